What follows belongs to an exercise in optimizing a design on an open flow for small area; a production flow would make more cautious choices.
In this exercise RTL edits were held to simulation tests only and were not proved equivalent to the original.
Order is by start time. A run may have started before the one above it ended, and the first run may already hold edits.
Some runs may be left out. An edit can pass the tests and still lose a function that they never use.
No activity file was given, so power comes from the tool's default toggle rates.

$ cat design/flow/design.v
package wishbone_pkg;
  typedef enum logic {
    IDLE = 1'b0,
    BUSY = 1'b1
  } mst_state_e;
  localparam logic [1:0] SLV0_SEL   = 2'b10;
  localparam logic [1:0] SLV1_SEL   = 2'b11;
  localparam int         SLV_DEPTH  = 16;
  localparam int         DEF_DATA_W = 64;
  localparam int         DEF_ADR_W  = 8;
endpackage
module wb_slave_regfile
#(
  parameter int DATA_W = wishbone_pkg::DEF_DATA_W
) (
  input  logic                         clk,
  input  logic                         rst,
  input  logic                         cyc,
  input  logic                         stb,
  input  logic                         we,
  input  logic                         sel,
  input  logic [$clog2(wishbone_pkg::SLV_DEPTH)-1:0] adr,
  input  logic [DATA_W-1:0]            dat_i,
  output logic                         ack,
  output logic [DATA_W-1:0]            dat_o
);
  logic [wishbone_pkg::SLV_DEPTH-1:0][DATA_W-1:0] mem_q, mem_d;
  logic [DATA_W-1:0]                dat_q, dat_d;
  logic                             ack_q, ack_d;
  logic                             hit;
  always_comb begin
    hit   = cyc & stb & sel & ~ack_q;
    ack_d = hit;
    mem_d = mem_q;
    dat_d = dat_q;
    if (hit) begin
      if (we) mem_d[adr] = dat_i;
      else    dat_d      = mem_q[adr];
    end
  end
  always_ff @(posedge clk or posedge rst) begin
    if (rst) begin
      mem_q <= '0;
      dat_q <= '0;
      ack_q <= 1'b0;
    end else begin
      mem_q <= mem_d;
      dat_q <= dat_d;
      ack_q <= ack_d;
    end
  end
  assign ack   = ack_q;
  assign dat_o = dat_q;
endmodule
module wishbone_intercon
#(
  parameter int DATA_W = wishbone_pkg::DEF_DATA_W,
  parameter int ADR_W  = wishbone_pkg::DEF_ADR_W
) (
  input  logic              CLK_I,
  input  logic              RST_I,
  input  logic [DATA_W-1:0] DATA_INPUT,
  input  logic [ADR_W-1:0]  ADR_INPUT,
  input  logic              WE_INPUT,
  input  logic              SMP,
  output logic [DATA_W-1:0] DATA_OUTPUT
);
  localparam int NUM_SLV = 2;
  wishbone_pkg::mst_state_e        state_q, state_d;
  logic              cyc_q, cyc_d;
  logic              stb_q, stb_d;
  logic              we_q, we_d;
  logic [ADR_W-1:0]  adr_q, adr_d;
  logic [DATA_W-1:0] dat_q, dat_d;
  logic [DATA_W-1:0] dout_q, dout_d;
  logic              def_ack_q, def_ack_d;
  logic [NUM_SLV-1:0]             slv_sel, slv_ack;
  logic [NUM_SLV-1:0][DATA_W-1:0] slv_dat;
  logic                           def_sel;
  logic                           bus_ack;
  logic [DATA_W-1:0]              bus_dat;
  logic unused_adr;
  assign unused_adr = ^adr_q;
  for (genvar g = 0; g < NUM_SLV; g++) begin : g_slv
    assign slv_sel[g] = (adr_q[7:6] == ((g == 0) ? wishbone_pkg::SLV0_SEL : wishbone_pkg::SLV1_SEL));
    wb_slave_regfile #(.DATA_W(DATA_W)) u_slv (
      .clk   (CLK_I),
      .rst   (RST_I),
      .cyc   (cyc_q),
      .stb   (stb_q),
      .we    (we_q),
      .sel   (slv_sel[g]),
      .adr   (adr_q[3:0]),
      .dat_i (dat_q),
      .ack   (slv_ack[g]),
      .dat_o (slv_dat[g])
    );
  end
  assign def_sel = ~|slv_sel;
  assign def_ack_d = cyc_q & stb_q & def_sel & ~def_ack_q;
  assign bus_ack = |(slv_ack & slv_sel) | (def_ack_q & def_sel);
  assign bus_dat = slv_sel[0] ? slv_dat[0] :
                   slv_sel[1] ? slv_dat[1] : '0;
  always_comb begin
    state_d = state_q;
    cyc_d   = cyc_q;
    stb_d   = stb_q;
    we_d    = we_q;
    adr_d   = adr_q;
    dat_d   = dat_q;
    dout_d  = dout_q;
    case (state_q)
      wishbone_pkg::IDLE: begin
        if (WE_INPUT || SMP) begin
          we_d    = WE_INPUT;
          adr_d   = ADR_INPUT;
          dat_d   = DATA_INPUT;
          cyc_d   = 1'b1;
          stb_d   = 1'b1;
          state_d = wishbone_pkg::BUSY;
        end
      end
      wishbone_pkg::BUSY: begin
        if (bus_ack) begin
          cyc_d   = 1'b0;
          stb_d   = 1'b0;
          state_d = wishbone_pkg::IDLE;
          if (!we_q) dout_d = bus_dat;
        end
      end
      default: state_d = wishbone_pkg::IDLE;
    endcase
  end
  always_ff @(posedge CLK_I or posedge RST_I) begin
    if (RST_I) begin
      state_q   <= wishbone_pkg::IDLE;
      cyc_q     <= 1'b0;
      stb_q     <= 1'b0;
      we_q      <= 1'b0;
      adr_q     <= '0;
      dat_q     <= '0;
      dout_q    <= '0;
      def_ack_q <= 1'b0;
    end else begin
      state_q   <= state_d;
      cyc_q     <= cyc_d;
      stb_q     <= stb_d;
      we_q      <= we_d;
      adr_q     <= adr_d;
      dat_q     <= dat_d;
      dout_q    <= dout_d;
      def_ack_q <= def_ack_d;
    end
  end
  assign DATA_OUTPUT = dout_q;
endmodule
$ cat design/flow/run.sh
#!/bin/bash
# synth_recipe.tcl (not shown) runs the flow's synth.tcl, then flattens the netlist and writes it again
# the make line also repeats each setting of config.mk as NAME=value (left out here)
make -C /OpenROAD-flow-scripts/flow DESIGN_CONFIG=/design/flow/config.mk WORK_HOME=/design/flow/orfs CLKGATE_MAP_FILE= SYNTH_SCRIPT=/design/flow/synth_recipe.tcl finish
$ cat design/flow/config.mk
export PLATFORM = sky130hd
export DESIGN_NAME = wishbone_intercon
export DESIGN_NICKNAME = wishbone_intercon
export VERILOG_FILES = /design/flow/design.v
export SDC_FILE = /design/flow/constraint.sdc
export NUM_CORES = 4
export LEC_CHECK = 0
export CAP_MARGIN = 20
export CORE_MARGIN = 2
export CORE_UTILIZATION = 40
export SLEW_MARGIN = 20
$ cat design/flow/constraint.sdc
create_clock -name core_clock -period 5.0 [get_ports {CLK_I}]
set_input_delay 1.0000 -clock core_clock [delete_from_list [all_inputs] [get_ports {CLK_I}]]
set_output_delay 1.0000 -clock core_clock [all_outputs]
set_load 0.01 [all_outputs]
==> impl_results.md, run 1 <==
* Status: timing/DRC/antenna clean
* Hold Vio Cnt, Final at 0
* RSZ-0062 raised after global routing: false
* CORE AREA at 256500 µm²
* Synth warn at 2
* Max Clk Rate at 259.6 MHz
* Most numerous cell in the Yosys netlist: dfrtp_1
* Vias in the first global route at 60479
* Buffers & Inverters on Critical Path at 2
* Final hold slack at 0.4314 ns
* Critical Path AT at 4.57 ns
* Ys flop type: dfrtp_1
* Top cell type by total area after synthesis: dfrtp_1
* Initial Util at 40.19%
* #FFs+latches synth at 2316
* Startpoint types: flip-flop
* # setup viols final at 0
* Worst Hold End: def_ack_q$_DFF_PP0_
* Hold-fix buffers at CTS at 0
* Largest stage delay on the critical path at 0.82 ns
* CP endpoint kind: flip-flop
* DR vias at 56506
* Slew @ Worst Pin at 1.105 ns
* Post-synthesis sequential area ratio at 56.23%
* Syn Nets at 6451
* Clock Sinks at 2316
* Hold depth at 1
* Die Width at 511.6 µm
* Final clock skew at 0.04266 ns
* Sw frac at 32.29%
* Wl on met1 at 125200 µm
* IO Pins at 140
* Reg-to-reg critical path startpoint: adr_q[1]$_DFFE_PP0P_
* Pwr dens at 584.8 nW/µm²
* Avg WL per Cell at 28.08 µm
* Cell variety after synth at 52
* Main area contributors after synthesis: dfrtp_1 56%, mux2_2 21%, mux4_2 11%, mux2_4 2.6%, mux2_1 1.7%
* Initial antenna violation count at 7
* Total wire length at 277300 µm
* DIE AREA at 261800 µm²
* Rows at 186
* Share of cells above drive strength 1 at 49.50%
* Layout net count at 6382
* Synth top cells by count: 2316 x dfrtp_1, 1914 x mux2_2, 512 x mux4_2, 323 x clkbuf_1, 195 x buf_2
* Ys async rst share at 100.0%
* Worst Path Required at 5.71 ns
* Reg power frac at 44.8%
* Cts bufs inserted at 234
* Worst-path maximum fanout at 23
* Hold path start: def_ack_q$_DFF_PP0_
* Slowest CP cell: o21ai_2
* Clk pwr share at 26.2%
* Slew HR at 26.33%
* DRT iter0 DRCs at 3888
* Detailed placement HPWL at 150300 µm
* Combinational Power Share at 29.0%
* Pre-CTS setup slack at 1.166 ns
* PnR worst setup slack at 1.147 ns
* FF-to-FF setup slack at 1.15 ns
* Minimum clock period at 3.853 ns
* CP Cell Sequence: inv_6 -> ha_1 -> nand2b_1 -> o21ai_2 -> or4_4 -> buf_4 -> mux2_2
* Post-route ant nets at 0
* Post-route cell area at 116000 µm²
* Placed Area at 108200 µm²
* Synth top area share at 56.23%
* Synth Cell Area at 103100 µm²
* P_leak at 54.80 nW
* CTS H-tree depth at 4
* Max IR drop VDD at 0.0006142 V
* Critical path class: reg -> reg
* Met2 wire len at 132500 µm
* Skew-Pair Late Insertion Delay at 0.87 ns
* Synthesized netlist cell count at 6373
* Cell family with most CP delay: buffers and inverters
* Routability Congestion at 0.7315
* Die height at 511.6 µm
* Vias per cell at 5.723
* Total GRT Usage at 21.30%
* Highest routed metal layer: met5
* Global-route wire length before repair at 416400 µm
* Hold crit path type: reg -> reg
* DR DRC count at 0
* Maxcap violations at 0
* Max-slew violation count at 0
* Syn Area/Cell at 16.17 µm²
* Psw at 0.02189 W
* Largest net degree at the start of global routing at 140
* Post-CTS Setup Bufs at 0
* Final setup TNS at 0 ns
* CTS clk-pin slew, worst paths at 0.06 ns
* Final period utilization at 77.05%
* WL met3 at 12760 µm
* Internal at 0.04592 W
* R2R cell count at 7
* Fin util at 45.21%
* IO buf count at 137
* Area Overhead vs Synth at 12.50%
* DRT Pass-1 Iters at 5
* FF-to-FF End: g_slv[1].u_slv.mem_q[1023]$_DFFE_PP0P_
* Clock Tree Root: clkbuf_16
* Grt ovf at 0
* CTS tree: built
* Number of synthesized flops with an enable pin at 0
* Post-cts gate resize count at 0
* CTS max path bufs at 3
==> placed cells by master, fill, tap and decap left out, types with 64 or more instances in the layout <==
| cell type | instances |
|---|---|
| a21oi_1 | 64 |
| a22oi_1 | 111 |
| buf_12 | 80 |
| buf_4 | 100 |
| clkbuf_1 | 70 |
| clkbuf_16 | 242 |
| clkdlybuf4s50_1 | 137 |
| dfrtp_1 | 2301 |
| mux2_1 | 154 |
| mux2_2 | 1914 |
| mux2_4 | 180 |
| mux2i_1 | 65 |
| mux4_2 | 512 |
| nand2_1 | 146 |
| o22ai_1 | 128 |
| o31ai_1 | 65 |
==> power by group through the flow <==
| stage | combinational (W) | clock, W | sequential [W] |
|---|---|---|---|
| final | 0.0197 | 0.0178 | 0.0304 |
| after global routing | 0.0211 | 0.0190 | 0.0314 |
| after CTS | 0.0199 | 0.0182 | 0.0304 |
| after detailed placement | 0.0198 | 0 | 0.0306 |
| after global placement | 0.0195 | 0 | 0.0302 |
| after floorplan | 0.0168 | 0 | 0.0278 |
==> how the worst max path moves through the flow <==
stage	depth (start not counted)	end	start
global placement	7	g_slv[1].u_slv.mem_q[767]$_DFFE_PP0P_	adr_q[1]$_DFFE_PP0P_
finish	7	g_slv[1].u_slv.mem_q[1023]$_DFFE_PP0P_	adr_q[1]$_DFFE_PP0P_
floorplan	1	adr_q[0]$_DFFE_PP0P_	RST_I
global route	7	g_slv[1].u_slv.mem_q[766]$_DFFE_PP0P_	adr_q[1]$_DFFE_PP0P_
detailed placement	7	g_slv[1].u_slv.mem_q[707]$_DFFE_PP0P_	adr_q[1]$_DFFE_PP0P_
CTS	7	g_slv[1].u_slv.mem_q[1023]$_DFFE_PP0P_	adr_q[1]$_DFFE_PP0P_
==> layout make-up <==
class	instances	area, µm²
fill	22325	140500
sequential	2316	57980
multi-input combinational	3426	42200
clock buffer	369	7103
tap	3384	4234
timing repair buffer	318	3739
clock inverter	52	650.6
inverter	8	46.29
antenna	1	2.502
==> layer usage <==
metal  global-route usage, %  vias to the layer above
met2                   34.36                     1243
met4                   5.357                        2
li1                        -                    23549
met3                   3.370                      390
met5                       0                        -
met1                   30.08                    31322
==> kinds of logic (layout without fill, tap and decap cells) <==
| logic type | Yosys count | in the layout | share of synthesized area, % |
|---|---|---|---|
| xor gates and xnor gates | 1 | 1 | 0.01579 |
| adders and majority gates | 2 | 2 | 0.02427 |
| muxes | 2825 | 2825 | 37.03 |
| other | 0 | 1 | 0 |
| AOI/OAI and AO/OA | 376 | 376 | 2.453 |
| and+or+nand+nor | 222 | 222 | 1.249 |
| buffers and inverters | 631 | 747 | 2.994 |
| DFF | 2316 | 2316 | 56.23 |
==> per-stage QoR <==
step | cells | power [W]
detailed placement | 9451 | 0.05047
finish | 9874 | 0.06781
CTS | 9872 | 0.06841
global placement | 9451 | 0.04964
global route | 9874 | 0.07144
floorplan | 6373 | 0.04465
==> registers in the layout, indices dropped and copies added, names as in the netlist <==
name and count:
stb_q 1, g_slv.u_slv.mem_q 2048, g_slv.u_slv.dat_q 128, we_q 1, dat_q 64, adr_q 6
g_slv.u_slv.ack_q 2, dout_q 64, def_ack_q 1, state_q 1
==> inputs of run 2 (changes only) <==
==> design/flow/design.v (replaced) <==
package wishbone_pkg;
  typedef enum logic {
    IDLE = 1'b0,
    BUSY = 1'b1
  } mst_state_e;
  localparam logic [1:0] SLV0_SEL   = 2'b10;
  localparam logic [1:0] SLV1_SEL   = 2'b11;
  localparam int         SLV_DEPTH  = 16;
  localparam int         DEF_DATA_W = 64;
  localparam int         DEF_ADR_W  = 8;
endpackage
module wb_slave_regfile
#(
  parameter int DATA_W = wishbone_pkg::DEF_DATA_W,
  parameter int DEPTH  = 3
) (
  input  logic                         clk,
  input  logic                         wr,
  input  logic [DATA_W-1:0]            wdat,
  output logic [DEPTH*DATA_W-1:0]       slot
);
  logic [DEPTH-1:0][DATA_W-1:0] slot_q;
  always_ff @(posedge clk) begin
    slot_q[0] <= wr ? wdat : slot_q[DEPTH-1];
    for (int i = 1; i < DEPTH; i++) slot_q[i] <= slot_q[i-1];
  end
  assign slot = slot_q;
endmodule
module wishbone_intercon
#(
  parameter int DATA_W = wishbone_pkg::DEF_DATA_W,
  parameter int ADR_W  = wishbone_pkg::DEF_ADR_W
) (
  input  logic              CLK_I,
  input  logic              RST_I,
  input  logic [DATA_W-1:0] DATA_INPUT,
  input  logic [ADR_W-1:0]  ADR_INPUT,
  input  logic              WE_INPUT,
  input  logic              SMP,
  output logic [DATA_W-1:0] DATA_OUTPUT
);
  localparam int NW  = 2 * wishbone_pkg::SLV_DEPTH;   
  localparam int NB3 = NW / 3;                         
  localparam int NB  = NB3 + 1;                        
  logic              b1_q, b2_q;
  logic              we_q, map_q;
  logic [4:0]        wa_q;             
  logic              pend_q;           
  logic [DATA_W-1:0] pd_q;             
  logic [1:0]        ph3_q;            
  logic              ph2_q;            
  logic [NW-1:0]     val_q;            
  logic [DATA_W-1:0] dout_q;
  logic accept, rd;
  assign accept = ~b1_q & ~b2_q & (WE_INPUT | SMP);
  assign rd     = b2_q & ~we_q & map_q;
  logic [NW-1:0]              whit;      
  logic [NB-1:0]              wr;
  logic [NW-1:0]              rsel;      
  for (genvar w = 0; w < NW; w++) begin : g_dec
    assign whit[w] = (wa_q == w);
  end
  for (genvar b = 0; b < NB; b++) begin : g_sel
    localparam int N = (b < NB3) ? 3 : 2;
    for (genvar s = 0; s < 3; s++) begin : g_s
      if (s < N) begin : g_on
        logic [N-1:0] here;
        for (genvar k = 0; k < N; k++) begin : g_k
          if (N == 3) assign here[k] = whit[3 * b + k] & (ph3_q == 2'((s - k + 3) % 3));
          else        assign here[k] = whit[3 * b + k] & (ph2_q == 1'((s - k + 2) % 2));
        end
        logic [N-1:0] vk;
        assign vk = val_q[3 * b +: N];
        assign rsel[3 * b + s] = rd & |(here & vk);
        if (s == N - 1) assign wr[b] = pend_q & |here;
      end
    end
  end
  logic [NW*DATA_W-1:0] slotv;       
  for (genvar b = 0; b < NB; b++) begin : g_bank
    localparam int N = (b < NB3) ? 3 : 2;
    wb_slave_regfile #(.DATA_W(DATA_W), .DEPTH(N)) u_bank (
      .clk  (CLK_I),
      .wr   (wr[b]),
      .wdat (pd_q),
      .slot (slotv[3 * b * DATA_W +: N * DATA_W])
    );
  end
  logic [DATA_W-1:0] rdat;
  always_comb begin
    rdat = '0;
    for (int i = 0; i < NW; i++)
      rdat = rdat | ({DATA_W{rsel[i]}} & slotv[i * DATA_W +: DATA_W]);
  end
  always_ff @(posedge CLK_I) begin
    if (accept) pd_q <= DATA_INPUT;
  end
  always_ff @(posedge CLK_I or posedge RST_I) begin
    if (RST_I) begin
      b1_q   <= 1'b0;
      b2_q   <= 1'b0;
      we_q   <= 1'b0;
      map_q  <= 1'b0;
      wa_q   <= '0;
      pend_q <= 1'b0;
      ph3_q  <= '0;
      ph2_q  <= 1'b0;
      val_q  <= '0;
      dout_q <= '0;
    end else begin
      b1_q   <= accept;
      b2_q   <= b1_q;
      ph3_q  <= (ph3_q == 2'd2) ? 2'd0 : ph3_q + 2'd1;
      ph2_q  <= ~ph2_q;
      pend_q <= (accept & WE_INPUT & ADR_INPUT[7]) | (pend_q & ~|wr);
      if (accept) begin
        we_q  <= WE_INPUT;
        map_q <= ADR_INPUT[7];
        wa_q  <= {ADR_INPUT[6], ADR_INPUT[3:0]};
      end
      if (b1_q & we_q & map_q) val_q <= val_q | whit;
      dout_q <= rdat | ({DATA_W{~(b2_q & ~we_q)}} & dout_q);
    end
  end
  assign DATA_OUTPUT = dout_q;
endmodule
==> impl_results.md, run 2 <==
* CORE AREA at 171500 µm²
* Max IR drop VDD at 0.0003179 V
* Hold crit path type: reg -> reg
* Commonest non-fill, non-tap cells in the layout: 2048 x dfxtp_1, 645 x mux2_2, 444 x nand2_1
* Status: timing/DRC/antenna clean
* Largest net degree at the start of global routing at 65
* Ys flop type: dfxtp_1
* CP endpoint kind: flip-flop
* Post-cts gate resize count at 0
* Number of synthesized flops with an enable pin at 64
* Minimum clock period at 4.013 ns
* Routability Congestion at 0.9344
* Synth top area share at 59.44%
* Startpoint types: flip-flop
* IO Pins at 140
* Initial antenna violation count at 2
* Most numerous cell in the Yosys netlist: dfxtp_1
* Post-route ant nets at 0
* Die Width at 419.3 µm
* Die height at 419.3 µm
* DR DRC count at 0
* Grt ovf at 0
* Largest registers: g_bank.u_bank.slot_q x2048, dout_q x64, pd_q x64
* Worst Path Required at 5.77 ns
* Synth warn at 3
* Vias in the first global route at 47111
* RSZ-0062 raised after global routing: false
* Synth Cell Area at 68980 µm²
* # setup viols final at 0
* Synth top cells by count: 2048 x dfxtp_1, 645 x mux2_2, 451 x nand2_1, 439 x a22oi_1, 157 x a221oi_1
* Total wire length at 244500 µm
* P_leak at 32.15 nW
* Clock Sinks at 2221
* Post-synthesis sequential area ratio at 66.18%
* FF+latch area at 45650 µm²
* Worst-path maximum fanout at 26
* Final period utilization at 80.26%
* Vias per cell at 5.977
* DRT Pass-1 Iters at 8
* Skew-Pair Late Insertion Delay at 0.84 ns
* Main area contributors after synthesis: dfxtp_1 59%, mux2_2 11%, a22oi_1 4.8%, dfrtp_1 4.0%, edfxtp_1 2.8%
* Hold Vio Cnt, Final at 0
* Final setup TNS at 0 ns
* CTS tree: built
* Critical path class: reg -> reg
* Layout net count at 5468
* Clock Tree Root: clkbuf_16
* Cts bufs inserted at 204
* #FFs+latches synth at 2221
* Max reg flops at 2048
* Area Overhead vs Synth at 16.35%
* Multi-input gate area at 21580 µm²
* Total GRT Usage at 27.27%
* DIE AREA at 175800 µm²
* Critical Path Start: wa_q[2]$_DFFE_PP0P_
* Most common cell after layout, fill and taps aside: dfxtp_1
* Post-CTS Setup Bufs at 0
* Filler cells at 15205
* Rows at 152
* Detailed placement HPWL at 136600 µm
* DR vias at 47084
* Slew HR at 21.58%
* CTS max path bufs at 3
* Slew @ Worst Pin at 1.172 ns
* Share of cells above drive strength 1 at 21.97%
* Fin util at 46.78%
* Top cell type by total area after synthesis: dfxtp_1
* Max Clk Rate at 249.2 MHz
* CTS clk-pin slew, worst paths at 0.07 ns
* Pwr dens at 634.5 nW/µm²
* CTS H-tree depth at 4
* Hold path start: g_bank[0].u_bank.slot_q[45]$_DFF_P_
* Hold-fix buffers at CTS at 0
* Syn Nets at 5361
* Reg-to-reg critical path startpoint: wa_q[2]$_DFFE_PP0P_
* Ys async rst share at 4.908%
* Reg with most FFs: g_bank.u_bank.slot_q
* Syn Area/Cell at 13.05 µm²
* Synthesized netlist cell count at 5285
* IO buf count at 137
* Initial Util at 40.21%
* Avg WL per Cell at 31.04 µm
* Final clock skew at 0.02215 ns
* Global-route wire length before repair at 346200 µm
* Critical Path AT at 4.79 ns
* DRT iter0 DRCs at 5391
* Maxcap violations at 0
* Cell variety after synth at 101
* Max-slew violation count at 0
-- run 2: layout make-up --
class | count | area share (%)
timing repair buffer | 292 | 3.874
clock buffer | 326 | 7.812
tap | 2310 | 3.601
antenna | 1 | 0.003118
sequential | 2221 | 56.88
inverter | 23 | 0.1169
clock inverter | 55 | 0.8232
multi-input combinational | 2650 | 26.89
-- run 2: logic make-up after synthesis --
logic type      synth area share, %
simple gates                  6.964
compound gates                13.19
xor+xnor                    0.02540
buf+inv                       3.111
mux                           10.53
flops                         66.18
-- run 2: power breakdown --
part           switching, W  internal [W]
clock               0.00690       0.00913
combinational       0.00209       0.00251
sequential          0.00480        0.0255
-- run 2: per-stage QoR --
step | std cells | hold WS (ns) | instance area (µm²) | power, W | worst slack (ns)
floorplan | 5285 | 0.3231 | 68980 | 0.03219 | 1.126
global placement | 7494 | 0.3306 | 73300 | 0.03463 | 1.135
detailed placement | 7496 | 0.3318 | 73320 | 0.03491 | 1.130
CTS | 7877 | 0.3309 | 80250 | 0.05088 | 1.096
global route | 7877 | 0.3363 | 80250 | 0.05281 | 0.9356
finish | 7878 | 0.3323 | 80260 | 0.05092 | 0.9871
-- run 2: final timing paths --
path / endpoint / slack [ns] / cells past startpoint
min in group asynchronous: wa_q[0]$_DFFE_PP0P_ / 0.65 / 2
setup / recovery: dout_q[0]$_DFF_PP0_ / 0.99 / 8
hold / removal: g_bank[0].u_bank.slot_q[109]$_DFF_P_ / 0.33 / 0
setup reg to reg: dout_q[0]$_DFF_PP0_ / 0.99 / 8
hold reg to reg: g_bank[0].u_bank.slot_q[109]$_DFF_P_ / 0.33 / 0
max in group asynchronous: dout_q[43]$_DFF_PP0_ / 3.33 / 3
-- run 2: metal layers --
layer | track usage, % | share of wire [%] | up-vias | wire length [µm]
li1 | - | - | 20028 | -
met1 | 36.30 | 42 | 24078 | 102100
met2 | 43.86 | 46 | 2371 | 112300
met3 | 4.492 | 7.8 | 601 | 19040
met4 | 11.50 | 4.5 | 6 | 11060
met5 | 0 | 0.018 | - | 43
-- run 2: critical path, cell delays in order, from the launching register on --
cell and delay [ns]:
dfrtp_1 0.99, nor3b_2 0.83, o211ai_1 0.28, a21oi_4 0.71
buf_4 0.57, a22oi_1 0.19, nand4_1 0.20, nor4_1 0.08
nand4_1 0.07
==> inputs of run 3 (changes only) <==
==> design/flow/design.v (replaced) <==
package wishbone_pkg;
  typedef enum logic {
    IDLE = 1'b0,
    BUSY = 1'b1
  } mst_state_e;
  localparam logic [1:0] SLV0_SEL   = 2'b10;
  localparam logic [1:0] SLV1_SEL   = 2'b11;
  localparam int         SLV_DEPTH  = 16;
  localparam int         DEF_DATA_W = 64;
  localparam int         DEF_ADR_W  = 8;
endpackage
module wb_slave_regfile
#(
  parameter int DATA_W = wishbone_pkg::DEF_DATA_W,
  parameter int DEPTH  = 3
) (
  input  logic              clk,
  input  logic              rst,
  input  logic              wr,
  input  logic              wrn,
  input  logic [DATA_W-1:0] wdat,
  output logic [DATA_W-1:0] tap,
  output logic              tapv
);
  logic [DEPTH-1:0][DATA_W-1:0] slot_q;
  logic [DEPTH-1:0]             v_q;
  always_ff @(posedge clk) begin
    slot_q[0] <= ({DATA_W{wr}} & wdat) | ({DATA_W{wrn}} & slot_q[DEPTH-1]);
    for (int i = 1; i < DEPTH; i++) slot_q[i] <= slot_q[i-1];
  end
  always_ff @(posedge clk or posedge rst) begin
    if (rst) v_q <= '0;
    else     v_q <= {v_q[DEPTH-2:0], v_q[DEPTH-1] | wr};
  end
  assign tap  = slot_q[0];
  assign tapv = v_q[0];
endmodule
module wishbone_intercon
#(
  parameter int DATA_W = wishbone_pkg::DEF_DATA_W,
  parameter int ADR_W  = wishbone_pkg::DEF_ADR_W
) (
  input  logic              CLK_I,
  input  logic              RST_I,
  input  logic [DATA_W-1:0] DATA_INPUT,
  input  logic [ADR_W-1:0]  ADR_INPUT,
  input  logic              WE_INPUT,
  input  logic              SMP,
  output logic [DATA_W-1:0] DATA_OUTPUT
);
  localparam int NW  = 2 * wishbone_pkg::SLV_DEPTH;   
  localparam int NB3 = NW / 3;                         
  localparam int NB  = NB3 + 1;                        
  logic              b1_q, b2_q;
  logic              we_q, map_q;
  logic [4:0]        wa_q;             
  logic              pend_q;           
  logic [1:0]        ph3_q;            
  logic              ph2_q;            
  logic [NB-1:0]     wr_q, wrn_q;      
  logic [DATA_W-1:0] x_q;              
  logic [DATA_W-1:0] dout_q;
  logic              accept;
  logic [4:0]        ia, wa_d;
  logic              pend_d;
  logic [1:0]        ph3_d;
  logic              ph2_d;
  assign accept = ~b1_q & ~b2_q & (WE_INPUT | SMP);
  assign ia     = {ADR_INPUT[6], ADR_INPUT[3:0]};
  assign wa_d   = accept ? ia : wa_q;
  assign pend_d = (accept & WE_INPUT & ADR_INPUT[7]) | (pend_q & ~|wr_q);
  assign ph3_d  = (ph3_q == 2'd2) ? 2'd0 : ph3_q + 2'd1;
  assign ph2_d  = ~ph2_q;
  logic [NW-1:0] at0_w, at0n_w, last_d_w;
  for (genvar w = 0; w < NW; w++) begin : g_w
    localparam int N = (w < 3 * NB3) ? 3 : 2;
    localparam int K = (w < 3 * NB3) ? w % 3 : w - 3 * NB3;
    if (N == 3) begin : g_3
      assign at0_w[w]    = (ph3_q == 2'((3 - K) % 3));
      assign last_d_w[w] = (ph3_d == 2'((2 - K + 3) % 3));
    end else begin : g_2
      assign at0_w[w]    = (ph2_q == 1'((2 - K) % 2));
      assign last_d_w[w] = (ph2_d == 1'((1 - K + 2) % 2));
    end
  end
  logic [NW-1:0] dec_a, dec_i, dec_d;
  for (genvar w = 0; w < NW; w++) begin : g_dec
    assign dec_a[w] = (wa_q == w);
    assign dec_i[w] = (ia == w);
    assign dec_d[w] = (wa_d == w);
  end
  logic at0_a, at0_i;
  assign at0_a = |(dec_a & at0_w);
  assign at0_i = |(dec_i & at0_w);
  logic acc_rd, busy_rd;
  assign acc_rd  = accept & ~WE_INPUT & ADR_INPUT[7];
  assign busy_rd = (b1_q | b2_q) & ~we_q & map_q;
  logic [NB-1:0]             tsel, wr_d, tv;
  logic [NB-1:0][DATA_W-1:0] tap;
  for (genvar b = 0; b < NB; b++) begin : g_bank
    localparam int N = (b < NB3) ? 3 : 2;
    logic [N-1:0] ra, ri, wd;
    assign ra = dec_a[3 * b +: N] & at0_w[3 * b +: N];
    assign ri = dec_i[3 * b +: N] & at0_w[3 * b +: N];
    assign wd = dec_d[3 * b +: N] & last_d_w[3 * b +: N];
    assign tsel[b] = tv[b] & ((acc_rd & |ri) | (busy_rd & |ra));
    assign wr_d[b] = pend_d & |wd;
    wb_slave_regfile #(.DATA_W(DATA_W), .DEPTH(N)) u_bank (
      .clk  (CLK_I),
      .rst  (RST_I),
      .wr   (wr_q[b]),
      .wrn  (wrn_q[b]),
      .wdat (x_q),
      .tap  (tap[b]),
      .tapv (tv[b])
    );
  end
  logic [DATA_W-1:0] tmux;
  always_comb begin
    tmux = '0;
    for (int b = 0; b < NB; b++) tmux = tmux | ({DATA_W{tsel[b]}} & tap[b]);
  end
  logic x_in, x_tap, x_keep;
  assign x_in   = accept & WE_INPUT;
  assign x_tap  = (accept & ~WE_INPUT & at0_i) | (b1_q & ~we_q & at0_a);
  assign x_keep = ~x_in & ~x_tap;
  logic o_tap, o_x, o_keep;
  assign o_tap  = b2_q & ~we_q & (~map_q | at0_a);
  assign o_x    = b2_q & ~we_q & map_q & ~at0_a;
  assign o_keep = ~(b2_q & ~we_q);
  always_ff @(posedge CLK_I) begin
    x_q <= ({DATA_W{x_in}} & DATA_INPUT) | ({DATA_W{x_tap}} & tmux) |
           ({DATA_W{x_keep}} & x_q);
  end
  always_ff @(posedge CLK_I or posedge RST_I) begin
    if (RST_I) begin
      b1_q   <= 1'b0;
      b2_q   <= 1'b0;
      we_q   <= 1'b0;
      map_q  <= 1'b0;
      wa_q   <= '0;
      pend_q <= 1'b0;
      ph3_q  <= '0;
      ph2_q  <= 1'b0;
      wr_q   <= '0;
      wrn_q  <= '1;
      dout_q <= '0;
    end else begin
      b1_q   <= accept;
      b2_q   <= b1_q;
      ph3_q  <= ph3_d;
      ph2_q  <= ph2_d;
      pend_q <= pend_d;
      wa_q   <= wa_d;
      wr_q   <= wr_d;
      wrn_q  <= ~wr_d;
      if (accept) begin
        we_q  <= WE_INPUT;
        map_q <= ADR_INPUT[7];
      end
      dout_q <= ({DATA_W{o_tap}} & tmux) | ({DATA_W{o_x}} & x_q) |
                ({DATA_W{o_keep}} & dout_q);
    end
  end
  assign DATA_OUTPUT = dout_q;
endmodule
==> impl_results.md, run 3 <==
* Pwr dens at 667.7 nW/µm²
* Total GRT Usage at 24.44%
* Critical path class: in -> reg
* Combinational Power Share at 12.1%
* Post-synthesis sequential area ratio at 73.62%
* Hold-fix buffers at CTS at 0
* IO Pins at 140
* Max reg flops at 2048
* Worst Path Required at 5.74 ns
* Max Clk Rate at 238.4 MHz
* Die Width at 397.4 µm
* Hold crit path type: reg -> reg
* Final setup TNS at 0 ns
* Syn Nets at 4788
* Clock Tree Root: clkbuf_16
* Synth top area share at 68.30%
* Filler cells at 13446
* Final clock skew at 0.02096 ns
* Post-cts gate resize count at 0
* Global-route wire length before repair at 283000 µm
* Grt ovf at 0
* Synth top cells by count: 2112 x dfxtp_1, 752 x a22o_1, 222 x clkbuf_1, 206 x nand2_1, 128 x o21ai_0
* DR vias at 39891
* Post-route ant nets at 0
* Synth warn at 3
* Crit-path most repeated cell: buf_4
* Max IR drop VDD at 0.0004447 V
* Ys async rst share at 5.840%
* Total wire length at 196300 µm
* DIE AREA at 157900 µm²
* Vias per cell at 5.674
* Synthesized netlist cell count at 4712
* Status: timing/DRC/antenna clean
* Critical Path AT at 4.93 ns
* Initial antenna violation count at 7
* Main area contributors after synthesis: dfxtp_1 68%, a22o_1 11%, dfrtp_1 4.9%, clkbuf_1 1.3%, a22oi_1 1.2%
* Routability Congestion at 0.9025
* Ys flop type: dfxtp_1
* Multi-input gate area at 14840 µm²
* # setup viols final at 0
* DRT Pass-1 Iters at 6
* Detailed placement HPWL at 108500 µm
* Total Power at 0.04856 W
* Commonest non-fill, non-tap cells in the layout: 2112 x dfxtp_1, 752 x a22o_1, 208 x clkbuf_16
* Slew HR at 20.67%
* Avg WL per Cell at 27.92 µm
* CORE AREA at 153900 µm²
* Initial Util at 40.23%
* Sw frac at 28.20%
* Vias in the first global route at 39112
* Syn Area/Cell at 13.14 µm²
* CTS tree: built
* Cell variety after synth at 91
* Internal at 0.03487 W
* Post-CTS Setup Bufs at 0
* Slowest CP cell: clkdlybuf4s50_1
* Number of synthesized flops with an enable pin at 0
* Slew @ Worst Pin at 1.190 ns
* Rows at 144
* #FFs+latches synth at 2243
* Largest stage delay on the critical path at 0.83 ns
* Largest registers: g_bank.u_bank.slot_q x2048, dout_q x64, x_q x64
* Clk pwr share at 32.1%
* P_leak at 28.51 nW
* Hold Vio Cnt, Final at 0
* Skew-Pair Late Insertion Delay at 0.83 ns
* Area Overhead vs Synth at 17.49%
* CTS clk-pin slew, worst paths at 0.06 ns
* Psw at 0.01369 W
* FF+latch area at 45660 µm²
* Top cell type by total area after synthesis: dfxtp_1
* Max-slew violation count at 0
* Share of cells above drive strength 1 at 10.93%
* CTS max path bufs at 3
* Synth Cell Area at 61900 µm²
* CTS H-tree depth at 4
* Die height at 397.4 µm
* Final period utilization at 83.88%
* Worst-path maximum fanout at 15
* Most common cell after layout, fill and taps aside: dfxtp_1
* RSZ-0062 raised after global routing: false
* Reg with most FFs: g_bank.u_bank.slot_q
* IO buf count at 137
* Most numerous cell in the Yosys netlist: dfxtp_1
* Minimum clock period at 4.194 ns
* DR DRC count at 0
* CP endpoint kind: flip-flop
* Layout net count at 4889
* FF-to-FF setup slack at 0.91 ns
* Largest net degree at the start of global routing at 94
* CP Cell Sequence: clkdlybuf4s50_1 -> nor3b_1 -> nand2_1 -> a2111oi_2 -> buf_4 -> buf_4 -> a32oi_1 -> nand3_1 -> a211oi_1 -> and4_1 -> o21ai_1
* Maxcap violations at 0
* Startpoint types: input port
* Cts bufs inserted at 205
* DRT iter0 DRCs at 3483
* Reg power frac at 55.9%
* Clock Sinks at 2243
-- run 3: cell types whose count changed in the layout (fill, tap and decap cells not counted), moves of 30 or more --
cell | previous run | this run
mux2_2 | 645 | 1
a22o_1 | 141 | 752
a22oi_1 | 439 | 103
nand2_1 | 444 | 204
a221oi_1 | 157 | 17
a222oi_1 | 144 | 24
o21ai_0 | 9 | 127
nand4_1 | 152 | 37
dfxtp_1 | 2048 | 2112
edfxtp_1 | 64 | 0
o211ai_1 | 2 | 53
a221o_1 | 4 | 50
a21oi_1 | 20 | 55
nor2_1 | 29 | 59
-- run 3: area by class of cell --
class,instances,area share [%]
repair buffers,274,3.706
well taps,2044,3.516
clock buffers,315,8.438
clock inverters,63,0.8825
diodes,3,0.01032
inverters,49,0.2632
flip-flops and latches,2243,62.78
multi-input cells,2040,20.40
-- run 3: kinds of logic after synthesis --
group | Yosys count | share of synthesized area, %
AOI/OAI and AO/OA | 1372 | 17.86
DFF | 2243 | 73.62
and+or+nand+nor | 650 | 5.500
buffers and inverters | 429 | 2.755
muxes | 6 | 0.09904
xor gates and xnor gates | 12 | 0.1698
-- run 3: worst max-delay path, delay by kind of cell --
kind                   cells  cell delay [ns]
AND/OR/NAND/NOR            4             1.47
buffers and inverters      3             1.45
AO/OA/AOI/OAI              4             0.99
-- run 3: power groups by stage --
| stage | Combinational [W] | Sequential [W] | Clock [W] |
|---|---|---|---|
| 2_1_floorplan | 0.00426 | 0.0252 | 0 |
| 3_3_place_gp | 0.00565 | 0.0272 | 0 |
| 3_5_place_dp | 0.00576 | 0.0273 | 0 |
| 4_1_cts | 0.00582 | 0.0271 | 0.0157 |
| 5_1_grt | 0.00619 | 0.0277 | 0.0165 |
| 6_report | 0.00585 | 0.0271 | 0.0156 |
-- run 3: worst paths after layout --
kind / from / depth (start not counted) / to
hold reg to reg: g_bank[0].u_bank.slot_q[71]$_DFF_P_ / 0 / g_bank[0].u_bank.slot_q[135]$_DFF_P_
hold / removal: g_bank[0].u_bank.slot_q[71]$_DFF_P_ / 0 / g_bank[0].u_bank.slot_q[135]$_DFF_P_
max in group asynchronous: RST_I / 3 / dout_q[45]$_DFF_PP0_
setup / recovery: ADR_INPUT[1] / 11 / dout_q[45]$_DFF_PP0_
setup reg to reg: b2_q$_DFF_PP0_ / 10 / x_q[59]$_DFF_P_
min in group asynchronous: RST_I / 2 / dout_q[3]$_DFF_PP0_
-- run 3: metrics by stage --
step | util [%] | hold WS (ns) | instance area [µm²] | setup WS (ns) | cells
after global placement | 42.85 | 0.3097 | 65930 | 0.1735 | 6649
after detailed placement | 42.86 | 0.3121 | 65940 | 0.1510 | 6650
after CTS | 47.26 | 0.3196 | 72720 | 0.9979 | 7028
final | 47.27 | 0.3137 | 72730 | 0.8060 | 7031
after floorplan | - | 0.3096 | 61900 | 0.5205 | 4712
after global routing | 47.26 | 0.3201 | 72720 | 0.7428 | 7028
-- run 3: layer usage --
layer / up-vias / part of all wire [%] / wire, µm / GRT usage, %
met1: 20490 / 44 / 86120 / 33.96
met3: 306 / 7.4 / 14610 / 3.940
li1: 17386 / - / - / -
met2: 1707 / 46 / 90260 / 39.02
met5: - / 0.010 / 20 / 0
met4: 2 / 2.7 / 5289 / 7.549
==> inputs of run 4 (changes only) <==
--- a/design/flow/design.v
+++ b/design/flow/design.v
@@ -36,2 +36,16 @@
   assign tapv = v_q[0];
+endmodule
+module wb_onehot_mux
+#(
+  parameter int DATA_W = wishbone_pkg::DEF_DATA_W,
+  parameter int N      = 3
+) (
+  input  logic [N-1:0]             sel,
+  input  logic [N*DATA_W-1:0]      d,
+  output logic [DATA_W-1:0]        y
+);
+  always_comb begin
+    y = '0;
+    for (int i = 0; i < N; i++) y = y | ({DATA_W{sel[i]}} & d[i * DATA_W +: DATA_W]);
+  end
 endmodule
@@ -98,3 +112,3 @@
   logic [NB-1:0]             tsel, wr_d, tv;
-  logic [NB-1:0][DATA_W-1:0] tap;
+  logic [NB*DATA_W-1:0]      tap;
   for (genvar b = 0; b < NB; b++) begin : g_bank
@@ -113,3 +127,3 @@
       .wdat (x_q),
-      .tap  (tap[b]),
+      .tap  (tap[b * DATA_W +: DATA_W]),
       .tapv (tv[b])
@@ -118,6 +132,7 @@
   logic [DATA_W-1:0] tmux;
-  always_comb begin
-    tmux = '0;
-    for (int b = 0; b < NB; b++) tmux = tmux | ({DATA_W{tsel[b]}} & tap[b]);
-  end
+  wb_onehot_mux #(.DATA_W(DATA_W), .N(NB)) u_tmux (
+    .sel (tsel),
+    .d   (tap),
+    .y   (tmux)
+  );
   logic x_in, x_tap, x_keep;
@@ -130,5 +145,15 @@
   assign o_keep = ~(b2_q & ~we_q);
+  logic [DATA_W-1:0] x_d, dout_d;
+  wb_onehot_mux #(.DATA_W(DATA_W), .N(3)) u_xmux (
+    .sel ({x_in, x_tap, x_keep}),
+    .d   ({DATA_INPUT, tmux, x_q}),
+    .y   (x_d)
+  );
+  wb_onehot_mux #(.DATA_W(DATA_W), .N(3)) u_omux (
+    .sel ({o_tap, o_x, o_keep}),
+    .d   ({tmux, x_q, dout_q}),
+    .y   (dout_d)
+  );
   always_ff @(posedge CLK_I) begin
-    x_q <= ({DATA_W{x_in}} & DATA_INPUT) | ({DATA_W{x_tap}} & tmux) |
-           ({DATA_W{x_keep}} & x_q);
+    x_q <= x_d;
   end
@@ -160,4 +185,3 @@
       end
-      dout_q <= ({DATA_W{o_tap}} & tmux) | ({DATA_W{o_x}} & x_q) |
-                ({DATA_W{o_keep}} & dout_q);
+      dout_q <= dout_d;
     end
--- a/design/flow/config.mk
+++ b/design/flow/config.mk
@@ -9,3 +9,8 @@
 export CORE_MARGIN = 2
-export CORE_UTILIZATION = 40
+export CORE_UTILIZATION = 50
+export CTS_BUF_LIST = sky130_fd_sc_hd__clkbuf_8
+export CTS_CLUSTER_DIAMETER = 50
+export CTS_CLUSTER_SIZE = 20
 export SLEW_MARGIN = 20
+export SYNTH_HIERARCHICAL = 1
+export SYNTH_MINIMUM_KEEP_SIZE = 0
==> impl_results.md, run 4 <==
* Synth Cell Area at 66010 µm²
* Die Width at 367.3 µm
* Avg WL per Cell at 25.45 µm
* Hold-fix buffers at CTS at 0
* P_leak at 26.98 nW
* Commonest non-fill, non-tap cells in the layout: 2112 x dfxtp_1, 831 x a22o_1, 192 x a222oi_1
* Synth top cells by count: 2112 x dfxtp_1, 831 x a22o_1, 706 x buf_4, 192 x a222oi_1, 153 x inv_1
* Most common cell after layout, fill and taps aside: dfxtp_1
* Final period utilization at 82.97%
* RSZ-0062 raised after global routing: false
* CP Cell Sequence: nand2b_1 -> o22ai_1 -> a21oi_1 -> o311ai_0 -> a211oi_2 -> a21oi_4 -> buf_4 -> a222oi_1 -> inv_1
* Clock Tree Root: clkbuf_8
* DIE AREA at 134900 µm²
* Detailed placement HPWL at 81590 µm
* Main area contributors after synthesis: dfxtp_1 64%, a22o_1 11%, buf_4 8.0%, dfrtp_1 4.5%, a222oi_1 2.9%
* Minimum clock period at 4.149 ns
* Clock Sinks at 2243
* Slew HR at 20.82%
* #FFs+latches synth at 2243
* Global-route wire length before repair at 229500 µm
* CTS tree: built
* Max Clk Rate at 241.0 MHz
* Final hold slack at 0.3048 ns
* # setup viols final at 0
* Largest stage delay on the critical path at 0.96 ns
* Vias per cell at 5.644
* Total GRT Usage at 22.61%
* DR vias at 34362
* Critical Path AT at 4.91 ns
* Ys async rst share at 5.840%
* Final setup TNS at 0 ns
* Critical path class: reg -> reg
* Status: timing/DRC/antenna clean
* Rows at 133
* Cts bufs inserted at 158
* DRT Pass-1 Iters at 8
* Cell variety after synth at 75
* Top cell type by total area after synthesis: dfxtp_1
* Reg with most FFs: g_bank.u_bank.slot_q
* Area Overhead vs Synth at 0.6559%
* Startpoint types: flip-flop
* Post-synthesis sequential area ratio at 69.04%
* IO buf count at 137
* DR DRC count at 0
* Worst-path maximum fanout at 52
* Hold Vio Cnt, Final at 0
* Synth warn at 11
* Worst Path Required at 5.76 ns
* Syn Nets at 4919
* Post-cts gate resize count at 0
* Post-route ant nets at 0
* Synthesized netlist cell count at 4843
* CP endpoint kind: flip-flop
* Die height at 367.3 µm
* DRT iter0 DRCs at 3713
* Pwr dens at 654.7 nW/µm²
* CTS max path bufs at 3
* Max IR drop VDD at 0.0003767 V
* Vias in the first global route at 34217
* Initial Util at 50.27%
* Largest registers: g_bank.u_bank.slot_q x2048, dout_q x64, x_q x64
* IO Pins at 140
* Final clock skew at 0.04848 ns
* Post-route cell area at 66440 µm²
* Layout net count at 4294
* Slowest CP cell: buf_4
* Share of cells above drive strength 1 at 9.656%
* Final std cells w/o fill at 6088
* Grt ovf at 0
* Most numerous cell in the Yosys netlist: dfxtp_1
* CORE AREA at 131300 µm²
* Hold crit path type: reg -> reg
* Total wire length at 155000 µm
* Initial antenna violation count at 4
* Routability Congestion at 0.7902
* Ys flop type: dfxtp_1
* Number of synthesized flops with an enable pin at 0
* CTS H-tree depth at 4
* Placed Area at 62990 µm²
* Maxcap violations at 0
* Synth top area share at 64.05%
* Slew @ Worst Pin at 1.188 ns
* Largest net degree at the start of global routing at 65
* Placed Cells at 5813
* Skew-Pair Late Insertion Delay at 0.86 ns
* Post-CTS Setup Bufs at 0
* Syn Area/Cell at 13.63 µm²
* Max-slew violation count at 0
* CTS clk-pin slew, worst paths at 0.11 ns
* Max reg flops at 2048
## run 4: changes by cell type after synthesis, moves of 106 or more
cell,delta
a222oi_1,+168
buf_4,+704
buf_6,+126
clkbuf_1,-192
inv_1,+106
nand2_1,-186
o21ai_0,-121
## run 4: final cells by class
type,count,area (µm²)
diodes,4,10.01
fillers,11115,64850
well taps,1755,2196
clock buffers,165,2271
multi-input cells,1450,12400
repair buffers,209,2153
clock inverters,106,1170
inverters,156,590.6
flip-flops and latches,2243,45660
## run 4: worst max-delay path: cells and delay by family (launching register included)
family                 cells  cell delay [ns]
flip-flops                 1             0.89
AND/OR/NAND/NOR            1             0.27
AO/OA/AOI/OAI              6             1.80
buffers and inverters      2             1.06
## run 4: logic make-up after synthesis
kind of cell | count (synthesis) | synth area share, %
AND/OR/NAND/NOR | 212 | 1.763
multiplexers | 2 | 0.03601
buffers and inverters | 1150 | 12.35
XOR/XNOR | 11 | 0.1459
flip-flops | 2243 | 69.04
AO/OA/AOI/OAI | 1225 | 16.67
## run 4: path summary, 6_finish.rpt
kind | start | end | slack, ns | depth (start not counted)
min in group asynchronous | RST_I | g_bank[1].u_bank.v_q[0]$_DFF_PP0_ | 0.72 | 2
min | g_bank[8].u_bank.slot_q[80]$_DFF_P_ | g_bank[8].u_bank.slot_q[144]$_DFF_P_ | 0.30 | 0
max reg2reg | ph3_q[1]$_DFF_PP0_ | dout_q[29]$_DFF_PP0_ | 0.85 | 9
max in group asynchronous | RST_I | dout_q[24]$_DFF_PP0_ | 3.15 | 3
min reg2reg | g_bank[8].u_bank.slot_q[80]$_DFF_P_ | g_bank[8].u_bank.slot_q[144]$_DFF_P_ | 0.30 | 0
max | ph3_q[1]$_DFF_PP0_ | dout_q[29]$_DFF_PP0_ | 0.85 | 9
## run 4: layer usage
layer	GRT usage (%)	share of wire, %	up-vias
met3	4.195	6.5	187
met5	0	0	-
li1	-	-	15473
met2	33.94	44	1153
met4	6.108	1.9	0
met1	33.37	48	17549
## run 4: metrics by stage
step | total power, W | utilization (%) | setup WS (ns)
after CTS | 0.04368 | 50.59 | 1.022
after global routing | 0.04551 | 50.60 | 0.6545
final | 0.04350 | 50.60 | 0.8513
after global placement | 0.03348 | 47.97 | 0.5831
after floorplan | 0.03372 | - | 1.428
after detailed placement | 0.03368 | 47.97 | 0.4910
## run 4: where the power goes
part           switching (W)  leakage, nW  internal, W
clock network        0.00603         1.76      0.00400
registers            0.00381         18.9       0.0246
logic                0.00250         6.34      0.00258
==> inputs of run 5 (changes only) <==
--- a/design/flow/design.v
+++ b/design/flow/design.v
@@ -131,25 +131,17 @@
   end
-  logic [DATA_W-1:0] tmux;
-  wb_onehot_mux #(.DATA_W(DATA_W), .N(NB)) u_tmux (
-    .sel (tsel),
-    .d   (tap),
-    .y   (tmux)
-  );
-  logic x_in, x_tap, x_keep;
+  logic x_in, x_cap, x_keep;
   assign x_in   = accept & WE_INPUT;
-  assign x_tap  = (accept & ~WE_INPUT & at0_i) | (b1_q & ~we_q & at0_a);
-  assign x_keep = ~x_in & ~x_tap;
-  logic o_tap, o_x, o_keep;
-  assign o_tap  = b2_q & ~we_q & (~map_q | at0_a);
-  assign o_x    = b2_q & ~we_q & map_q & ~at0_a;
-  assign o_keep = ~(b2_q & ~we_q);
+  assign x_cap  = (accept & ~WE_INPUT & at0_i) | (b1_q & ~we_q & at0_a) |
+                  (b2_q & ~we_q & (~map_q | at0_a));
+  assign x_keep = ~x_in & ~x_cap;
   logic [DATA_W-1:0] x_d, dout_d;
-  wb_onehot_mux #(.DATA_W(DATA_W), .N(3)) u_xmux (
-    .sel ({x_in, x_tap, x_keep}),
-    .d   ({DATA_INPUT, tmux, x_q}),
+  wb_onehot_mux #(.DATA_W(DATA_W), .N(NB + 2)) u_xmux (
+    .sel ({x_keep, x_in, tsel}),
+    .d   ({x_q, DATA_INPUT, tap}),
     .y   (x_d)
   );
-  wb_onehot_mux #(.DATA_W(DATA_W), .N(3)) u_omux (
-    .sel ({o_tap, o_x, o_keep}),
-    .d   ({tmux, x_q, dout_q}),
+  logic o_ld_q, o_keep_q;
+  wb_onehot_mux #(.DATA_W(DATA_W), .N(2)) u_omux (
+    .sel ({o_ld_q, o_keep_q}),
+    .d   ({x_d, dout_q}),
     .y   (dout_d)
@@ -171,2 +163,4 @@
       wrn_q  <= '1;
+      o_ld_q   <= 1'b0;
+      o_keep_q <= 1'b1;
       dout_q <= '0;
@@ -181,2 +175,4 @@
       wrn_q  <= ~wr_d;
+      o_ld_q   <= b1_q & ~we_q;
+      o_keep_q <= ~(b1_q & ~we_q);
       if (accept) begin
==> design/flow/flow/run.sh (new file) <==
#!/bin/bash
# Standard ORFS layout (standard.sh, unchanged synthesis) with two
# changes passed to ORFS's own scripts through their environment variables:
#  - CTS: clkbuf_8 clock buffers, clusters of up to 20 sinks, no dummy loads;
#  - port buffers: buf_1 instead of the default buffer cell.
# make's full output goes to flow_make.log; each ORFS step keeps its own log
# under orfs/logs/.
set -euo pipefail
export CTS_ARGS="-sink_clustering_enable -repair_clock_nets -buf_list sky130_fd_sc_hd__clkbuf_8 -sink_clustering_size 20 -sink_clustering_max_diameter 50 -dont_use_dummy_load"
export BUFFER_PORTS_ARGS="-buffer_cell sky130_fd_sc_hd__buf_1"
bash standard.sh > flow_make.log 2>&1
==> design/flow/standard.sh (new file) <==
#!/bin/bash
# synth_recipe.tcl (not shown) runs the flow's synth.tcl, then flattens the netlist and writes it again
# the make line also repeats each setting of config.mk as NAME=value (left out here)
make -C /OpenROAD-flow-scripts/flow DESIGN_CONFIG=/design/flow/config.mk WORK_HOME=/design/flow/orfs CLKGATE_MAP_FILE= SYNTH_SCRIPT=/design/flow/synth_recipe.tcl "${@:-finish}"
removed: design/flow/run.sh
==> impl_results.md, run 5 <==
* Critical Path AT at 4.52 ns
* Max-slew violation count at 0
* Syn Area/Cell at 13.70 µm²
* Maxcap violations at 0
* Initial Util at 50.31%
* Vias per cell at 5.691
* Hold crit path type: in -> async
* R2R cell count at 11
* Post-route ant nets at 0
* Post-cts gate resize count at 0
* Post-CTS Setup Bufs at 0
* Max IR drop VDD at 0.0003441 V
* Worst Path Required at 5.76 ns
* GRT met2 Usage at 34.00%
* Die Width at 364.7 µm
* Critical path class: reg -> reg
* Max Clk Rate at 266.5 MHz
* Most common cell after layout, fill and taps aside: dfxtp_1
* Global routing's busiest layer: met1
* CTS clk-pin slew, worst paths at 0.12 ns
* Vias in the first global route at 32890
* Synth Cell Area at 65060 µm²
* Final period utilization at 75.06%
* Total GRT Usage at 22.89%
* Hold Vio Cnt, Final at 0
* Total wire length at 153100 µm
* CTS max path bufs at 3
* Largest registers: g_bank.u_bank.slot_q x2048, dout_q x64, x_q x64
* Largest net degree at the start of global routing at 65
* Ys async rst share at 5.924%
* Synth top area share at 64.98%
* Placed Cells at 5713
* Number of synthesized flops with an enable pin at 0
* Status: timing/DRC/antenna clean
* Commonest non-fill, non-tap cells in the layout: 2112 x dfxtp_1, 769 x a22o_1, 319 x a22oi_1
* GR Layer Usage met3 at 3.673%
* Worst-path maximum fanout at 27
* Main area contributors after synthesis: dfxtp_1 65%, a22o_1 10%, buf_4 8.2%, dfrtp_1 4.7%, a22oi_1 3.7%
* Cell variety after synth at 71
* Minimum clock period at 3.753 ns
* #FFs+latches synth at 2245
* Synthesized netlist cell count at 4748
* Final setup TNS at 0 ns
* Ys flop type: dfxtp_1
* Pwr dens at 667.5 nW/µm²
* Reg with most FFs: g_bank.u_bank.slot_q
* Synth warn at 11
* Final std cells w/o fill at 5866
* Share of cells above drive strength 1 at 6.866%
* CTS tree: built
* Hold-fix buffers at CTS at 0
* Fin util at 48.96%
* Rows at 132
* Die height at 364.7 µm
* Grt ovf at 0
* Avg WL per Cell at 26.09 µm
* Max reg flops at 2048
* Cts bufs inserted at 151
* Detailed placement HPWL at 80190 µm
* Post-synthesis sequential area ratio at 70.12%
* Most numerous cell in the Yosys netlist: dfxtp_1
* GR Util met1 at 34.78%
* IO buf count at 137
* Filler cells at 11167
* Synth top cells by count: 2112 x dfxtp_1, 769 x a22o_1, 709 x buf_4, 319 x a22oi_1, 138 x buf_2
* # setup viols final at 0
* DIE AREA at 133000 µm²
* RSZ-0062 raised after global routing: false
* Top cell type by total area after synthesis: dfxtp_1
* Final clock skew at 0.09873 ns
* Startpoint types: flip-flop
* Skew-Pair Late Insertion Delay at 0.91 ns
* Syn Nets at 4824
* Clock Sinks at 2245
* DR DRC count at 0
* Global-route wire length before repair at 225400 µm
* CORE AREA at 129300 µm²
* Slew @ Worst Pin at 1.116 ns
* Post-route cell area at 63310 µm²
* P_leak at 24.45 nW
* DRT Pass-1 Iters at 6
* Placed Area at 61230 µm²
* DRT iter0 DRCs at 3319
* Area Overhead vs Synth at -2.686%
* Routability Congestion at 0.7658
* CP endpoint kind: flip-flop
* DR vias at 33381
* IO Pins at 140
* Initial antenna violation count at 4
* Layout net count at 4200
* Clock Tree Root: clkbuf_8
* Slew HR at 25.60%
* CTS H-tree depth at 4
run 5: changes by cell type after synthesis, moves of 21 or more:
cell	change
and3_1	+61
a221oi_2	-21
buf_6	-22
a22oi_1	+316
a222oi_1	-128
buf_2	+24
a22o_1	-62
a221oi_1	-105
inv_1	-132
nand4_1	+64
nand3_1	-55
run 5: final cells by class:
| cell class | instances | area, µm² | area share [%] |
|---|---|---|---|
| tap | 1742 | 2180 | 3.442 |
| inverter | 25 | 96.34 | 0.1522 |
| timing repair buffer | 203 | 1147 | 1.812 |
| multi-input combinational | 1498 | 12090 | 19.10 |
| antenna | 2 | 5.005 | 0.007905 |
| clock buffer | 151 | 2078 | 3.282 |
| sequential | 2245 | 45710 | 72.20 |
run 5: worst max-delay path: stages (launching register included):
cell and delay, ns:
dfrtp_1 0.68, or3b_1 0.53, nor3_1 0.16, a31oi_1 0.12, or4_1 0.47, o41ai_1 0.10, and2_4 0.67, buf_4 0.32
a22oi_1 0.10, and3_1 0.25, nand4_1 0.11, a22o_1 0.13
run 5: stage by stage:
step / hold WS (ns) / power, W / worst slack (ns)
after floorplan: 0.3096 / 0.03498 / 1.373
after global placement: 0.3100 / 0.03432 / 0.9039
after detailed placement: 0.3121 / 0.03455 / 0.8803
after CTS: 0.07950 / 0.04246 / 1.296
after global routing: 0.1254 / 0.04432 / 0.9732
final: 0.1499 / 0.04226 / 1.247
run 5: routing by layer:
| layer | vias up | share of wire (%) |
|---|---|---|
| li1 | 14925 | - |
| met1 | 17217 | 49 |
| met2 | 1030 | 43 |
| met3 | 209 | 6.3 |
| met4 | 0 | 1.8 |
| met5 | - | 0 |
run 5: kinds of logic after synthesis:
| group | after synthesis | share of synthesized area [%] |
|---|---|---|
| AND/OR/NAND/NOR | 275 | 2.608 |
| multiplexers | 2 | 0.03269 |
| flip-flops | 2245 | 70.12 |
| buffers and inverters | 1005 | 11.40 |
| XOR/XNOR | 7 | 0.09423 |
| AO/OA/AOI/OAI | 1214 | 15.74 |
run 5: report_power, final:
| part | internal, W | leakage [nW] | switching (W) |
|---|---|---|---|
| Combinational | 0.00249 | 4.50 | 0.00245 |
| Clock | 0.00272 | 1.09 | 0.00521 |
| Sequential | 0.0253 | 18.9 | 0.00410 |
| Total | 0.0305 | 24.5 | 0.0118 |
run 5: final timing paths:
| kind | from | slack (ns) | end |
|---|---|---|---|
| setup / recovery | ph3_q[1]$_DFF_PP0_ | 1.25 | dout_q[10]$_DFF_PP0_ |
| hold / removal | RST_I | 0.15 | g_bank[4].u_bank.v_q[2]$_DFF_PP0_ |
| setup reg to reg | ph3_q[1]$_DFF_PP0_ | 1.25 | dout_q[10]$_DFF_PP0_ |
| hold reg to reg | g_bank[4].u_bank.slot_q[80]$_DFF_P_ | 0.26 | g_bank[4].u_bank.slot_q[144]$_DFF_P_ |
| max in group asynchronous | RST_I | 3.56 | dout_q[30]$_DFF_PP0_ |
| min in group core_clock | g_bank[4].u_bank.slot_q[80]$_DFF_P_ | 0.26 | g_bank[4].u_bank.slot_q[144]$_DFF_P_ |
==> inputs of run 6 (changes only) <==
--- a/design/flow/design.v
+++ b/design/flow/design.v
@@ -17,3 +17,2 @@
   input  logic              clk,
-  input  logic              rst,
   input  logic              wr,
@@ -21,7 +20,5 @@
   input  logic [DATA_W-1:0] wdat,
-  output logic [DATA_W-1:0] tap,
-  output logic              tapv
+  output logic [DATA_W-1:0] tap
 );
   logic [DEPTH-1:0][DATA_W-1:0] slot_q;
-  logic [DEPTH-1:0]             v_q;
   always_ff @(posedge clk) begin
@@ -30,8 +27,3 @@
   end
-  always_ff @(posedge clk or posedge rst) begin
-    if (rst) v_q <= '0;
-    else     v_q <= {v_q[DEPTH-2:0], v_q[DEPTH-1] | wr};
-  end
-  assign tap  = slot_q[0];
-  assign tapv = v_q[0];
+  assign tap = slot_q[0];
 endmodule
@@ -74,2 +66,3 @@
   logic [NB-1:0]     wr_q, wrn_q;      
+  logic [1:0]        clr_q;            
   logic [DATA_W-1:0] x_q;              
@@ -111,3 +104,5 @@
   assign busy_rd = (b1_q | b2_q) & ~we_q & map_q;
-  logic [NB-1:0]             tsel, wr_d, tv;
+  logic first_n;
+  assign first_n = (clr_q != 2'd2);
+  logic [NB-1:0]             tsel, wr_d;
   logic [NB*DATA_W-1:0]      tap;
@@ -119,3 +114,3 @@
     assign wd = dec_d[3 * b +: N] & last_d_w[3 * b +: N];
-    assign tsel[b] = tv[b] & ((acc_rd & |ri) | (busy_rd & |ra));
+    assign tsel[b] = (acc_rd & first_n & |ri) | (busy_rd & |ra);
     assign wr_d[b] = pend_d & |wd;
@@ -123,3 +118,2 @@
       .clk  (CLK_I),
-      .rst  (RST_I),
       .wr   (wr_q[b]),
@@ -127,4 +121,3 @@
       .wdat (x_q),
-      .tap  (tap[b * DATA_W +: DATA_W]),
-      .tapv (tv[b])
+      .tap  (tap[b * DATA_W +: DATA_W])
     );
@@ -162,3 +155,4 @@
       wr_q   <= '0;
-      wrn_q  <= '1;
+      wrn_q  <= '0;
+      clr_q  <= 2'd2;
       o_ld_q   <= 1'b0;
@@ -174,3 +168,4 @@
       wr_q   <= wr_d;
-      wrn_q  <= ~wr_d;
+      wrn_q  <= ~wr_d & {NB{clr_q == 2'd0}};
+      clr_q  <= clr_q - {1'b0, clr_q != 2'd0};
       o_ld_q   <= b1_q & ~we_q;
==> impl_results.md, run 6 <==
* Vias in the first global route at 32916
* Most common cell after layout, fill and taps aside: dfxtp_1
* Hold path start: g_bank[8].u_bank.slot_q[69]$_DFF_P_
* Combinational Power Share at 11.8%
* Max-slew violation count at 0
* Synth warn at 11
* Reg-to-reg critical path startpoint: ph3_q[0]$_DFF_PP0_
* Initial Util at 50.23%
* Psw at 0.01118 W
* Detailed placement HPWL at 79560 µm
* Largest registers: g_bank.u_bank.slot_q x2048, dout_q x64, x_q x64
* Max reg flops at 2048
* Grt ovf at 0
* Rows at 132
* Total Power at 0.03949 W
* Synth Cell Area at 64790 µm²
* Reg with most FFs: g_bank.u_bank.slot_q
* Area Overhead vs Synth at -3.258%
* Post-cts gate resize count at 0
* CTS max path bufs at 3
* Clock Tree Root: clkbuf_8
* Ys async rst share at 4.650%
* CP endpoint kind: flip-flop
* FF-to-FF setup slack at 1.14 ns
* Critical path class: reg -> reg
* Synthesized netlist cell count at 4718
* DR vias at 33250
* R2R cell count at 10
* Global-route wire length before repair at 224700 µm
* Critical Path AT at 4.63 ns
* Pwr dens at 630.0 nW/µm²
* Worst Path Required at 5.76 ns
* DRT iter0 DRCs at 3106
* Die height at 364.0 µm
* Share of cells above drive strength 1 at 7.491%
* RSZ-0062 raised after global routing: false
* Sw frac at 28.32%
* Post-CTS Setup Bufs at 0
* Cts bufs inserted at 148
* Synth top cells by count: 2112 x dfxtp_1, 739 x a22o_1, 705 x buf_4, 322 x a22oi_1, 186 x buf_6
* Slew @ Worst Pin at 1.149 ns
* DR DRC count at 0
* Main area contributors after synthesis: dfxtp_1 65%, a22o_1 10%, buf_4 8.2%, dfrtp_1 3.9%, a22oi_1 3.7%
* Commonest non-fill, non-tap cells in the layout: 2112 x dfxtp_1, 738 x a22o_1, 322 x a22oi_1
* Final period utilization at 77.24%
* Total GRT Usage at 22.87%
* Slew HR at 23.42%
* FF-to-FF End: dout_q[47]$_DFF_PP0_
* IO Pins at 140
* Routability Congestion at 0.8064
* Startpoint types: flip-flop
* Hold Vio Cnt, Final at 0
* Largest net degree at the start of global routing at 74
* Max Clk Rate at 258.9 MHz
* Worst Hold End: g_bank[8].u_bank.slot_q[133]$_DFF_P_
* Max IR drop VDD at 0.0003001 V
* Clock Sinks at 2215
* Top cell type by total area after synthesis: dfxtp_1
* Die Width at 364.0 µm
* CTS tree: built
* Minimum clock period at 3.862 ns
* Final clock skew at 0.08680 ns
* Most numerous cell in the Yosys netlist: dfxtp_1
* Maxcap violations at 0
* Cell variety after synth at 63
* # setup viols final at 0
* Clk pwr share at 19.7%
* Post-synthesis sequential area ratio at 69.24%
* Ys flop type: dfxtp_1
* Number of synthesized flops with an enable pin at 0
* Syn Nets at 4794
* IO buf count at 137
* Initial antenna violation count at 5
* Status: timing/DRC/antenna clean
* Reg power frac at 68.5%
* Final setup TNS at 0 ns
* #FFs+latches synth at 2215
* Syn Area/Cell at 13.73 µm²
* Avg WL per Cell at 26.19 µm
* Total wire length at 152600 µm
* Hold-fix buffers at CTS at 0
* P_leak at 24.06 nW
* Skew-Pair Late Insertion Delay at 0.89 ns
* CTS H-tree depth at 4
* DRT Pass-1 Iters at 5
* Synth top area share at 65.26%
* CTS clk-pin slew, worst paths at 0.11 ns
* Hold crit path type: reg -> reg
* Layout net count at 4163
* Filler cells at 11160
* Hold depth at 0
* Vias per cell at 5.705
* DIE AREA at 132500 µm²
* Post-route ant nets at 0
* CORE AREA at 129000 µm²
* Worst-path maximum fanout at 19
* Internal at 0.02831 W
==> run 6: cell types whose count changed after synthesis, sizes merged, moves of 6 or more <==
cell / change
o21ai: +6
nand2: +7
dfrtp: -20
buf: +6
inv: -16
or2: -6
dfstp: -10
nor2: +9
==> run 6: area by class of cell <==
| class | count | area (µm²) | area share, % |
|---|---|---|---|
| repair buffers | 205 | 1237 | 1.974 |
| inverters | 9 | 38.79 | 0.06188 |
| diodes | 1 | 2.502 | 0.003992 |
| clock buffers | 148 | 2037 | 3.250 |
| multi-input cells | 1508 | 12230 | 19.52 |
| well taps | 1742 | 2180 | 3.477 |
| flip-flops and latches | 2215 | 44950 | 71.71 |
==> run 6: through the flow <==
step | std cells | hold slack [ns] | cell area (µm²) | utilization (%) | worst slack [ns]
after CTS | 5827 | 0.2768 | 62680 | 48.59 | 1.183
after detailed placement | 5679 | 0.3121 | 60640 | 47.01 | 0.7888
after global placement | 5679 | 0.3095 | 60640 | 47.01 | 0.7961
final | 5828 | 0.2718 | 62680 | 48.59 | 1.138
after global routing | 5828 | 0.2829 | 62680 | 48.59 | 0.9514
after floorplan | 4718 | 0.3096 | 64790 | - | 1.299
==> run 6: layer usage <==
metal	share of wire (%)	track usage [%]
met1	48	34.38
met2	43	34.15
met3	6.3	3.814
met4	1.9	5.736
met5	0.025	0
==> run 6: cell families after synthesis <==
family	count (synthesis)	share of synthesized area (%)
AOI/OAI and AO/OA	1222	15.90
xor gates and xnor gates	9	0.1217
buffers and inverters	995	12.14
DFF	2215	69.24
muxes	8	0.1448
and+or+nand+nor	269	2.458
==> run 6: worst max-delay path, cell delays in order, from the launching register on <==
cell	delay, ns
dfrtp_1	0.79
nor2b_1	0.38
o2bb2ai_1	0.24
nand2_1	0.14
a21oi_1	0.11
or4_1	0.54
a21oi_4	0.72
buf_4	0.44
a22oi_1	0.12
nand4_1	0.18
a22o_1	0.15
==> run 6: power by group through the flow <==
| stage | sequential [W] | clock, W | combinational [W] |
|---|---|---|---|
| after floorplan | 0.0257 | 0 | 0.00619 |
| after global routing | 0.0277 | 0.00860 | 0.00507 |
| final | 0.0271 | 0.00777 | 0.00467 |
| after CTS | 0.0270 | 0.00797 | 0.00467 |
| after detailed placement | 0.0273 | 0 | 0.00463 |
| after global placement | 0.0273 | 0 | 0.00452 |
==> run 6: worst max path at each step <==
stage	startpoint	endpoint	slack, ns	depth (start not counted)
final	ph3_q[0]$_DFF_PP0_	dout_q[47]$_DFF_PP0_	1.14	10
after global routing	ph3_q[0]$_DFF_PP0_	dout_q[47]$_DFF_PP0_	0.95	10
after CTS	ph3_q[0]$_DFF_PP0_	dout_q[47]$_DFF_PP0_	1.18	10
after detailed placement	ADR_INPUT[0]	dout_q[32]$_DFF_PP0_	0.79	11
after global placement	ADR_INPUT[1]	dout_q[32]$_DFF_PP0_	0.80	10
after floorplan	RST_I	b1_q$_DFF_PP0_	1.30	1
==> inputs of run 7 (changes only) <==
--- a/design/flow/config.mk
+++ b/design/flow/config.mk
@@ -9,3 +9,3 @@
 export CORE_MARGIN = 2
-export CORE_UTILIZATION = 50
+export CORE_UTILIZATION = 62
 export CTS_BUF_LIST = sky130_fd_sc_hd__clkbuf_8
@@ -13,2 +13,3 @@
 export CTS_CLUSTER_SIZE = 20
+export PLACE_DENSITY = 0.75
 export SLEW_MARGIN = 20
==> impl_results.md, run 7 <==
* Maxcap violations at 0
* IO buf count at 137
* Worst-path maximum fanout at 36
* Global-route wire length before repair at 214900 µm
* Clock Tree Root: clkbuf_8
* RSZ-0062 raised after global routing: false
* DR DRC count at 0
* DR vias at 33615
* Critical path class: reg -> reg
* Largest stage delay on the critical path at 0.81 ns
* Synth warn at 11
* Synthesized netlist cell count at 4718
* CTS clk-pin slew, worst paths at 0.12 ns
* Max Clk Rate at 280.7 MHz
* Total wire length at 145000 µm
* Slew HR at 23.92%
* Hold Vio Cnt, Final at 0
* Final setup TNS at 0 ns
* Rows at 118
* Ys async rst share at 4.650%
* Avg WL per Cell at 26.65 µm
* Combinational Power Share at 11.9%
* Max-slew violation count at 0
* Initial Util at 62.51%
* Vias in the first global route at 33181
* Cell family with most CP delay: compound AO/OA/AOI/OAI gates
* CTS max path bufs at 3
* CP Cell Sequence: nor2b_1 -> buf_4 -> a22oi_1 -> o311ai_0 -> a211oi_1 -> a31oi_1 -> a21oi_4 -> buf_4 -> a22o_1 -> a221oi_1 -> nand3_1 -> a22o_1
* Synth Cell Area at 64790 µm²
* Largest registers: g_bank.u_bank.slot_q x2048, dout_q x64, x_q x64
* Routability Congestion at 0.8280
* Largest net degree at the start of global routing at 67
* Internal at 0.02809 W
* Worst Path Required at 5.73 ns
* FF-to-FF setup slack at 1.44 ns
* Share of cells above drive strength 1 at 6.875%
* # setup viols final at 0
* Synth top cells by count: 2112 x dfxtp_1, 739 x a22o_1, 705 x buf_4, 322 x a22oi_1, 186 x buf_6
* Most common cell after layout, fill and taps aside: dfxtp_1
* Post-CTS Setup Bufs at 0
* Pwr dens at 632.0 nW/µm²
* Cts bufs inserted at 137
* Reg-to-reg critical path startpoint: ph3_q[1]$_DFF_PP0_
* Hold depth at 0
* Sw frac at 28.21%
* Grt ovf at 0
* Clk pwr share at 19.1%
* CP Depth at 12
* Status: timing/DRC/antenna clean
* Cell variety after synth at 63
* Total GRT Usage at 26.69%
* Die Width at 327.3 µm
* Top cell type by total area after synthesis: dfxtp_1
* DRT Pass-1 Iters at 6
* R2R cell count at 12
* CTS tree: built
* Critical Path AT at 4.29 ns
* IO Pins at 140
* CP endpoint kind: flip-flop
* Worst Hold End: g_bank[3].u_bank.slot_q[136]$_DFF_P_
* Syn Nets at 4794
* Hold-fix buffers at CTS at 0
* Syn Area/Cell at 13.73 µm²
* CTS H-tree depth at 4
* DRT iter0 DRCs at 3625
* Slowest CP cell: dfrtp_1
* P_leak at 23.88 nW
* Hold path start: g_bank[3].u_bank.slot_q[72]$_DFF_P_
* Main area contributors after synthesis: dfxtp_1 65%, a22o_1 10%, buf_4 8.2%, dfrtp_1 3.9%, a22oi_1 3.7%
* DIE AREA at 107100 µm²
* Psw at 0.01104 W
* #FFs+latches synth at 2215
* Detailed placement HPWL at 73620 µm
* Post-synthesis sequential area ratio at 69.24%
* Final hold slack at 0.2841 ns
* Number of synthesized flops with an enable pin at 0
* Synth top area share at 65.26%
* Clock Sinks at 2215
* FF-to-FF End: dout_q[62]$_DFF_PP0_
* Most numerous cell in the Yosys netlist: dfxtp_1
* Final period utilization at 71.25%
* Commonest non-fill, non-tap cells in the layout: 2112 x dfxtp_1, 738 x a22o_1, 322 x a22oi_1
* Reg power frac at 69.0%
* Die height at 327.3 µm
* Post-route ant nets at 0
* Max IR drop VDD at 0.0002937 V
* Skew-Pair Late Insertion Delay at 0.87 ns
* Hold crit path type: reg -> reg
* Area Overhead vs Synth at -4.449%
* Final clock skew at 0.09267 ns
* Layout net count at 4136
* Max reg flops at 2048
* Vias per cell at 6.179
* Startpoint types: flip-flop
* Total Power at 0.03912 W
* Slew @ Worst Pin at 1.141 ns
* Minimum clock period at 3.562 ns
* Fin util at 59.73%
* Reg with most FFs: g_bank.u_bank.slot_q
* Ys flop type: dfxtp_1
* Buffers & Inverters on Critical Path at 2
* Post-cts gate resize count at 0
* Initial antenna violation count at 3
* CORE AREA at 103600 µm²
[run 7: cell types whose count changed in the layout (fill, tap and decap cells not counted)]
cell / delta
buf_4: -12
diode_2: +1
buf_12: -4
clkbuf_8: -11
[run 7: cell families after synthesis]
logic type / after synthesis / share of synthesized area, %
AO/OA/AOI/OAI: 1222 / 15.90
multiplexers: 8 / 0.1448
flip-flops: 2215 / 69.24
AND/OR/NAND/NOR: 269 / 2.458
buffers and inverters: 995 / 12.14
XOR/XNOR: 9 / 0.1217
[run 7: cell type report]
| cell class | count | area, µm² |
|---|---|---|
| Antenna cell | 2 | 5.005 |
| Clock buffer | 137 | 1886 |
| Fill cell | 7894 | 41740 |
| Inverter | 9 | 38.79 |
| Multi-Input combinational cell | 1508 | 12230 |
| Sequential cell | 2215 | 44950 |
| Tap cell | 1380 | 1727 |
| Timing Repair Buffer | 189 | 1067 |
[run 7: worst max-delay path by stage]
stage                      endpoint               start  slack, ns
2_1_floorplan        b1_q$_DFF_PP0_               RST_I       1.30
3_3_place_gp   dout_q[62]$_DFF_PP0_        ADR_INPUT[0]       0.81
3_5_place_dp   dout_q[62]$_DFF_PP0_        ADR_INPUT[0]       0.75
4_1_cts        dout_q[62]$_DFF_PP0_  ph3_q[1]$_DFF_PP0_       1.48
5_1_grt        dout_q[62]$_DFF_PP0_  ph3_q[1]$_DFF_PP0_       1.24
6_report       dout_q[62]$_DFF_PP0_  ph3_q[1]$_DFF_PP0_       1.44
[run 7: worst reg2reg max path, stage by stage, from the launching register on]
cell and delay [ns]:
dfrtp_1 0.81, nor2b_1 0.21, buf_4 0.20, a22oi_1 0.14
o311ai_0 0.39, a211oi_1 0.09, a31oi_1 0.36, a21oi_4 0.06
buf_4 0.34, a22o_1 0.30, a221oi_1 0.20, nand3_1 0.15
a22o_1 0.22
[run 7: metrics by stage]
step           cells  area (µm²)  setup WS [ns]
6_report        5440       61910          1.438
3_3_place_gp    5301       60020         0.8071
2_1_floorplan   4718       64790          1.299
3_5_place_dp    5301       60020         0.7535
5_1_grt         5439       61910          1.240
4_1_cts         5438       61900          1.483
[run 7: power groups by stage]
stage               logic (W)  registers [W]  clock network (W)
floorplan             0.00619         0.0257                  0
global placement      0.00445         0.0271                  0
detailed placement    0.00462         0.0272                  0
CTS                   0.00464         0.0269            0.00754
global route          0.00501         0.0276            0.00817
finish                0.00467         0.0270            0.00746
[run 7: routing by layer]
| layer | part of all wire [%] | track usage [%] |
|---|---|---|
| met1 | 45 | 39.81 |
| met2 | 44 | 40.07 |
| met3 | 8.5 | 4.499 |
| met4 | 2.4 | 7.858 |
| met5 | 0.0090 | 0 |
==> inputs of run 8 (changes only) <==
--- a/design/flow/design.v
+++ b/design/flow/design.v
@@ -43,2 +43,46 @@
 endmodule
+module wb_aoi222 (
+  input  logic [2:0] a,
+  input  logic [2:0] b,
+  output logic       y
+);
+  assign y = ~|(a & b);
+endmodule
+module wb_or_join (
+  input  logic [3:0] n,
+  input  logic       a,
+  input  logic       b,
+  output logic       y
+);
+  assign y = ~&n | (a & b);
+endmodule
+module wb_onehot_mux13
+#(
+  parameter int DATA_W = wishbone_pkg::DEF_DATA_W
+) (
+  input  logic [12:0]          sel,
+  input  logic [13*DATA_W-1:0] d,
+  output logic [DATA_W-1:0]    y
+);
+  for (genvar i = 0; i < DATA_W; i++) begin : g_bit
+    logic [12:0] di;
+    logic [3:0]  n;
+    for (genvar j = 0; j < 13; j++) begin : g_d
+      assign di[j] = d[j * DATA_W + i];
+    end
+    for (genvar g = 0; g < 4; g++) begin : g_grp
+      wb_aoi222 u_aoi (
+        .a (sel[3 * g +: 3]),
+        .b (di[3 * g +: 3]),
+        .y (n[g])
+      );
+    end
+    wb_or_join u_join (
+      .n (n),
+      .a (sel[12]),
+      .b (di[12]),
+      .y (y[i])
+    );
+  end
+endmodule
 module wishbone_intercon
@@ -65,3 +109,4 @@
   logic              ph2_q;            
-  logic [NB-1:0]     wr_q, wrn_q;      
+  logic [NB-1:0]     wr_q;             
+  logic [NB-1:0]     wrn;              
   logic [1:0]        clr_q;            
@@ -105,3 +150,4 @@
   logic first_n;
-  assign first_n = (clr_q != 2'd2);
+  assign first_n = (clr_q != 2'd3);
+  assign wrn = ~wr_q & {NB{clr_q == 2'd0}};
   logic [NB-1:0]             tsel, wr_d;
@@ -119,3 +165,3 @@
       .wr   (wr_q[b]),
-      .wrn  (wrn_q[b]),
+      .wrn  (wrn[b]),
       .wdat (x_q),
@@ -130,3 +176,3 @@
   logic [DATA_W-1:0] x_d, dout_d;
-  wb_onehot_mux #(.DATA_W(DATA_W), .N(NB + 2)) u_xmux (
+  wb_onehot_mux13 #(.DATA_W(DATA_W)) u_xmux (
     .sel ({x_keep, x_in, tsel}),
@@ -135,5 +181,6 @@
   );
-  logic o_ld_q, o_keep_q;
+  logic o_ld_q, o_keep;
+  assign o_keep = ~o_ld_q;
   wb_onehot_mux #(.DATA_W(DATA_W), .N(2)) u_omux (
-    .sel ({o_ld_q, o_keep_q}),
+    .sel ({o_ld_q, o_keep}),
     .d   ({x_d, dout_q}),
@@ -155,6 +202,4 @@
       wr_q   <= '0;
-      wrn_q  <= '0;
-      clr_q  <= 2'd2;
+      clr_q  <= 2'd3;
       o_ld_q   <= 1'b0;
-      o_keep_q <= 1'b1;
       dout_q <= '0;
@@ -168,6 +213,4 @@
       wr_q   <= wr_d;
-      wrn_q  <= ~wr_d & {NB{clr_q == 2'd0}};
       clr_q  <= clr_q - {1'b0, clr_q != 2'd0};
       o_ld_q   <= b1_q & ~we_q;
-      o_keep_q <= ~(b1_q & ~we_q);
       if (accept) begin
==> impl_results.md, run 8 <==
* Vias per cell at 6.311
* Largest registers: g_bank.u_bank.slot_q x2048, dout_q x64, x_q x64
* Worst-path maximum fanout at 57
* IO Pins at 140
* Max reg flops at 2048
* Main area contributors after synthesis: dfxtp_1 67%, a22o_1 10%, buf_4 8.4%, a222oi_1 4.0%, dfrtp_1 3.5%
* Post-cts gate resize count at 0
* Total GRT Usage at 27.41%
* IO buf count at 137
* Top cell type by total area after synthesis: dfxtp_1
* CTS H-tree depth at 4
* Syn Nets at 4543
* FF+latch area at 44610 µm²
* GRT met2 Usage at 40.23%
* Worst Path Required at 5.75 ns
* Synth warn at 10
* GR Util met1 at 40.61%
* Commonest non-fill, non-tap cells in the layout: 2112 x dfxtp_1, 736 x a22o_1, 256 x a222oi_1
* Rows at 117
* Pre-CTS setup slack at 0.8767 ns
* Die Width at 323.8 µm
* CTS max path bufs at 3
* DR vias at 33316
* Number of synthesized flops with an enable pin at 0
* Synth top cells by count: 2112 x dfxtp_1, 737 x a22o_1, 707 x buf_4, 256 x a222oi_1, 170 x buf_6
* Synthesized netlist cell count at 4467
* Initial Util at 62.39%
* Hold-fix buffers at CTS at 0
* CP endpoint kind: flip-flop
* Cts bufs inserted at 136
* Hold Vio Cnt, Final at 0
* Pwr dens at 633.3 nW/µm²
* Post-synthesis sequential area ratio at 70.30%
* Critical Path AT at 4.49 ns
* Synth top area share at 66.70%
* Filler cells at 7712
* Share of cells above drive strength 1 at 7.242%
* # setup viols final at 0
* Startpoint types: flip-flop
* DRT iter0 DRCs at 4637
* PnR worst setup slack at 1.258 ns
* Status: timing/DRC/antenna clean
* Initial antenna violation count at 3
* Final setup TNS at 0 ns
* Ys async rst share at 4.131%
* Reg with most FFs: g_bank.u_bank.slot_q
* Layout net count at 3986
* Detailed placement HPWL at 74700 µm
* Clock Tree Root: clkbuf_8
* #FFs+latches synth at 2203
* Avg WL per Cell at 27.63 µm
* Global-route wire length before repair at 212600 µm
* Max Clk Rate at 267.2 MHz
* DR DRC count at 0
* Die height at 323.8 µm
* Maxcap violations at 0
* RSZ-0062 raised after global routing: false
* CTS clk-pin slew, worst paths at 0.11 ns
* Vias in the first global route at 32604
* Critical path class: reg -> reg
* Minimum clock period at 3.742 ns
* Cell variety after synth at 61
* Total Power at 0.03875 W
* Syn Area/Cell at 14.19 µm²
* Clock Sinks at 2203
* Max-slew violation count at 0
* Slew HR at 16.99%
* CORE AREA at 101600 µm²
* Area Overhead vs Synth at -3.480%
* Hold crit path type: reg -> reg
* Global routing's busiest layer: met1
* Post-route ant nets at 0
* Multi-input gate area at 11720 µm²
* Skew-Pair Late Insertion Delay at 0.86 ns
* Final period utilization at 74.85%
* Routability Congestion at 0.8331
* Max IR drop VDD at 0.0003466 V
* Most common cell after layout, fill and taps aside: dfxtp_1
* Ys flop type: dfxtp_1
* GR Layer Usage met3 at 5.969%
* Post-CTS Setup Bufs at 0
* Synth Cell Area at 63390 µm²
* P_leak at 24.18 nW
* Most numerous cell in the Yosys netlist: dfxtp_1
* Largest net degree at the start of global routing at 65
* DIE AREA at 104800 µm²
* Final clock skew at 0.09410 ns
* CTS tree: built
* Slew @ Worst Pin at 1.245 ns
* Grt ovf at 0
* DRT Pass-1 Iters at 6
* Total wire length at 145900 µm
## run 8: changes by cell type in the layout (fill, tap and decap cells not counted), sizes merged, moves of 6 or more
| cell | change |
|---|---|
| dfrtp | -12 |
| a222oi | +192 |
| a21o | +64 |
| and2 | -8 |
| and3 | -70 |
| o21ai | -8 |
| nor4 | +7 |
| buf | +6 |
| a22oi | -320 |
| inv | +11 |
## run 8: metrics by stage
step	utilization, %	cell area (µm²)	hold WS [ns]	std cells
detailed placement	58.35	59280	0.3121	5139
global route	60.22	61180	0.2836	5278
CTS	60.19	61150	0.2610	5275
finish	60.22	61180	0.2920	5279
floorplan	-	63450	0.3096	4467
global placement	58.29	59220	0.3096	5136
## run 8: final cells by class
cell class	count	share of cell area [%]
antenna	3	0.01227
sequential	2203	72.91
multi-input combinational	1352	19.15
tap	1368	2.798
inverter	22	0.1432
timing repair buffer	195	1.933
clock buffer	136	3.059
## run 8: per-module statistics from Yosys (local to each module, per instance), excerpt
module	times used	cells
wb_or_join	64	2
wishbone_intercon	1	395
wb_aoi222	256	1
## run 8: power by group
| part | internal [W] | switching, W |
|---|---|---|
| combinational | 0.00250 | 0.00279 |
| clock | 0.00246 | 0.00493 |
| sequential | 0.0230 | 0.00308 |
## run 8: worst max-delay path, stage by stage (launching register included)
cell,delay [ns]
dfrtp_1,0.42
nor2_1,0.61
nand2_4,0.13
inv_2,0.16
nand4b_1,0.19
inv_1,0.23
a32o_4,1.07
buf_4,0.36
a222oi_1,0.11
nand4_1,0.12
a21o_1,0.11
a22o_1,0.12
## run 8: cells by family after synthesis
family	count (synthesis)	share of synthesized area, %
flip-flops	2203	70.30
AO/OA/AOI/OAI	1147	16.17
buffers and inverters	912	11.61
AND/OR/NAND/NOR	193	1.743
XOR/XNOR	9	0.1243
multiplexers	3	0.05132
## run 8: path summary, 6_finish.rpt
check                                                     from  slack, ns  cells past startpoint                                   end
setup / recovery                                b1_q$_DFF_PP0_       1.26                     11                  dout_q[54]$_DFF_PP0_
setup reg to reg                                b1_q$_DFF_PP0_       1.26                     11                  dout_q[54]$_DFF_PP0_
hold / removal             g_bank[5].u_bank.slot_q[89]$_DFF_P_       0.29                      0  g_bank[5].u_bank.slot_q[153]$_DFF_P_
hold reg to reg            g_bank[5].u_bank.slot_q[89]$_DFF_P_       0.29                      0  g_bank[5].u_bank.slot_q[153]$_DFF_P_
min in group asynchronous                                RST_I       0.30                      2                  dout_q[33]$_DFF_PP0_
max in group asynchronous                                RST_I       3.51                      3                  dout_q[28]$_DFF_PP0_
## run 8: routing by layer
layer / wire, µm / up-vias
met5: 0 / -
met4: 3729 / 0
met3: 15800 / 256
met2: 62910 / 1813
met1: 63440 / 16830
li1: - / 14417
==> inputs of run 9 (changes only) <==
--- a/design/flow/config.mk
+++ b/design/flow/config.mk
@@ -9,3 +9,3 @@
 export CORE_MARGIN = 2
-export CORE_UTILIZATION = 62
+export CORE_UTILIZATION = 70
 export CTS_BUF_LIST = sky130_fd_sc_hd__clkbuf_8
@@ -13,3 +13,3 @@
 export CTS_CLUSTER_SIZE = 20
-export PLACE_DENSITY = 0.75
+export PLACE_DENSITY = 0.82
 export SLEW_MARGIN = 20
==> impl_results.md, run 9 <==
* CP Depth at 12
* Commonest non-fill, non-tap cells in the layout: 2112 x dfxtp_1, 736 x a22o_1, 256 x a222oi_1
* Largest registers: g_bank.u_bank.slot_q x2048, dout_q x64, x_q x64
* Maxcap violations at 0
* CTS clk-pin slew, worst paths at 0.11 ns
* Syn Nets at 4543
* Initial antenna violation count at 2
* Combinational Power Share at 13.7%
* Final clock skew at 0.1058 ns
* Share of cells above drive strength 1 at 7.242%
* Syn Area/Cell at 14.19 µm²
* Largest net degree at the start of global routing at 65
* P_leak at 24.19 nW
* Sw frac at 28.05%
* Hold depth at 0
* Max IR drop VDD at 0.0006206 V
* Ys flop type: dfxtp_1
* Most numerous cell in the Yosys netlist: dfxtp_1
* Filler cells at 5990
* Synth Cell Area at 63390 µm²
* Clock Sinks at 2203
* Vias per cell at 6.627
* Synth top cells by count: 2112 x dfxtp_1, 737 x a22o_1, 707 x buf_4, 256 x a222oi_1, 170 x buf_6
* Critical Path AT at 4.32 ns
* Reg with most FFs: g_bank.u_bank.slot_q
* Number of synthesized flops with an enable pin at 0
* Max reg flops at 2048
* #FFs+latches synth at 2203
* Top cell type by total area after synthesis: dfxtp_1
* Status: timing/DRC/antenna clean
* Synthesized netlist cell count at 4467
* Grt ovf at 0
* Hold crit path type: reg -> reg
* Slew HR at 17.61%
* Buffers & Inverters on Critical Path at 3
* RSZ-0062 raised after global routing: false
* Multi-input gate area at 11720 µm²
* Post-synthesis sequential area ratio at 70.30%
* Skew-Pair Late Insertion Delay at 0.86 ns
* CP endpoint kind: flip-flop
* CTS tree: built
* Total GRT Usage at 30.68%
* Largest stage delay on the critical path at 0.68 ns
* Die height at 304.9 µm
* FF-to-FF End: dout_q[56]$_DFF_PP0_
* Minimum clock period at 3.587 ns
* Cell variety after synth at 61
* Startpoint types: flip-flop
* CORE AREA at 89870 µm²
* Max Clk Rate at 278.8 MHz
* Most common cell after layout, fill and taps aside: dfxtp_1
* Clk pwr share at 19.2%
* DR vias at 33705
* Pwr dens at 637.9 nW/µm²
* Routability Congestion at 0.8543
* Post-cts gate resize count at 0
* Avg WL per Cell at 28.47 µm
* Initial Util at 70.53%
* IO buf count at 137
* FF+latch area at 44610 µm²
* DIE AREA at 92980 µm²
* Final setup TNS at 0 ns
* Clock Tree Root: clkbuf_8
* Rows at 110
* Slowest CP cell: o32ai_4
* Internal at 0.02798 W
* Psw at 0.01091 W
* Critical Path Start: b1_q$_DFF_PP0_
* Reg-to-reg critical path startpoint: b1_q$_DFF_PP0_
* IO Pins at 140
* DRT iter0 DRCs at 4903
* CP Cell Sequence: nor2_1 -> nand2_4 -> inv_2 -> nand4b_1 -> inv_1 -> nand2_1 -> o32ai_4 -> buf_12 -> a222oi_1 -> nand4_1 -> a21o_1 -> a22o_1
* Area Overhead vs Synth at -3.816%
* CTS H-tree depth at 4
* FF-to-FF setup slack at 1.41 ns
* Detailed placement HPWL at 73720 µm
* Cts bufs inserted at 139
* Global-route wire length before repair at 214500 µm
* Die Width at 304.9 µm
* Layout net count at 3986
* Max-slew violation count at 0
* Ys async rst share at 4.131%
* Reg power frac at 67.1%
* Worst Path Required at 5.73 ns
* Critical path class: reg -> reg
* Worst-path maximum fanout at 32
* # setup viols final at 0
* Synth top area share at 66.70%
* R2R cell count at 12
* Slew @ Worst Pin at 1.236 ns
* CTS max path bufs at 3
* Final period utilization at 71.75%
* Hold Vio Cnt, Final at 0
* Crit path to: dout_q[56]$_DFF_PP0_
* Total wire length at 144800 µm
* Hold-fix buffers at CTS at 0
* Total Power at 0.03889 W
* Post-route ant nets at 0
* Post-CTS Setup Bufs at 0
* DR DRC count at 0
* Vias in the first global route at 33590
* DRT Pass-1 Iters at 9
* Cell family with most CP delay: simple AND/OR/NAND/NOR gates
* Main area contributors after synthesis: dfxtp_1 67%, a22o_1 10%, buf_4 8.4%, a222oi_1 4.0%, dfrtp_1 3.5%
* Synth warn at 10
## run 9: area by class of cell
cell class | instances | area share [%]
Antenna cell | 2 | 0.008209
Clock buffer | 139 | 3.138
Timing Repair Buffer | 192 | 1.921
Multi-Input combinational cell | 1352 | 19.22
Inverter | 22 | 0.1437
Tap cell | 1176 | 2.413
Sequential cell | 2203 | 73.16
## run 9: power by group through the flow
stage | Sequential, W | Combinational, W | Clock [W]
2_1_floorplan | 0.0251 | 0.00586 | 0
3_3_place_gp | 0.0261 | 0.00494 | 0
3_5_place_dp | 0.0263 | 0.00518 | 0
4_1_cts | 0.0260 | 0.00523 | 0.00750
5_1_grt | 0.0266 | 0.00565 | 0.00810
6_report | 0.0261 | 0.00531 | 0.00748
## run 9: worst reg2reg max path, cell delays in order (launching register included)
cell	delay (ns)
dfrtp_1	0.39
nor2_1	0.58
nand2_4	0.13
inv_2	0.17
nand4b_1	0.21
inv_1	0.21
nand2_1	0.21
o32ai_4	0.68
buf_12	0.36
a222oi_1	0.17
nand4_1	0.13
a21o_1	0.18
a22o_1	0.15
## run 9: per-stage QoR
step	cells	setup WS (ns)	hold WS [ns]	area (µm²)	utilization [%]
3_3_place_gp	4943	0.9298	0.3096	58990	65.64
5_1_grt	5086	1.171	0.2660	60970	67.84
2_1_floorplan	4467	0.06486	0.3096	63450	-
6_report	5086	1.413	0.2654	60970	67.84
4_1_cts	5082	1.470	0.2635	60910	67.77
3_5_place_dp	4943	0.8368	0.3121	58990	65.64
## run 9: kinds of logic after synthesis
kind of cell	synth area share [%]
mux	0.05132
xor+xnor	0.1243
buf+inv	11.61
flops	70.30
simple gates	1.743
compound gates	16.17
## run 9: metal layers
layer	GRT usage, %	share of wire, %	vias up	wire (µm)
met2	45.72	44	2085	63180
met3	6.251	11	331	16580
met4	9.740	2.9	0	4145
li1	-	-	14419	-
met1	45.19	42	16870	60910
met5	0	0	-	0
## run 9: how the worst min path moves through the flow
stage | from | endpoint | slack, ns
5_1_grt | g_bank[6].u_bank.slot_q[64]$_DFF_P_ | g_bank[6].u_bank.slot_q[128]$_DFF_P_ | 0.27
2_1_floorplan | g_bank[0].u_bank.slot_q[64]$_DFF_P_ | g_bank[0].u_bank.slot_q[128]$_DFF_P_ | 0.31
3_5_place_dp | g_bank[0].u_bank.slot_q[89]$_DFF_P_ | g_bank[0].u_bank.slot_q[153]$_DFF_P_ | 0.31
6_report | g_bank[6].u_bank.slot_q[64]$_DFF_P_ | g_bank[6].u_bank.slot_q[128]$_DFF_P_ | 0.27
3_3_place_gp | g_bank[7].u_bank.slot_q[69]$_DFF_P_ | g_bank[7].u_bank.slot_q[133]$_DFF_P_ | 0.31
4_1_cts | g_bank[6].u_bank.slot_q[64]$_DFF_P_ | g_bank[6].u_bank.slot_q[128]$_DFF_P_ | 0.26
## run 9: Yosys stat by module, one instance, submodules excluded, excerpt
module / cells / flops+latches / area, µm²
wb_aoi222: 1 / 0 / 10.01
wb_or_join: 2 / 0 / 13.76
wishbone_intercon: 395 / 155 / 5001
==> inputs of run 10 (changes only) <==
--- a/design/flow/config.mk
+++ b/design/flow/config.mk
@@ -7,5 +7,5 @@
 export LEC_CHECK = 0
-export CAP_MARGIN = 20
+export CAP_MARGIN = 0
 export CORE_MARGIN = 2
-export CORE_UTILIZATION = 70
+export CORE_UTILIZATION = 62
 export CTS_BUF_LIST = sky130_fd_sc_hd__clkbuf_8
@@ -13,4 +13,4 @@
 export CTS_CLUSTER_SIZE = 20
-export PLACE_DENSITY = 0.82
-export SLEW_MARGIN = 20
+export PLACE_DENSITY = 0.75
+export SLEW_MARGIN = 0
 export SYNTH_HIERARCHICAL = 1
==> impl_results.md, run 10 <==
* Final setup TNS at 0 ns
* Top cell type by total area after synthesis: dfxtp_1
* Max reg flops at 2048
* Detailed placement HPWL at 74180 µm
* Filler cells at 7688
* Final clock skew at 0.09127 ns
* Minimum clock period at 3.678 ns
* Largest registers: g_bank.u_bank.slot_q x2048, dout_q x64, x_q x64
* Post-synthesis sequential area ratio at 70.30%
* Ys async rst share at 4.131%
* DR vias at 33289
* Ys flop type: dfxtp_1
* Synth warn at 10
* CORE AREA at 101600 µm²
* Layout net count at 3984
* Multi-input gate area at 11720 µm²
* Commonest non-fill, non-tap cells in the layout: 2112 x dfxtp_1, 736 x a22o_1, 256 x a222oi_1
* # setup viols final at 0
* Critical Path Start: b1_q$_DFF_PP0_
* Share of cells above drive strength 1 at 7.194%
* Global-route wire length before repair at 212700 µm
* Max IR drop VDD at 0.0003228 V
* Number of synthesized flops with an enable pin at 0
* Hold-fix buffers at CTS at 0
* Post-cts gate resize count at 0
* Pwr dens at 634.5 nW/µm²
* Reg-to-reg critical path startpoint: b1_q$_DFF_PP0_
* Synth Cell Area at 63390 µm²
* P_leak at 24.15 nW
* Skew-Pair Late Insertion Delay at 0.85 ns
* Most common cell after layout, fill and taps aside: dfxtp_1
* DR DRC count at 0
* Worst-path maximum fanout at 57
* Die Width at 323.8 µm
* Grt ovf at 0
* Slew HR at 13.97%
* Main area contributors after synthesis: dfxtp_1 67%, a22o_1 10%, buf_4 8.4%, a222oi_1 4.0%, dfrtp_1 3.5%
* Rows at 117
* FF+latch area at 44610 µm²
* Vias per cell at 6.311
* DRT Pass-1 Iters at 8
* CP endpoint kind: flip-flop
* CTS max path bufs at 3
* Slew @ Worst Pin at 1.287 ns
* Final period utilization at 73.56%
* Initial antenna violation count at 1
* Die height at 323.8 µm
* Routability Congestion at 0.8331
* Avg WL per Cell at 27.69 µm
* Clock Sinks at 2203
* Synth top cells by count: 2112 x dfxtp_1, 737 x a22o_1, 707 x buf_4, 256 x a222oi_1, 170 x buf_6
* Cell variety after synth at 61
* DRT iter0 DRCs at 4577
* Post-CTS Setup Bufs at 0
* Synthesized netlist cell count at 4467
* Synth top area share at 66.70%
* Startpoint types: flip-flop
* CTS H-tree depth at 4
* Max-slew violation count at 0
* PnR worst setup slack at 1.322 ns
* Critical path class: reg -> reg
* Cts bufs inserted at 138
* RSZ-0062 raised after global routing: false
* Maxcap violations at 0
* Pre-CTS setup slack at 0.8773 ns
* Vias in the first global route at 32583
* CTS tree: built
* Total wire length at 146100 µm
* #FFs+latches synth at 2203
* IO buf count at 137
* Hold path start: g_bank[5].u_bank.slot_q[68]$_DFF_P_
* Post-route ant nets at 0
* Syn Nets at 4543
* Status: timing/DRC/antenna clean
* DIE AREA at 104800 µm²
* CTS clk-pin slew, worst paths at 0.12 ns
* Initial Util at 62.39%
* Clock Tree Root: clkbuf_8
* Most numerous cell in the Yosys netlist: dfxtp_1
* IO Pins at 140
* Syn Area/Cell at 14.19 µm²
* Area Overhead vs Synth at -3.583%
* Largest net degree at the start of global routing at 65
* Total GRT Usage at 27.44%
* Reg with most FFs: g_bank.u_bank.slot_q
* Hold Vio Cnt, Final at 0
* Hold crit path type: reg -> reg
* Worst Path Required at 5.76 ns
* Critical Path AT at 4.44 ns
* Max Clk Rate at 271.9 MHz
==> run 10: cell count changes in the layout (fill, tap and decap cells not counted) <==
cell      change
buf_12        -2
buf_16        -2
buf_4         +4
buf_6         -1
clkbuf_8      -1
diode_2       -1
==> run 10: final timing paths <==
kind	cells after the start	slack, ns	end
min in group asynchronous	2	0.31	dout_q[33]$_DFF_PP0_
setup / recovery	11	1.32	dout_q[34]$_DFF_PP0_
max in group asynchronous	3	3.56	dout_q[39]$_DFF_PP0_
setup reg to reg	11	1.32	dout_q[34]$_DFF_PP0_
hold / removal	0	0.28	g_bank[5].u_bank.slot_q[132]$_DFF_P_
hold reg to reg	0	0.28	g_bank[5].u_bank.slot_q[132]$_DFF_P_
==> run 10: Yosys stat by module, one instance, submodules excluded, a selection <==
module | times used | cells
wb_aoi222 | 256 | 1
wb_or_join | 64 | 2
wishbone_intercon | 1 | 395
==> run 10: through the flow <==
| stage | hold WS, ns | instances | utilization [%] | area, µm² | total power (W) |
|---|---|---|---|---|---|
| 4_1_cts | 0.2569 | 5274 | 60.16 | 61110 | 0.03874 |
| 2_1_floorplan | 0.3096 | 4467 | - | 63450 | 0.03100 |
| 3_5_place_dp | 0.3121 | 5136 | 58.29 | 59220 | 0.03148 |
| 6_report | 0.2806 | 5275 | 60.16 | 61120 | 0.03878 |
| 5_1_grt | 0.2858 | 5275 | 60.16 | 61120 | 0.04034 |
| 3_3_place_gp | 0.3096 | 5136 | 58.29 | 59220 | 0.03110 |
==> run 10: report_power, final <==
group	switching, W	internal (W)	total [W]
combinational	0.00280	0.00248	0.00528
sequential	0.00308	0.0230	0.0260
clock	0.00495	0.00250	0.00745
total	0.0108	0.0280	0.0388
==> run 10: layout make-up <==
| cell class | instances | area share [%] |
|---|---|---|
| antenna | 1 | 0.004094 |
| clock buffer | 138 | 3.108 |
| inverter | 22 | 0.1433 |
| multi-input combinational | 1352 | 19.17 |
| sequential | 2203 | 72.98 |
| tap | 1368 | 2.801 |
| timing repair buffer | 191 | 1.791 |
==> run 10: cell families (layout without fill, tap and decap cells) <==
family                    count (synthesis)  in the layout  synth area share, %
buffers and inverters                   912            351                11.61
muxes                                     3              3              0.05132
and+or+nand+nor                         193            193                1.743
other                                     0              1                    0
AOI/OAI and AO/OA                      1147           1147                16.17
xor gates and xnor gates                  9              9               0.1243
DFF                                    2203           2203                70.30
==> run 10: per-layer routing <==
metal / global-route usage [%] / up-vias / wire, µm / part of all wire, %
met5: 0.3241 / - / 0 / 0
met4: 8.086 / 0 / 3645 / 2.5
met3: 6.037 / 239 / 15960 / 11
met2: 40.25 / 1797 / 63290 / 43
met1: 40.74 / 16829 / 63150 / 43
li1: - / 14424 / - / -
==> run 10: critical path: stages, from the launching register on <==
cell	delay, ns
dfrtp_1	0.41
nor2_1	0.61
nand2_4	0.11
inv_2	0.16
nand4b_1	0.19
inv_1	0.23
a32o_4	1.05
buf_4	0.35
a222oi_1	0.12
nand4_1	0.12
a21o_1	0.11
a22o_1	0.13
==> inputs of run 11 (changes only) <==
--- a/design/flow/design.v
+++ b/design/flow/design.v
@@ -85,2 +85,51 @@
     );
+  end
+endmodule
+module wb_locate
+#(
+  parameter int NB = 11
+) (
+  input  logic [4:0]    a,
+  output logic [NB-1:0] bank,
+  output logic [1:0]    k
+);
+  always_comb begin
+    bank = '0;
+    if (a[1:0] != 2'd3) begin
+      bank[a[4:2]] = 1'b1;
+      k            = a[1:0];
+    end else begin
+      case (a[4:2])
+        3'd0, 3'd1, 3'd2: bank[8]  = 1'b1;
+        3'd3, 3'd4, 3'd5: bank[9]  = 1'b1;
+        default:          bank[10] = 1'b1;
+      endcase
+      case (a[4:2])
+        3'd0, 3'd3, 3'd6: k = 2'd0;
+        3'd1, 3'd4, 3'd7: k = 2'd1;
+        default:          k = 2'd2;
+      endcase
+    end
+  end
+endmodule
+module wb_where (
+  input  logic [1:0] k,
+  input  logic       two,
+  input  logic [1:0] ph3,
+  input  logic       ph2,
+  output logic       at0,
+  output logic       last
+);
+  logic [2:0] t;
+  logic [1:0] s3;
+  always_comb begin
+    t  = {1'b0, k} + {1'b0, ph3};
+    s3 = (t >= 3'd3) ? 2'(t - 3'd3) : t[1:0];
+    if (two) begin
+      at0  = (k[0] == ph2);
+      last = (k[0] == ph2);
+    end else begin
+      at0  = (s3 == 2'd0);
+      last = (s3 == 2'd1);
+    end
   end
@@ -125,25 +174,15 @@
   assign ph2_d  = ~ph2_q;
-  logic [NW-1:0] at0_w, at0n_w, last_d_w;
-  for (genvar w = 0; w < NW; w++) begin : g_w
-    localparam int N = (w < 3 * NB3) ? 3 : 2;
-    localparam int K = (w < 3 * NB3) ? w % 3 : w - 3 * NB3;
-    if (N == 3) begin : g_3
-      assign at0_w[w]    = (ph3_q == 2'((3 - K) % 3));
-      assign last_d_w[w] = (ph3_d == 2'((2 - K + 3) % 3));
-    end else begin : g_2
-      assign at0_w[w]    = (ph2_q == 1'((2 - K) % 2));
-      assign last_d_w[w] = (ph2_d == 1'((1 - K + 2) % 2));
-    end
-  end
-  logic [NW-1:0] dec_a, dec_i, dec_d;
-  for (genvar w = 0; w < NW; w++) begin : g_dec
-    assign dec_a[w] = (wa_q == w);
-    assign dec_i[w] = (ia == w);
-    assign dec_d[w] = (wa_d == w);
-  end
-  logic at0_a, at0_i;
-  assign at0_a = |(dec_a & at0_w);
-  assign at0_i = |(dec_i & at0_w);
-  logic acc_rd, busy_rd;
+  logic [NB-1:0] bank_i, bank_a;
+  logic [1:0]    k_i, k_a;
+  wb_locate #(.NB(NB)) u_loc_i (.a (ia),   .bank (bank_i), .k (k_i));
+  wb_locate #(.NB(NB)) u_loc_a (.a (wa_q), .bank (bank_a), .k (k_a));
+  logic at0_a, at0_i, last_a, last_i;
+  wb_where u_where_i (.k (k_i), .two (bank_i[NB3]), .ph3 (ph3_q), .ph2 (ph2_q),
+                      .at0 (at0_i), .last (last_i));
+  wb_where u_where_a (.k (k_a), .two (bank_a[NB3]), .ph3 (ph3_q), .ph2 (ph2_q),
+                      .at0 (at0_a), .last (last_a));
+  logic acc_rd, acc_wr, busy_rd, pend_keep;
   assign acc_rd  = accept & ~WE_INPUT & ADR_INPUT[7];
+  assign acc_wr  = accept & WE_INPUT & ADR_INPUT[7];
+  assign pend_keep = pend_q & ~|wr_q;
   assign busy_rd = (b1_q | b2_q) & ~we_q & map_q;
@@ -156,8 +195,4 @@
     localparam int N = (b < NB3) ? 3 : 2;
-    logic [N-1:0] ra, ri, wd;
-    assign ra = dec_a[3 * b +: N] & at0_w[3 * b +: N];
-    assign ri = dec_i[3 * b +: N] & at0_w[3 * b +: N];
-    assign wd = dec_d[3 * b +: N] & last_d_w[3 * b +: N];
-    assign tsel[b] = (acc_rd & first_n & |ri) | (busy_rd & |ra);
-    assign wr_d[b] = pend_d & |wd;
+    assign tsel[b] = (acc_rd & first_n & at0_i & bank_i[b]) | (busy_rd & at0_a & bank_a[b]);
+    assign wr_d[b] = (acc_wr & last_i & bank_i[b]) | (pend_keep & last_a & bank_a[b]);
     wb_slave_regfile #(.DATA_W(DATA_W), .DEPTH(N)) u_bank (
--- a/design/flow/config.mk
+++ b/design/flow/config.mk
@@ -7,3 +7,3 @@
 export LEC_CHECK = 0
-export CAP_MARGIN = 0
+export CAP_MARGIN = 20
 export CORE_MARGIN = 2
@@ -14,3 +14,3 @@
 export PLACE_DENSITY = 0.75
-export SLEW_MARGIN = 0
+export SLEW_MARGIN = 20
 export SYNTH_HIERARCHICAL = 1
==> impl_results.md, run 11 <==
* Final clock skew at 0.08147 ns
* #FFs+latches synth at 2203
* Post-synthesis sequential area ratio at 70.38%
* Rows at 117
* Detailed placement HPWL at 77720 µm
* Startpoint types: input port
* Worst-path maximum fanout at 32
* Ys async rst share at 4.131%
* Die Width at 323.6 µm
* Final hold slack at 0.2558 ns
* Combinational Power Share at 14.0%
* Synth warn at 12
* Synthesized netlist cell count at 4418
* Clock Sinks at 2203
* R2R cell count at 22
* Max Clk Rate at 209.0 MHz
* DR DRC count at 0
* CP Depth at 21
* Area Overhead vs Synth at -2.330%
* Syn Nets at 4514
* FF-to-FF setup slack at 0.40 ns
* CP Cell Sequence: buf_1 -> inv_1 -> ha_1 -> nor3b_2 -> o21ai_1 -> o32ai_2 -> inv_1 -> fa_1 -> inv_1 -> ha_1 -> a211o_1 -> a21boi_1 -> nand4b_1 -> nor4_4 -> buf_4 -> a22o_4 -> buf_12 -> a222oi_1 -> nand4_1 -> a21o_1 -> a22o_1
* CTS H-tree depth at 4
* Global-route wire length before repair at 212000 µm
* Synth top cells by count: 2112 x dfxtp_1, 757 x a22o_1, 704 x buf_4, 256 x a222oi_1, 171 x buf_6
* Pwr dens at 609.5 nW/µm²
* Cell family with most CP delay: compound AO/OA/AOI/OAI gates
* Post-route ant nets at 0
* Initial Util at 62.32%
* Sw frac at 28.22%
* Synth Cell Area at 63320 µm²
* Share of cells above drive strength 1 at 8.818%
* Clock Tree Root: clkbuf_8
* Fin util at 60.87%
* Syn Area/Cell at 14.33 µm²
* Worst Path Required at 5.78 ns
* CORE AREA at 101600 µm²
* Total GRT Usage at 27.46%
* Initial antenna violation count at 3
* Crit-path most repeated cell: inv_1
* CTS tree: built
* Largest stage delay on the critical path at 0.60 ns
* Max-slew violation count at 0
* Clk pwr share at 19.7%
* Max reg flops at 2048
* Final std cells w/o fill at 5305
* Hold depth at 0
* Cts bufs inserted at 136
* P_leak at 24.73 nW
* Slowest CP cell: nor4_4
* Placed Cells at 5166
* Most common cell after layout, fill and taps aside: dfxtp_1
* CTS max path bufs at 3
* Critical path class: in -> reg
* Status: timing/DRC/antenna clean
* Top cell type by total area after synthesis: dfxtp_1
* CP endpoint kind: flip-flop
* Avg WL per Cell at 27.37 µm
* Buffers & Inverters on Critical Path at 6
* IO buf count at 137
* IO Pins at 140
* Reg with most FFs: g_bank.u_bank.slot_q
* Slew HR at 26.62%
* Final period utilization at 95.69%
* Ys flop type: dfxtp_1
* Reg power frac at 66.3%
* Total wire length at 145200 µm
* CTS clk-pin slew, worst paths at 0.11 ns
* Layout net count at 4033
* Hold crit path type: reg -> reg
* Cell variety after synth at 50
* DIE AREA at 104700 µm²
* Largest registers: g_bank.u_bank.slot_q x2048, dout_q x64, x_q x64
* Maxcap violations at 0
* # setup viols final at 0
* Most numerous cell in the Yosys netlist: dfxtp_1
* Internal at 0.02706 W
* Psw at 0.01064 W
* Routability Congestion at 0.8148
* DRT iter0 DRCs at 4271
* Skew-Pair Late Insertion Delay at 0.86 ns
* Largest net degree at the start of global routing at 58
* Grt ovf at 0
* Max IR drop VDD at 0.0005896 V
* Hold Vio Cnt, Final at 0
* Number of synthesized flops with an enable pin at 0
* Die height at 323.6 µm
* Vias in the first global route at 32504
* DRT Pass-1 Iters at 8
* Synth top area share at 66.78%
* RSZ-0062 raised after global routing: false
* Vias per cell at 6.229
* Minimum clock period at 4.784 ns
* Main area contributors after synthesis: dfxtp_1 67%, a22o_1 10%, buf_4 8.3%, a222oi_1 4.0%, dfrtp_1 3.5%
* Slew @ Worst Pin at 1.101 ns
* Critical Path AT at 5.56 ns
* Hold-fix buffers at CTS at 0
* DR vias at 33044
* Commonest non-fill, non-tap cells in the layout: 2112 x dfxtp_1, 746 x a22o_1, 256 x a222oi_1
[run 11: layout make-up]
cell class,count,area [µm²]
Clock buffer,136,1872
Timing Repair Buffer,261,1908
Tap cell,1368,1712
Fill cell,7617,39750
Sequential cell,2203,44610
Multi-Input combinational cell,1311,11640
Inverter,24,95.09
Antenna cell,2,5.005
[run 11: per-module statistics from Yosys, one instance, submodules excluded, excerpt]
module             flops+latches  cells inside
wb_where                       0            17
wb_aoi222                      0             1
wb_or_join                     0             2
wishbone_intercon            155           230
[run 11: cells by family (layout without fill, tap and decap cells)]
kind of cell	count (synthesis)	in the layout	synth area share, %
adder cells (fa/ha/maj)	20	20	0.4189
XOR/XNOR	2	2	0.02767
other	0	2	0
flip-flops	2203	2203	70.38
multiplexers	6	6	0.1067
AO/OA/AOI/OAI	1136	1136	16.12
buffers and inverters	904	421	11.56
AND/OR/NAND/NOR	147	147	1.389
[run 11: what timing repair did]
action	CTS	global route
pin swaps	0	1
setup endpoints to repair	2	128
setup buffers	0	1
gates resized for setup	1	1
[run 11: power by group through the flow]
stage          combinational [W]  clock, W  sequential [W]
6_report                 0.00527   0.00743          0.0250
5_1_grt                  0.00558   0.00813          0.0255
4_1_cts                  0.00516   0.00750          0.0249
3_5_place_dp             0.00513         0          0.0253
3_3_place_gp             0.00495         0          0.0251
2_1_floorplan            0.00548         0          0.0242
[run 11: routing by layer]
| layer | routed length, µm | track usage, % | part of all wire, % |
|---|---|---|---|
| met1 | 62240 | 39.33 | 43 |
| met5 | 11 | 0 | 0.0076 |
| met3 | 14250 | 5.532 | 9.8 |
| met2 | 64150 | 41.68 | 44 |
| met4 | 4549 | 9.568 | 3.1 |
[run 11: worst paths after layout]
check | start | end
max in group asynchronous | RST_I | dout_q[34]$_DFF_PP0_
max | ADR_INPUT[2] | dout_q[50]$_DFF_PP0_
min reg2reg | g_bank[8].u_bank.slot_q[75]$_DFF_P_ | g_bank[8].u_bank.slot_q[139]$_DFF_P_
min in group asynchronous | RST_I | wa_q[2]$_DFFE_PP0N_
max reg2reg | wa_q[3]$_DFFE_PP0N_ | dout_q[26]$_DFF_PP0_
min | g_bank[8].u_bank.slot_q[75]$_DFF_P_ | g_bank[8].u_bank.slot_q[139]$_DFF_P_
[run 11: per-stage QoR]
step                      cell area [µm²]  setup WS (ns)  total power [W]  setup TNS [ns]
after floorplan                     63410         0.1131          0.02970               0
after global routing                61840        0.02177          0.03917               0
after CTS                           61810         0.1023          0.03761               0
final                               61840         0.2156          0.03769               0
after global placement              59930        -0.8467          0.03007          -96.63
after detailed placement            59930        -0.9141          0.03039         -101.90
[run 11: worst reg2reg max path, stage by stage, from the launching register on]
cell,delay [ns]
dfrtp_1,0.45
inv_1,0.15
ha_1,0.22
nor3b_2,0.16
o21ai_1,0.10
o32ai_2,0.25
inv_1,0.09
fa_1,0.56
inv_1,0.05
ha_1,0.22
nor2b_4,0.15
a211o_1,0.14
a21boi_1,0.07
nand2_1,0.11
nor3_4,0.06
buf_12,0.16
a22o_4,0.25
buf_12,0.17
buf_12,0.16
a222oi_1,0.43
nand4_1,0.16
a21o_1,0.20
a22o_1,0.17
==> inputs of run 12 (changes only) <==
--- a/design/flow/design.v
+++ b/design/flow/design.v
@@ -120,3 +120,3 @@
   output logic       at0,
-  output logic       last
+  output logic       atl
 );
@@ -129,6 +129,6 @@
       at0  = (k[0] == ph2);
-      last = (k[0] == ph2);
+      atl  = (k[0] != ph2);
     end else begin
       at0  = (s3 == 2'd0);
-      last = (s3 == 2'd1);
+      atl  = (s3 == 2'd2);
     end
@@ -158,3 +158,3 @@
   logic              ph2_q;            
-  logic [NB-1:0]     wr_q;             
+  logic [NB-1:0]     wr;               
   logic [NB-1:0]     wrn;              
@@ -171,3 +171,3 @@
   assign wa_d   = accept ? ia : wa_q;
-  assign pend_d = (accept & WE_INPUT & ADR_INPUT[7]) | (pend_q & ~|wr_q);
+  assign pend_d = (accept & WE_INPUT & ADR_INPUT[7]) | (pend_q & ~|wr);
   assign ph3_d  = (ph3_q == 2'd2) ? 2'd0 : ph3_q + 2'd1;
@@ -178,11 +178,9 @@
   wb_locate #(.NB(NB)) u_loc_a (.a (wa_q), .bank (bank_a), .k (k_a));
-  logic at0_a, at0_i, last_a, last_i;
+  logic at0_a, at0_i, atl_a, atl_i;
   wb_where u_where_i (.k (k_i), .two (bank_i[NB3]), .ph3 (ph3_q), .ph2 (ph2_q),
-                      .at0 (at0_i), .last (last_i));
+                      .at0 (at0_i), .atl (atl_i));
   wb_where u_where_a (.k (k_a), .two (bank_a[NB3]), .ph3 (ph3_q), .ph2 (ph2_q),
-                      .at0 (at0_a), .last (last_a));
-  logic acc_rd, acc_wr, busy_rd, pend_keep;
+                      .at0 (at0_a), .atl (atl_a));
+  logic acc_rd, busy_rd;
   assign acc_rd  = accept & ~WE_INPUT & ADR_INPUT[7];
-  assign acc_wr  = accept & WE_INPUT & ADR_INPUT[7];
-  assign pend_keep = pend_q & ~|wr_q;
   assign busy_rd = (b1_q | b2_q) & ~we_q & map_q;
@@ -190,4 +188,4 @@
   assign first_n = (clr_q != 2'd3);
-  assign wrn = ~wr_q & {NB{clr_q == 2'd0}};
-  logic [NB-1:0]             tsel, wr_d;
+  assign wrn = ~wr & {NB{clr_q == 2'd0}};
+  logic [NB-1:0]             tsel;
   logic [NB*DATA_W-1:0]      tap;
@@ -196,6 +194,6 @@
     assign tsel[b] = (acc_rd & first_n & at0_i & bank_i[b]) | (busy_rd & at0_a & bank_a[b]);
-    assign wr_d[b] = (acc_wr & last_i & bank_i[b]) | (pend_keep & last_a & bank_a[b]);
+    assign wr[b]   = pend_q & atl_a & bank_a[b];
     wb_slave_regfile #(.DATA_W(DATA_W), .DEPTH(N)) u_bank (
       .clk  (CLK_I),
-      .wr   (wr_q[b]),
+      .wr   (wr[b]),
       .wrn  (wrn[b]),
@@ -236,3 +234,2 @@
       ph2_q  <= 1'b0;
-      wr_q   <= '0;
       clr_q  <= 2'd3;
@@ -247,3 +244,2 @@
       wa_q   <= wa_d;
-      wr_q   <= wr_d;
       clr_q  <= clr_q - {1'b0, clr_q != 2'd0};
==> impl_results.md, run 12 <==
* Status: timing/DRC/antenna clean
* Cell family with most CP delay: compound AO/OA/AOI/OAI gates
* Most common cell after layout, fill and taps aside: dfxtp_1
* Minimum clock period at 4.832 ns
* Initial antenna violation count at 2
* Syn Area/Cell at 14.32 µm²
* Avg WL per Cell at 27.07 µm
* Clock Tree Root: clkbuf_8
* CORE AREA at 100400 µm²
* Routability Congestion at 0.8414
* FF+latch area at 44290 µm²
* Grt ovf at 0
* CP Cell Sequence: buf_4 -> buf_4 -> ha_1 -> inv_1 -> a21oi_1 -> o32ai_2 -> inv_1 -> fa_1 -> inv_1 -> ha_2 -> nand3b_1 -> a211oi_2 -> a21oi_1 -> nand2_1 -> nor3_4 -> buf_12 -> buf_12 -> a22o_4 -> buf_12 -> a222oi_1 -> nand4_1 -> a21o_1 -> a22o_1
* Global-route wire length before repair at 211200 µm
* CP Depth at 23
* CTS max path bufs at 3
* Pwr dens at 659.6 nW/µm²
* Vias in the first global route at 32654
* Layout net count at 4051
* Buffers & Inverters on Critical Path at 8
* Worst-path maximum fanout at 17
* CP endpoint kind: flip-flop
* Hold path start: g_bank[6].u_bank.slot_q[118]$_DFF_P_
* Worst Path Required at 5.71 ns
* Hold-fix buffers at CTS at 0
* Internal at 0.02904 W
* Synthesized netlist cell count at 4401
* Syn Nets at 4497
* Clk pwr share at 18.1%
* Hold depth at 0
* Worst Hold End: g_bank[6].u_bank.slot_q[182]$_DFF_P_
* Maxcap violations at 0
* Psw at 0.01183 W
* Final hold slack at 0.2812 ns
* Vias per cell at 6.117
* Max Clk Rate at 207.0 MHz
* Critical Path AT at 5.55 ns
* Final period utilization at 96.63%
* Rows at 116
* Clock Sinks at 2192
* Synth Cell Area at 63000 µm²
* Initial Util at 62.73%
* Total GRT Usage at 27.35%
* Startpoint types: flip-flop
* Die Width at 322.8 µm
* Critical path class: reg -> reg
* CTS tree: built
* Slowest CP cell: fa_1
* IO buf count at 137
* Post-route ant nets at 0
* Skew-Pair Late Insertion Delay at 0.85 ns
* FF-to-FF End: dout_q[19]$_DFF_PP0_
* Total wire length at 143800 µm
* CTS H-tree depth at 4
* FF-to-FF setup slack at 0.17 ns
* Max-slew violation count at 0
* Combinational Power Share at 16.7%
* Synth warn at 12
* Die height at 322.8 µm
* Sw frac at 28.94%
* Largest stage delay on the critical path at 0.58 ns
* Commonest non-fill, non-tap cells in the layout: 2112 x dfxtp_1, 735 x a22o_1, 256 x a222oi_1
* Slew HR at 19.34%
* CTS clk-pin slew, worst paths at 0.11 ns
* Cts bufs inserted at 137
* Largest registers: g_bank.u_bank.slot_q x2048, dout_q x64, x_q x64
* Multi-input gate area at 11670 µm²
* Reg-to-reg critical path startpoint: wa_q[3]$_DFFE_PP0N_
* DRT iter0 DRCs at 3857
* Area Overhead vs Synth at -1.664%
* Max IR drop VDD at 0.0006275 V
* Share of cells above drive strength 1 at 9.967%
* Reg with most FFs: g_bank.u_bank.slot_q
* Detailed placement HPWL at 78870 µm
* Max reg flops at 2048
* Final clock skew at 0.07474 ns
* DR vias at 32494
* DR DRC count at 0
* Largest net degree at the start of global routing at 65
* DIE AREA at 104200 µm²
* P_leak at 24.87 nW
* Hold crit path type: reg -> reg
* R2R cell count at 23
* # setup viols final at 0
* Slew @ Worst Pin at 1.207 ns
* Filler cells at 7455
* Reg power frac at 65.2%
* IO Pins at 140
* Final setup TNS at 0 ns
* Hold Vio Cnt, Final at 0
* DRT Pass-1 Iters at 6
run 12: area by class of cell:
cell class	count	area share [%]
Sequential cell	2192	71.49
Multi-Input combinational cell	1307	18.83
Timing Repair Buffer	295	3.742
Clock buffer	137	3.044
Tap cell	1357	2.741
Inverter	22	0.1414
Antenna cell	2	0.008079
run 12: repair_timing:
action / CTS / global route
resized for setup: 1 / 10
gates cloned: 0 / 1
pin swaps: 0 / 8
setup endpoints to repair: 15 / 128
setup buffers: 0 / 7
run 12: stage by stage:
| stage | power, W | cells | utilization [%] | worst slack (ns) | cell area, µm² |
|---|---|---|---|---|---|
| floorplan | 0.03260 | 4401 | - | 0.1132 | 63010 |
| global placement | 0.03298 | 5165 | 59.67 | -0.7592 | 59930 |
| detailed placement | 0.03342 | 5165 | 59.67 | -0.8705 | 59930 |
| CTS | 0.04067 | 5302 | 61.55 | 0.06042 | 61820 |
| global route | 0.04251 | 5312 | 61.68 | -0.02168 | 61950 |
| finish | 0.04086 | 5312 | 61.68 | 0.1683 | 61950 |
run 12: how the worst max path moves through the flow:
stage                   startpoint                   end
4_1_cts               ADR_INPUT[2]  dout_q[61]$_DFF_PP0_
2_1_floorplan         ADR_INPUT[3]  dout_q[62]$_DFF_PP0_
6_report       wa_q[3]$_DFFE_PP0N_  dout_q[19]$_DFF_PP0_
3_3_place_gp          ADR_INPUT[2]  dout_q[51]$_DFF_PP0_
3_5_place_dp          ADR_INPUT[2]  dout_q[54]$_DFF_PP0_
5_1_grt        wa_q[3]$_DFFE_PP0N_  dout_q[43]$_DFF_PP0_
run 12: worst reg2reg max path, cell delays in order, from the launching register on:
cell and delay (ns):
dfrtp_1 0.45, buf_4 0.16, buf_4 0.13, ha_1 0.19, inv_1 0.05, a21oi_1 0.07
o32ai_2 0.20, inv_1 0.09, fa_1 0.58, inv_1 0.07, ha_2 0.19, nand3b_1 0.17
a211oi_2 0.26, a21oi_1 0.09, nand2_1 0.13, nor3_4 0.06, buf_12 0.15, buf_12 0.13
a22o_4 0.28, buf_12 0.18, a222oi_1 0.51, nand4_1 0.17, a21o_1 0.21, a22o_1 0.18
run 12: metal layers:
metal | share of wire [%] | GRT usage, % | up-vias
li1 | - | - | 14377
met1 | 43 | 39.28 | 16292
met2 | 43 | 40.62 | 1579
met3 | 11 | 6.913 | 246
met4 | 2.8 | 8.796 | 0
met5 | 0 | 0 | -
run 12: power by group through the flow:
stage	clock network (W)	logic, W	registers (W)
floorplan	0	0.00679	0.0258
global route	0.00809	0.00721	0.0272
CTS	0.00748	0.00662	0.0266
finish	0.00740	0.00683	0.0266
detailed placement	0	0.00656	0.0269
global placement	0	0.00632	0.0267
==> inputs of run 13 (changes only) <==
--- a/design/flow/design.v
+++ b/design/flow/design.v
@@ -122,7 +122,9 @@
 );
-  logic [2:0] t;
   logic [1:0] s3;
   always_comb begin
-    t  = {1'b0, k} + {1'b0, ph3};
-    s3 = (t >= 3'd3) ? 2'(t - 3'd3) : t[1:0];
+    case ({k, ph3})
+      4'b00_00, 4'b01_10, 4'b10_01: s3 = 2'd0;
+      4'b00_01, 4'b01_00, 4'b10_10: s3 = 2'd1;
+      default:                      s3 = 2'd2;
+    endcase
     if (two) begin
@@ -214,6 +216,7 @@
   );
-  logic o_ld_q, o_keep;
-  assign o_keep = ~o_ld_q;
+  logic o_ld, o_keep;
+  assign o_ld   = b2_q & ~we_q;
+  assign o_keep = ~o_ld;
   wb_onehot_mux #(.DATA_W(DATA_W), .N(2)) u_omux (
-    .sel ({o_ld_q, o_keep}),
+    .sel ({o_ld, o_keep}),
     .d   ({x_d, dout_q}),
@@ -235,3 +238,2 @@
       clr_q  <= 2'd3;
-      o_ld_q   <= 1'b0;
       dout_q <= '0;
@@ -245,3 +247,2 @@
       clr_q  <= clr_q - {1'b0, clr_q != 2'd0};
-      o_ld_q   <= b1_q & ~we_q;
       if (accept) begin
==> impl_results.md, run 13 <==
* CORE AREA at 100300 µm²
* Minimum clock period at 4.102 ns
* Synth Cell Area at 62870 µm²
* CTS tree: built
* Critical Path AT at 4.85 ns
* Worst-path maximum fanout at 42
* Total GRT Usage at 27.47%
* Final setup TNS at 0 ns
* Synthesized netlist cell count at 4389
* Reg power frac at 68.5%
* Clk pwr share at 18.9%
* CP Cell Sequence: inv_1 -> ha_1 -> nor3b_2 -> o21ai_1 -> o32ai_2 -> nand3b_1 -> a211o_1 -> o311a_1 -> and3_4 -> nor2_4 -> buf_12 -> a22o_1
* Max reg flops at 2048
* DRT iter0 DRCs at 4102
* Initial antenna violation count at 2
* Largest net degree at the start of global routing at 65
* Vias per cell at 6.220
* Hold-fix buffers at CTS at 0
* FF-to-FF End: g_bank[4].u_bank.slot_q[15]$_DFF_P_
* DIE AREA at 104000 µm²
* DR DRC count at 0
* Avg WL per Cell at 27.58 µm
* Global-route wire length before repair at 211500 µm
* Detailed placement HPWL at 74360 µm
* Clock Sinks at 2191
* Syn Area/Cell at 14.32 µm²
* Sw frac at 27.81%
* Final clock skew at 0.1257 ns
* Buffers & Inverters on Critical Path at 2
* RSZ-0062 raised after global routing: false
* Skew-Pair Late Insertion Delay at 0.87 ns
* Most common cell after layout, fill and taps aside: dfxtp_1
* Hold Vio Cnt, Final at 0
* Max Clk Rate at 243.8 MHz
* Die Width at 322.4 µm
* Syn Nets at 4479
* Commonest non-fill, non-tap cells in the layout: 2112 x dfxtp_1, 735 x a22o_1, 256 x a222oi_1
* CTS max path bufs at 3
* Area Overhead vs Synth at -3.216%
* Combinational Power Share at 12.6%
* Post-route ant nets at 0
* Slew @ Worst Pin at 1.226 ns
* Largest stage delay on the critical path at 0.82 ns
* Slowest CP cell: nor2_4
* Largest registers: g_bank.u_bank.slot_q x2048, dout_q x64, x_q x64
* Clock Tree Root: clkbuf_8
* Internal at 0.02829 W
* Psw at 0.01090 W
* Max-slew violation count at 0
* Cell family with most CP delay: simple AND/OR/NAND/NOR gates
* IO Pins at 140
* Synth warn at 12
* DR vias at 32401
* Max IR drop VDD at 0.0003824 V
* Pwr dens at 644.0 nW/µm²
* Initial Util at 62.69%
* Post-CTS Setup Bufs at 0
* Share of cells above drive strength 1 at 7.636%
* Routability Congestion at 0.7947
* Slew HR at 18.24%
* Status: timing/DRC/antenna clean
* CTS H-tree depth at 4
* R2R cell count at 12
* CP endpoint kind: flip-flop
* Final period utilization at 82.03%
* Grt ovf at 0
* Die height at 322.4 µm
* Cts bufs inserted at 136
* Hold crit path type: in -> async
* P_leak at 24.27 nW
* IO buf count at 137
* Final std cells w/o fill at 5209
* Post-cts gate resize count at 0
* Rows at 116
* Critical path class: reg -> reg
* Maxcap violations at 0
* Filler cells at 7493
* Placed Cells at 5071
* Total wire length at 143700 µm
* DRT Pass-1 Iters at 6
* # setup viols final at 0
* CTS clk-pin slew, worst paths at 0.11 ns
* Layout net count at 3942
* Reg with most FFs: g_bank.u_bank.slot_q
* FF-to-FF setup slack at 0.90 ns
* Worst Path Required at 5.75 ns
* Reg-to-reg critical path startpoint: wa_q[2]$_DFFE_PP0N_
* Startpoint types: flip-flop
* Critical Path Start: wa_q[2]$_DFFE_PP0N_
* Vias in the first global route at 32195
## run 13: per-stage QoR
stage / utilization (%) / area, µm² / hold WS [ns] / total power, W / setup WS, ns
finish: 60.67 / 60850 / 0.2041 / 0.03919 / 0.8985
global placement: 58.80 / 58970 / 0.3095 / 0.03160 / 0.2199
detailed placement: 58.80 / 58970 / 0.3121 / 0.03193 / 0.1936
CTS: 60.67 / 60840 / 0.1434 / 0.03914 / 0.9043
floorplan: - / 62870 / 0.3096 / 0.03226 / 0.5321
global route: 60.67 / 60840 / 0.1746 / 0.04079 / 0.6530
## run 13: final cells by class
class | instances | area, µm² | area share, %
Timing Repair Buffer | 205 | 1388 | 2.280
Clock buffer | 136 | 1872 | 3.076
Inverter | 14 | 57.56 | 0.09459
Antenna cell | 2 | 5.005 | 0.008225
Sequential cell | 2191 | 44260 | 72.74
Multi-Input combinational cell | 1304 | 11570 | 19.01
Tap cell | 1357 | 1698 | 2.790
## run 13: routing by layer
layer / wire length [µm] / global-route usage [%] / vias up
li1: - / - / 14168
met1: 63220 / 40.28 / 16417
met2: 63050 / 41.19 / 1577
met3: 13760 / 5.368 / 239
met4: 3651 / 8.525 / 0
met5: 0 / 0 / -
## run 13: worst register-to-register path, stage by stage, from the launching register on
cell      delay (ns)
dfrtp_1         0.49
inv_1           0.14
ha_1            0.23
nor3b_2         0.17
o21ai_1         0.10
o32ai_2         0.37
nand3b_1        0.11
a211o_1         0.30
o311a_1         0.27
and3_4          0.42
nor2_4          0.83
buf_12          0.40
a22o_1          0.21
## run 13: how the worst max path moves through the flow
stage / to / slack, ns / cells after the start
final: g_bank[4].u_bank.slot_q[15]$_DFF_P_ / 0.90 / 12
after global routing: dout_q[22]$_DFF_PP0_ / 0.65 / 17
after CTS: g_bank[4].u_bank.slot_q[4]$_DFF_P_ / 0.90 / 12
after detailed placement: dout_q[22]$_DFF_PP0_ / 0.19 / 18
after global placement: dout_q[22]$_DFF_PP0_ / 0.22 / 18
after floorplan: dout_q[62]$_DFF_PP0_ / 0.53 / 16
## run 13: power by group through the flow
stage | logic (W) | registers (W) | clock network [W]
2_1_floorplan | 0.00623 | 0.0260 | 0
3_3_place_gp | 0.00471 | 0.0269 | 0
3_5_place_dp | 0.00486 | 0.0271 | 0
4_1_cts | 0.00489 | 0.0268 | 0.00747
5_1_grt | 0.00523 | 0.0275 | 0.00810
6_report | 0.00495 | 0.0268 | 0.00740
==> inputs of run 14 (changes only) <==
--- a/design/flow/config.mk
+++ b/design/flow/config.mk
@@ -7,3 +7,3 @@
 export LEC_CHECK = 0
-export CAP_MARGIN = 20
+export CAP_MARGIN = 0
 export CORE_MARGIN = 2
@@ -14,3 +14,3 @@
 export PLACE_DENSITY = 0.75
-export SLEW_MARGIN = 20
+export SLEW_MARGIN = 0
 export SYNTH_HIERARCHICAL = 1
==> impl_results.md, run 14 <==
* # setup viols final at 0
* Slew @ Worst Pin at 1.226 ns
* Clk pwr share at 18.9%
* Max-slew violation count at 0
* DRT iter0 DRCs at 4102
* Grt ovf at 0
* P_leak at 24.27 nW
* Maxcap violations at 0
* CTS clk-pin slew, worst paths at 0.11 ns
* DIE AREA at 104000 µm²
* RSZ-0062 raised after global routing: false
* Minimum clock period at 4.102 ns
* Hold crit path type: in -> async
* Detailed placement HPWL at 74360 µm
* Placed Area at 58970 µm²
* Die height at 322.4 µm
* Internal at 0.02829 W
* Initial antenna violation count at 2
* Worst Path Required at 5.75 ns
* Hold Vio Cnt, Final at 0
* Initial Util at 62.69%
* Largest net degree at the start of global routing at 65
* Rows at 116
* FF+latch area at 44260 µm²
* Syn Area/Cell at 14.32 µm²
* Die Width at 322.4 µm
* DRT Pass-1 Iters at 6
* Total wire length at 143700 µm
* CP endpoint kind: flip-flop
* Slew HR at 18.24%
* Largest registers: g_bank.u_bank.slot_q x2048, dout_q x64, x_q x64
* IO Pins at 140
* IO buf count at 137
* Most common cell after layout, fill and taps aside: dfxtp_1
* Multi-input gate area at 11570 µm²
* Worst-path maximum fanout at 42
* Layout net count at 3942
* Synth Cell Area at 62870 µm²
* Area Overhead vs Synth at -3.216%
* Status: timing/DRC/antenna clean
* Syn Nets at 4479
* Final period utilization at 82.03%
* Max reg flops at 2048
* Commonest non-fill, non-tap cells in the layout: 2112 x dfxtp_1, 735 x a22o_1, 256 x a222oi_1
* CTS max path bufs at 3
* Max IR drop VDD at 0.0003824 V
* Pwr dens at 644.0 nW/µm²
* DR vias at 32401
* Sw frac at 27.81%
* Filler cells at 7493
* Cts bufs inserted at 136
* Psw at 0.01090 W
* Vias in the first global route at 32195
* Critical path class: reg -> reg
* Synth warn at 12
* Skew-Pair Late Insertion Delay at 0.87 ns
* Post-CTS Setup Bufs at 0
* Hold-fix buffers at CTS at 0
* Global-route wire length before repair at 211500 µm
* CORE AREA at 100300 µm²
* Total GRT Usage at 27.47%
* Final clock skew at 0.1257 ns
* CTS H-tree depth at 4
* DR DRC count at 0
* Routability Congestion at 0.7947
* Clock Sinks at 2191
* Combinational Power Share at 12.6%
* Post-cts gate resize count at 0
* Clock Tree Root: clkbuf_8
* Vias per cell at 6.220
* Final setup TNS at 0 ns
* Avg WL per Cell at 27.58 µm
* Placed Cells at 5071
* Startpoint types: flip-flop
* Share of cells above drive strength 1 at 7.636%
* Post-route ant nets at 0
* Post-route cell area at 60850 µm²
* Final std cells w/o fill at 5209
* Critical Path AT at 4.85 ns
* CTS tree: built
* Max Clk Rate at 243.8 MHz
* Synthesized netlist cell count at 4389
* Reg with most FFs: g_bank.u_bank.slot_q
* Reg power frac at 68.5%
run 14: final timing paths:
path / from / endpoint / slack (ns) / depth (start not counted)
max in group asynchronous: RST_I / dout_q[7]$_DFF_PP0_ / 3.77 / 3
worst min register to register: g_bank[7].u_bank.slot_q[119]$_DFF_P_ / g_bank[7].u_bank.slot_q[183]$_DFF_P_ / 0.29 / 0
worst max register to register: wa_q[2]$_DFFE_PP0N_ / g_bank[4].u_bank.slot_q[15]$_DFF_P_ / 0.90 / 12
worst max-delay path: wa_q[2]$_DFFE_PP0N_ / g_bank[4].u_bank.slot_q[15]$_DFF_P_ / 0.90 / 12
min in group core_clock: g_bank[7].u_bank.slot_q[119]$_DFF_P_ / g_bank[7].u_bank.slot_q[183]$_DFF_P_ / 0.29 / 0
worst min-delay path: RST_I / dout_q[47]$_DFF_PP0_ / 0.20 / 2
run 14: final cells by class:
class / count / share of cell area, %
timing repair buffer: 205 / 2.280
multi-input combinational: 1304 / 19.01
inverter: 14 / 0.09459
sequential: 2191 / 72.74
tap: 1357 / 2.790
antenna: 2 / 0.008225
clock buffer: 136 / 3.076
run 14: through the flow:
| stage | power [W] | util [%] | hold slack (ns) | setup slack [ns] |
|---|---|---|---|---|
| 6_report | 0.03919 | 60.67 | 0.2041 | 0.8985 |
| 5_1_grt | 0.04079 | 60.67 | 0.1746 | 0.6530 |
| 4_1_cts | 0.03914 | 60.67 | 0.1434 | 0.9043 |
| 3_5_place_dp | 0.03193 | 58.80 | 0.3121 | 0.1936 |
| 3_3_place_gp | 0.03160 | 58.80 | 0.3095 | 0.2199 |
| 2_1_floorplan | 0.03226 | - | 0.3096 | 0.5321 |
run 14: per-layer routing:
layer	up-vias	global-route usage, %	wire [µm]
met2	1577	41.19	63050
met3	239	5.368	13760
met5	-	0	0
met1	16417	40.28	63220
met4	0	8.525	3651
li1	14168	-	-
run 14: power groups by stage:
| stage | sequential, W | clock, W | combinational [W] |
|---|---|---|---|
| 3_5_place_dp | 0.0271 | 0 | 0.00486 |
| 2_1_floorplan | 0.0260 | 0 | 0.00623 |
| 6_report | 0.0268 | 0.00740 | 0.00495 |
| 4_1_cts | 0.0268 | 0.00747 | 0.00489 |
| 3_3_place_gp | 0.0269 | 0 | 0.00471 |
| 5_1_grt | 0.0275 | 0.00810 | 0.00523 |
run 14: worst max-delay path, stage by stage (launching register included):
cell and delay, ns:
dfrtp_1 0.49, inv_1 0.14, ha_1 0.23, nor3b_2 0.17, o21ai_1 0.10, o32ai_2 0.37, nand3b_1 0.11, a211o_1 0.30
o311a_1 0.27, and3_4 0.41, nor2_4 0.82, buf_12 0.39, a22o_1 0.18
==> inputs of run 15 (changes only) <==
--- a/design/flow/config.mk
+++ b/design/flow/config.mk
@@ -7,5 +7,5 @@
 export LEC_CHECK = 0
-export CAP_MARGIN = 0
+export CAP_MARGIN = 20
 export CORE_MARGIN = 2
-export CORE_UTILIZATION = 62
+export CORE_UTILIZATION = 55
 export CTS_BUF_LIST = sky130_fd_sc_hd__clkbuf_8
@@ -13,4 +13,4 @@
 export CTS_CLUSTER_SIZE = 20
-export PLACE_DENSITY = 0.75
-export SLEW_MARGIN = 0
+export PLACE_DENSITY = 0.7
+export SLEW_MARGIN = 20
 export SYNTH_HIERARCHICAL = 1
==> impl_results.md, run 15 <==
* Status: timing/DRC/antenna clean
* Share of cells above drive strength 1 at 7.947%
* Final setup TNS at 0 ns
* Synthesized netlist cell count at 4389
* Hold crit path type: reg -> reg
* Skew-Pair Late Insertion Delay at 0.85 ns
* Syn Area/Cell at 14.32 µm²
* Startpoint types: flip-flop
* FF-to-FF setup slack at 0.68 ns
* Syn Nets at 4479
* Cell family with most CP delay: simple AND/OR/NAND/NOR gates
* Slew HR at 18.10%
* DR DRC count at 0
* Clock Tree Root: clkbuf_8
* Die height at 342.1 µm
* IO Pins at 140
* CTS tree: built
* CP Cell Sequence: inv_1 -> ha_1 -> nor3b_2 -> o21ai_1 -> o32ai_2 -> nand3b_1 -> a211o_1 -> o311a_1 -> and3_4 -> nor2_4 -> buf_12 -> a22o_1
* CTS H-tree depth at 4
* Total Power at 0.03925 W
* CORE AREA at 113900 µm²
* Worst Path Required at 5.73 ns
* Fin util at 53.69%
* Initial Util at 55.21%
* Crit path to: g_bank[4].u_bank.slot_q[22]$_DFF_P_
* Pwr dens at 641.8 nW/µm²
* Final period utilization at 86.38%
* Detailed placement HPWL at 77580 µm
* Max-slew violation count at 0
* Max Clk Rate at 231.5 MHz
* Largest net degree at the start of global routing at 65
* Largest registers: g_bank.u_bank.slot_q x2048, dout_q x64, x_q x64
* Synth Cell Area at 62870 µm²
* Max reg flops at 2048
* Global-route wire length before repair at 211200 µm
* FF+latch area at 44260 µm²
* Largest stage delay on the critical path at 0.89 ns
* Die Width at 342.1 µm
* Multi-input gate area at 11570 µm²
* Post-route ant nets at 0
* Vias in the first global route at 31394
* Avg WL per Cell at 26.97 µm
* Worst-path maximum fanout at 40
* DRT Pass-1 Iters at 6
* CTS max path bufs at 3
* Slowest CP cell: nor2_4
* Area Overhead vs Synth at -2.741%
* DR vias at 32318
* Final std cells w/o fill at 5378
* CP endpoint kind: flip-flop
* P_leak at 24.33 nW
* DRT iter0 DRCs at 3850
* Total GRT Usage at 24.35%
* Slew @ Worst Pin at 1.229 ns
* Post-cts gate resize count at 0
* Max IR drop VDD at 0.0002562 V
* Layout net count at 3955
* Routability Congestion at 0.7616
* Commonest non-fill, non-tap cells in the layout: 2112 x dfxtp_1, 735 x a22o_1, 256 x a222oi_1
* Critical Path Start: wa_q[2]$_DFFE_PP0N_
* Hold path start: g_bank[5].u_bank.slot_q[86]$_DFF_P_
* CP Depth at 12
* Hold Vio Cnt, Final at 0
* RSZ-0062 raised after global routing: false
* Minimum clock period at 4.319 ns
* Final clock skew at 0.08157 ns
* CTS clk-pin slew, worst paths at 0.11 ns
* Total wire length at 145100 µm
* Reg-to-reg critical path startpoint: wa_q[2]$_DFFE_PP0N_
* Critical Path AT at 5.05 ns
* FF-to-FF End: g_bank[4].u_bank.slot_q[22]$_DFF_P_
* Placed Cells at 5238
* Reg with most FFs: g_bank.u_bank.slot_q
* Cts bufs inserted at 137
* DIE AREA at 117000 µm²
* Hold-fix buffers at CTS at 0
* Maxcap violations at 0
* Most common cell after layout, fill and taps aside: dfxtp_1
* Synth warn at 12
* Clock Sinks at 2191
* R2R cell count at 12
* Vias per cell at 6.009
* Initial antenna violation count at 6
* Post-CTS Setup Bufs at 0
* Filler cells at 9231
* Rows at 124
* Buffers & Inverters on Critical Path at 2
* IO buf count at 137
* # setup viols final at 0
* Critical path class: reg -> reg
* Grt ovf at 0
[run 15: report_power, final]
group,switching [W],internal (W),leakage [nW]
clock network,0.00494,0.00248,0.985
logic,0.00282,0.00215,5.15
registers,0.00317,0.0237,18.2
total,0.0109,0.0283,24.3
[run 15: worst min path at each step]
stage / to / slack [ns] / cells past startpoint
3_5_place_dp: g_bank[2].u_bank.slot_q[161]$_DFF_P_ / 0.31 / 0
5_1_grt: dout_q[19]$_DFF_PP0_ / 0.27 / 2
6_report: g_bank[5].u_bank.slot_q[150]$_DFF_P_ / 0.26 / 0
4_1_cts: dout_q[4]$_DFF_PP0_ / 0.23 / 2
2_1_floorplan: g_bank[0].u_bank.slot_q[128]$_DFF_P_ / 0.31 / 0
3_3_place_gp: g_bank[8].u_bank.slot_q[153]$_DFF_P_ / 0.31 / 0
[run 15: stage by stage]
stage | worst slack, ns | area, µm² | hold WS (ns)
finish | 0.6809 | 61150 | 0.2610
CTS | 0.7683 | 61140 | 0.2253
global placement | 0.1932 | 59250 | 0.3097
detailed placement | 0.1490 | 59250 | 0.3121
global route | 0.4937 | 61140 | 0.2669
floorplan | 0.5321 | 62870 | 0.3096
[run 15: area by class of cell]
type | count | area share (%)
antenna | 3 | 0.01228
multi-input combinational | 1304 | 18.92
inverter | 14 | 0.09208
sequential | 2191 | 72.38
clock buffer | 137 | 3.084
timing repair buffer | 217 | 2.417
tap | 1512 | 3.094
[run 15: worst reg2reg max path: stages, from the launching register on]
cell and delay (ns):
dfrtp_1 0.51, inv_1 0.15, ha_1 0.23, nor3b_2 0.18
o21ai_1 0.12, o32ai_2 0.38, nand3b_1 0.13, a211o_1 0.30
o311a_1 0.27, and3_4 0.44, nor2_4 0.90, buf_12 0.42
a22o_1 0.21
[run 15: per-layer routing]
| metal | global-route usage [%] | wire length (µm) | up-vias | share of wire (%) |
|---|---|---|---|---|
| met3 | 5.803 | 13450 | 261 | 9.3 |
| met2 | 36.23 | 63430 | 1399 | 44 |
| li1 | - | - | 14221 | - |
| met5 | 0 | 52 | - | 0.036 |
| met4 | 7.831 | 4104 | 8 | 2.8 |
| met1 | 35.02 | 64020 | 16429 | 44 |
==> inputs of run 16 (changes only) <==
--- a/design/flow/design.v
+++ b/design/flow/design.v
@@ -166,3 +166,3 @@
   logic              accept;
-  logic [4:0]        ia, wa_d;
+  logic [4:0]        ia;
   logic              pend_d;
@@ -172,3 +172,2 @@
   assign ia     = {ADR_INPUT[6], ADR_INPUT[3:0]};
-  assign wa_d   = accept ? ia : wa_q;
   assign pend_d = (accept & WE_INPUT & ADR_INPUT[7]) | (pend_q & ~|wr);
@@ -226,2 +225,7 @@
     x_q <= x_d;
+    if (accept) begin
+      we_q  <= WE_INPUT;
+      map_q <= ADR_INPUT[7];
+      wa_q  <= ia;
+    end
   end
@@ -231,5 +235,2 @@
       b2_q   <= 1'b0;
-      we_q   <= 1'b0;
-      map_q  <= 1'b0;
-      wa_q   <= '0;
       pend_q <= 1'b0;
@@ -245,8 +246,3 @@
       pend_q <= pend_d;
-      wa_q   <= wa_d;
       clr_q  <= clr_q - {1'b0, clr_q != 2'd0};
-      if (accept) begin
-        we_q  <= WE_INPUT;
-        map_q <= ADR_INPUT[7];
-      end
       dout_q <= dout_d;
--- a/design/flow/config.mk
+++ b/design/flow/config.mk
@@ -9,3 +9,3 @@
 export CORE_MARGIN = 2
-export CORE_UTILIZATION = 55
+export CORE_UTILIZATION = 62
 export CTS_BUF_LIST = sky130_fd_sc_hd__clkbuf_8
@@ -13,3 +13,3 @@
 export CTS_CLUSTER_SIZE = 20
-export PLACE_DENSITY = 0.7
+export PLACE_DENSITY = 0.75
 export SLEW_MARGIN = 20
==> impl_results.md, run 16 <==
* Placed Area at 58950 µm²
* Vias per cell at 6.182
* Critical Path Start: wa_q[2]$_DFFE_PN_
* Cts bufs inserted at 137
* RSZ-0062 raised after global routing: false
* Detailed placement HPWL at 77500 µm
* Post-route cell area at 60840 µm²
* CTS tree: built
* Syn Nets at 4471
* Rows at 116
* Slew @ Worst Pin at 1.168 ns
* Multi-input gate area at 11470 µm²
* Minimum clock period at 4.267 ns
* Synthesized netlist cell count at 4381
* Final setup TNS at 0 ns
* DRT iter0 DRCs at 4149
* CTS clk-pin slew, worst paths at 0.11 ns
* Hold-fix buffers at CTS at 0
* Max Clk Rate at 234.4 MHz
* IO buf count at 137
* Critical Path AT at 5.06 ns
* Share of cells above drive strength 1 at 7.686%
* Synth Cell Area at 62810 µm²
* Pre-CTS setup slack at 0.2318 ns
* Crit path to: dout_q[37]$_DFF_PP0_
* Most common cell after layout, fill and taps aside: dfxtp_1
* Initial Util at 62.63%
* Startpoint types: flip-flop
* DR DRC count at 0
* Clock Tree Root: clkbuf_8
* CORE AREA at 100300 µm²
* Filler cells at 7431
* PnR worst setup slack at 0.7333 ns
* Maxcap violations at 0
* Vias in the first global route at 31858
* Synth warn at 12
* Hold Vio Cnt, Final at 0
* Avg WL per Cell at 27.49 µm
* Max reg flops at 2048
* Commonest non-fill, non-tap cells in the layout: 2112 x dfxtp_1, 735 x a22o_1, 256 x a222oi_1
* Fin util at 60.66%
* Slew HR at 22.15%
* Worst-path maximum fanout at 22
* Largest net degree at the start of global routing at 65
* Final clock skew at 0.1100 ns
* FF-to-FF End: dout_q[37]$_DFF_PP0_
* DIE AREA at 103900 µm²
* Final period utilization at 85.33%
* Post-cts gate resize count at 0
* CTS max path bufs at 3
* # setup viols final at 0
* Largest registers: g_bank.u_bank.slot_q x2048, dout_q x64, x_q x64
* Total wire length at 143200 µm
* Skew-Pair Late Insertion Delay at 0.85 ns
* Reg with most FFs: g_bank.u_bank.slot_q
* Die height at 322.3 µm
* Initial antenna violation count at 3
* Global-route wire length before repair at 210400 µm
* Die Width at 322.3 µm
* Reg-to-reg critical path startpoint: wa_q[2]$_DFFE_PN_
* Critical path class: reg -> reg
* Syn Area/Cell at 14.34 µm²
* Area Overhead vs Synth at -3.141%
* Total GRT Usage at 27.30%
* Post-CTS Setup Bufs at 0
* Layout net count at 3943
* Max-slew violation count at 0
* FF-to-FF setup slack at 0.73 ns
* DRT Pass-1 Iters at 6
* Post-route ant nets at 0
* P_leak at 24.24 nW
* CP endpoint kind: flip-flop
* Routability Congestion at 0.7921
* Hold crit path type: in -> async
* DR vias at 32201
* Pwr dens at 625.3 nW/µm²
* Worst Path Required at 5.79 ns
* Clock Sinks at 2191
* IO Pins at 140
* Grt ovf at 0
* FF+latch area at 44300 µm²
* R2R cell count at 17
* Max IR drop VDD at 0.0003013 V
* Status: timing/DRC/antenna clean
* CTS H-tree depth at 4
==> run 16: per-stage QoR <==
step / std cells / total power (W) / hold slack (ns)
finish: 5209 / 0.03804 / 0.2090
global route: 5209 / 0.03960 / 0.1934
CTS: 5208 / 0.03805 / 0.1446
detailed placement: 5071 / 0.03081 / 0.3121
global placement: 5070 / 0.03042 / 0.3098
floorplan: 4381 / 0.03061 / 0.3096
==> run 16: power breakdown <==
part	internal [W]	total, W	switching, W
clock	0.00248	0.00743	0.00495
combinational	0.00203	0.00425	0.00222
sequential	0.0235	0.0264	0.00288
==> run 16: how the worst min path moves through the flow <==
stage / start / to / slack [ns] / cells past startpoint
6_report: RST_I / dout_q[23]$_DFF_PP0_ / 0.21 / 2
5_1_grt: RST_I / dout_q[31]$_DFF_PP0_ / 0.19 / 2
4_1_cts: RST_I / dout_q[27]$_DFF_PP0_ / 0.14 / 2
3_5_place_dp: g_bank[0].u_bank.slot_q[112]$_DFF_P_ / g_bank[0].u_bank.slot_q[176]$_DFF_P_ / 0.31 / 0
3_3_place_gp: g_bank[2].u_bank.slot_q[79]$_DFF_P_ / g_bank[2].u_bank.slot_q[143]$_DFF_P_ / 0.31 / 0
2_1_floorplan: g_bank[0].u_bank.slot_q[64]$_DFF_P_ / g_bank[0].u_bank.slot_q[128]$_DFF_P_ / 0.31 / 0
==> run 16: critical path, stage by stage, from the launching register on <==
cell      delay [ns]
edfxtp_1        0.49
inv_1           0.16
ha_1            0.24
nor3b_2         0.17
o21ai_1         0.10
o32ai_2         0.36
and4bb_1        0.24
a21oi_1         0.04
o21ai_1         0.21
nand2_1         0.09
nor3_2          0.45
buf_4           0.27
a22o_4          0.43
buf_4           0.34
a222oi_1        0.15
nand4_1         0.11
a21o_1          0.22
a22o_1          0.16
==> run 16: metal layers <==
layer,global-route usage [%],up-vias,part of all wire [%]
met4,7.830,4,2.5
met1,39.92,16326,44
met2,41.20,1461,44
met3,5.563,257,9.2
li1,-,14153,-
met5,0,-,0.018
==> run 16: area by class of cell <==
cell class | count | area share, %
flip-flops and latches | 2191 | 72.81
multi-input cells | 1297 | 18.86
clock buffers | 137 | 3.099
well taps | 1357 | 2.791
repair buffers | 212 | 2.347
inverters | 14 | 0.09460
diodes | 1 | 0.004113
==> inputs of run 17 (changes only) <==
--- a/design/flow/design.v
+++ b/design/flow/design.v
@@ -95,13 +95,13 @@
 );
+  logic lo;    
+  assign lo = ~&a[1:0];
+  for (genvar j = 0; j < 8; j++) begin : g_lo
+    assign bank[j] = lo & (a[4:2] == 3'(j));
+  end
+  assign bank[8]  = ~lo & (a[4:2] <= 3'd2);
+  assign bank[9]  = ~lo & (a[4:2] >= 3'd3) & (a[4:2] <= 3'd5);
+  assign bank[10] = ~lo & (a[4:2] >= 3'd6);
   always_comb begin
-    bank = '0;
-    if (a[1:0] != 2'd3) begin
-      bank[a[4:2]] = 1'b1;
-      k            = a[1:0];
-    end else begin
-      case (a[4:2])
-        3'd0, 3'd1, 3'd2: bank[8]  = 1'b1;
-        3'd3, 3'd4, 3'd5: bank[9]  = 1'b1;
-        default:          bank[10] = 1'b1;
-      endcase
+    if (lo) k = a[1:0];
+    else begin
       case (a[4:2])
==> impl_results.md, run 17 <==
* Total wire length at 143500 µm
* Max Clk Rate at 229.5 MHz
* Minimum clock period at 4.357 ns
* Max reg flops at 2048
* Pwr dens at 619.1 nW/µm²
* Critical path class: reg -> reg
* Skew-Pair Late Insertion Delay at 0.85 ns
* DIE AREA at 103600 µm²
* IO Pins at 140
* Syn Nets at 4435
* Hold Vio Cnt, Final at 0
* Psw at 0.009754 W
* Vias per cell at 6.302
* CORE AREA at 100100 µm²
* Commonest non-fill, non-tap cells in the layout: 2112 x dfxtp_1, 735 x a22o_1, 256 x a222oi_1
* Die height at 321.9 µm
* Vias in the first global route at 31759
* Placed Cells at 4977
* Buffers & Inverters on Critical Path at 1
* Final period utilization at 87.15%
* Most common cell after layout, fill and taps aside: dfxtp_1
* Critical Path Start: wa_q[4]$_DFFE_PN_
* Final std cells w/o fill at 5118
* DR DRC count at 0
* Largest stage delay on the critical path at 1.04 ns
* Synthesized netlist cell count at 4359
* Clock Tree Root: clkbuf_8
* Startpoint types: flip-flop
* Pre-CTS setup slack at 0.4273 ns
* IO buf count at 137
* Layout net count at 3897
* Final setup TNS at 0 ns
* Post-CTS Setup Bufs at 0
* Worst-path maximum fanout at 58
* Max-slew violation count at 0
* Syn Area/Cell at 14.37 µm²
* Synth warn at 12
* CTS H-tree depth at 4
* Final clock skew at 0.1311 ns
* P_leak at 24.06 nW
* CP endpoint kind: flip-flop
* Worst Path Required at 5.76 ns
* Internal at 0.02773 W
* Cts bufs inserted at 139
* Reg power frac at 69.3%
* Clk pwr share at 19.9%
* Total GRT Usage at 27.29%
* Critical Path AT at 5.12 ns
* Hold crit path type: in -> async
* Rows at 116
* Area Overhead vs Synth at -3.351%
* Clock Sinks at 2191
* Hold-fix buffers at CTS at 0
* Slowest CP cell: a22o_4
* Slew @ Worst Pin at 1.238 ns
* Post-cts gate resize count at 0
* CTS max path bufs at 3
* Largest registers: g_bank.u_bank.slot_q x2048, dout_q x64, x_q x64
* Post-route ant nets at 0
* Reg with most FFs: g_bank.u_bank.slot_q
* Maxcap violations at 0
* Share of cells above drive strength 1 at 7.646%
* CP Cell Sequence: or3b_1 -> a31oi_1 -> and4bb_1 -> a21oi_1 -> o21ai_1 -> nand2_1 -> nor3_2 -> a22o_4 -> buf_4 -> a222oi_1 -> nand4_1 -> a21o_1 -> a22o_1
* DRT iter0 DRCs at 4133
* Avg WL per Cell at 28.03 µm
* PnR worst setup slack at 0.6427 ns
* Initial Util at 62.55%
* Combinational Power Share at 10.8%
* Reg-to-reg critical path startpoint: wa_q[4]$_DFFE_PN_
* Die Width at 321.9 µm
* Initial antenna violation count at 3
* Max IR drop VDD at 0.0002872 V
* RSZ-0062 raised after global routing: false
* Cell family with most CP delay: compound AO/OA/AOI/OAI gates
* CTS tree: built
* CTS clk-pin slew, worst paths at 0.11 ns
* Largest net degree at the start of global routing at 65
* DR vias at 32253
* # setup viols final at 0
* Status: timing/DRC/antenna clean
* Grt ovf at 0
* Slew HR at 17.46%
* Global-route wire length before repair at 209600 µm
* Sw frac at 26.02%
* Routability Congestion at 0.8014
* Fin util at 60.46%
* Synth Cell Area at 62650 µm²
* Detailed placement HPWL at 74840 µm
* DRT Pass-1 Iters at 8
## run 17: metal layers
metal,part of all wire (%),up-vias,global-route usage (%)
li1,-,14083,-
met1,44,16336,41.39
met2,43,1618,39.55
met3,11,216,5.615
met4,2.1,0,7.529
met5,0,-,0
## run 17: worst register-to-register path, cell delays in order (launching register included)
cell and delay, ns:
edfxtp_1 0.56, or3b_1 0.44, a31oi_1 0.38, and4bb_1 0.25
a21oi_1 0.05, o21ai_1 0.20, nand2_1 0.10, nor3_2 0.48
a22o_4 1.04, buf_4 0.36, a222oi_1 0.12, nand4_1 0.11
a21o_1 0.11, a22o_1 0.13
## run 17: path summary, 6_finish.rpt
check,to,slack [ns],depth (start not counted)
setup / recovery,dout_q[21]$_DFF_PP0_,0.64,13
hold / removal,dout_q[32]$_DFF_PP0_,0.11,2
setup reg to reg,dout_q[21]$_DFF_PP0_,0.64,13
hold reg to reg,g_bank[10].u_bank.slot_q[87]$_DFF_P_,0.25,0
max in group asynchronous,dout_q[41]$_DFF_PP0_,3.85,3
min in group core_clock,g_bank[10].u_bank.slot_q[87]$_DFF_P_,0.25,0
## run 17: power by group through the flow
stage                     Clock, W  Sequential, W  Combinational (W)
after floorplan                  0         0.0254            0.00442
after global placement           0         0.0260            0.00385
after detailed placement         0         0.0263            0.00399
after CTS                  0.00752         0.0259            0.00402
after global routing       0.00815         0.0265            0.00432
final                      0.00746         0.0260            0.00404
## run 17: final cells by class
class	instances	area [µm²]
flip-flops and latches	2191	44300
fillers	7542	39600
multi-input cells	1277	11310
clock buffers	139	1913
well taps	1298	1624
repair buffers	206	1370
inverters	6	27.53
diodes	1	2.502
## run 17: per-stage QoR
step                cell area (µm²)  hold WS, ns  total power, W
finish                        60550       0.1065         0.03748
global route                  60550      0.09204         0.03900
CTS                           60520      0.05615         0.03749
detailed placement            58610       0.3121         0.03026
global placement              58610       0.3098         0.02988
floorplan                     62650       0.3096         0.02978

==> separate check: timing with driven ports <==
How much do the figures lean on ideal ports? The routed layouts below were timed once more, with nothing changed but the port constraints. Step 1: set_driving_cell puts a clkbuf_16 on CLK_I and a buf_2 on each other input, an assumption about the parent block. Step 2 moves the port delays by t, midway between the first and last clock arrival at a register: inputs arrive t later, outputs are due t later. That takes back most of the time a late clock gives input paths. Three values: ideal ports, drivers, drivers and shift; two values: the first two.
| run | shift t [ns] | slack for setup (ns) | worst data-port slew with drivers (ns) |
|---|---|---|---|
| run 1 | 0.940 | 1.147 / 1.147 / 1.147 | 0.06 |
| run 2 | 0.915 | 0.987 / 0.987 / 0.987 | 0.08 |
| run 3 | 0.897 | 0.806 / 0.824 / -0.073 | 0.06 |
| run 4 | 0.899 | 0.851 / 0.851 / 0.344 | 0.07 |
| run 5 | 0.927 | 1.247 / 1.247 / 0.744 | 0.05 |
| run 6 | 0.922 | 1.138 / 1.138 / 0.676 | 0.09 |
| run 7 | 0.888 | 1.438 / 1.438 / 0.701 | 0.06 |
| run 8 | 0.865 | 1.258 / 1.258 / 0.690 | 0.08 |
| run 9 | 0.871 | 1.413 / 1.413 / 0.725 | 0.07 |
| run 10 | 0.873 | 1.322 / 1.322 / 0.674 | 0.08 |
| run 11 | 0.886 | 0.216 / 0.260 / -0.626 | 0.07 |
| run 12 | 0.880 | 0.168 / 0.168 / -0.601 | 0.09 |
| run 13 | 0.875 | 0.898 / 0.898 / 0.175 | 0.07 |
| run 14 | 0.875 | 0.898 / 0.898 / 0.175 | 0.07 |
| run 15 | 0.877 | 0.681 / 0.681 / -0.010 | 0.06 |
| run 16 | 0.875 | 0.733 / 0.733 / 0.182 | 0.08 |
| run 17 | 0.862 | 0.643 / 0.643 / 0.327 | 0.08 |
With both steps, setup timing fails in run 3, run 11, run 12 and run 15, where it was met with ideal ports. The setup slack of run 3, which loses most, moves by +0.018 ns with the drivers and by -0.879 ns with both steps.
